What follows belongs to an exercise in optimizing a design on an open flow for small area; a production flow would make more cautious choices. Function was checked by simulation only, so behaviour that the tests miss may differ from the original. The runs stand in the order in which they began. Some may have run side by side, so a run need not build on the results above it, and the first need not be the original design. The series may have gaps, and a smaller design here may also do less where the tests do not look. The clock port is modelled as an ideal driver; clocking choices that lean on that would not hold on a real chip.

===== flow/config.mk =====
export PLATFORM = sky130hd
export DESIGN_NAME = vecdot9
export DESIGN_NICKNAME = vecdot9
export VERILOG_FILES = /design/flow/design.v
export SDC_FILE = /design/flow/constraint.sdc
export NUM_CORES = 4
export LEC_CHECK = 0
export ABC_AREA = 1
export CAP_MARGIN = 20
export CORE_MARGIN = 2
export CORE_UTILIZATION = 75
export SLEW_MARGIN = 20

===== flow/constraint.sdc =====
create_clock -name core_clock -period 8.0 [get_ports {clk}]
set_input_delay 1.6000 -clock core_clock [delete_from_list [all_inputs] [get_ports {clk}]]
set_output_delay 1.6000 -clock core_clock [all_outputs]
set_load 0.01 [all_outputs]

===== flow/design.v =====
package vecdot_pkg;
  typedef logic signed [16-1:0] sample_t;
  typedef logic signed [2*16-1:0] product_t;
  typedef logic signed [41-1:0] acc_t;
  typedef logic [4-1:0] tap_idx_t;
  typedef logic [9*16-1:0] tap_vec_t;
endpackage
module vecdot9 (
  input  logic                clk,
  input  logic                reset,
  input  logic                en,
  input  vecdot_pkg::sample_t hin,
  input  logic                hin_valid,
  input  vecdot_pkg::sample_t xin,
  input  logic                xin_valid,
  output vecdot_pkg::sample_t dout,
  output logic                dout_valid,
  output logic                sat
);
  localparam int W = 16;
  localparam int N = 9;
  localparam int AW = 2*W + 3;
  logic [N*W-1:0]     xslot_q;
  logic [(N-1)*W-1:0] kpart_q;
  logic [N*W-1:0]     kcur_q;
  logic               kzero_q;
  logic [3:0]         fcnt_q;
  logic [3:0]         kcnt_q;
  logic [3:0]         pidx_q;
  logic               vld_q;
  logic [AW-1:0]      acc_q;
  logic x_acc, h_acc, f_done, k_done, busy;
  assign x_acc  = en && xin_valid;
  assign h_acc  = en && hin_valid;
  assign f_done = x_acc && (fcnt_q == 4'd8);
  assign k_done = h_acc && (kcnt_q == 4'd8);
  assign busy   = (pidx_q <= 4'd8);
  always_ff @(posedge clk) begin
    if (reset) begin
      fcnt_q <= '0;
    end else if (x_acc) begin
      fcnt_q <= (fcnt_q == 4'd8) ? 4'd0 : fcnt_q + 4'd1;
    end
  end
  always_ff @(posedge clk) begin
    if (reset) begin
      kcnt_q <= '0;
    end else if (h_acc) begin
      kcnt_q <= (kcnt_q == 4'd8) ? 4'd0 : kcnt_q + 4'd1;
    end
  end
  always_ff @(posedge clk) begin
    for (int i = 0; i < N; i++) begin
      if (!reset && x_acc && fcnt_q == 4'(i)) begin
        xslot_q[i*W +: W] <= xin;
      end
    end
  end
  always_ff @(posedge clk) begin
    if (!reset && h_acc) begin
      kpart_q <= {hin, kpart_q[(N-1)*W-1:W]};
    end
  end
  always_ff @(posedge clk) begin
    if (!reset && k_done) begin
      kcur_q <= {hin, kpart_q};
    end
  end
  always_ff @(posedge clk) begin
    if (reset) begin
      kzero_q <= 1'b1;
    end else if (k_done) begin
      kzero_q <= 1'b0;
    end
  end
  logic signed [W-1:0]    x_op;
  logic signed [W-1:0]    k_op;
  logic signed [2*W-1:0]  prod;
  always_comb begin
    x_op = xslot_q[0 +: W];
    k_op = kcur_q[0 +: W];
    for (int i = 1; i < N; i++) begin
      if (pidx_q == 4'(i)) begin
        x_op = xslot_q[i*W +: W];
        k_op = kcur_q[i*W +: W];
      end
    end
    if (kzero_q) k_op = '0;
  end
  assign prod = x_op * k_op;
  always_ff @(posedge clk) begin
    if (reset) begin
      pidx_q <= 4'd9;
    end else if (en) begin
      if (f_done) begin
        pidx_q <= 4'd0;
      end else if (busy) begin
        pidx_q <= pidx_q + 4'd1;
      end
    end
  end
  always_ff @(posedge clk) begin
    if (reset) begin
      vld_q <= 1'b0;
    end else if (en) begin
      vld_q <= (pidx_q == 4'd8);
    end
  end
  always_ff @(posedge clk) begin
    if (!reset && en && busy) begin
      acc_q <= ((pidx_q == 4'd0) ? AW'(1 << (10 - 1)) : acc_q) + AW'(prod);
    end
  end
  logic pos_ovf, neg_ovf;
  assign pos_ovf = !acc_q[AW-1] && (|acc_q[AW-2:W+10-1]);
  assign neg_ovf =  acc_q[AW-1] && !(&acc_q[AW-2:W+10-1]);
  always_comb begin
    if (pos_ovf)      dout = {1'b0, {(W-1){1'b1}}};
    else if (neg_ovf) dout = {1'b1, {(W-1){1'b0}}};
    else              dout = acc_q[10 +: W];
  end
  assign sat        = pos_ovf || neg_ovf;
  assign dout_valid = vld_q;
endmodule

===== flow/run.sh =====
#!/bin/bash
# synth_recipe.tcl (not shown) runs the flow's synth.tcl, then flattens the netlist and writes it again
# the make line also repeats each setting of config.mk as NAME=value (left out here)
make -C /OpenROAD-flow-scripts/flow DESIGN_CONFIG=/design/flow/config.mk WORK_HOME=/design/flow/orfs CLKGATE_MAP_FILE= SYNTH_SCRIPT=/design/flow/synth_recipe.tcl finish

==> results of run 1 <==
==> stage by stage <==
stage | hold slack [ps] | cells | instance area [um2] | TNS, ps
floorplan | 400 | 2957 | 30100 | 0
global placement | 401 | 3847 | 34200 | -6250
detailed placement | 405 | 3847 | 34200 | -10460
CTS | 420 | 4021 | 38200 | -1850
==> how the worst max path moves through the flow <==
stage                          from         to
after floorplan           pidx_q[1]  acc_q[34]
after global placement    pidx_q[0]  acc_q[34]
after detailed placement  pidx_q[0]  acc_q[34]
after CTS                 pidx_q[2]  acc_q[34]
==> what timing repair did <==
| item | CTS |
|---|---|
| setup buffers | 81 |
| endpoints found under the setup margin | 24 |
| resized for setup | 391 |
| pin swaps | 115 |
| gates cloned | 8 |
==> Yosys cell counts (37+ instances only) <==
master,number,area [um2]
a21oi_1,88,440
buf_2,41,205
edfxtp_1,451,13500
fa_1,263,5270
ha_1,126,1580
inv_1,524,1970
nand2_1,556,2090
nand3_1,173,866
nor2_1,342,1280
o211ai_1,45,338
o21ai_0,57,285
xor2_1,37,324
==> cells by family after synthesis <==
logic type	share of synthesized area (%)
xor gates and xnor gates	1.69
AOI/OAI and AO/OA	5.07
buffers and inverters	8.08
adders and majority gates	22.8
and+or+nand+nor	16.4
DFF	46.0
==> routing by layer <==
metal | GRT usage, % | GRT overflow
met5 | 33.5 | 1
met2 | 96.3 | 226
met3 | 67.6 | 11
met4 | 79.2 | 162
met1 | 79.8 | 10
==> metrics.md, run 1 <==
| Metric | Value |
|---|---|
| CTS Root Buffer Type | clkbuf_16 |
| Cell variety after synth | 47 |
| Failing step | global routing (5_1_grt) |
| Final RePlAce weighted congestion | 0.950 |
| Cts-stage hold buffer count | 0 |
| Io pins | 55 |
| Status | did not finish |
| Register bit total from synthesis | 465 |
| First-pass GRT wire length | 242 mm |
| Register area share after synthesis | 46.0% |
| Grt total ovfl | 410 |
| Post-DP HPWL | around 64 mm |
| # clock sinks | 465 |
| Post-synth EDFFs | 451 |
| Row Count | 73 |
| CTS H-Tree Depth | 2 |
| Initial Util | 75.8% |
| Syn Area/Cell | 10.2 um2 |
| Ys Warns | 1 |
| Num CTS Buffers | 46 |
| Die H | 204 um |
| Maximum number of pins on one net before global-route repair | ~150 |
| Syn nets | 3,383 |
| Total track usage | 80.5% |
| Top_reg_cell synth | edfxtp_1 |
| Asr flop ratio synth | 0% |
| Setup WS pre-CTS | -868 ps |
| Chip width | 204 um |
| Netlist Area Pre-Place | 30,100 um2 |
| Vias in the first global route | 35,500 |
| Cells after Synth | slightly below 3,000 |
| Longest Clk Path Bufs | 3 |
| Err | [ERROR GRT-0116] Global routing finished with congestion. Check the congestion regions in the DRC Viewer. |
| Buffers on Ports | 54 |
==> run 2: changes to the inputs <==
--- a/flow/design.v
+++ b/flow/design.v
@@ -77,3 +77,2 @@
   logic signed [W-1:0]    k_op;
-  logic signed [2*W-1:0]  prod;
   always_comb begin
@@ -89,3 +88,21 @@
   end
-  assign prod = x_op * k_op;
+  localparam int NR = W/2;
+  logic [W:0]      xb;
+  logic [NR-1:0]   b_one, b_two, b_neg;
+  logic [W:0]      row  [NR];
+  logic [AW-1:0]   rsum;
+  assign xb = {x_op, 1'b0};
+  always_comb begin
+    rsum = '0;
+    for (int j = 0; j < NR; j++) begin
+      b_one[j] = xb[2*j+1] ^ xb[2*j];
+      b_two[j] = (xb[2*j+2] & ~xb[2*j+1] & ~xb[2*j]) | (~xb[2*j+2] & xb[2*j+1] & xb[2*j]);
+      b_neg[j] = xb[2*j+2];
+      for (int i = 0; i <= W; i++) begin
+        row[j][i] = ((b_one[j] & (i == W ? k_op[W-1] : k_op[i])) |
+                     (b_two[j] & (i == 0 ? 1'b0 : k_op[i-1]))) ^ b_neg[j];
+      end
+      rsum = rsum + (AW'({~row[j][W], row[j][W-1:0]}) << (2*j)) + (AW'(b_neg[j]) << (2*j));
+    end
+  end
   always_ff @(posedge clk) begin
@@ -108,5 +125,6 @@
   end
+  localparam logic [AW-1:0] START = AW'(35'd512 - 35'd9 * 35'h0_5555_0000);
   always_ff @(posedge clk) begin
     if (!reset && en && busy) begin
-      acc_q <= ((pidx_q == 4'd0) ? AW'(1 << (10 - 1)) : acc_q) + AW'(prod);
+      acc_q <= ((pidx_q == 4'd0) ? START : acc_q) + rsum;
     end
--- a/flow/config.mk
+++ b/flow/config.mk
@@ -7,6 +7,5 @@
 export LEC_CHECK = 0
-export ABC_AREA = 1
 export CAP_MARGIN = 20
 export CORE_MARGIN = 2
-export CORE_UTILIZATION = 75
+export CORE_UTILIZATION = 45
 export SLEW_MARGIN = 20
==> metrics.md, run 2 <==
| Metric | Value |
|---|---|
| Data required time at the worst endpoint | 8410 ps |
| Syn Area/Cell | 12.2 um2 (was 10.2 um2) |
| Cts-stage hold buffer count | 0 (unchanged) |
| Hold WS | roughly 410 ps |
| Final Hold Fails | 0 |
| Synth area leaders | edfxtp_1, fa_1, ha_1 (was edfxtp_1, fa_1, nand2_1) |
| Final RePlAce weighted congestion | 0.941 (was 0.950) |
| Final setup margin | 301 ps |
| Crit share post-route | 96.2% |
| P&R area growth vs syn | 17.4% |
| Initial Util | 45.8% (was 75.8%) |
| Setup TNS | 0 ps |
| # clock sinks | 465 (unchanged) |
| Clock Skew | 14.1 ps |
| Row Count | 89 (was 73) |
| ANT cells | 0 |
| Biggest regs | kcur_q x144, xslot_q x144, kpart_q x128 |
| Ys Warns | 2 (was 1) |
| Count leader, synth | edfxtp_1 (was nand2_1) |
| Drt drc | 0 |
| CP Capture Type | register |
| Num CTS Buffers | 49 (was 46) |
| Vias | 19,400 |
| Die H | 249 um (was 204 um) |
| Setup WS pre-CTS | -356 ps (was -868 ps) |
| Syn nets | 2,487 (was 3,383) |
| WL/cell | ~24 um |
| Via-to-Cell Ratio | 6.09 |
| MaxCap Viol Count | 0 |
| Netlist Area Pre-Place | 27,100 um2 (was 30,100 um2) |
| Final min period | approximately 7700 ps |
| Most frequent cells in the layout | edfxtp_1, buf_4, nor2_1 |
| CP max stage delay | 540 ps |
| Buffers on Ports | 54 (unchanged) |
| Cells after Synth | 2,218 (was 2,957) |
| CTS H-Tree Depth | 2 (unchanged) |
| Critical Path Slowest Stage Cell | fa_1 |
| Cell taking the most area after synthesis | edfxtp_1 (unchanged) |
| Routed wire length | 75.4 mm |
| Layout cell share with drive strength beyond 1 | 18.9% |
| Grt total ovfl | 0 |
| DRT iter0 DRCs | 2,294 |
| Max Freq | 130 MHz |
| Initial antenna violation count | 0 |
| # setup viols final | 0 |
| Cell variety after synth | 85 (was 47) |
| Clock latency at the later pin of the worst-skew pair | approximately 600 ps |
| Status | timing/DRC/antenna clean (was did not finish) |
| Vias in the first global route | around 19,000 |
| Crit-path max FO | 23 |
| Io pins | 55 (unchanged) |
| Final ANT Viol Nets | 0 |
| DR pass1 iterations | 8 |
| Post-synth EDFFs | 451 (unchanged) |
| Nets | 2,644 |
| Chip width | 249 um (was 204 um) |
| TritonCTS clock tree | built |
| Top_reg_cell synth | edfxtp_1 (unchanged) |
| Core region area | 59,200 um2 |
| Register bit total from synthesis | 465 (unchanged) |
| Register area share after synthesis | 51.0% (was 46.0%) |
| Top-area cell type share of the netlist area | 49.9% (was 45.1%) |
| Worst path arrival time | 8110 ps |
| Most common cell after layout, fill and taps aside | edfxtp_1 |
| Asr flop ratio synth | 0% (unchanged) |
| Longest Clk Path Bufs | 3 (unchanged) |
| Total track usage | a little under a quarter |
| CTS Root Buffer Type | clkbuf_16 (unchanged) |
| Worst Hold Class | reg2reg |
| Max-slew violation count | 0 |
| Top cells by instance count after synthesis | edfxtp_1, nor2_1, ha_1, inv_1, nand3_1 (was nand2_1, inv_1, edfxtp_1, nor2_1, fa_1) |
| Maximum number of pins on one net before global-route repair | 146 |
| Worst-Margin Slew | about 1000 ps |
| Slew headroom | 32.1% |
| Post-DP HPWL | 53.7 mm (was 63.5 mm) |
| Setup CP Type | reg2reg |
| CTS clk-pin slew, worst paths | 60 ps |
| DIE AREA | 62,200 um2 |
| First-pass GRT wire length | between 100 and 150 mm |
| CP startpoint kind | register |
[run 2: critical path, delay by kind of cell, from the launching register on]
family,cells,cell delay (ps)
AO/OA/AOI/OAI,10,2210
buffers and inverters,9,1230
flip-flops,1,350
adder cells (fa/ha/maj),8,2840
AND/OR/NAND/NOR,3,840
[run 2: cell families (layout without fill, tap and decap cells)]
logic type,after synthesis,after routing,synth area share (%)
AOI/OAI and AO/OA,673,673,18.3
adders and majority gates,232,232,13.8
muxes,38,38,1.40
DFF,465,465,51.0
and+or+nand+nor,455,455,8.26
buffers and inverters,300,496,5.33
xor gates and xnor gates,55,55,1.93
[run 2: what timing repair did]
item | 4_1_cts | 5_1_grt
gates cloned | 1 | 0
setup buffers | 6 | 9
pin swaps | 3 | 21
setup endpoints to repair | 12 | 14
resized for setup | 26 | 73
[run 2: routing by layer]
layer	vias to the layer above	wire length, um	part of all wire [%]	GRT usage (%)
li1	8861	-	-	-
met1	9557	33300	44	34.2
met2	851	34200	45	37.6
met3	153	5370	7.1	3.31
met4	0	2510	3.3	8.69
met5	-	0	0	0
[run 2: final timing paths]
kind                            startpoint   endpoint  slack [ps]  cells after the start
worst min-delay path            kpart_q[1]  kcur_q[1]         410                      0
worst min register to register  kpart_q[1]  kcur_q[1]         410                      0
worst max register to register   pidx_q[0]  acc_q[33]         300                     30
worst max-delay path             pidx_q[0]  acc_q[33]         300                     30
[run 2: cell type report]
cell class,instances,area [um2]
flip-flops and latches,465,13800
repair buffers,289,2560
clock buffers,55,1250
inverters,117,444
clock inverters,35,405
well taps,773,967
fillers,5058,27400
multi-input cells,1453,12400
[run 2: stage by stage]
step                std cells  util [%]  area [um2]
floorplan                2218         -       27100
global placement         3080      49.9       29600
detailed placement       3080      49.9       29600
CTS                      3177      53.0       31400
global route             3187      53.7       31800
finish                   3187      53.7       31800
Power of run 2 is not shown: the default activity estimate is doubtful for this run.
==> run 3: changes to the inputs <==
--- a/flow/design.v
+++ b/flow/design.v
@@ -19,6 +19,6 @@
 );
-  localparam int W = 16;
-  localparam int N = 9;
+  localparam int W  = 16;
+  localparam int N  = 9;
   localparam int AW = 2*W + 3;
-  logic [N*W-1:0]     xslot_q;
+  logic [(N-1)*W-1:0] xslot_q;
   logic [(N-1)*W-1:0] kpart_q;
@@ -36,3 +36,3 @@
   assign k_done = h_acc && (kcnt_q == 4'd8);
-  assign busy   = (pidx_q <= 4'd8);
+  assign busy   = !pidx_q[3];
   always_ff @(posedge clk) begin
@@ -52,3 +52,3 @@
   always_ff @(posedge clk) begin
-    for (int i = 0; i < N; i++) begin
+    for (int i = 0; i < N-1; i++) begin
       if (!reset && x_acc && fcnt_q == 4'(i)) begin
@@ -75,14 +75,19 @@
   end
-  logic signed [W-1:0]    x_op;
-  logic signed [W-1:0]    k_op;
+  logic [W-1:0] x_op;
+  logic [W-1:0] k_op;
   always_comb begin
-    x_op = xslot_q[0 +: W];
-    k_op = kcur_q[0 +: W];
-    for (int i = 1; i < N; i++) begin
-      if (pidx_q == 4'(i)) begin
-        x_op = xslot_q[i*W +: W];
-        k_op = kcur_q[i*W +: W];
+    if (f_done) begin
+      x_op = xin;
+      k_op = k_done ? hin : kcur_q[(N-1)*W +: W];
+    end else begin
+      x_op = xslot_q[0 +: W];
+      k_op = kcur_q[0 +: W];
+      for (int i = 1; i < N-1; i++) begin
+        if (pidx_q[2:0] == 3'(i)) begin
+          x_op = xslot_q[i*W +: W];
+          k_op = kcur_q[i*W +: W];
+        end
       end
     end
-    if (kzero_q) k_op = '0;
+    if (kzero_q && !k_done) k_op = '0;
   end
@@ -109,3 +114,3 @@
     if (reset) begin
-      pidx_q <= 4'd9;
+      pidx_q <= 4'd8;
     end else if (en) begin
@@ -122,3 +127,3 @@
     end else if (en) begin
-      vld_q <= (pidx_q == 4'd8);
+      vld_q <= (pidx_q == 4'd7);
     end
@@ -127,4 +132,4 @@
   always_ff @(posedge clk) begin
-    if (!reset && en && busy) begin
-      acc_q <= ((pidx_q == 4'd0) ? START : acc_q) + rsum;
+    if (!reset && (f_done || (en && busy))) begin
+      acc_q <= (f_done ? START : acc_q) + rsum;
     end
==> metrics.md, run 3 <==
| Metric | Value |
|---|---|
| Status | timing/DRC/antenna clean (unchanged) |
| # clock sinks | 449 (was 465) |
| Die H | 250 um (was 249 um) |
| Top-area cell type share of the netlist area | 48.2% (was 49.9%) |
| Setup WS pre-CTS | -1080 ps (was -356 ps) |
| CP max stage delay | 580 ps (was 540 ps) |
| Top cells by instance count after synthesis | edfxtp_1, a21oi_1, nand2_1, nor2_1 (was edfxtp_1, nor2_1, ha_1, inv_1, nand3_1) |
| Syn Area/Cell | 11.7 um2 (was 12.2 um2) |
| Maximum number of pins on one net before global-route repair | 145 (was 146) |
| DRT iter0 DRCs | 1,950 (was 2,294) |
| Cell variety after synth | 97 (was 85) |
| Min-delay src | kpart_q[10] (was kpart_q[1]) |
| P&R area growth vs syn | 30.0% (was 17.4%) |
| Max Freq | 127 MHz (was 130 MHz) |
| Vias in the first global route | 21,300 (was 19,300) |
| Synth area leaders | edfxtp_1, fa_1, ha_1 (unchanged) |
| Worst Hold Class | reg2reg (unchanged) |
| Worst reg2reg path startpoint | pidx_q[1] (was pidx_q[0]) |
| Via-to-Cell Ratio | 5.79 (was 6.09) |
| Cells after Synth | 2,321 (was 2,218) |
| CTS Root Buffer Type | clkbuf_16 (unchanged) |
| Fin area | 35,300 um2 (was 31,800 um2) |
| Max-slew violation count | 0 (unchanged) |
| Slew headroom | 27.9% (was 32.1%) |
| DIE AREA | 62,300 um2 (was 62,200 um2) |
| Final setup margin | 143 ps (was 301 ps) |
| Ys Warns | 2 (unchanged) |
| Final Hold Fails | 0 (unchanged) |
| # setup viols final | 0 (unchanged) |
| Initial antenna violation count | 0 (unchanged) |
| Syn nets | 2,592 (was 2,487) |
| Cell taking the most area after synthesis | edfxtp_1 (unchanged) |
| Core region area | 60,000 um2 (was 59,200 um2) |
| Asr flop ratio synth | 0% (unchanged) |
| Final min period | 7860 ps (was 7700 ps) |
| Worst path arrival time | 8290 ps (was 8110 ps) |
| TritonCTS clock tree | built (unchanged) |
| Most frequent cells in the layout | buf_4, edfxtp_1, a21oi_1 (was edfxtp_1, buf_4, nor2_1) |
| Clock Skew | 35.0 ps (was 14.1 ps) |
| Post-DP HPWL | 59.9 mm (was 53.7 mm) |
| Drt drc | 0 (unchanged) |
| CTS H-Tree Depth | 2 (unchanged) |
| CP startpoint kind | input pin (was register) |
| Reg with most FFs | kcur_q |
| Data required time at the worst endpoint | 8440 ps (was 8410 ps) |
| Register bit total from synthesis | 449 (was 465) |
| Critical Path Slowest Stage Cell | fa_1 (unchanged) |
| Biggest regs | kcur_q x144, kpart_q x128, xslot_q x128 (was kcur_q x144, xslot_q x144, kpart_q x128) |
| Clock latency at the later pin of the worst-skew pair | 610 ps (was 600 ps) |
| Longest Clk Path Bufs | 3 (unchanged) |
| Crit share post-route | 98.2% (was 96.2%) |
| First-pass GRT wire length | 128 mm (was 116 mm) |
| Layout cell share with drive strength beyond 1 | 30.5% (was 18.9%) |
| Register area share after synthesis | 49.2% (was 51.0%) |
| Worst-Margin Slew | 1080 ps (was 1020 ps) |
| Vias | 20,900 (was 19,400) |
| Hold WS | 420 ps (was 413 ps) |
| Chip width | 250 um (was 249 um) |
| Crit-path max FO | 7 (was 23) |
| Initial Util | 45.2% (was 45.8%) |
| Final ANT Viol Nets | 0 (unchanged) |
| Cts-stage hold buffer count | 0 (unchanged) |
| Total track usage | 26.7% (was 24.0%) |
| Row Count | 90 (was 89) |
| Post-synth EDFFs | 435 (was 451) |
| Io pins | 55 (unchanged) |
| Setup CP Type | in2reg (was reg2reg) |
| Worst Setup SP | en (was pidx_q[0]) |
| MaxCap Viol Count | 0 (unchanged) |
| Final RePlAce weighted congestion | 0.930 (was 0.941) |
| Buffers on Ports | 54 (unchanged) |
| Routed wire length | 83.0 mm (was 75.4 mm) |
| ANT cells | 0 (unchanged) |
| Grt total ovfl | 0 (unchanged) |
| Placed Area | 31,800 um2 (was 29,600 um2) |
| Max reg flops | 144 |
| Count leader, synth | edfxtp_1 (unchanged) |
| Top_reg_cell synth | edfxtp_1 (unchanged) |
| Most common cell after layout, fill and taps aside | buf_4 (was edfxtp_1) |
| WL/cell | 23.0 um (was 23.7 um) |
| CP Capture Type | register (unchanged) |
| Nets | 3,064 (was 2,644) |
| DR pass1 iterations | 5 (was 8) |
| Num CTS Buffers | 50 (was 49) |
| Netlist Area Pre-Place | 27,100 um2 (about the same) |
| CTS clk-pin slew, worst paths | 60 ps (about the same) |
## run 3: cell count changes after synthesis, moves of 15 or more
cell | previous run | this run
o22ai_1 | 56 | 40
a21oi_1 | 86 | 215
maj3_1 | 0 | 17
mux2i_1 | 38 | 60
nand3_1 | 113 | 37
a222oi_1 | 30 | 2
nand2b_1 | 9 | 31
nand2_1 | 77 | 156
a211oi_1 | 36 | 18
o211ai_1 | 34 | 19
a211o_1 | 1 | 19
edfxtp_1 | 451 | 435
## run 3: layout make-up
type                    count  area [um2]
flip-flops and latches    449       13400
multi-input cells        1562       13300
clock buffers              59        1280
repair buffers            605        5500
well taps                 782         978
fillers                  4905       24800
inverters                 125         472
clock inverters            33         347
## run 3: worst paths after layout
check | slack, ps | cells past startpoint | endpoint
worst max-delay path | 140 | 28 | acc_q[25]
worst min-delay path | 420 | 0 | kcur_q[10]
worst max register to register | 200 | 30 | acc_q[25]
worst min register to register | 420 | 0 | kcur_q[10]
## run 3: worst max-delay path, delay by kind of cell
family | cells | cell delay, ps
adders and majority gates | 7 | 3000
AOI/OAI and AO/OA | 11 | 1790
buffers and inverters | 6 | 860
and+or+nand+nor | 3 | 730
muxes | 1 | 300
## run 3: timing repair
action,4_1_cts,5_1_grt
resized for setup,148,100
pin swaps,65,63
setup buffers,40,29
gates cloned,2,2
setup endpoints to repair,12,15
## run 3: kinds of logic after synthesis
group	after synthesis	share of synthesized area (%)
buffers and inverters	310	5.57
and+or+nand+nor	495	8.70
xor gates and xnor gates	43	1.42
muxes	62	2.34
DFF	449	49.2
AOI/OAI and AO/OA	711	18.3
adders and majority gates	251	14.5
## run 3: metrics by stage
stage / std cells / util [%] / TNS, ps
floorplan: 2321 / - / 0
global placement: 3451 / 52.9 / -12930
detailed placement: 3451 / 52.9 / -14100
CTS: 3584 / 57.5 / 0
global route: 3615 / 58.8 / -83.4
finish: 3615 / 58.8 / 0
## run 3: routing by layer
layer  vias to the layer above  track usage, %  wire [um]
met5                         -               0          0
met2                       685            45.7      41100
met4                         0            7.64       2240
met3                       129            3.04       4610
li1                       9626               -          -
met1                     10500            35.9      35100
Power of run 3 is not shown: the default activity estimate is doubtful for this run.
==> run 4: changes to the inputs <==
--- a/flow/design.v
+++ b/flow/design.v
@@ -7,2 +7,547 @@
 endpackage
+module mac_tree (
+  input  logic [135:0] rows,
+  input  logic [7:0]  b_neg,
+  input  logic [34:0] acc_in,
+  output logic [34:0] acc_sum
+);
+  logic s1, c2, s3, c4, s5, c6, s7, c8, s9, c10, s11, c12;
+  logic s13, c14, s15, c16, s17, c18, s19, c20, s21, c22, s23, c24;
+  logic s25, c26, s27, c28, s29, c30, s31, c32, s33, c34, s35, c36;
+  logic s37, c38, s39, c40, s41, c42, s43, c44, s45, c46, s47, c48;
+  logic s49, c50, s51, c52, s53, c54, s55, c56, s57, c58, s59, c60;
+  logic s61, c62, s63, c64, s65, c66, s67, c68, s69, c70, s71, c72;
+  logic s73, c74, s75, c76, s77, c78, s79, c80, s81, c82, s83, c84;
+  logic s85, c86, s87, c88, s89, c90, s91, c92, s93, c94, s95, c96;
+  logic s97, c98, s99, c100, s101, c102, s103, c104, s105, c106, s107, c108;
+  logic s109, c110, s111, c112, s113, c114, s115, c116, s117, c118, s119, c120;
+  logic s121, c122, s123, c124, s125, c126, s127, c128, s129, c130, s131, c132;
+  logic s133, c134, s135, c136, s137, c138, s139, c140, s141, c142, s143, c144;
+  logic s145, c146, s147, c148, s149, c150, s151, c152, s153, c154, s155, c156;
+  logic s157, c158, s159, c160, s161, c162, s163, c164, s165, c166, s167, c168;
+  logic s169, c170, s171, c172, s173, c174, s175, c176, s177, c178, s179, c180;
+  logic s181, c182, s183, c184, s185, c186, s187, c188, s189, c190, s191, c192;
+  logic s193, c194, s195, c196, s197, c198, s199, c200, s201, c202, s203, c204;
+  logic s205, c206, s207, c208, s209, c210, s211, c212, s213, c214, s215, c216;
+  logic s217, c218, s219, c220, s221, c222, s223, c224, s225, c226, s227, c228;
+  logic s229, c230, s231, c232, s233, c234, s235, c236, s237, c238, s239, c240;
+  logic s241, c242, s243, c244, s245, c246, s247, c248, s249, c250, s251, c252;
+  logic s253, c254, s255, c256, s257, c258, s259, c260, s261, c262, s263, c264;
+  logic s265, c266, s267, c268, s269, c270, s271, c272, g0_0, p0_0, g0_1, p0_1;
+  logic g0_2, p0_2, g0_3, p0_3, g0_4, p0_4, g0_5, p0_5, g0_6, p0_6, g0_7, p0_7;
+  logic g0_8, p0_8, g0_9, p0_9, g0_10, p0_10, g0_11, p0_11, g0_12, p0_12, g0_13, p0_13;
+  logic g0_14, p0_14, g0_15, p0_15, g0_16, p0_16, g0_17, p0_17, g0_18, p0_18, g0_19, p0_19;
+  logic g0_20, p0_20, g0_21, p0_21, g0_22, p0_22, g0_23, p0_23, g0_24, p0_24, g0_25, p0_25;
+  logic g0_26, p0_26, g0_27, p0_27, g0_28, p0_28, g0_29, p0_29, g0_30, p0_30, g0_31, p0_31;
+  logic g0_32, p0_32, g0_33, p0_33, g0_34, p0_34, gu1_1, pu1_1, gu1_3, pu1_3, gu1_5, pu1_5;
+  logic gu1_7, pu1_7, gu1_9, pu1_9, gu1_11, pu1_11, gu1_13, pu1_13, gu1_15, pu1_15, gu1_17, pu1_17;
+  logic gu1_19, pu1_19, gu1_21, pu1_21, gu1_23, pu1_23, gu1_25, pu1_25, gu1_27, pu1_27, gu1_29, pu1_29;
+  logic gu1_31, pu1_31, gu1_33, pu1_33, gu2_3, pu2_3, gu2_7, pu2_7, gu2_11, pu2_11, gu2_15, pu2_15;
+  logic gu2_19, pu2_19, gu2_23, pu2_23, gu2_27, pu2_27, gu2_31, pu2_31, gu3_7, pu3_7, gu3_15, pu3_15;
+  logic gu3_23, pu3_23, gu3_31, pu3_31, gu4_15, pu4_15, gu4_31, pu4_31, gu5_31, pu5_31, gd9_23, pd9_23;
+  logic gd10_11, pd10_11, gd10_19, pd10_19, gd10_27, pd10_27, gd11_5, pd11_5, gd11_9, pd11_9, gd11_13, pd11_13;
+  logic gd11_17, pd11_17, gd11_21, pd11_21, gd11_25, pd11_25, gd11_29, pd11_29, gd11_33, pd11_33, gd12_2, pd12_2;
+  logic gd12_4, pd12_4, gd12_6, pd12_6, gd12_8, pd12_8, gd12_10, pd12_10, gd12_12, pd12_12, gd12_14, pd12_14;
+  logic gd12_16, pd12_16, gd12_18, pd12_18, gd12_20, pd12_20, gd12_22, pd12_22, gd12_24, pd12_24, gd12_26, pd12_26;
+  logic gd12_28, pd12_28, gd12_30, pd12_30, gd12_32, pd12_32, gd12_34, pd12_34;
+  assign s1 = acc_in[14] ^ rows[14];
+  assign c2 = acc_in[14] & rows[14];
+  assign s3 = acc_in[15] ^ rows[15];
+  assign c4 = acc_in[15] & rows[15];
+  assign s5 = acc_in[16] ^ ~rows[16];
+  assign c6 = acc_in[16] & ~rows[16];
+  assign s7 = acc_in[8] ^ rows[8];
+  assign c8 = acc_in[8] & rows[8];
+  assign s9 = acc_in[9] ^ rows[9];
+  assign c10 = acc_in[9] & rows[9];
+  assign s11 = acc_in[10] ^ rows[10] ^ rows[25];
+  assign c12 = (acc_in[10] & rows[10]) | (acc_in[10] & rows[25]) | (rows[10] & rows[25]);
+  assign s13 = rows[40] ^ rows[55];
+  assign c14 = rows[40] & rows[55];
+  assign s15 = acc_in[11] ^ rows[11] ^ rows[26];
+  assign c16 = (acc_in[11] & rows[11]) | (acc_in[11] & rows[26]) | (rows[11] & rows[26]);
+  assign s17 = rows[41] ^ rows[56];
+  assign c18 = rows[41] & rows[56];
+  assign s19 = acc_in[12] ^ rows[12] ^ rows[27];
+  assign c20 = (acc_in[12] & rows[12]) | (acc_in[12] & rows[27]) | (rows[12] & rows[27]);
+  assign s21 = rows[42] ^ rows[57] ^ rows[72];
+  assign c22 = (rows[42] & rows[57]) | (rows[42] & rows[72]) | (rows[57] & rows[72]);
+  assign s23 = rows[87] ^ rows[102];
+  assign c24 = rows[87] & rows[102];
+  assign s25 = acc_in[13] ^ rows[13] ^ rows[28];
+  assign c26 = (acc_in[13] & rows[13]) | (acc_in[13] & rows[28]) | (rows[13] & rows[28]);
+  assign s27 = rows[43] ^ rows[58] ^ rows[73];
+  assign c28 = (rows[43] & rows[58]) | (rows[43] & rows[73]) | (rows[58] & rows[73]);
+  assign s29 = rows[88] ^ rows[103];
+  assign c30 = rows[88] & rows[103];
+  assign s31 = rows[29] ^ rows[44] ^ rows[59];
+  assign c32 = (rows[29] & rows[44]) | (rows[29] & rows[59]) | (rows[44] & rows[59]);
+  assign s33 = rows[74] ^ rows[89] ^ rows[104];
+  assign c34 = (rows[74] & rows[89]) | (rows[74] & rows[104]) | (rows[89] & rows[104]);
+  assign s35 = rows[119] ^ b_neg[7] ^ s1;
+  assign c36 = (rows[119] & b_neg[7]) | (rows[119] & s1) | (b_neg[7] & s1);
+  assign s37 = rows[30] ^ rows[45] ^ rows[60];
+  assign c38 = (rows[30] & rows[45]) | (rows[30] & rows[60]) | (rows[45] & rows[60]);
+  assign s39 = rows[75] ^ rows[90] ^ rows[105];
+  assign c40 = (rows[75] & rows[90]) | (rows[75] & rows[105]) | (rows[90] & rows[105]);
+  assign s41 = rows[120] ^ s3 ^ c2;
+  assign c42 = (rows[120] & s3) | (rows[120] & c2) | (s3 & c2);
+  assign s43 = rows[31] ^ rows[46] ^ rows[61];
+  assign c44 = (rows[31] & rows[46]) | (rows[31] & rows[61]) | (rows[46] & rows[61]);
+  assign s45 = rows[76] ^ rows[91] ^ rows[106];
+  assign c46 = (rows[76] & rows[91]) | (rows[76] & rows[106]) | (rows[91] & rows[106]);
+  assign s47 = rows[121] ^ s5 ^ c4;
+  assign c48 = (rows[121] & s5) | (rows[121] & c4) | (s5 & c4);
+  assign s49 = acc_in[17] ^ rows[32] ^ rows[47];
+  assign c50 = (acc_in[17] & rows[32]) | (acc_in[17] & rows[47]) | (rows[32] & rows[47]);
+  assign s51 = rows[62] ^ rows[77] ^ rows[92];
+  assign c52 = (rows[62] & rows[77]) | (rows[62] & rows[92]) | (rows[77] & rows[92]);
+  assign s53 = rows[107] ^ rows[122] ^ c6;
+  assign c54 = (rows[107] & rows[122]) | (rows[107] & c6) | (rows[122] & c6);
+  assign s55 = acc_in[18] ^ ~rows[33] ^ rows[48];
+  assign c56 = (acc_in[18] & ~rows[33]) | (acc_in[18] & rows[48]) | (~rows[33] & rows[48]);
+  assign s57 = rows[63] ^ rows[78] ^ rows[93];
+  assign c58 = (rows[63] & rows[78]) | (rows[63] & rows[93]) | (rows[78] & rows[93]);
+  assign s59 = rows[108] ^ rows[123];
+  assign c60 = rows[108] & rows[123];
+  assign s61 = acc_in[19] ^ rows[49] ^ rows[64];
+  assign c62 = (acc_in[19] & rows[49]) | (acc_in[19] & rows[64]) | (rows[49] & rows[64]);
+  assign s63 = rows[79] ^ rows[94] ^ rows[109];
+  assign c64 = (rows[79] & rows[94]) | (rows[79] & rows[109]) | (rows[94] & rows[109]);
+  assign s65 = acc_in[20] ^ ~rows[50] ^ rows[65];
+  assign c66 = (acc_in[20] & ~rows[50]) | (acc_in[20] & rows[65]) | (~rows[50] & rows[65]);
+  assign s67 = rows[80] ^ rows[95];
+  assign c68 = rows[80] & rows[95];
+  assign s69 = acc_in[21] ^ rows[66] ^ rows[81];
+  assign c70 = (acc_in[21] & rows[66]) | (acc_in[21] & rows[81]) | (rows[66] & rows[81]);
+  assign s71 = acc_in[22] ^ ~rows[67];
+  assign c72 = acc_in[22] & ~rows[67];
+  assign s73 = acc_in[4] ^ rows[4];
+  assign c74 = acc_in[4] & rows[4];
+  assign s75 = acc_in[5] ^ rows[5];
+  assign c76 = acc_in[5] & rows[5];
+  assign s77 = acc_in[6] ^ rows[6] ^ rows[21];
+  assign c78 = (acc_in[6] & rows[6]) | (acc_in[6] & rows[21]) | (rows[6] & rows[21]);
+  assign s79 = rows[36] ^ rows[51];
+  assign c80 = rows[36] & rows[51];
+  assign s81 = acc_in[7] ^ rows[7] ^ rows[22];
+  assign c82 = (acc_in[7] & rows[7]) | (acc_in[7] & rows[22]) | (rows[7] & rows[22]);
+  assign s83 = rows[37] ^ rows[52];
+  assign c84 = rows[37] & rows[52];
+  assign s85 = rows[23] ^ rows[38] ^ rows[53];
+  assign c86 = (rows[23] & rows[38]) | (rows[23] & rows[53]) | (rows[38] & rows[53]);
+  assign s87 = rows[68] ^ b_neg[4] ^ s7;
+  assign c88 = (rows[68] & b_neg[4]) | (rows[68] & s7) | (b_neg[4] & s7);
+  assign s89 = rows[24] ^ rows[39] ^ rows[54];
+  assign c90 = (rows[24] & rows[39]) | (rows[24] & rows[54]) | (rows[39] & rows[54]);
+  assign s91 = rows[69] ^ s9 ^ c8;
+  assign c92 = (rows[69] & s9) | (rows[69] & c8) | (s9 & c8);
+  assign s93 = rows[70] ^ rows[85] ^ b_neg[5];
+  assign c94 = (rows[70] & rows[85]) | (rows[70] & b_neg[5]) | (rows[85] & b_neg[5]);
+  assign s95 = s11 ^ s13 ^ c10;
+  assign c96 = (s11 & s13) | (s11 & c10) | (s13 & c10);
+  assign s97 = rows[71] ^ rows[86] ^ s15;
+  assign c98 = (rows[71] & rows[86]) | (rows[71] & s15) | (rows[86] & s15);
+  assign s99 = s17 ^ c12 ^ c14;
+  assign c100 = (s17 & c12) | (s17 & c14) | (c12 & c14);
+  assign s101 = b_neg[6] ^ s19 ^ s21;
+  assign c102 = (b_neg[6] & s19) | (b_neg[6] & s21) | (s19 & s21);
+  assign s103 = s23 ^ c16 ^ c18;
+  assign c104 = (s23 & c16) | (s23 & c18) | (c16 & c18);
+  assign s105 = s25 ^ s27 ^ s29;
+  assign c106 = (s25 & s27) | (s25 & s29) | (s27 & s29);
+  assign s107 = c20 ^ c22 ^ c24;
+  assign c108 = (c20 & c22) | (c20 & c24) | (c22 & c24);
+  assign s109 = s31 ^ s33 ^ s35;
+  assign c110 = (s31 & s33) | (s31 & s35) | (s33 & s35);
+  assign s111 = c26 ^ c28 ^ c30;
+  assign c112 = (c26 & c28) | (c26 & c30) | (c28 & c30);
+  assign s113 = s37 ^ s39 ^ s41;
+  assign c114 = (s37 & s39) | (s37 & s41) | (s39 & s41);
+  assign s115 = c32 ^ c34 ^ c36;
+  assign c116 = (c32 & c34) | (c32 & c36) | (c34 & c36);
+  assign s117 = s43 ^ s45 ^ s47;
+  assign c118 = (s43 & s45) | (s43 & s47) | (s45 & s47);
+  assign s119 = c38 ^ c40 ^ c42;
+  assign c120 = (c38 & c40) | (c38 & c42) | (c40 & c42);
+  assign s121 = s49 ^ s51 ^ s53;
+  assign c122 = (s49 & s51) | (s49 & s53) | (s51 & s53);
+  assign s123 = c44 ^ c46 ^ c48;
+  assign c124 = (c44 & c46) | (c44 & c48) | (c46 & c48);
+  assign s125 = s55 ^ s57 ^ s59;
+  assign c126 = (s55 & s57) | (s55 & s59) | (s57 & s59);
+  assign s127 = c50 ^ c52 ^ c54;
+  assign c128 = (c50 & c52) | (c50 & c54) | (c52 & c54);
+  assign s129 = rows[124] ^ s61 ^ s63;
+  assign c130 = (rows[124] & s61) | (rows[124] & s63) | (s61 & s63);
+  assign s131 = c56 ^ c58 ^ c60;
+  assign c132 = (c56 & c58) | (c56 & c60) | (c58 & c60);
+  assign s133 = rows[110] ^ rows[125] ^ s65;
+  assign c134 = (rows[110] & rows[125]) | (rows[110] & s65) | (rows[125] & s65);
+  assign s135 = s67 ^ c62 ^ c64;
+  assign c136 = (s67 & c62) | (s67 & c64) | (c62 & c64);
+  assign s137 = rows[96] ^ rows[111] ^ rows[126];
+  assign c138 = (rows[96] & rows[111]) | (rows[96] & rows[126]) | (rows[111] & rows[126]);
+  assign s139 = s69 ^ c66 ^ c68;
+  assign c140 = (s69 & c66) | (s69 & c68) | (c66 & c68);
+  assign s141 = rows[82] ^ rows[97] ^ rows[112];
+  assign c142 = (rows[82] & rows[97]) | (rows[82] & rows[112]) | (rows[97] & rows[112]);
+  assign s143 = rows[127] ^ s71 ^ c70;
+  assign c144 = (rows[127] & s71) | (rows[127] & c70) | (s71 & c70);
+  assign s145 = acc_in[23] ^ rows[83] ^ rows[98];
+  assign c146 = (acc_in[23] & rows[83]) | (acc_in[23] & rows[98]) | (rows[83] & rows[98]);
+  assign s147 = rows[113] ^ rows[128] ^ c72;
+  assign c148 = (rows[113] & rows[128]) | (rows[113] & c72) | (rows[128] & c72);
+  assign s149 = acc_in[24] ^ ~rows[84] ^ rows[99];
+  assign c150 = (acc_in[24] & ~rows[84]) | (acc_in[24] & rows[99]) | (~rows[84] & rows[99]);
+  assign s151 = rows[114] ^ rows[129];
+  assign c152 = rows[114] & rows[129];
+  assign s153 = acc_in[25] ^ rows[100] ^ rows[115];
+  assign c154 = (acc_in[25] & rows[100]) | (acc_in[25] & rows[115]) | (rows[100] & rows[115]);
+  assign s155 = acc_in[26] ^ ~rows[101];
+  assign c156 = acc_in[26] & ~rows[101];
+  assign s157 = acc_in[2] ^ rows[2];
+  assign c158 = acc_in[2] & rows[2];
+  assign s159 = acc_in[3] ^ rows[3];
+  assign c160 = acc_in[3] & rows[3];
+  assign s161 = rows[19] ^ rows[34] ^ b_neg[2];
+  assign c162 = (rows[19] & rows[34]) | (rows[19] & b_neg[2]) | (rows[34] & b_neg[2]);
+  assign s163 = rows[20] ^ rows[35] ^ s75;
+  assign c164 = (rows[20] & rows[35]) | (rows[20] & s75) | (rows[35] & s75);
+  assign s165 = b_neg[3] ^ s77 ^ s79;
+  assign c166 = (b_neg[3] & s77) | (b_neg[3] & s79) | (s77 & s79);
+  assign s167 = s81 ^ s83 ^ c78;
+  assign c168 = (s81 & s83) | (s81 & c78) | (s83 & c78);
+  assign s169 = s85 ^ s87 ^ c82;
+  assign c170 = (s85 & s87) | (s85 & c82) | (s87 & c82);
+  assign s171 = s89 ^ s91 ^ c86;
+  assign c172 = (s89 & s91) | (s89 & c86) | (s91 & c86);
+  assign s173 = s93 ^ s95 ^ c90;
+  assign c174 = (s93 & s95) | (s93 & c90) | (s95 & c90);
+  assign s175 = s97 ^ s99 ^ c94;
+  assign c176 = (s97 & s99) | (s97 & c94) | (s99 & c94);
+  assign s177 = s101 ^ s103 ^ c98;
+  assign c178 = (s101 & s103) | (s101 & c98) | (s103 & c98);
+  assign s179 = s105 ^ s107 ^ c102;
+  assign c180 = (s105 & s107) | (s105 & c102) | (s107 & c102);
+  assign s181 = s109 ^ s111 ^ c106;
+  assign c182 = (s109 & s111) | (s109 & c106) | (s111 & c106);
+  assign s183 = s113 ^ s115 ^ c110;
+  assign c184 = (s113 & s115) | (s113 & c110) | (s115 & c110);
+  assign s185 = s117 ^ s119 ^ c114;
+  assign c186 = (s117 & s119) | (s117 & c114) | (s119 & c114);
+  assign s187 = s121 ^ s123 ^ c118;
+  assign c188 = (s121 & s123) | (s121 & c118) | (s123 & c118);
+  assign s189 = s125 ^ s127 ^ c122;
+  assign c190 = (s125 & s127) | (s125 & c122) | (s127 & c122);
+  assign s191 = s129 ^ s131 ^ c126;
+  assign c192 = (s129 & s131) | (s129 & c126) | (s131 & c126);
+  assign s193 = s133 ^ s135 ^ c130;
+  assign c194 = (s133 & s135) | (s133 & c130) | (s135 & c130);
+  assign s195 = s137 ^ s139 ^ c134;
+  assign c196 = (s137 & s139) | (s137 & c134) | (s139 & c134);
+  assign s197 = s141 ^ s143 ^ c138;
+  assign c198 = (s141 & s143) | (s141 & c138) | (s143 & c138);
+  assign s199 = s145 ^ s147 ^ c142;
+  assign c200 = (s145 & s147) | (s145 & c142) | (s147 & c142);
+  assign s201 = s149 ^ s151 ^ c146;
+  assign c202 = (s149 & s151) | (s149 & c146) | (s151 & c146);
+  assign s203 = rows[130] ^ s153 ^ c150;
+  assign c204 = (rows[130] & s153) | (rows[130] & c150) | (s153 & c150);
+  assign s205 = rows[116] ^ rows[131] ^ s155;
+  assign c206 = (rows[116] & rows[131]) | (rows[116] & s155) | (rows[131] & s155);
+  assign s207 = acc_in[27] ^ rows[117] ^ rows[132];
+  assign c208 = (acc_in[27] & rows[117]) | (acc_in[27] & rows[132]) | (rows[117] & rows[132]);
+  assign s209 = acc_in[28] ^ ~rows[118];
+  assign c210 = acc_in[28] & ~rows[118];
+  assign s211 = acc_in[0] ^ rows[0];
+  assign c212 = acc_in[0] & rows[0];
+  assign s213 = acc_in[1] ^ rows[1];
+  assign c214 = acc_in[1] & rows[1];
+  assign s215 = rows[17] ^ b_neg[1] ^ s157;
+  assign c216 = (rows[17] & b_neg[1]) | (rows[17] & s157) | (b_neg[1] & s157);
+  assign s217 = rows[18] ^ s159 ^ c158;
+  assign c218 = (rows[18] & s159) | (rows[18] & c158) | (s159 & c158);
+  assign s219 = s73 ^ s161 ^ c160;
+  assign c220 = (s73 & s161) | (s73 & c160) | (s161 & c160);
+  assign s221 = c74 ^ s163 ^ c162;
+  assign c222 = (c74 & s163) | (c74 & c162) | (s163 & c162);
+  assign s223 = c76 ^ s165 ^ c164;
+  assign c224 = (c76 & s165) | (c76 & c164) | (s165 & c164);
+  assign s225 = c80 ^ s167 ^ c166;
+  assign c226 = (c80 & s167) | (c80 & c166) | (s167 & c166);
+  assign s227 = c84 ^ s169 ^ c168;
+  assign c228 = (c84 & s169) | (c84 & c168) | (s169 & c168);
+  assign s229 = c88 ^ s171 ^ c170;
+  assign c230 = (c88 & s171) | (c88 & c170) | (s171 & c170);
+  assign s231 = c92 ^ s173 ^ c172;
+  assign c232 = (c92 & s173) | (c92 & c172) | (s173 & c172);
+  assign s233 = c96 ^ s175 ^ c174;
+  assign c234 = (c96 & s175) | (c96 & c174) | (s175 & c174);
+  assign s235 = c100 ^ s177 ^ c176;
+  assign c236 = (c100 & s177) | (c100 & c176) | (s177 & c176);
+  assign s237 = c104 ^ s179 ^ c178;
+  assign c238 = (c104 & s179) | (c104 & c178) | (s179 & c178);
+  assign s239 = c108 ^ s181 ^ c180;
+  assign c240 = (c108 & s181) | (c108 & c180) | (s181 & c180);
+  assign s241 = c112 ^ s183 ^ c182;
+  assign c242 = (c112 & s183) | (c112 & c182) | (s183 & c182);
+  assign s243 = c116 ^ s185 ^ c184;
+  assign c244 = (c116 & s185) | (c116 & c184) | (s185 & c184);
+  assign s245 = c120 ^ s187 ^ c186;
+  assign c246 = (c120 & s187) | (c120 & c186) | (s187 & c186);
+  assign s247 = c124 ^ s189 ^ c188;
+  assign c248 = (c124 & s189) | (c124 & c188) | (s189 & c188);
+  assign s249 = c128 ^ s191 ^ c190;
+  assign c250 = (c128 & s191) | (c128 & c190) | (s191 & c190);
+  assign s251 = c132 ^ s193 ^ c192;
+  assign c252 = (c132 & s193) | (c132 & c192) | (s193 & c192);
+  assign s253 = c136 ^ s195 ^ c194;
+  assign c254 = (c136 & s195) | (c136 & c194) | (s195 & c194);
+  assign s255 = c140 ^ s197 ^ c196;
+  assign c256 = (c140 & s197) | (c140 & c196) | (s197 & c196);
+  assign s257 = c144 ^ s199 ^ c198;
+  assign c258 = (c144 & s199) | (c144 & c198) | (s199 & c198);
+  assign s259 = c148 ^ s201 ^ c200;
+  assign c260 = (c148 & s201) | (c148 & c200) | (s201 & c200);
+  assign s261 = c152 ^ s203 ^ c202;
+  assign c262 = (c152 & s203) | (c152 & c202) | (s203 & c202);
+  assign s263 = c154 ^ s205 ^ c204;
+  assign c264 = (c154 & s205) | (c154 & c204) | (s205 & c204);
+  assign s265 = c156 ^ s207 ^ c206;
+  assign c266 = (c156 & s207) | (c156 & c206) | (s207 & c206);
+  assign s267 = rows[133] ^ s209 ^ c208;
+  assign c268 = (rows[133] & s209) | (rows[133] & c208) | (s209 & c208);
+  assign s269 = acc_in[29] ^ rows[134] ^ c210;
+  assign c270 = (acc_in[29] & rows[134]) | (acc_in[29] & c210) | (rows[134] & c210);
+  assign s271 = acc_in[30] ^ ~rows[135];
+  assign c272 = acc_in[30] & ~rows[135];
+  assign p0_0 = b_neg[0] ^ s211;
+  assign g0_0 = b_neg[0] & s211;
+  assign p0_1 = s213 ^ c212;
+  assign g0_1 = s213 & c212;
+  assign p0_2 = s215 ^ c214;
+  assign g0_2 = s215 & c214;
+  assign p0_3 = s217 ^ c216;
+  assign g0_3 = s217 & c216;
+  assign p0_4 = s219 ^ c218;
+  assign g0_4 = s219 & c218;
+  assign p0_5 = s221 ^ c220;
+  assign g0_5 = s221 & c220;
+  assign p0_6 = s223 ^ c222;
+  assign g0_6 = s223 & c222;
+  assign p0_7 = s225 ^ c224;
+  assign g0_7 = s225 & c224;
+  assign p0_8 = s227 ^ c226;
+  assign g0_8 = s227 & c226;
+  assign p0_9 = s229 ^ c228;
+  assign g0_9 = s229 & c228;
+  assign p0_10 = s231 ^ c230;
+  assign g0_10 = s231 & c230;
+  assign p0_11 = s233 ^ c232;
+  assign g0_11 = s233 & c232;
+  assign p0_12 = s235 ^ c234;
+  assign g0_12 = s235 & c234;
+  assign p0_13 = s237 ^ c236;
+  assign g0_13 = s237 & c236;
+  assign p0_14 = s239 ^ c238;
+  assign g0_14 = s239 & c238;
+  assign p0_15 = s241 ^ c240;
+  assign g0_15 = s241 & c240;
+  assign p0_16 = s243 ^ c242;
+  assign g0_16 = s243 & c242;
+  assign p0_17 = s245 ^ c244;
+  assign g0_17 = s245 & c244;
+  assign p0_18 = s247 ^ c246;
+  assign g0_18 = s247 & c246;
+  assign p0_19 = s249 ^ c248;
+  assign g0_19 = s249 & c248;
+  assign p0_20 = s251 ^ c250;
+  assign g0_20 = s251 & c250;
+  assign p0_21 = s253 ^ c252;
+  assign g0_21 = s253 & c252;
+  assign p0_22 = s255 ^ c254;
+  assign g0_22 = s255 & c254;
+  assign p0_23 = s257 ^ c256;
+  assign g0_23 = s257 & c256;
+  assign p0_24 = s259 ^ c258;
+  assign g0_24 = s259 & c258;
+  assign p0_25 = s261 ^ c260;
+  assign g0_25 = s261 & c260;
+  assign p0_26 = s263 ^ c262;
+  assign g0_26 = s263 & c262;
+  assign p0_27 = s265 ^ c264;
+  assign g0_27 = s265 & c264;
+  assign p0_28 = s267 ^ c266;
+  assign g0_28 = s267 & c266;
+  assign p0_29 = s269 ^ c268;
+  assign g0_29 = s269 & c268;
+  assign p0_30 = s271 ^ c270;
+  assign g0_30 = s271 & c270;
+  assign p0_31 = acc_in[31] ^ c272;
+  assign g0_31 = acc_in[31] & c272;
+  assign p0_32 = acc_in[32] ^ 1'b0;
+  assign g0_32 = acc_in[32] & 1'b0;
+  assign p0_33 = acc_in[33] ^ 1'b0;
+  assign g0_33 = acc_in[33] & 1'b0;
+  assign p0_34 = acc_in[34] ^ 1'b0;
+  assign g0_34 = acc_in[34] & 1'b0;
+  assign gu1_1 = g0_1 | (p0_1 & g0_0);
+  assign pu1_1 = p0_1 & p0_0;
+  assign gu1_3 = g0_3 | (p0_3 & g0_2);
+  assign pu1_3 = p0_3 & p0_2;
+  assign gu1_5 = g0_5 | (p0_5 & g0_4);
+  assign pu1_5 = p0_5 & p0_4;
+  assign gu1_7 = g0_7 | (p0_7 & g0_6);
+  assign pu1_7 = p0_7 & p0_6;
+  assign gu1_9 = g0_9 | (p0_9 & g0_8);
+  assign pu1_9 = p0_9 & p0_8;
+  assign gu1_11 = g0_11 | (p0_11 & g0_10);
+  assign pu1_11 = p0_11 & p0_10;
+  assign gu1_13 = g0_13 | (p0_13 & g0_12);
+  assign pu1_13 = p0_13 & p0_12;
+  assign gu1_15 = g0_15 | (p0_15 & g0_14);
+  assign pu1_15 = p0_15 & p0_14;
+  assign gu1_17 = g0_17 | (p0_17 & g0_16);
+  assign pu1_17 = p0_17 & p0_16;
+  assign gu1_19 = g0_19 | (p0_19 & g0_18);
+  assign pu1_19 = p0_19 & p0_18;
+  assign gu1_21 = g0_21 | (p0_21 & g0_20);
+  assign pu1_21 = p0_21 & p0_20;
+  assign gu1_23 = g0_23 | (p0_23 & g0_22);
+  assign pu1_23 = p0_23 & p0_22;
+  assign gu1_25 = g0_25 | (p0_25 & g0_24);
+  assign pu1_25 = p0_25 & p0_24;
+  assign gu1_27 = g0_27 | (p0_27 & g0_26);
+  assign pu1_27 = p0_27 & p0_26;
+  assign gu1_29 = g0_29 | (p0_29 & g0_28);
+  assign pu1_29 = p0_29 & p0_28;
+  assign gu1_31 = g0_31 | (p0_31 & g0_30);
+  assign pu1_31 = p0_31 & p0_30;
+  assign gu1_33 = g0_33 | (p0_33 & g0_32);
+  assign pu1_33 = p0_33 & p0_32;
+  assign gu2_3 = gu1_3 | (pu1_3 & gu1_1);
+  assign pu2_3 = pu1_3 & pu1_1;
+  assign gu2_7 = gu1_7 | (pu1_7 & gu1_5);
+  assign pu2_7 = pu1_7 & pu1_5;
+  assign gu2_11 = gu1_11 | (pu1_11 & gu1_9);
+  assign pu2_11 = pu1_11 & pu1_9;
+  assign gu2_15 = gu1_15 | (pu1_15 & gu1_13);
+  assign pu2_15 = pu1_15 & pu1_13;
+  assign gu2_19 = gu1_19 | (pu1_19 & gu1_17);
+  assign pu2_19 = pu1_19 & pu1_17;
+  assign gu2_23 = gu1_23 | (pu1_23 & gu1_21);
+  assign pu2_23 = pu1_23 & pu1_21;
+  assign gu2_27 = gu1_27 | (pu1_27 & gu1_25);
+  assign pu2_27 = pu1_27 & pu1_25;
+  assign gu2_31 = gu1_31 | (pu1_31 & gu1_29);
+  assign pu2_31 = pu1_31 & pu1_29;
+  assign gu3_7 = gu2_7 | (pu2_7 & gu2_3);
+  assign pu3_7 = pu2_7 & pu2_3;
+  assign gu3_15 = gu2_15 | (pu2_15 & gu2_11);
+  assign pu3_15 = pu2_15 & pu2_11;
+  assign gu3_23 = gu2_23 | (pu2_23 & gu2_19);
+  assign pu3_23 = pu2_23 & pu2_19;
+  assign gu3_31 = gu2_31 | (pu2_31 & gu2_27);
+  assign pu3_31 = pu2_31 & pu2_27;
+  assign gu4_15 = gu3_15 | (pu3_15 & gu3_7);
+  assign pu4_15 = pu3_15 & pu3_7;
+  assign gu4_31 = gu3_31 | (pu3_31 & gu3_23);
+  assign pu4_31 = pu3_31 & pu3_23;
+  assign gu5_31 = gu4_31 | (pu4_31 & gu4_15);
+  assign pu5_31 = pu4_31 & pu4_15;
+  assign gd9_23 = gu3_23 | (pu3_23 & gu4_15);
+  assign pd9_23 = pu3_23 & pu4_15;
+  assign gd10_11 = gu2_11 | (pu2_11 & gu3_7);
+  assign pd10_11 = pu2_11 & pu3_7;
+  assign gd10_19 = gu2_19 | (pu2_19 & gu4_15);
+  assign pd10_19 = pu2_19 & pu4_15;
+  assign gd10_27 = gu2_27 | (pu2_27 & gd9_23);
+  assign pd10_27 = pu2_27 & pd9_23;
+  assign gd11_5 = gu1_5 | (pu1_5 & gu2_3);
+  assign pd11_5 = pu1_5 & pu2_3;
+  assign gd11_9 = gu1_9 | (pu1_9 & gu3_7);
+  assign pd11_9 = pu1_9 & pu3_7;
+  assign gd11_13 = gu1_13 | (pu1_13 & gd10_11);
+  assign pd11_13 = pu1_13 & pd10_11;
+  assign gd11_17 = gu1_17 | (pu1_17 & gu4_15);
+  assign pd11_17 = pu1_17 & pu4_15;
+  assign gd11_21 = gu1_21 | (pu1_21 & gd10_19);
+  assign pd11_21 = pu1_21 & pd10_19;
+  assign gd11_25 = gu1_25 | (pu1_25 & gd9_23);
+  assign pd11_25 = pu1_25 & pd9_23;
+  assign gd11_29 = gu1_29 | (pu1_29 & gd10_27);
+  assign pd11_29 = pu1_29 & pd10_27;
+  assign gd11_33 = gu1_33 | (pu1_33 & gu5_31);
+  assign pd11_33 = pu1_33 & pu5_31;
+  assign gd12_2 = g0_2 | (p0_2 & gu1_1);
+  assign pd12_2 = p0_2 & pu1_1;
+  assign gd12_4 = g0_4 | (p0_4 & gu2_3);
+  assign pd12_4 = p0_4 & pu2_3;
+  assign gd12_6 = g0_6 | (p0_6 & gd11_5);
+  assign pd12_6 = p0_6 & pd11_5;
+  assign gd12_8 = g0_8 | (p0_8 & gu3_7);
+  assign pd12_8 = p0_8 & pu3_7;
+  assign gd12_10 = g0_10 | (p0_10 & gd11_9);
+  assign pd12_10 = p0_10 & pd11_9;
+  assign gd12_12 = g0_12 | (p0_12 & gd10_11);
+  assign pd12_12 = p0_12 & pd10_11;
+  assign gd12_14 = g0_14 | (p0_14 & gd11_13);
+  assign pd12_14 = p0_14 & pd11_13;
+  assign gd12_16 = g0_16 | (p0_16 & gu4_15);
+  assign pd12_16 = p0_16 & pu4_15;
+  assign gd12_18 = g0_18 | (p0_18 & gd11_17);
+  assign pd12_18 = p0_18 & pd11_17;
+  assign gd12_20 = g0_20 | (p0_20 & gd10_19);
+  assign pd12_20 = p0_20 & pd10_19;
+  assign gd12_22 = g0_22 | (p0_22 & gd11_21);
+  assign pd12_22 = p0_22 & pd11_21;
+  assign gd12_24 = g0_24 | (p0_24 & gd9_23);
+  assign pd12_24 = p0_24 & pd9_23;
+  assign gd12_26 = g0_26 | (p0_26 & gd11_25);
+  assign pd12_26 = p0_26 & pd11_25;
+  assign gd12_28 = g0_28 | (p0_28 & gd10_27);
+  assign pd12_28 = p0_28 & pd10_27;
+  assign gd12_30 = g0_30 | (p0_30 & gd11_29);
+  assign pd12_30 = p0_30 & pd11_29;
+  assign gd12_32 = g0_32 | (p0_32 & gu5_31);
+  assign pd12_32 = p0_32 & pu5_31;
+  assign gd12_34 = g0_34 | (p0_34 & gd11_33);
+  assign pd12_34 = p0_34 & pd11_33;
+  assign acc_sum[0] = p0_0;
+  assign acc_sum[1] = p0_1 ^ g0_0;
+  assign acc_sum[2] = p0_2 ^ gu1_1;
+  assign acc_sum[3] = p0_3 ^ gd12_2;
+  assign acc_sum[4] = p0_4 ^ gu2_3;
+  assign acc_sum[5] = p0_5 ^ gd12_4;
+  assign acc_sum[6] = p0_6 ^ gd11_5;
+  assign acc_sum[7] = p0_7 ^ gd12_6;
+  assign acc_sum[8] = p0_8 ^ gu3_7;
+  assign acc_sum[9] = p0_9 ^ gd12_8;
+  assign acc_sum[10] = p0_10 ^ gd11_9;
+  assign acc_sum[11] = p0_11 ^ gd12_10;
+  assign acc_sum[12] = p0_12 ^ gd10_11;
+  assign acc_sum[13] = p0_13 ^ gd12_12;
+  assign acc_sum[14] = p0_14 ^ gd11_13;
+  assign acc_sum[15] = p0_15 ^ gd12_14;
+  assign acc_sum[16] = p0_16 ^ gu4_15;
+  assign acc_sum[17] = p0_17 ^ gd12_16;
+  assign acc_sum[18] = p0_18 ^ gd11_17;
+  assign acc_sum[19] = p0_19 ^ gd12_18;
+  assign acc_sum[20] = p0_20 ^ gd10_19;
+  assign acc_sum[21] = p0_21 ^ gd12_20;
+  assign acc_sum[22] = p0_22 ^ gd11_21;
+  assign acc_sum[23] = p0_23 ^ gd12_22;
+  assign acc_sum[24] = p0_24 ^ gd9_23;
+  assign acc_sum[25] = p0_25 ^ gd12_24;
+  assign acc_sum[26] = p0_26 ^ gd11_25;
+  assign acc_sum[27] = p0_27 ^ gd12_26;
+  assign acc_sum[28] = p0_28 ^ gd10_27;
+  assign acc_sum[29] = p0_29 ^ gd12_28;
+  assign acc_sum[30] = p0_30 ^ gd11_29;
+  assign acc_sum[31] = p0_31 ^ gd12_30;
+  assign acc_sum[32] = p0_32 ^ gu5_31;
+  assign acc_sum[33] = p0_33 ^ gd12_32;
+  assign acc_sum[34] = p0_34 ^ gd11_33;
+endmodule
 module vecdot9 (
@@ -19,6 +564,6 @@
 );
-  localparam int W  = 16;
-  localparam int N  = 9;
+  localparam int W = 16;
+  localparam int N = 9;
   localparam int AW = 2*W + 3;
-  logic [(N-1)*W-1:0] xslot_q;
+  logic [N*W-1:0]     xslot_q;
   logic [(N-1)*W-1:0] kpart_q;
@@ -36,3 +581,3 @@
   assign k_done = h_acc && (kcnt_q == 4'd8);
-  assign busy   = !pidx_q[3];
+  assign busy   = (pidx_q <= 4'd8);
   always_ff @(posedge clk) begin
@@ -52,4 +597,4 @@
   always_ff @(posedge clk) begin
-    for (int i = 0; i < N-1; i++) begin
-      if (!reset && x_acc && fcnt_q == 4'(i)) begin
+    for (int i = 0; i < N; i++) begin
+      if (x_acc && fcnt_q == 4'(i)) begin
         xslot_q[i*W +: W] <= xin;
@@ -59,3 +604,3 @@
   always_ff @(posedge clk) begin
-    if (!reset && h_acc) begin
+    if (h_acc) begin
       kpart_q <= {hin, kpart_q[(N-1)*W-1:W]};
@@ -64,3 +609,3 @@
   always_ff @(posedge clk) begin
-    if (!reset && k_done) begin
+    if (k_done) begin
       kcur_q <= {hin, kpart_q};
@@ -75,28 +620,23 @@
   end
-  logic [W-1:0] x_op;
-  logic [W-1:0] k_op;
+  logic signed [W-1:0]    x_op;
+  logic signed [W-1:0]    k_op;
+  logic [N-1:0] psel;
   always_comb begin
-    if (f_done) begin
-      x_op = xin;
-      k_op = k_done ? hin : kcur_q[(N-1)*W +: W];
-    end else begin
-      x_op = xslot_q[0 +: W];
-      k_op = kcur_q[0 +: W];
-      for (int i = 1; i < N-1; i++) begin
-        if (pidx_q[2:0] == 3'(i)) begin
-          x_op = xslot_q[i*W +: W];
-          k_op = kcur_q[i*W +: W];
-        end
-      end
+    for (int i = 0; i < N; i++) psel[i] = (pidx_q == 4'(i));
+    x_op = '0;
+    k_op = '0;
+    for (int i = 0; i < N; i++) begin
+      x_op = x_op | (xslot_q[i*W +: W] & {W{psel[i]}});
+      k_op = k_op | (kcur_q[i*W +: W] & {W{psel[i]}});
     end
-    if (kzero_q && !k_done) k_op = '0;
+    if (kzero_q) k_op = '0;
   end
   localparam int NR = W/2;
-  logic [W:0]      xb;
-  logic [NR-1:0]   b_one, b_two, b_neg;
-  logic [W:0]      row  [NR];
-  logic [AW-1:0]   rsum;
+  logic [W:0]          xb;
+  logic [NR-1:0]       b_one, b_two, b_neg;
+  logic [NR*(W+1)-1:0] rows;
+  logic [AW-1:0]       acc_in;
+  logic [AW-1:0]       acc_sum;
   assign xb = {x_op, 1'b0};
   always_comb begin
-    rsum = '0;
     for (int j = 0; j < NR; j++) begin
@@ -106,11 +646,16 @@
       for (int i = 0; i <= W; i++) begin
-        row[j][i] = ((b_one[j] & (i == W ? k_op[W-1] : k_op[i])) |
-                     (b_two[j] & (i == 0 ? 1'b0 : k_op[i-1]))) ^ b_neg[j];
+        rows[j*(W+1)+i] = ((b_one[j] & (i == W ? k_op[W-1] : k_op[i])) |
+                           (b_two[j] & (i == 0 ? 1'b0 : k_op[i-1]))) ^ b_neg[j];
       end
-      rsum = rsum + (AW'({~row[j][W], row[j][W-1:0]}) << (2*j)) + (AW'(b_neg[j]) << (2*j));
     end
   end
+  mac_tree u_tree (
+    .rows    (rows),
+    .b_neg   (b_neg),
+    .acc_in  (acc_in),
+    .acc_sum (acc_sum)
+  );
   always_ff @(posedge clk) begin
     if (reset) begin
-      pidx_q <= 4'd8;
+      pidx_q <= 4'd9;
     end else if (en) begin
@@ -127,3 +672,3 @@
     end else if (en) begin
-      vld_q <= (pidx_q == 4'd7);
+      vld_q <= (pidx_q == 4'd8);
     end
@@ -131,5 +676,6 @@
   localparam logic [AW-1:0] START = AW'(35'd512 - 35'd9 * 35'h0_5555_0000);
+  assign acc_in = (pidx_q == 4'd0) ? START : acc_q;
   always_ff @(posedge clk) begin
-    if (!reset && (f_done || (en && busy))) begin
-      acc_q <= (f_done ? START : acc_q) + rsum;
+    if (en && busy) begin
+      acc_q <= acc_sum;
     end
--- a/flow/config.mk
+++ b/flow/config.mk
@@ -7,2 +7,3 @@
 export LEC_CHECK = 0
+export ABC_AREA = 1
 export CAP_MARGIN = 20
@@ -10,2 +11,3 @@
 export CORE_UTILIZATION = 45
+export CTS_BUF_LIST = sky130_fd_sc_hd__clkbuf_8
 export SLEW_MARGIN = 20
==> metrics.md, run 4 <==
| Metric | Value |
|---|---|
| Flop2flop setup slack | 550 ps (was 200 ps) |
| Status | timing/DRC/antenna clean (unchanged) |
| # setup viols final | 0 (unchanged) |
| Post-layout util | 51.0% (was 58.8%) |
| CP Capture Type | register (unchanged) |
| Final ANT Viol Nets | 0 (unchanged) |
| # clock sinks | 465 (was 449) |
| Crit-path max FO | 26 (was 7) |
| Top-area cell type share of the netlist area | 53.9% (was 48.2%) |
| Vias in the first global route | 17,100 (was 21,300) |
| Vias | 17,500 (was 20,900) |
| Asr flop ratio synth | 0% (unchanged) |
| Register area share after synthesis | 55.0% (was 49.2%) |
| Reg2reg path depth | 33 (was 30) |
| Setup CP Type | reg2reg (was in2reg) |
| CTS Root Buffer Type | clkbuf_8 (was clkbuf_16) |
| MaxCap Viol Count | 0 (unchanged) |
| Cell taking the most area after synthesis | edfxtp_1 (unchanged) |
| Initial antenna violation count | 0 (unchanged) |
| Max Freq | 134 MHz (was 127 MHz) |
| Chip width | 240 um (was 250 um) |
| Register bit total from synthesis | 465 (was 449) |
| DR pass1 iterations | 6 (was 5) |
| Initial Util | 45.5% (was 45.2%) |
| Post-CTS Setup Inserts | 0 (was 40) |
| Syn Area/Cell | 10.2 um2 (was 11.7 um2) |
| Layout cell share with drive strength beyond 1 | 9.35% (was 30.5%) |
| Most frequent CP cell | nand2_1 |
| Final min period | 7450 ps (was 7860 ps) |
| Final RePlAce weighted congestion | 0.957 (was 0.930) |
| Worst reg2reg path startpoint | pidx_q[0] (was pidx_q[1]) |
| Synth area leaders | edfxtp_1, nand2_1, fa_1 (was edfxtp_1, fa_1, ha_1) |
| Max-slew violation count | 0 (unchanged) |
| Worst-Margin Slew | 1070 ps (was 1080 ps) |
| Top cells by instance count after synthesis | nand2_1, edfxtp_1, inv_1, nand3_1, nor2_1 (was edfxtp_1, a21oi_1, nand2_1, nor2_1) |
| Setup TNS | 0 ps (unchanged) |
| DRT iter0 DRCs | 1,632 (was 1,950) |
| Num CTS Buffers | 77 (was 50) |
| Routed wire length | 65.0 mm (was 83.0 mm) |
| WP buf/inv | 5 (was 6) |
| Buffers on Ports | 54 (unchanged) |
| Syn nets | 2,686 (was 2,592) |
| CTS H-Tree Depth | 3 (was 2) |
| Netlist Area Pre-Place | 25,100 um2 (was 27,100 um2) |
| Biggest regs | kcur_q x144, xslot_q x144, kpart_q x128 (was kcur_q x144, kpart_q x128, xslot_q x128) |
| Crit share post-route | 93.1% (was 98.2%) |
| Post-DP HPWL | 46.0 mm (was 59.9 mm) |
| ANT cells | 0 (unchanged) |
| Clock Skew | 34.9 ps (was 35.0 ps) |
| First-pass GRT wire length | 99.8 mm (was 128 mm) |
| Most frequent cells in the layout | nand2_1, edfxtp_1, inv_1 (was buf_4, edfxtp_1, a21oi_1) |
| Worst path arrival time | 7860 ps (was 8290 ps) |
| Total track usage | 23.1% (was 26.7%) |
| Via-to-Cell Ratio | 5.18 (was 5.79) |
| Data required time at the worst endpoint | 8410 ps (was 8440 ps) |
| Most common cell after layout, fill and taps aside | nand2_1 (was buf_4) |
| DIE AREA | 57,800 um2 (was 62,300 um2) |
| WL/cell | 19.2 um (was 23.0 um) |
| Ys Warns | 1 (was 2) |
| Count leader, synth | nand2_1 (was edfxtp_1) |
| Clock latency at the later pin of the worst-skew pair | 660 ps (was 610 ps) |
| Post-synth EDFFs | 451 (was 435) |
| Core region area | 55,200 um2 (was 60,000 um2) |
| Final Hold Fails | 0 (unchanged) |
| Worst Hold Class | reg2reg (unchanged) |
| P&R area growth vs syn | 12.0% (was 30.0%) |
| Cell variety after synth | 47 (was 97) |
| Nets | 2,805 (was 3,064) |
| Cell family with most CP delay | adder cells (unchanged) |
| Hold path cells | 0 (unchanged) |
| Drt drc | 0 (unchanged) |
| CP max stage delay | 580 ps (about the same) |
| Slew headroom | 27.9% (about the same) |
| Maximum number of pins on one net before global-route repair | 146 (was 145) |
| Min-Delay Endpoint | kpart_q[29] (was kcur_q[10]) |
| CTS clk-pin slew, worst paths | 60 ps (about the same) |
| Cells after Synth | 2,460 (was 2,321) |
| Grt total ovfl | 0 (unchanged) |
| Io pins | 55 (unchanged) |
| Min-delay src | kpart_q[45] (was kpart_q[10]) |
| Die H | 240 um (was 250 um) |
| Worst R2R End | acc_q[31] (was acc_q[25]) |
| Longest Clk Path Bufs | 3 (unchanged) |
| TritonCTS clock tree | built (unchanged) |
| Critical Path Slowest Stage Cell | fa_1 (unchanged) |
| CP startpoint kind | register (was input pin) |
| Row Count | 86 (was 90) |
| RSZ-0062 raised after global routing | no |
| Top_reg_cell synth | edfxtp_1 (unchanged) |
[run 4: changes by cell type after synthesis, moves of 43 or more]
cell      change
ha_1         -56
a21oi_1     -144
a221oi_1     -49
inv_1       +161
o21ai_0      -80
clkbuf_1     -43
mux2i_1      -60
nand3_1     +197
nand2_1     +574
[run 4: worst register-to-register path, delay by kind of cell (launching register included)]
family / cells / cell delay, ps
compound gates: 2 / 280
flops: 1 / 350
simple gates: 18 / 2270
xor+xnor: 1 / 150
fa+ha+maj: 7 / 3190
buf+inv: 5 / 980
[run 4: stage by stage]
stage	instance area [um2]	hold WS, ps	worst slack (ps)	cells
after global routing	28200	424	19.2	3379
after floorplan	25100	400	1030	2460
after detailed placement	26800	405	491	3248
after CTS	28200	422	483	3379
final	28200	418	550	3379
after global placement	26800	402	589	3248
[run 4: kinds of logic after synthesis]
kind of cell	after synthesis	synth area share [%]
compound gates	168	3.74
buf+inv	400	6.55
flops	465	55.0
xor+xnor	42	1.49
simple gates	1196	20.1
fa+ha+maj	189	13.1
[run 4: repair_timing]
item,in CTS,in global routing
hold buffers,0,0
gates resized for setup,0,2
endpoints found under the setup margin,0,4
[run 4: metal layers]
metal  GRT usage (%)  part of all wire (%)  wire, um  vias up
met5               0                     0         0        -
met4            7.89                   2.8      1810        0
met3            4.40                   6.8      4420      103
met2            36.9                    47     30300      571
met1            31.7                    44     28400     8489
li1                -                     -         -     8353
[run 4: worst max-delay path by stage]
stage / startpoint / to / slack (ps) / depth (start not counted)
after floorplan: hin_valid / kcur_q[0] / 1030 / 4
after global placement: pidx_q[1] / acc_q[31] / 590 / 33
after detailed placement: pidx_q[1] / acc_q[31] / 490 / 38
after CTS: pidx_q[1] / acc_q[31] / 480 / 38
after global routing: pidx_q[0] / acc_q[30] / 20 / 33
final: pidx_q[0] / acc_q[31] / 550 / 33
[run 4: cell type report]
type,count,area (um2)
Timing Repair Buffer,133,1170
Inverter,307,1160
Fill cell,5010,27000
Tap cell,748,936
Clock buffer,79,1090
Clock inverter,52,269
Multi-Input combinational cell,1595,9720
Sequential cell,465,13800
Power of run 4 is not shown: the default activity estimate is doubtful for this run.
==> run 5: changes to the inputs <==
--- a/flow/design.v
+++ b/flow/design.v
@@ -573,3 +573,3 @@
   logic [3:0]         kcnt_q;
-  logic [3:0]         pidx_q;
+  logic [N-1:0]       step_q;
   logic               vld_q;
@@ -581,3 +581,3 @@
   assign k_done = h_acc && (kcnt_q == 4'd8);
-  assign busy   = (pidx_q <= 4'd8);
+  assign busy   = |step_q;
   always_ff @(posedge clk) begin
@@ -622,5 +622,3 @@
   logic signed [W-1:0]    k_op;
-  logic [N-1:0] psel;
   always_comb begin
-    for (int i = 0; i < N; i++) psel[i] = (pidx_q == 4'(i));
     x_op = '0;
@@ -628,4 +626,4 @@
     for (int i = 0; i < N; i++) begin
-      x_op = x_op | (xslot_q[i*W +: W] & {W{psel[i]}});
-      k_op = k_op | (kcur_q[i*W +: W] & {W{psel[i]}});
+      x_op = x_op | (xslot_q[i*W +: W] & {W{step_q[i]}});
+      k_op = k_op | (kcur_q[i*W +: W] & {W{step_q[i]}});
     end
@@ -659,9 +657,5 @@
     if (reset) begin
-      pidx_q <= 4'd9;
+      step_q <= '0;
     end else if (en) begin
-      if (f_done) begin
-        pidx_q <= 4'd0;
-      end else if (busy) begin
-        pidx_q <= pidx_q + 4'd1;
-      end
+      step_q <= {step_q[N-2:0], f_done};
     end
@@ -672,3 +666,3 @@
     end else if (en) begin
-      vld_q <= (pidx_q == 4'd8);
+      vld_q <= step_q[N-1];
     end
@@ -676,3 +670,3 @@
   localparam logic [AW-1:0] START = AW'(35'd512 - 35'd9 * 35'h0_5555_0000);
-  assign acc_in = (pidx_q == 4'd0) ? START : acc_q;
+  assign acc_in = step_q[0] ? START : acc_q;
   always_ff @(posedge clk) begin
--- a/flow/config.mk
+++ b/flow/config.mk
@@ -11,3 +11,5 @@
 export CORE_UTILIZATION = 45
-export CTS_BUF_LIST = sky130_fd_sc_hd__clkbuf_8
+export CTS_CLUSTER_DIAMETER = 100
+export CTS_CLUSTER_SIZE = 30
+export GPL_TIMING_DRIVEN = 0
 export SLEW_MARGIN = 20
==> metrics.md, run 5 <==
| Metric | Value |
|---|---|
| Asr flop ratio synth | 0% (unchanged) |
| Cell variety after synth | 47 (unchanged) |
| Ys Warns | 1 (unchanged) |
| Post-layout util | 50.1% (was 51.0%) |
| Initial antenna violation count | 0 (unchanged) |
| Num CTS Buffers | 22 (was 77) |
| Syn Area/Cell | 10.4 um2 (was 10.2 um2) |
| MaxCap Viol Count | 0 (unchanged) |
| CTS Root Buffer Type | clkbuf_16 (was clkbuf_8) |
| DRT iter0 DRCs | 1,507 (was 1,632) |
| Netlist Area Pre-Place | 25,000 um2 (was 25,100 um2) |
| Register bit total from synthesis | 470 (was 465) |
| WL/cell | 19.5 um (was 19.2 um) |
| Syn nets | 2,623 (was 2,686) |
| Resized Gates After CTS | 0 (unchanged) |
| Min-delay src | kpart_q[12] (was kpart_q[45]) |
| Flop2flop setup slack | 460 ps (was 550 ps) |
| Nets | 2,723 (was 2,805) |
| Max-slew violation count | 0 (unchanged) |
| Initial Util | 45.4% (was 45.5%) |
| Clock Skew | 27.8 ps (was 34.9 ps) |
| Top_reg_cell synth | edfxtp_1 (unchanged) |
| Status | timing/DRC/antenna clean (unchanged) |
| Crit-path max FO | 10 (was 26) |
| Hold WS | 427 ps (was 418 ps) |
| Post-DP HPWL | 47.4 mm (was 46.0 mm) |
| Final Hold Fails | 0 (unchanged) |
| Hold path cells | 0 (unchanged) |
| Worst reg2reg path startpoint | step_q[6] (was pidx_q[0]) |
| Cell taking the most area after synthesis | edfxtp_1 (unchanged) |
| Max Freq | 133 MHz (was 134 MHz) |
| Row Count | 86 (unchanged) |
| Reg2reg path depth | 29 (was 33) |
| Register area share after synthesis | 55.8% (was 55.0%) |
| Count leader, synth | nand2_1 (unchanged) |
| Setup CP Type | reg2reg (unchanged) |
| Top cells by instance count after synthesis | nand2_1, edfxtp_1, inv_1, nand3_1, fa_1 (was nand2_1, edfxtp_1, inv_1, nand3_1, nor2_1) |
| Post-synth EDFFs | 451 (unchanged) |
| Die H | 240 um (about the same) |
| First-pass GRT wire length | 97.6 mm (was 99.8 mm) |
| Vias in the first global route | 16,600 (was 17,100) |
| RSZ-0062 raised after global routing | no (unchanged) |
| Grt total ovfl | 0 (unchanged) |
| # setup viols final | 0 (unchanged) |
| Core region area | 55,000 um2 (was 55,200 um2) |
| Crit share post-route | 94.3% (was 93.1%) |
| Min-Delay Endpoint | kcur_q[12] (was kpart_q[29]) |
| Final RePlAce weighted congestion | 0.944 (was 0.957) |
| Most frequent cells in the layout | nand2_1, edfxtp_1, inv_1 (unchanged) |
| Vias | 17,000 (was 17,500) |
| Synth area leaders | edfxtp_1, nand2_1, fa_1 (unchanged) |
| Top-area cell type share of the netlist area | 54.3% (was 53.9%) |
| Slew headroom | 43.6% (was 27.9%) |
| Maximum number of pins on one net before global-route repair | 105 (was 146) |
| Final ANT Viol Nets | 0 (unchanged) |
| Final min period | 7540 ps (was 7450 ps) |
| Fill count | 5,023 (was 5,010) |
| Cts-stage hold buffer count | 0 (unchanged) |
| Placed instance count | 3,224 (was 3,248) |
| Buffers on Ports | 54 (unchanged) |
| Worst-Margin Slew | 846 ps (was 1070 ps) |
| CP Capture Type | register (unchanged) |
| Drt drc | 0 (unchanged) |
| TritonCTS clock tree | built (unchanged) |
| Critical Path Slowest Stage Cell | o21ai_0 (was fa_1) |
| Most frequent CP cell | nand2_1 (unchanged) |
| Final Non-Filler Cells | 3,265 (was 3,379) |
| Most common cell after layout, fill and taps aside | nand2_1 (unchanged) |
| DIE AREA | 57,400 um2 (was 57,800 um2) |
| Clock latency at the later pin of the worst-skew pair | 600 ps (was 660 ps) |
| Layout cell share with drive strength beyond 1 | 6.63% (was 9.35%) |
| # clock sinks | 470 (was 465) |
| Biggest regs | kcur_q x144, xslot_q x144, kpart_q x128 (unchanged) |
| Chip width | 240 um (about the same) |
| DR pass1 iterations | 6 (unchanged) |
| Data required time at the worst endpoint | 8330 ps (was 8410 ps) |
| ANT cells | 0 (unchanged) |
| P&R area growth vs syn | 10.4% (was 12.0%) |
| CTS clk-pin slew, worst paths | 110 ps (was 60 ps) |
| CP startpoint kind | register (unchanged) |
| Cells after Synth | 2,401 (was 2,460) |
| CTS H-Tree Depth | 1 (was 3) |
| CP max stage delay | 600 ps (was 580 ps) |
| Worst path arrival time | 7880 ps (was 7860 ps) |
| Total track usage | 22.5% (was 23.1%) |
| Post-CTS Setup Inserts | 0 (unchanged) |
| Worst R2R End | acc_q[30] (was acc_q[31]) |
| Worst Hold Class | reg2reg (unchanged) |
| Routed wire length | 63.6 mm (was 65.0 mm) |
| Via-to-Cell Ratio | 5.20 (was 5.18) |
| Longest Clk Path Bufs | 3 (unchanged) |
| Worst Setup SP | step_q[6] (was pidx_q[0]) |
| Io pins | 55 (unchanged) |
-- run 5: logic make-up after synthesis --
| logic type | Yosys count | synth area share [%] |
|---|---|---|
| AND/OR/NAND/NOR | 1169 | 19.6 |
| flip-flops | 470 | 55.8 |
| multiplexers | 1 | 0.0401 |
| XOR/XNOR | 42 | 1.47 |
| AO/OA/AOI/OAI | 185 | 4.13 |
| adder cells (fa/ha/maj) | 185 | 13.0 |
| buffers and inverters | 349 | 6.06 |
-- run 5: worst max-delay path by stage --
stage	depth (start not counted)	slack (ps)	end
after floorplan	4	1030	kcur_q[0]
after global placement	5	-1810	kcur_q[140]
after detailed placement	29	470	acc_q[30]
after CTS	29	450	acc_q[30]
after global routing	32	130	acc_q[31]
final	29	460	acc_q[30]
-- run 5: area by class of cell --
cell class,count,area (um2),area share [%]
plain buffers,103,589,2.14
clock buffers,32,588,2.13
clock inverters,8,154,0.558
inverters,246,935,3.39
multi-input cells,1582,9580,34.8
flip-flops and latches,470,13900,50.5
well taps,748,936,3.40
repair buffers,76,857,3.11
-- run 5: worst max-delay path: cells and delay by family, from the launching register on --
kind / cells / cell delay [ps]
adder cells (fa/ha/maj): 6 / 2650
AND/OR/NAND/NOR: 10 / 1110
flip-flops: 1 / 310
buffers and inverters: 9 / 1760
AO/OA/AOI/OAI: 4 / 1400
-- run 5: metrics by stage --
step	setup slack, ps	setup TNS [ps]	instance area [um2]
after global routing	125	0	27600
after CTS	454	0	27600
after global placement	-1810	-259370	26400
final	456	0	27600
after floorplan	1030	0	25000
after detailed placement	473	0	26800
-- run 5: per-layer routing --
layer	vias up	track usage, %	share of wire [%]
met1	8255	31.9	44
met5	-	0	0
met3	87	2.20	5.6
li1	8120	-	-
met2	513	37.7	48
met4	0	5.36	2.5
Power of run 5 is not shown: the default activity estimate is doubtful for this run.
==> run 6: changes to the inputs <==
==> flow/flow/run.sh (new file) <==
#!/bin/bash
# The standard layout, with synthesis mapping through an area-oriented ABC
# script (flow/abc_area.script) in place of ORFS's. Everything else is ORFS's
# own scripts, unchanged.
set -euo pipefail
here=$(pwd)
rm -rf "$here/scripts_abc"
cp -r "$FLOW_HOME/scripts" "$here/scripts_abc"
cp "$here/flow/abc_area.script" "$here/scripts_abc/abc_area.script"
bash standard.sh SCRIPTS_DIR="$here/scripts_abc" synth > "$here/synth.log" 2>&1
bash standard.sh > "$here/layout.log" 2>&1
==> flow/flow/abc_area.script (new file) <==
strash
&get -n
&st
&dch
&nf -R 1000
&put
topo
stime -c
upsize -c
dnsize -c
==> flow/standard.sh (new file) <==
#!/bin/bash
# synth_recipe.tcl (not shown) runs the flow's synth.tcl, then flattens the netlist and writes it again
# the make line also repeats each setting of config.mk as NAME=value (left out here)
make -C /OpenROAD-flow-scripts/flow DESIGN_CONFIG=/design/flow/config.mk WORK_HOME=/design/flow/orfs CLKGATE_MAP_FILE= SYNTH_SCRIPT=/design/flow/synth_recipe.tcl "${@:-finish}"
removed: flow/run.sh
==> metrics.md, run 6 <==
| Metric | Value |
|---|---|
| Maximum number of pins on one net before global-route repair | 71 (was 105) |
| Data required time at the worst endpoint | 8360 ps (was 8330 ps) |
| Chip width | 228 um (was 240 um) |
| CP startpoint kind | register (unchanged) |
| Final setup margin | 474 ps (was 456 ps) |
| Layout cell share with drive strength beyond 1 | 7.95% (was 6.63%) |
| Drt drc | 0 (unchanged) |
| Setup CP Type | reg2reg (unchanged) |
| Hold WS | 425 ps (was 427 ps) |
| Io pins | 55 (unchanged) |
| Most frequent cells in the layout | edfxtp_1, clkinv_1, fa_1 (was nand2_1, edfxtp_1, inv_1) |
| DR pass1 iterations | 5 (was 6) |
| Num CTS Buffers | 22 (unchanged) |
| Final ANT Viol Nets | 0 (unchanged) |
| Top cells by instance count after synthesis | edfxtp_1, clkinv_1, fa_1, o22ai_1, nand2_1 (was nand2_1, edfxtp_1, inv_1, nand3_1, fa_1) |
| Top-area cell type share of the netlist area | 60.0% (was 54.3%) |
| Initial Util | 45.3% (was 45.4%) |
| Via-to-Cell Ratio | 5.62 (was 5.20) |
| First-pass GRT wire length | 77.8 mm (was 97.6 mm) |
| Register area share after synthesis | 61.7% (was 55.8%) |
| Row Count | 82 (was 86) |
| DRT iter0 DRCs | 1,376 (was 1,507) |
| Final RePlAce weighted congestion | 0.805 (was 0.944) |
| Most common cell after layout, fill and taps aside | edfxtp_1 (was nand2_1) |
| Synth area leaders | edfxtp_1, fa_1, a222oi_1 (was edfxtp_1, nand2_1, fa_1) |
| Cell taking the most area after synthesis | edfxtp_1 (unchanged) |
| Ys Warns | 1 (unchanged) |
| Buffers on Ports | 54 (unchanged) |
| Clock Skew | 28.1 ps (was 27.8 ps) |
| MaxCap Viol Count | 0 (unchanged) |
| Worst-Margin Slew | 814 ps (was 846 ps) |
| Max Freq | 133 MHz (about the same) |
| Final Hold Fails | 0 (unchanged) |
| Setup WS pre-CTS | 126 ps (was 473 ps) |
| Routed wire length | 49.5 mm (was 63.6 mm) |
| Longest Clk Path Bufs | 3 (unchanged) |
| WL/cell | 21.5 um (was 19.5 um) |
| Status | timing/DRC/antenna clean (unchanged) |
| # setup viols final | 0 (unchanged) |
| Vias | 12,900 (was 17,000) |
| Post-DP HPWL | 32.6 mm (was 47.4 mm) |
| CTS H-Tree Depth | 1 (unchanged) |
| Syn nets | 1,707 (was 2,623) |
| Core region area | 49,900 um2 (was 55,000 um2) |
| Cells after Synth | 1,485 (was 2,401) |
| Initial antenna violation count | 4 (was 0) |
| Top_reg_cell synth | edfxtp_1 (unchanged) |
| Flop2flop setup slack | 470 ps (was 460 ps) |
| Crit-path max FO | 22 (was 10) |
| Crit share post-route | 94.1% (was 94.3%) |
| Netlist Area Pre-Place | 22,600 um2 (was 25,000 um2) |
| Worst path arrival time | 7880 ps (about the same) |
| CP Capture Type | register (unchanged) |
| DIE AREA | 52,000 um2 (was 57,400 um2) |
| Post-synth EDFFs | 451 (unchanged) |
| CTS Root Buffer Type | clkbuf_16 (unchanged) |
| Final min period | 7530 ps (was 7540 ps) |
| Vias in the first global route | 13,200 (was 16,600) |
| Nets | 1,829 (was 2,723) |
| Clock latency at the later pin of the worst-skew pair | 600 ps (about the same) |
| Grt total ovfl | 0 (unchanged) |
| Count leader, synth | edfxtp_1 (was nand2_1) |
| P&R area growth vs syn | 12.8% (was 10.4%) |
| RSZ-0062 raised after global routing | no (unchanged) |
| Slew headroom | 45.6% (was 43.6%) |
| Max-slew violation count | 0 (unchanged) |
| Asr flop ratio synth | 0% (unchanged) |
| Worst Hold Class | reg2reg (unchanged) |
| TritonCTS clock tree | built (unchanged) |
| Syn Area/Cell | 15.2 um2 (was 10.4 um2) |
| Cell variety after synth | 52 (was 47) |
| Die H | 228 um (was 240 um) |
| Cts-stage hold buffer count | 0 (unchanged) |
| CTS clk-pin slew, worst paths | 110 ps (about the same) |
| # clock sinks | 470 (unchanged) |
| Register bit total from synthesis | 470 (unchanged) |
| Biggest regs | kcur_q x144, xslot_q x144, kpart_q x128 (unchanged) |
| Total track usage | 19.1% (was 22.5%) |
run 6: final cells by class:
class	instances	area, um2
inverters	133	504
repair buffers	98	1180
clock buffers	32	588
well taps	672	841
multi-input cells	881	8260
plain buffers	1	3.75
fillers	4306	24400
flip-flops and latches	470	13900
clock inverters	8	153
diodes	1	2.50
run 6: critical path: stages (launching register included):
cell,delay [ps]
dfxtp_2,540
buf_16,260
a222oi_1,470
nand3_4,490
nand2_1,300
nor2_1,100
a21oi_4,490
o22ai_1,200
xnor2_1,240
fa_1,470
fa_1,470
fa_1,550
clkinv_1,80
fa_1,460
ha_1,350
a21oi_1,200
o21ai_0,160
nand2_1,80
o211ai_1,90
a31oi_2,340
o31ai_1,180
nand3_1,110
nand2_1,70
fa_1,380
xor2_1,140
run 6: logic make-up after synthesis:
kind of cell | Yosys count | share of synthesized area, %
muxes | 15 | 0.682
DFF | 470 | 61.7
buffers and inverters | 134 | 2.23
adders and majority gates | 185 | 14.3
xor gates and xnor gates | 157 | 6.18
and+or+nand+nor | 253 | 5.63
AOI/OAI and AO/OA | 271 | 9.24
run 6: path summary, 6_finish.rpt:
kind / start / endpoint / depth (start not counted)
max: step_q[1] / acc_q[31] / 24
min: kpart_q[3] / kcur_q[3] / 0
min reg2reg: kpart_q[3] / kcur_q[3] / 0
max reg2reg: step_q[1] / acc_q[31] / 24
run 6: layer usage:
layer / share of wire (%) / GRT usage [%] / vias up
met1: 44 / 27.4 / 6531
met5: 0.081 / 0 / -
met3: 6.8 / 2.95 / 74
met4: 2.1 / 4.35 / 6
li1: - / - / 5873
met2: 47 / 30.9 / 413
run 6: stage by stage:
step           std cells  TNS (ps)  instance area (um2)  util, %
2_1_floorplan       1485         0                22600        -
3_3_place_gp        2211   -517970                24000     48.0
3_5_place_dp        2251         0                24700     49.5
4_1_cts             2291         0                25400     50.9
5_1_grt             2296         0                25500     51.1
6_report            2296         0                25500     51.1
run 6: timing repair:
item | in CTS | in global routing
endpoints found under the setup margin | 0 | 9
setup buffers | 0 | 4
resized for setup | 0 | 5
Power of run 6 is not shown: the default activity estimate is doubtful for this run.
==> run 7: changes to the inputs <==
==> flow/flow/run.sh (replaced) <==
#!/bin/bash
# The standard layout with three changes:
#  - synthesis maps through an area-oriented ABC script (flow/abc_area.script)
#    in place of ORFS's; ORFS's other scripts are used unchanged;
#  - every port still gets its own buffer, of the smallest buffer cell;
#  - clock tree synthesis inserts no dummy loads.
set -euo pipefail
here=$(pwd)
rm -rf "$here/scripts_abc"
cp -r "$FLOW_HOME/scripts" "$here/scripts_abc"
cp "$here/flow/abc_area.script" "$here/scripts_abc/abc_area.script"
bash standard.sh SCRIPTS_DIR="$here/scripts_abc" synth > "$here/synth.log" 2>&1
bash standard.sh \
  "BUFFER_PORTS_ARGS=-buffer_cell sky130_fd_sc_hd__buf_1" \
  "CTS_ARGS=-sink_clustering_enable -repair_clock_nets -sink_clustering_size 30 -sink_clustering_max_diameter 100 -dont_use_dummy_load" \
  finish > "$here/layout.log" 2>&1
--- a/flow/config.mk
+++ b/flow/config.mk
@@ -10,3 +10,3 @@
 export CORE_MARGIN = 2
-export CORE_UTILIZATION = 45
+export CORE_UTILIZATION = 60
 export CTS_CLUSTER_DIAMETER = 100
==> metrics.md, run 7 <==
| Metric | Value |
|---|---|
| MaxCap Viol Count | 0 (unchanged) |
| Worst reg2reg path startpoint | step_q[2] (was step_q[1]) |
| Chip width | 198 um (was 228 um) |
| Grt total ovfl | 0 (unchanged) |
| # setup viols final | 0 (unchanged) |
| Post-DP HPWL | 32.0 mm (was 32.6 mm) |
| Data required time at the worst endpoint | 8280 ps (was 8360 ps) |
| Cell taking the most area after synthesis | edfxtp_1 (unchanged) |
| Worst R2R End | acc_q[30] (was acc_q[31]) |
| Initial Util | 60.5% (was 45.3%) |
| TritonCTS clock tree | built (unchanged) |
| Crit-path max FO | 22 (unchanged) |
| Asr flop ratio synth | 0% (unchanged) |
| # clock sinks | 470 (unchanged) |
| Most common cell after layout, fill and taps aside | edfxtp_1 (unchanged) |
| ANT cells | 0 (was 1) |
| Nets | 1,832 (was 1,829) |
| Syn nets | 1,707 (unchanged) |
| Vias | 12,900 (about the same) |
| Most frequent CP cell | fa_1 (unchanged) |
| Biggest regs | kcur_q x144, xslot_q x144, kpart_q x128 (unchanged) |
| Syn Area/Cell | 15.2 um2 (unchanged) |
| Post-layout util | 66.2% (was 51.1%) |
| Max Freq | 132 MHz (was 133 MHz) |
| Crit share post-route | 94.8% (was 94.1%) |
| Critical Path Slowest Stage Cell | fa_1 (unchanged) |
| Cells after Synth | 1,485 (unchanged) |
| Longest Clk Path Bufs | 3 (unchanged) |
| Critical Path, Cell by Cell | buf_16 -> a222oi_1 -> nand3_4 -> nand2_4 -> nor2_1 -> a21oi_4 -> o22ai_1 -> xnor2_1 -> fa_1 -> fa_1 -> fa_1 -> clkinv_1 -> fa_1 -> ha_1 -> a21oi_1 -> o21ai_0 -> a21o_1 -> a31oi_2 -> o31ai_1 -> nand3_1 -> nand2_1 -> fa_1 (was buf_16 -> a222oi_1 -> nand3_4 -> nand2_1 -> nor2_1 -> a21oi_4 -> o22ai_1 -> xnor2_1 -> fa_1 -> fa_1 -> fa_1 -> clkinv_1 -> fa_1 -> ha_1 -> a21oi_1 -> o21ai_0 -> nand2_1 -> o211ai_1 -> a31oi_2 -> o31ai_1 -> nand3_1 -> nand2_1 -> fa_1 -> xor2_1) |
| Final ANT Viol Nets | 0 (unchanged) |
| Top_reg_cell synth | edfxtp_1 (unchanged) |
| Row Count | 71 (was 82) |
| Final min period | 7580 ps (was 7530 ps) |
| Die H | 198 um (was 228 um) |
| CP max stage delay | 550 ps (about the same) |
| Synth area leaders | edfxtp_1, fa_1, a222oi_1 (unchanged) |
| Cell variety after synth | 52 (unchanged) |
| Worst path arrival time | 7860 ps (was 7880 ps) |
| Total track usage | 25.6% (was 19.1%) |
| DIE AREA | 39,200 um2 (was 52,000 um2) |
| Drt drc | 0 (unchanged) |
| Netlist Area Pre-Place | 22,600 um2 (unchanged) |
| Via-to-Cell Ratio | 6.22 (was 5.62) |
| Initial antenna violation count | 3 (was 4) |
| Setup CP Type | reg2reg (unchanged) |
| DR pass1 iterations | 9 (was 5) |
| Most frequent cells in the layout | edfxtp_1, clkinv_1, fa_1 (unchanged) |
| Clock latency at the later pin of the worst-skew pair | 580 ps (was 600 ps) |
| Hold path cells | 0 (unchanged) |
| CTS H-Tree Depth | 1 (unchanged) |
| CTS clk-pin slew, worst paths | 70 ps (was 110 ps) |
| DRT iter0 DRCs | 1,282 (was 1,376) |
| Flop2flop setup slack | 420 ps (was 470 ps) |
| Final Hold Fails | 0 (unchanged) |
| Slew headroom | 43.8% (was 45.6%) |
| Top-area cell type share of the netlist area | 60.0% (unchanged) |
| Final RePlAce weighted congestion | 0.809 (was 0.805) |
| Count leader, synth | edfxtp_1 (unchanged) |
| Reg2reg path depth | 22 (was 24) |
| Post-synth EDFFs | 451 (unchanged) |
| Vias in the first global route | 13,400 (was 13,200) |
| Min-Delay Endpoint | kcur_q[15] (was kcur_q[3]) |
| Final setup margin | 415 ps (was 474 ps) |
| P&R area growth vs syn | 9.46% (was 12.8%) |
| Register area share after synthesis | 61.7% (unchanged) |
| Status | timing/DRC/antenna clean (unchanged) |
| Routed wire length | 48.5 mm (was 49.5 mm) |
| WL/cell | 23.3 um (was 21.5 um) |
| Core region area | 37,300 um2 (was 49,900 um2) |
| Worst-Margin Slew | 841 ps (was 814 ps) |
| CP startpoint kind | register (unchanged) |
| Min-delay src | kpart_q[15] (was kpart_q[3]) |
| CP Capture Type | register (unchanged) |
| Buffers on Ports | 54 (unchanged) |
| Layout cell share with drive strength beyond 1 | 7.90% (was 7.95%) |
| Fill count | 2,735 (was 4,306) |
| Worst Hold Class | reg2reg (unchanged) |
| Max-slew violation count | 0 (unchanged) |
| Maximum number of pins on one net before global-route repair | 72 (was 71) |
| Setup WS pre-CTS | 46.1 ps (was 126 ps) |
| Num CTS Buffers | 21 (was 22) |
| Cell family with most CP delay | adder cells (unchanged) |
| Clock Skew | 63.2 ps (was 28.1 ps) |
| Io pins | 55 (unchanged) |
| Register bit total from synthesis | 470 (unchanged) |
| First-pass GRT wire length | 75.8 mm (was 77.8 mm) |
| CTS Root Buffer Type | clkbuf_16 (unchanged) |
| WP buf/inv | 2 (unchanged) |
| Top cells by instance count after synthesis | edfxtp_1, clkinv_1, fa_1, o22ai_1, nand2_1 (unchanged) |
| Ys Warns | 1 (unchanged) |
[run 7: cell types whose count changed in the layout (fill, tap and decap cells not counted), moves of 3 or more]
| cell | previous run | this run |
|---|---|---|
| clkinv_8 | 3 | 0 |
| buf_4 | 10 | 17 |
| clkdlybuf4s50_1 | 54 | 0 |
| clkbuf_1 | 10 | 0 |
| buf_6 | 11 | 8 |
| buf_1 | 1 | 55 |
[run 7: logic make-up after synthesis]
logic type,Yosys count,share of synthesized area (%)
xor+xnor,157,6.18
flops,470,61.7
mux,15,0.682
compound gates,271,9.24
buf+inv,134,2.23
simple gates,253,5.63
fa+ha+maj,185,14.3
[run 7: repair_timing]
item                       4_1_cts  5_1_grt
hold buffers                     0        0
gates resized for setup          0        8
pin swaps                        1        2
setup endpoints to repair        1        9
setup buffers                    0        8
[run 7: metrics by stage]
step	setup TNS (ps)	area (um2)	hold WS (ps)	cells
CTS	0	24600	430	2074
global route	-17.1	24700	433	2082
detailed placement	0	24100	405	2053
global placement	-477140	23400	403	2013
finish	0	24700	426	2082
floorplan	0	22600	400	1485
[run 7: layout make-up]
cell class                 instances  area (um2)  area share, %
buffer                             1        3.75         0.0152
clock buffer                      21         526           2.13
inverter                         133         508           2.06
multi-input combinational        881        8270           33.5
sequential                       470       13900           56.4
tap                              474         593           2.40
timing repair buffer             102         868           3.51
[run 7: worst max-delay path by stage]
stage,start,end,slack (ps),cells after the start
global placement,en,kcur_q[15],-3060,3
finish,step_q[2],acc_q[30],420,22
CTS,step_q[2],acc_q[31],10,27
floorplan,hin_valid,kcur_q[0],130,2
detailed placement,step_q[2],acc_q[31],50,27
global route,step_q[2],acc_q[30],-20,26
[run 7: worst register-to-register path: stages, from the launching register on]
cell,delay (ps)
dfxtp_2,500
buf_16,260
a222oi_1,490
nand3_4,510
nand2_4,220
nor2_1,90
a21oi_4,530
o22ai_1,210
xnor2_1,210
fa_1,490
fa_1,510
fa_1,550
clkinv_1,80
fa_1,500
ha_1,370
a21oi_1,100
o21ai_0,170
a21o_1,230
a31oi_2,220
o31ai_1,450
nand3_1,130
nand2_1,100
fa_1,400
[run 7: per-layer routing]
layer  track usage (%)  wire, um  part of all wire (%)
met1              36.1     20400                    42
met2              41.9     23000                    48
met3              4.05      3670                   7.6
met4              7.10      1300                   2.7
met5                 0        37                 0.076
Power of run 7 is not shown: the default activity estimate is doubtful for this run.
==> run 8: changes to the inputs <==
--- a/flow/flow/run.sh
+++ b/flow/flow/run.sh
@@ -2,3 +2,4 @@
 # The standard layout with three changes:
-#  - synthesis maps through an area-oriented ABC script (flow/abc_area.script)
+#  - synthesis skips the generic ABC pass inside Yosys's synth command and maps
+#    through an area-oriented ABC script (flow/abc_area.script)
 #    in place of ORFS's; ORFS's other scripts are used unchanged;
@@ -11,3 +12,3 @@
 cp "$here/flow/abc_area.script" "$here/scripts_abc/abc_area.script"
-bash standard.sh SCRIPTS_DIR="$here/scripts_abc" synth > "$here/synth.log" 2>&1
+bash standard.sh SCRIPTS_DIR="$here/scripts_abc" "SYNTH_ARGS=-noabc" synth > "$here/synth.log" 2>&1
 bash standard.sh \
==> flow/flow/abc_area.script (replaced) <==
strash
ifraig
dc2
dch -f
amap
topo
stime -c
upsize -c
dnsize -c
==> metrics.md, run 8 <==
| Metric | Value |
|---|---|
| Status | timing/DRC/antenna clean (unchanged) |
| Final ANT Viol Nets | 0 (unchanged) |
| Core region area | 36,500 um2 (was 37,300 um2) |
| Syn Area/Cell | 15.0 um2 (was 15.2 um2) |
| Via-to-Cell Ratio | 6.49 (was 6.22) |
| Routed wire length | 50.1 mm (was 48.5 mm) |
| Max Freq | 134 MHz (was 132 MHz) |
| Row Count | 70 (was 71) |
| Most frequent cells in the layout | edfxtp_1, nand2_1, fa_1 (was edfxtp_1, clkinv_1, fa_1) |
| Post-synth EDFFs | 451 (unchanged) |
| Ys Warns | 1 (unchanged) |
| Syn nets | 1,706 (was 1,707) |
| Longest Clk Path Bufs | 3 (unchanged) |
| Most frequent CP cell | nand3_2 (was fa_1) |
| Drt drc | 0 (unchanged) |
| CP Capture Type | register (unchanged) |
| Netlist Area Pre-Place | 22,100 um2 (was 22,600 um2) |
| Crit-path max FO | 33 (was 22) |
| Hold WS | 412 ps (was 426 ps) |
| Nets | 1,862 (was 1,832) |
| Multi-input logic area | 8130 um2 (was 8270 um2) |
| Register bit total from synthesis | 470 (unchanged) |
| Crit share post-route | 93.1% (was 94.8%) |
| Asr flop ratio synth | 0% (unchanged) |
| Most common cell after layout, fill and taps aside | edfxtp_1 (unchanged) |
| Grt total ovfl | 0 (unchanged) |
| Final Non-Filler Cells | 2,095 (was 2,082) |
| Worst Hold Class | reg2reg (unchanged) |
| Clock Skew | 114 ps (was 63.2 ps) |
| Maximum number of pins on one net before global-route repair | 79 (was 72) |
| Slew headroom | 25.8% (was 43.8%) |
| ANT cells | 0 (unchanged) |
| WL/cell | 23.9 um (was 23.3 um) |
| CTS Root Buffer Type | clkbuf_16 (unchanged) |
| Buffers on Ports | 54 (unchanged) |
| Worst-Margin Slew | 1110 ps (was 841 ps) |
| Layout cell share with drive strength beyond 1 | 12.5% (was 7.90%) |
| CP max stage delay | 550 ps (about the same) |
| Post-DP HPWL | 33.0 mm (was 32.0 mm) |
| First-pass GRT wire length | 77.4 mm (was 75.8 mm) |
| Critical Path Slowest Stage Cell | fa_1 (unchanged) |
| Num CTS Buffers | 20 (was 21) |
| CTS H-Tree Depth | 1 (unchanged) |
| Worst path arrival time | 7700 ps (was 7860 ps) |
| Final Hold Fails | 0 (unchanged) |
| Placed instance count | 2,033 (was 2,053) |
| DR pass1 iterations | 6 (was 9) |
| Io pins | 55 (unchanged) |
| Reg2reg path depth | 30 (was 22) |
| Data required time at the worst endpoint | 8250 ps (was 8280 ps) |
| Top_reg_cell synth | edfxtp_1 (unchanged) |
| MaxCap Viol Count | 0 (unchanged) |
| TritonCTS clock tree | built (unchanged) |
| Register area share after synthesis | 62.9% (was 61.7%) |
| Clock latency at the later pin of the worst-skew pair | 590 ps (was 580 ps) |
| Cell variety after synth | 44 (was 52) |
| Top-area cell type share of the netlist area | 61.1% (was 60.0%) |
| P&R area growth vs syn | 11.5% (was 9.46%) |
| Vias in the first global route | 13,400 (about the same) |
| DIE AREA | 38,500 um2 (was 39,200 um2) |
| Top cells by instance count after synthesis | edfxtp_1, nand2_1, fa_1, o22ai_1, a222oi_1 (was edfxtp_1, clkinv_1, fa_1, o22ai_1, nand2_1) |
| Total track usage | 26.5% (was 25.6%) |
| Final min period | 7450 ps (was 7580 ps) |
| Synth area leaders | edfxtp_1, fa_1, a222oi_1 (unchanged) |
| Setup CP Type | reg2reg (unchanged) |
| Cts-stage hold buffer count | 0 (unchanged) |
| Biggest regs | kcur_q x144, xslot_q x144, kpart_q x128 (unchanged) |
| CP startpoint kind | register (unchanged) |
| Cell taking the most area after synthesis | edfxtp_1 (unchanged) |
| Fin area | 24,700 um2 (about the same) |
| CTS clk-pin slew, worst paths | 110 ps (was 70 ps) |
| Die H | 196 um (was 198 um) |
| Initial Util | 60.6% (was 60.5%) |
| Total area of sequential cells | 13,900 um2 (about the same) |
| Final RePlAce weighted congestion | 0.859 (was 0.809) |
| # clock sinks | 470 (unchanged) |
| Fill count | 2,642 (was 2,735) |
| Vias | 13,600 (was 12,900) |
| Count leader, synth | edfxtp_1 (unchanged) |
| Hold path cells | 0 (unchanged) |
| Cells after Synth | 1,473 (was 1,485) |
| # setup viols final | 0 (unchanged) |
| Max-slew violation count | 0 (unchanged) |
| Initial antenna violation count | 0 (was 3) |
| Flop2flop setup slack | 550 ps (was 420 ps) |
| Placed Area | 23,700 um2 (was 24,100 um2) |
| Chip width | 196 um (was 198 um) |
| DRT iter0 DRCs | 1,691 (was 1,282) |
==> run 8: cell count changes in the layout (fill, tap and decap cells not counted), sizes merged, moves of 32 or more <==
cell / before / now
clkinv: 131 / 42
buf: 103 / 135
xor2: 68 / 0
o21ai: 11 / 134
xnor2: 89 / 0
nand2: 111 / 144
==> run 8: cell families after synthesis <==
group	after synthesis	synth area share (%)
buffers and inverters	70	1.27
AND/OR/NAND/NOR	292	6.09
AO/OA/AOI/OAI	445	14.4
flip-flops	470	62.9
adder cells (fa/ha/maj)	196	15.4
==> run 8: area by class of cell <==
| type | count | area share, % |
|---|---|---|
| Timing Repair Buffer | 134 | 4.73 |
| Sequential cell | 470 | 56.5 |
| Clock buffer | 20 | 2.03 |
| Multi-Input combinational cell | 933 | 32.9 |
| Buffer | 1 | 0.0152 |
| Inverter | 69 | 1.44 |
| Tap cell | 468 | 2.37 |
==> run 8: final timing paths <==
check                    from          end
setup reg to reg    step_q[4]    acc_q[34]
hold reg to reg   kpart_q[71]  kpart_q[55]
setup / recovery    step_q[4]    acc_q[34]
hold / removal    kpart_q[71]  kpart_q[55]
==> run 8: metrics by stage <==
| step | util, % | TNS [ps] | setup WS [ps] |
|---|---|---|---|
| 2_1_floorplan | - | 0 | 96.6 |
| 3_3_place_gp | 62.8 | -461960 | -2900 |
| 3_5_place_dp | 64.8 | -732 | -181 |
| 4_1_cts | 66.2 | 0 | 19.2 |
| 5_1_grt | 67.6 | -30.5 | -30.5 |
| 6_report | 67.6 | 0 | 549 |
==> run 8: what timing repair did <==
action                                  in CTS  in global routing
setup buffers                                0                 42
endpoints found under the setup margin       7                  9
resized for setup                            5                 45
pin swaps                                    0                  9
==> run 8: critical path, delay by kind of cell (launching register included) <==
family,cells,cell delay (ps)
AOI/OAI and AO/OA,9,2010
DFF,1,490
buffers and inverters,2,490
adders and majority gates,5,2390
and+or+nand+nor,14,1710
==> run 8: metal layers <==
metal	wire length, um	share of wire [%]	track usage, %
met3	3030	6.1	2.82
met4	852	1.7	5.64
met2	24300	49	43.8
met5	0	0	0
met1	21900	44	38.9
Power of run 8 is not shown: the default activity estimate is doubtful for this run.
==> run 9: changes to the inputs <==
==> flow/design.v (replaced) <==
package vecdot_pkg;
  typedef logic signed [16-1:0] sample_t;
  typedef logic signed [2*16-1:0] product_t;
  typedef logic signed [41-1:0] acc_t;
  typedef logic [4-1:0] tap_idx_t;
  typedef logic [9*16-1:0] tap_vec_t;
endpackage
module mac_tree (
  input  logic [135:0] rows,
  input  logic [7:0]  b_neg,
  input  logic [34:0] acc_in,
  output logic [34:0] acc_sum
);
  logic s1, c2, s3, c4, s5, c6, s7, c8, s9, c10, s11, c12;
  logic s13, c14, s15, c16, s17, c18, s19, c20, s21, c22, s23, c24;
  logic s25, c26, s27, c28, s29, c30, s31, c32, s33, c34, s35, c36;
  logic s37, c38, s39, c40, s41, c42, s43, c44, s45, c46, s47, c48;
  logic s49, c50, s51, c52, s53, c54, s55, c56, s57, c58, s59, c60;
  logic s61, c62, s63, c64, s65, c66, s67, c68, s69, c70, s71, c72;
  logic s73, c74, s75, c76, s77, c78, s79, c80, s81, c82, s83, c84;
  logic s85, c86, s87, c88, s89, c90, s91, c92, s93, c94, s95, c96;
  logic s97, c98, s99, c100, s101, c102, s103, c104, s105, c106, s107, c108;
  logic s109, c110, s111, c112, s113, c114, s115, c116, s117, c118, s119, c120;
  logic s121, c122, s123, c124, s125, c126, s127, c128, s129, c130, s131, c132;
  logic s133, c134, s135, c136, s137, c138, s139, c140, s141, c142, s143, c144;
  logic s145, c146, s147, c148, s149, c150, s151, c152, s153, c154, s155, c156;
  logic s157, c158, s159, c160, s161, c162, s163, c164, s165, c166, s167, c168;
  logic s169, c170, s171, c172, s173, c174, s175, c176, s177, c178, s179, c180;
  logic s181, c182, s183, c184, s185, c186, s187, c188, s189, c190, s191, c192;
  logic s193, c194, s195, c196, s197, c198, s199, c200, s201, c202, s203, c204;
  logic s205, c206, s207, c208, s209, c210, s211, c212, s213, c214, s215, c216;
  logic s217, c218, s219, c220, s221, c222, s223, c224, s225, c226, s227, c228;
  logic s229, c230, s231, c232, s233, c234, s235, c236, s237, c238, s239, c240;
  logic s241, c242, s243, c244, s245, c246, s247, c248, s249, c250, s251, c252;
  logic s253, c254, s255, c256, s257, c258, s259, c260, s261, c262, s263, c264;
  logic s265, c266, s267, c268, s269, c270, s271, c272, g0_0, p0_0, g0_1, p0_1;
  logic g0_2, p0_2, g0_3, p0_3, g0_4, p0_4, g0_5, p0_5, g0_6, p0_6, g0_7, p0_7;
  logic g0_8, p0_8, g0_9, p0_9, g0_10, p0_10, g0_11, p0_11, g0_12, p0_12, g0_13, p0_13;
  logic g0_14, p0_14, g0_15, p0_15, g0_16, p0_16, g0_17, p0_17, g0_18, p0_18, g0_19, p0_19;
  logic g0_20, p0_20, g0_21, p0_21, g0_22, p0_22, g0_23, p0_23, g0_24, p0_24, g0_25, p0_25;
  logic g0_26, p0_26, g0_27, p0_27, g0_28, p0_28, g0_29, p0_29, g0_30, p0_30, g0_31, p0_31;
  logic g0_32, p0_32, g0_33, p0_33, g0_34, p0_34, gu1_1, pu1_1, gu1_3, pu1_3, gu1_5, pu1_5;
  logic gu1_7, pu1_7, gu1_9, pu1_9, gu1_11, pu1_11, gu1_13, pu1_13, gu1_15, pu1_15, gu1_17, pu1_17;
  logic gu1_19, pu1_19, gu1_21, pu1_21, gu1_23, pu1_23, gu1_25, pu1_25, gu1_27, pu1_27, gu1_29, pu1_29;
  logic gu1_31, pu1_31, gu1_33, pu1_33, gu2_3, pu2_3, gu2_7, pu2_7, gu2_11, pu2_11, gu2_15, pu2_15;
  logic gu2_19, pu2_19, gu2_23, pu2_23, gu2_27, pu2_27, gu2_31, pu2_31, gu3_7, pu3_7, gu3_15, pu3_15;
  logic gu3_23, pu3_23, gu3_31, pu3_31, gu4_15, pu4_15, gu4_31, pu4_31, gu5_31, pu5_31, gd9_23, pd9_23;
  logic gd10_11, pd10_11, gd10_19, pd10_19, gd10_27, pd10_27, gd11_5, pd11_5, gd11_9, pd11_9, gd11_13, pd11_13;
  logic gd11_17, pd11_17, gd11_21, pd11_21, gd11_25, pd11_25, gd11_29, pd11_29, gd11_33, pd11_33, gd12_2, pd12_2;
  logic gd12_4, pd12_4, gd12_6, pd12_6, gd12_8, pd12_8, gd12_10, pd12_10, gd12_12, pd12_12, gd12_14, pd12_14;
  logic gd12_16, pd12_16, gd12_18, pd12_18, gd12_20, pd12_20, gd12_22, pd12_22, gd12_24, pd12_24, gd12_26, pd12_26;
  logic gd12_28, pd12_28, gd12_30, pd12_30, gd12_32, pd12_32, gd12_34, pd12_34;
  assign s1 = acc_in[0] ^ b_neg[0];
  assign c2 = acc_in[0] & b_neg[0];
  assign s3 = acc_in[1] ^ c2;
  assign c4 = acc_in[1] & c2;
  assign s5 = acc_in[2] ^ b_neg[1] ^ c4;
  assign c6 = (acc_in[2] & b_neg[1]) | (acc_in[2] & c4) | (b_neg[1] & c4);
  assign s7 = rows[2] ^ rows[17];
  assign c8 = rows[2] & rows[17];
  assign s9 = acc_in[3] ^ rows[3] ^ rows[18];
  assign c10 = (acc_in[3] & rows[3]) | (acc_in[3] & rows[18]) | (rows[3] & rows[18]);
  assign s11 = c8 ^ c6;
  assign c12 = c8 & c6;
  assign s13 = acc_in[4] ^ b_neg[2] ^ rows[4];
  assign c14 = (acc_in[4] & b_neg[2]) | (acc_in[4] & rows[4]) | (b_neg[2] & rows[4]);
  assign s15 = rows[19] ^ rows[34] ^ c10;
  assign c16 = (rows[19] & rows[34]) | (rows[19] & c10) | (rows[34] & c10);
  assign s17 = c12 ^ s13;
  assign c18 = c12 & s13;
  assign s19 = acc_in[5] ^ rows[5] ^ rows[20];
  assign c20 = (acc_in[5] & rows[5]) | (acc_in[5] & rows[20]) | (rows[5] & rows[20]);
  assign s21 = rows[35] ^ c14 ^ s19;
  assign c22 = (rows[35] & c14) | (rows[35] & s19) | (c14 & s19);
  assign s23 = c18 ^ c16;
  assign c24 = c18 & c16;
  assign s25 = acc_in[6] ^ b_neg[3] ^ rows[6];
  assign c26 = (acc_in[6] & b_neg[3]) | (acc_in[6] & rows[6]) | (b_neg[3] & rows[6]);
  assign s27 = rows[21] ^ rows[36] ^ rows[51];
  assign c28 = (rows[21] & rows[36]) | (rows[21] & rows[51]) | (rows[36] & rows[51]);
  assign s29 = c20 ^ s25 ^ s27;
  assign c30 = (c20 & s25) | (c20 & s27) | (s25 & s27);
  assign s31 = c22 ^ c24;
  assign c32 = c22 & c24;
  assign s33 = acc_in[7] ^ rows[7] ^ rows[22];
  assign c34 = (acc_in[7] & rows[7]) | (acc_in[7] & rows[22]) | (rows[7] & rows[22]);
  assign s35 = rows[37] ^ rows[52] ^ c26;
  assign c36 = (rows[37] & rows[52]) | (rows[37] & c26) | (rows[52] & c26);
  assign s37 = c28 ^ s33 ^ c30;
  assign c38 = (c28 & s33) | (c28 & c30) | (s33 & c30);
  assign s39 = s35 ^ c32;
  assign c40 = s35 & c32;
  assign s41 = acc_in[8] ^ b_neg[4] ^ rows[8];
  assign c42 = (acc_in[8] & b_neg[4]) | (acc_in[8] & rows[8]) | (b_neg[4] & rows[8]);
  assign s43 = rows[23] ^ rows[38] ^ rows[53];
  assign c44 = (rows[23] & rows[38]) | (rows[23] & rows[53]) | (rows[38] & rows[53]);
  assign s45 = rows[68] ^ c34 ^ s41;
  assign c46 = (rows[68] & c34) | (rows[68] & s41) | (c34 & s41);
  assign s47 = s43 ^ c36 ^ s45;
  assign c48 = (s43 & c36) | (s43 & s45) | (c36 & s45);
  assign s49 = c38 ^ c40;
  assign c50 = c38 & c40;
  assign s51 = acc_in[9] ^ rows[9] ^ rows[24];
  assign c52 = (acc_in[9] & rows[9]) | (acc_in[9] & rows[24]) | (rows[9] & rows[24]);
  assign s53 = rows[39] ^ rows[54] ^ rows[69];
  assign c54 = (rows[39] & rows[54]) | (rows[39] & rows[69]) | (rows[54] & rows[69]);
  assign s55 = c42 ^ c44 ^ s51;
  assign c56 = (c42 & c44) | (c42 & s51) | (c44 & s51);
  assign s57 = s53 ^ c46 ^ s55;
  assign c58 = (s53 & c46) | (s53 & s55) | (c46 & s55);
  assign s59 = c48 ^ s57;
  assign c60 = c48 & s57;
  assign s61 = acc_in[10] ^ b_neg[5] ^ rows[10];
  assign c62 = (acc_in[10] & b_neg[5]) | (acc_in[10] & rows[10]) | (b_neg[5] & rows[10]);
  assign s63 = rows[25] ^ rows[40] ^ rows[55];
  assign c64 = (rows[25] & rows[40]) | (rows[25] & rows[55]) | (rows[40] & rows[55]);
  assign s65 = rows[70] ^ rows[85] ^ c52;
  assign c66 = (rows[70] & rows[85]) | (rows[70] & c52) | (rows[85] & c52);
  assign s67 = c54 ^ s61 ^ s63;
  assign c68 = (c54 & s61) | (c54 & s63) | (s61 & s63);
  assign s69 = c56 ^ s65 ^ s67;
  assign c70 = (c56 & s65) | (c56 & s67) | (s65 & s67);
  assign s71 = c58 ^ s69;
  assign c72 = c58 & s69;
  assign s73 = acc_in[11] ^ rows[11] ^ rows[26];
  assign c74 = (acc_in[11] & rows[11]) | (acc_in[11] & rows[26]) | (rows[11] & rows[26]);
  assign s75 = rows[41] ^ rows[56] ^ rows[71];
  assign c76 = (rows[41] & rows[56]) | (rows[41] & rows[71]) | (rows[56] & rows[71]);
  assign s77 = rows[86] ^ c62 ^ c64;
  assign c78 = (rows[86] & c62) | (rows[86] & c64) | (c62 & c64);
  assign s79 = s73 ^ s75 ^ c66;
  assign c80 = (s73 & s75) | (s73 & c66) | (s75 & c66);
  assign s81 = c68 ^ s77 ^ s79;
  assign c82 = (c68 & s77) | (c68 & s79) | (s77 & s79);
  assign s83 = c70 ^ c72;
  assign c84 = c70 & c72;
  assign s85 = acc_in[12] ^ b_neg[6] ^ rows[12];
  assign c86 = (acc_in[12] & b_neg[6]) | (acc_in[12] & rows[12]) | (b_neg[6] & rows[12]);
  assign s87 = rows[27] ^ rows[42] ^ rows[57];
  assign c88 = (rows[27] & rows[42]) | (rows[27] & rows[57]) | (rows[42] & rows[57]);
  assign s89 = rows[72] ^ rows[87] ^ rows[102];
  assign c90 = (rows[72] & rows[87]) | (rows[72] & rows[102]) | (rows[87] & rows[102]);
  assign s91 = c74 ^ c76 ^ s85;
  assign c92 = (c74 & c76) | (c74 & s85) | (c76 & s85);
  assign s93 = s87 ^ s89 ^ c78;
  assign c94 = (s87 & s89) | (s87 & c78) | (s89 & c78);
  assign s95 = s91 ^ c80 ^ s93;
  assign c96 = (s91 & c80) | (s91 & s93) | (c80 & s93);
  assign s97 = c82 ^ s95;
  assign c98 = c82 & s95;
  assign s99 = acc_in[13] ^ rows[13] ^ rows[28];
  assign c100 = (acc_in[13] & rows[13]) | (acc_in[13] & rows[28]) | (rows[13] & rows[28]);
  assign s101 = rows[43] ^ rows[58] ^ rows[73];
  assign c102 = (rows[43] & rows[58]) | (rows[43] & rows[73]) | (rows[58] & rows[73]);
  assign s103 = rows[88] ^ rows[103] ^ c86;
  assign c104 = (rows[88] & rows[103]) | (rows[88] & c86) | (rows[103] & c86);
  assign s105 = c88 ^ c90 ^ s99;
  assign c106 = (c88 & c90) | (c88 & s99) | (c90 & s99);
  assign s107 = s101 ^ c92 ^ s103;
  assign c108 = (s101 & c92) | (s101 & s103) | (c92 & s103);
  assign s109 = s105 ^ c94 ^ s107;
  assign c110 = (s105 & c94) | (s105 & s107) | (c94 & s107);
  assign s111 = c96 ^ s109;
  assign c112 = c96 & s109;
  assign s113 = acc_in[14] ^ b_neg[7] ^ rows[14];
  assign c114 = (acc_in[14] & b_neg[7]) | (acc_in[14] & rows[14]) | (b_neg[7] & rows[14]);
  assign s115 = rows[29] ^ rows[44] ^ rows[59];
  assign c116 = (rows[29] & rows[44]) | (rows[29] & rows[59]) | (rows[44] & rows[59]);
  assign s117 = rows[74] ^ rows[89] ^ rows[104];
  assign c118 = (rows[74] & rows[89]) | (rows[74] & rows[104]) | (rows[89] & rows[104]);
  assign s119 = rows[119] ^ c100 ^ c102;
  assign c120 = (rows[119] & c100) | (rows[119] & c102) | (c100 & c102);
  assign s121 = s113 ^ s115 ^ s117;
  assign c122 = (s113 & s115) | (s113 & s117) | (s115 & s117);
  assign s123 = c104 ^ c106 ^ s119;
  assign c124 = (c104 & c106) | (c104 & s119) | (c106 & s119);
  assign s125 = s121 ^ c108 ^ s123;
  assign c126 = (s121 & c108) | (s121 & s123) | (c108 & s123);
  assign s127 = c110 ^ s125;
  assign c128 = c110 & s125;
  assign s129 = acc_in[15] ^ rows[15] ^ rows[30];
  assign c130 = (acc_in[15] & rows[15]) | (acc_in[15] & rows[30]) | (rows[15] & rows[30]);
  assign s131 = rows[45] ^ rows[60] ^ rows[75];
  assign c132 = (rows[45] & rows[60]) | (rows[45] & rows[75]) | (rows[60] & rows[75]);
  assign s133 = rows[90] ^ rows[105] ^ rows[120];
  assign c134 = (rows[90] & rows[105]) | (rows[90] & rows[120]) | (rows[105] & rows[120]);
  assign s135 = c114 ^ c116 ^ c118;
  assign c136 = (c114 & c116) | (c114 & c118) | (c116 & c118);
  assign s137 = s129 ^ s131 ^ s133;
  assign c138 = (s129 & s131) | (s129 & s133) | (s131 & s133);
  assign s139 = c120 ^ c122 ^ s135;
  assign c140 = (c120 & c122) | (c120 & s135) | (c122 & s135);
  assign s141 = s137 ^ c124 ^ s139;
  assign c142 = (s137 & c124) | (s137 & s139) | (c124 & s139);
  assign s143 = c126 ^ s141;
  assign c144 = c126 & s141;
  assign s145 = acc_in[16] ^ ~rows[16] ^ rows[31];
  assign c146 = (acc_in[16] & ~rows[16]) | (acc_in[16] & rows[31]) | (~rows[16] & rows[31]);
  assign s147 = rows[46] ^ rows[61] ^ rows[76];
  assign c148 = (rows[46] & rows[61]) | (rows[46] & rows[76]) | (rows[61] & rows[76]);
  assign s149 = rows[91] ^ rows[106] ^ rows[121];
  assign c150 = (rows[91] & rows[106]) | (rows[91] & rows[121]) | (rows[106] & rows[121]);
  assign s151 = c130 ^ c132 ^ c134;
  assign c152 = (c130 & c132) | (c130 & c134) | (c132 & c134);
  assign s153 = s145 ^ s147 ^ s149;
  assign c154 = (s145 & s147) | (s145 & s149) | (s147 & s149);
  assign s155 = c136 ^ c138 ^ s151;
  assign c156 = (c136 & c138) | (c136 & s151) | (c138 & s151);
  assign s157 = s153 ^ c140 ^ s155;
  assign c158 = (s153 & c140) | (s153 & s155) | (c140 & s155);
  assign s159 = c142 ^ s157;
  assign c160 = c142 & s157;
  assign s161 = acc_in[17] ^ rows[32] ^ rows[47];
  assign c162 = (acc_in[17] & rows[32]) | (acc_in[17] & rows[47]) | (rows[32] & rows[47]);
  assign s163 = rows[62] ^ rows[77] ^ rows[92];
  assign c164 = (rows[62] & rows[77]) | (rows[62] & rows[92]) | (rows[77] & rows[92]);
  assign s165 = rows[107] ^ rows[122] ^ c146;
  assign c166 = (rows[107] & rows[122]) | (rows[107] & c146) | (rows[122] & c146);
  assign s167 = c148 ^ c150 ^ s161;
  assign c168 = (c148 & c150) | (c148 & s161) | (c150 & s161);
  assign s169 = s163 ^ c152 ^ c154;
  assign c170 = (s163 & c152) | (s163 & c154) | (c152 & c154);
  assign s171 = s165 ^ s167 ^ c156;
  assign c172 = (s165 & s167) | (s165 & c156) | (s167 & c156);
  assign s173 = s169 ^ c158 ^ s171;
  assign c174 = (s169 & c158) | (s169 & s171) | (c158 & s171);
  assign s175 = acc_in[18] ^ ~rows[33] ^ rows[48];
  assign c176 = (acc_in[18] & ~rows[33]) | (acc_in[18] & rows[48]) | (~rows[33] & rows[48]);
  assign s177 = rows[63] ^ rows[78] ^ rows[93];
  assign c178 = (rows[63] & rows[78]) | (rows[63] & rows[93]) | (rows[78] & rows[93]);
  assign s179 = rows[108] ^ rows[123] ^ c162;
  assign c180 = (rows[108] & rows[123]) | (rows[108] & c162) | (rows[123] & c162);
  assign s181 = c164 ^ s175 ^ s177;
  assign c182 = (c164 & s175) | (c164 & s177) | (s175 & s177);
  assign s183 = c166 ^ c168 ^ s179;
  assign c184 = (c166 & c168) | (c166 & s179) | (c168 & s179);
  assign s185 = s181 ^ c170 ^ s183;
  assign c186 = (s181 & c170) | (s181 & s183) | (c170 & s183);
  assign s187 = c172 ^ s185;
  assign c188 = c172 & s185;
  assign s189 = acc_in[19] ^ rows[49] ^ rows[64];
  assign c190 = (acc_in[19] & rows[49]) | (acc_in[19] & rows[64]) | (rows[49] & rows[64]);
  assign s191 = rows[79] ^ rows[94] ^ rows[109];
  assign c192 = (rows[79] & rows[94]) | (rows[79] & rows[109]) | (rows[94] & rows[109]);
  assign s193 = rows[124] ^ c176 ^ c178;
  assign c194 = (rows[124] & c176) | (rows[124] & c178) | (c176 & c178);
  assign s195 = s189 ^ s191 ^ c180;
  assign c196 = (s189 & s191) | (s189 & c180) | (s191 & c180);
  assign s197 = c182 ^ s193 ^ c184;
  assign c198 = (c182 & s193) | (c182 & c184) | (s193 & c184);
  assign s199 = s195 ^ c186 ^ s197;
  assign c200 = (s195 & c186) | (s195 & s197) | (c186 & s197);
  assign s201 = acc_in[20] ^ ~rows[50] ^ rows[65];
  assign c202 = (acc_in[20] & ~rows[50]) | (acc_in[20] & rows[65]) | (~rows[50] & rows[65]);
  assign s203 = rows[80] ^ rows[95] ^ rows[110];
  assign c204 = (rows[80] & rows[95]) | (rows[80] & rows[110]) | (rows[95] & rows[110]);
  assign s205 = rows[125] ^ c190 ^ c192;
  assign c206 = (rows[125] & c190) | (rows[125] & c192) | (c190 & c192);
  assign s207 = s201 ^ s203 ^ c194;
  assign c208 = (s201 & s203) | (s201 & c194) | (s203 & c194);
  assign s209 = s205 ^ c196 ^ s207;
  assign c210 = (s205 & c196) | (s205 & s207) | (c196 & s207);
  assign s211 = c198 ^ s209;
  assign c212 = c198 & s209;
  assign s213 = acc_in[21] ^ rows[66] ^ rows[81];
  assign c214 = (acc_in[21] & rows[66]) | (acc_in[21] & rows[81]) | (rows[66] & rows[81]);
  assign s215 = rows[96] ^ rows[111] ^ rows[126];
  assign c216 = (rows[96] & rows[111]) | (rows[96] & rows[126]) | (rows[111] & rows[126]);
  assign s217 = c202 ^ c204 ^ s213;
  assign c218 = (c202 & c204) | (c202 & s213) | (c204 & s213);
  assign s219 = s215 ^ c206 ^ s217;
  assign c220 = (s215 & c206) | (s215 & s217) | (c206 & s217);
  assign s221 = c208 ^ s219 ^ c210;
  assign c222 = (c208 & s219) | (c208 & c210) | (s219 & c210);
  assign s223 = acc_in[22] ^ ~rows[67] ^ rows[82];
  assign c224 = (acc_in[22] & ~rows[67]) | (acc_in[22] & rows[82]) | (~rows[67] & rows[82]);
  assign s225 = rows[97] ^ rows[112] ^ rows[127];
  assign c226 = (rows[97] & rows[112]) | (rows[97] & rows[127]) | (rows[112] & rows[127]);
  assign s227 = c214 ^ c216 ^ s223;
  assign c228 = (c214 & c216) | (c214 & s223) | (c216 & s223);
  assign s229 = s225 ^ c218 ^ s227;
  assign c230 = (s225 & c218) | (s225 & s227) | (c218 & s227);
  assign s231 = c220 ^ s229;
  assign c232 = c220 & s229;
  assign s233 = acc_in[23] ^ rows[83] ^ rows[98];
  assign c234 = (acc_in[23] & rows[83]) | (acc_in[23] & rows[98]) | (rows[83] & rows[98]);
  assign s235 = rows[113] ^ rows[128] ^ c224;
  assign c236 = (rows[113] & rows[128]) | (rows[113] & c224) | (rows[128] & c224);
  assign s237 = c226 ^ s233 ^ c228;
  assign c238 = (c226 & s233) | (c226 & c228) | (s233 & c228);
  assign s239 = s235 ^ c230 ^ s237;
  assign c240 = (s235 & c230) | (s235 & s237) | (c230 & s237);
  assign s241 = acc_in[24] ^ ~rows[84] ^ rows[99];
  assign c242 = (acc_in[24] & ~rows[84]) | (acc_in[24] & rows[99]) | (~rows[84] & rows[99]);
  assign s243 = rows[114] ^ rows[129] ^ c234;
  assign c244 = (rows[114] & rows[129]) | (rows[114] & c234) | (rows[129] & c234);
  assign s245 = s241 ^ c236 ^ s243;
  assign c246 = (s241 & c236) | (s241 & s243) | (c236 & s243);
  assign s247 = c238 ^ s245;
  assign c248 = c238 & s245;
  assign s249 = acc_in[25] ^ rows[100] ^ rows[115];
  assign c250 = (acc_in[25] & rows[100]) | (acc_in[25] & rows[115]) | (rows[100] & rows[115]);
  assign s251 = rows[130] ^ c242 ^ s249;
  assign c252 = (rows[130] & c242) | (rows[130] & s249) | (c242 & s249);
  assign s253 = c244 ^ s251 ^ c246;
  assign c254 = (c244 & s251) | (c244 & c246) | (s251 & c246);
  assign s255 = acc_in[26] ^ ~rows[101] ^ rows[116];
  assign c256 = (acc_in[26] & ~rows[101]) | (acc_in[26] & rows[116]) | (~rows[101] & rows[116]);
  assign s257 = rows[131] ^ c250 ^ s255;
  assign c258 = (rows[131] & c250) | (rows[131] & s255) | (c250 & s255);
  assign s259 = c252 ^ s257;
  assign c260 = c252 & s257;
  assign s261 = acc_in[27] ^ rows[117] ^ rows[132];
  assign c262 = (acc_in[27] & rows[117]) | (acc_in[27] & rows[132]) | (rows[117] & rows[132]);
  assign s263 = c256 ^ s261 ^ c258;
  assign c264 = (c256 & s261) | (c256 & c258) | (s261 & c258);
  assign s265 = acc_in[28] ^ ~rows[118] ^ rows[133];
  assign c266 = (acc_in[28] & ~rows[118]) | (acc_in[28] & rows[133]) | (~rows[118] & rows[133]);
  assign s267 = c262 ^ s265;
  assign c268 = c262 & s265;
  assign s269 = acc_in[29] ^ rows[134] ^ c266;
  assign c270 = (acc_in[29] & rows[134]) | (acc_in[29] & c266) | (rows[134] & c266);
  assign s271 = acc_in[30] ^ ~rows[135];
  assign c272 = acc_in[30] & ~rows[135];
  assign p0_0 = s1 ^ rows[0];
  assign g0_0 = s1 & rows[0];
  assign p0_1 = rows[1] ^ s3;
  assign g0_1 = rows[1] & s3;
  assign p0_2 = s7 ^ s5;
  assign g0_2 = s7 & s5;
  assign p0_3 = s9 ^ s11;
  assign g0_3 = s9 & s11;
  assign p0_4 = s17 ^ s15;
  assign g0_4 = s17 & s15;
  assign p0_5 = s21 ^ s23;
  assign g0_5 = s21 & s23;
  assign p0_6 = s29 ^ s31;
  assign g0_6 = s29 & s31;
  assign p0_7 = s37 ^ s39;
  assign g0_7 = s37 & s39;
  assign p0_8 = s47 ^ s49;
  assign g0_8 = s47 & s49;
  assign p0_9 = c50 ^ s59;
  assign g0_9 = c50 & s59;
  assign p0_10 = c60 ^ s71;
  assign g0_10 = c60 & s71;
  assign p0_11 = s81 ^ s83;
  assign g0_11 = s81 & s83;
  assign p0_12 = c84 ^ s97;
  assign g0_12 = c84 & s97;
  assign p0_13 = c98 ^ s111;
  assign g0_13 = c98 & s111;
  assign p0_14 = c112 ^ s127;
  assign g0_14 = c112 & s127;
  assign p0_15 = c128 ^ s143;
  assign g0_15 = c128 & s143;
  assign p0_16 = c144 ^ s159;
  assign g0_16 = c144 & s159;
  assign p0_17 = c160 ^ s173;
  assign g0_17 = c160 & s173;
  assign p0_18 = s187 ^ c174;
  assign g0_18 = s187 & c174;
  assign p0_19 = c188 ^ s199;
  assign g0_19 = c188 & s199;
  assign p0_20 = s211 ^ c200;
  assign g0_20 = s211 & c200;
  assign p0_21 = c212 ^ s221;
  assign g0_21 = c212 & s221;
  assign p0_22 = s231 ^ c222;
  assign g0_22 = s231 & c222;
  assign p0_23 = c232 ^ s239;
  assign g0_23 = c232 & s239;
  assign p0_24 = s247 ^ c240;
  assign g0_24 = s247 & c240;
  assign p0_25 = c248 ^ s253;
  assign g0_25 = c248 & s253;
  assign p0_26 = s259 ^ c254;
  assign g0_26 = s259 & c254;
  assign p0_27 = c260 ^ s263;
  assign g0_27 = c260 & s263;
  assign p0_28 = s267 ^ c264;
  assign g0_28 = s267 & c264;
  assign p0_29 = c268 ^ s269;
  assign g0_29 = c268 & s269;
  assign p0_30 = s271 ^ c270;
  assign g0_30 = s271 & c270;
  assign p0_31 = acc_in[31] ^ c272;
  assign g0_31 = acc_in[31] & c272;
  assign p0_32 = acc_in[32] ^ 1'b0;
  assign g0_32 = acc_in[32] & 1'b0;
  assign p0_33 = acc_in[33] ^ 1'b0;
  assign g0_33 = acc_in[33] & 1'b0;
  assign p0_34 = acc_in[34] ^ 1'b0;
  assign g0_34 = acc_in[34] & 1'b0;
  assign gu1_1 = g0_1 | (p0_1 & g0_0);
  assign pu1_1 = p0_1 & p0_0;
  assign gu1_3 = g0_3 | (p0_3 & g0_2);
  assign pu1_3 = p0_3 & p0_2;
  assign gu1_5 = g0_5 | (p0_5 & g0_4);
  assign pu1_5 = p0_5 & p0_4;
  assign gu1_7 = g0_7 | (p0_7 & g0_6);
  assign pu1_7 = p0_7 & p0_6;
  assign gu1_9 = g0_9 | (p0_9 & g0_8);
  assign pu1_9 = p0_9 & p0_8;
  assign gu1_11 = g0_11 | (p0_11 & g0_10);
  assign pu1_11 = p0_11 & p0_10;
  assign gu1_13 = g0_13 | (p0_13 & g0_12);
  assign pu1_13 = p0_13 & p0_12;
  assign gu1_15 = g0_15 | (p0_15 & g0_14);
  assign pu1_15 = p0_15 & p0_14;
  assign gu1_17 = g0_17 | (p0_17 & g0_16);
  assign pu1_17 = p0_17 & p0_16;
  assign gu1_19 = g0_19 | (p0_19 & g0_18);
  assign pu1_19 = p0_19 & p0_18;
  assign gu1_21 = g0_21 | (p0_21 & g0_20);
  assign pu1_21 = p0_21 & p0_20;
  assign gu1_23 = g0_23 | (p0_23 & g0_22);
  assign pu1_23 = p0_23 & p0_22;
  assign gu1_25 = g0_25 | (p0_25 & g0_24);
  assign pu1_25 = p0_25 & p0_24;
  assign gu1_27 = g0_27 | (p0_27 & g0_26);
  assign pu1_27 = p0_27 & p0_26;
  assign gu1_29 = g0_29 | (p0_29 & g0_28);
  assign pu1_29 = p0_29 & p0_28;
  assign gu1_31 = g0_31 | (p0_31 & g0_30);
  assign pu1_31 = p0_31 & p0_30;
  assign gu1_33 = g0_33 | (p0_33 & g0_32);
  assign pu1_33 = p0_33 & p0_32;
  assign gu2_3 = gu1_3 | (pu1_3 & gu1_1);
  assign pu2_3 = pu1_3 & pu1_1;
  assign gu2_7 = gu1_7 | (pu1_7 & gu1_5);
  assign pu2_7 = pu1_7 & pu1_5;
  assign gu2_11 = gu1_11 | (pu1_11 & gu1_9);
  assign pu2_11 = pu1_11 & pu1_9;
  assign gu2_15 = gu1_15 | (pu1_15 & gu1_13);
  assign pu2_15 = pu1_15 & pu1_13;
  assign gu2_19 = gu1_19 | (pu1_19 & gu1_17);
  assign pu2_19 = pu1_19 & pu1_17;
  assign gu2_23 = gu1_23 | (pu1_23 & gu1_21);
  assign pu2_23 = pu1_23 & pu1_21;
  assign gu2_27 = gu1_27 | (pu1_27 & gu1_25);
  assign pu2_27 = pu1_27 & pu1_25;
  assign gu2_31 = gu1_31 | (pu1_31 & gu1_29);
  assign pu2_31 = pu1_31 & pu1_29;
  assign gu3_7 = gu2_7 | (pu2_7 & gu2_3);
  assign pu3_7 = pu2_7 & pu2_3;
  assign gu3_15 = gu2_15 | (pu2_15 & gu2_11);
  assign pu3_15 = pu2_15 & pu2_11;
  assign gu3_23 = gu2_23 | (pu2_23 & gu2_19);
  assign pu3_23 = pu2_23 & pu2_19;
  assign gu3_31 = gu2_31 | (pu2_31 & gu2_27);
  assign pu3_31 = pu2_31 & pu2_27;
  assign gu4_15 = gu3_15 | (pu3_15 & gu3_7);
  assign pu4_15 = pu3_15 & pu3_7;
  assign gu4_31 = gu3_31 | (pu3_31 & gu3_23);
  assign pu4_31 = pu3_31 & pu3_23;
  assign gu5_31 = gu4_31 | (pu4_31 & gu4_15);
  assign pu5_31 = pu4_31 & pu4_15;
  assign gd9_23 = gu3_23 | (pu3_23 & gu4_15);
  assign pd9_23 = pu3_23 & pu4_15;
  assign gd10_11 = gu2_11 | (pu2_11 & gu3_7);
  assign pd10_11 = pu2_11 & pu3_7;
  assign gd10_19 = gu2_19 | (pu2_19 & gu4_15);
  assign pd10_19 = pu2_19 & pu4_15;
  assign gd10_27 = gu2_27 | (pu2_27 & gd9_23);
  assign pd10_27 = pu2_27 & pd9_23;
  assign gd11_5 = gu1_5 | (pu1_5 & gu2_3);
  assign pd11_5 = pu1_5 & pu2_3;
  assign gd11_9 = gu1_9 | (pu1_9 & gu3_7);
  assign pd11_9 = pu1_9 & pu3_7;
  assign gd11_13 = gu1_13 | (pu1_13 & gd10_11);
  assign pd11_13 = pu1_13 & pd10_11;
  assign gd11_17 = gu1_17 | (pu1_17 & gu4_15);
  assign pd11_17 = pu1_17 & pu4_15;
  assign gd11_21 = gu1_21 | (pu1_21 & gd10_19);
  assign pd11_21 = pu1_21 & pd10_19;
  assign gd11_25 = gu1_25 | (pu1_25 & gd9_23);
  assign pd11_25 = pu1_25 & pd9_23;
  assign gd11_29 = gu1_29 | (pu1_29 & gd10_27);
  assign pd11_29 = pu1_29 & pd10_27;
  assign gd11_33 = gu1_33 | (pu1_33 & gu5_31);
  assign pd11_33 = pu1_33 & pu5_31;
  assign gd12_2 = g0_2 | (p0_2 & gu1_1);
  assign pd12_2 = p0_2 & pu1_1;
  assign gd12_4 = g0_4 | (p0_4 & gu2_3);
  assign pd12_4 = p0_4 & pu2_3;
  assign gd12_6 = g0_6 | (p0_6 & gd11_5);
  assign pd12_6 = p0_6 & pd11_5;
  assign gd12_8 = g0_8 | (p0_8 & gu3_7);
  assign pd12_8 = p0_8 & pu3_7;
  assign gd12_10 = g0_10 | (p0_10 & gd11_9);
  assign pd12_10 = p0_10 & pd11_9;
  assign gd12_12 = g0_12 | (p0_12 & gd10_11);
  assign pd12_12 = p0_12 & pd10_11;
  assign gd12_14 = g0_14 | (p0_14 & gd11_13);
  assign pd12_14 = p0_14 & pd11_13;
  assign gd12_16 = g0_16 | (p0_16 & gu4_15);
  assign pd12_16 = p0_16 & pu4_15;
  assign gd12_18 = g0_18 | (p0_18 & gd11_17);
  assign pd12_18 = p0_18 & pd11_17;
  assign gd12_20 = g0_20 | (p0_20 & gd10_19);
  assign pd12_20 = p0_20 & pd10_19;
  assign gd12_22 = g0_22 | (p0_22 & gd11_21);
  assign pd12_22 = p0_22 & pd11_21;
  assign gd12_24 = g0_24 | (p0_24 & gd9_23);
  assign pd12_24 = p0_24 & pd9_23;
  assign gd12_26 = g0_26 | (p0_26 & gd11_25);
  assign pd12_26 = p0_26 & pd11_25;
  assign gd12_28 = g0_28 | (p0_28 & gd10_27);
  assign pd12_28 = p0_28 & pd10_27;
  assign gd12_30 = g0_30 | (p0_30 & gd11_29);
  assign pd12_30 = p0_30 & pd11_29;
  assign gd12_32 = g0_32 | (p0_32 & gu5_31);
  assign pd12_32 = p0_32 & pu5_31;
  assign gd12_34 = g0_34 | (p0_34 & gd11_33);
  assign pd12_34 = p0_34 & pd11_33;
  assign acc_sum[0] = p0_0;
  assign acc_sum[1] = p0_1 ^ g0_0;
  assign acc_sum[2] = p0_2 ^ gu1_1;
  assign acc_sum[3] = p0_3 ^ gd12_2;
  assign acc_sum[4] = p0_4 ^ gu2_3;
  assign acc_sum[5] = p0_5 ^ gd12_4;
  assign acc_sum[6] = p0_6 ^ gd11_5;
  assign acc_sum[7] = p0_7 ^ gd12_6;
  assign acc_sum[8] = p0_8 ^ gu3_7;
  assign acc_sum[9] = p0_9 ^ gd12_8;
  assign acc_sum[10] = p0_10 ^ gd11_9;
  assign acc_sum[11] = p0_11 ^ gd12_10;
  assign acc_sum[12] = p0_12 ^ gd10_11;
  assign acc_sum[13] = p0_13 ^ gd12_12;
  assign acc_sum[14] = p0_14 ^ gd11_13;
  assign acc_sum[15] = p0_15 ^ gd12_14;
  assign acc_sum[16] = p0_16 ^ gu4_15;
  assign acc_sum[17] = p0_17 ^ gd12_16;
  assign acc_sum[18] = p0_18 ^ gd11_17;
  assign acc_sum[19] = p0_19 ^ gd12_18;
  assign acc_sum[20] = p0_20 ^ gd10_19;
  assign acc_sum[21] = p0_21 ^ gd12_20;
  assign acc_sum[22] = p0_22 ^ gd11_21;
  assign acc_sum[23] = p0_23 ^ gd12_22;
  assign acc_sum[24] = p0_24 ^ gd9_23;
  assign acc_sum[25] = p0_25 ^ gd12_24;
  assign acc_sum[26] = p0_26 ^ gd11_25;
  assign acc_sum[27] = p0_27 ^ gd12_26;
  assign acc_sum[28] = p0_28 ^ gd10_27;
  assign acc_sum[29] = p0_29 ^ gd12_28;
  assign acc_sum[30] = p0_30 ^ gd11_29;
  assign acc_sum[31] = p0_31 ^ gd12_30;
  assign acc_sum[32] = p0_32 ^ gu5_31;
  assign acc_sum[33] = p0_33 ^ gd12_32;
  assign acc_sum[34] = p0_34 ^ gd11_33;
endmodule
module vecdot9 (
  input  logic                clk,
  input  logic                reset,
  input  logic                en,
  input  vecdot_pkg::sample_t hin,
  input  logic                hin_valid,
  input  vecdot_pkg::sample_t xin,
  input  logic                xin_valid,
  output vecdot_pkg::sample_t dout,
  output logic                dout_valid,
  output logic                sat
);
  localparam int W = 16;
  localparam int N = 9;
  localparam int AW = 2*W + 3;
  logic [N*W-1:0]     xslot_q;
  logic [(N-1)*W-1:0] kpart_q;
  logic [N*W-1:0]     kcur_q;
  logic               kzero_q;
  logic [3:0]         fcnt_q;
  logic [3:0]         kcnt_q;
  logic [N-1:0]       step_q;
  logic               vld_q;
  logic [AW-1:0]      acc_q;
  logic x_acc, h_acc, f_done, k_done, busy;
  assign x_acc  = en && xin_valid;
  assign h_acc  = en && hin_valid;
  assign f_done = x_acc && (fcnt_q == 4'd8);
  assign k_done = h_acc && (kcnt_q == 4'd8);
  assign busy   = |step_q;
  always_ff @(posedge clk) begin
    if (reset) begin
      fcnt_q <= '0;
    end else if (x_acc) begin
      fcnt_q <= (fcnt_q == 4'd8) ? 4'd0 : fcnt_q + 4'd1;
    end
  end
  always_ff @(posedge clk) begin
    if (reset) begin
      kcnt_q <= '0;
    end else if (h_acc) begin
      kcnt_q <= (kcnt_q == 4'd8) ? 4'd0 : kcnt_q + 4'd1;
    end
  end
  always_ff @(posedge clk) begin
    for (int i = 0; i < N; i++) begin
      if (x_acc && fcnt_q == 4'(i)) begin
        xslot_q[i*W +: W] <= xin;
      end
    end
  end
  always_ff @(posedge clk) begin
    if (h_acc) begin
      kpart_q <= {hin, kpart_q[(N-1)*W-1:W]};
    end
  end
  always_ff @(posedge clk) begin
    if (k_done) begin
      kcur_q <= {hin, kpart_q};
    end
  end
  always_ff @(posedge clk) begin
    if (reset) begin
      kzero_q <= 1'b1;
    end else if (k_done) begin
      kzero_q <= 1'b0;
    end
  end
  logic signed [W-1:0]    x_op;
  logic signed [W-1:0]    k_op;
  always_comb begin
    x_op = '0;
    k_op = '0;
    for (int i = 0; i < N; i++) begin
      x_op = x_op | (xslot_q[i*W +: W] & {W{step_q[i]}});
      k_op = k_op | (kcur_q[i*W +: W] & {W{step_q[i]}});
    end
    if (kzero_q) k_op = '0;
  end
  localparam int NR = W/2;
  logic [W:0]          xb;
  logic [NR-1:0]       b_one, b_two, b_neg;
  logic [NR*(W+1)-1:0] rows;
  logic [AW-1:0]       acc_in;
  logic [AW-1:0]       acc_sum;
  assign xb = {x_op, 1'b0};
  always_comb begin
    for (int j = 0; j < NR; j++) begin
      b_one[j] = xb[2*j+1] ^ xb[2*j];
      b_two[j] = (xb[2*j+2] & ~xb[2*j+1] & ~xb[2*j]) | (~xb[2*j+2] & xb[2*j+1] & xb[2*j]);
      b_neg[j] = xb[2*j+2];
      for (int i = 0; i <= W; i++) begin
        rows[j*(W+1)+i] = ((b_one[j] & (i == W ? k_op[W-1] : k_op[i])) |
                           (b_two[j] & (i == 0 ? 1'b0 : k_op[i-1]))) ^ b_neg[j];
      end
    end
  end
  mac_tree u_tree (
    .rows    (rows),
    .b_neg   (b_neg),
    .acc_in  (acc_in),
    .acc_sum (acc_sum)
  );
  always_ff @(posedge clk) begin
    if (reset) begin
      step_q <= '0;
    end else if (en) begin
      step_q <= {step_q[N-2:0], f_done};
    end
  end
  always_ff @(posedge clk) begin
    if (reset) begin
      vld_q <= 1'b0;
    end else if (en) begin
      vld_q <= step_q[N-1];
    end
  end
  localparam logic [AW-1:0] START = AW'(35'd512 - 35'd9 * 35'h0_5555_0000);
  assign acc_in = step_q[0] ? START : acc_q;
  always_ff @(posedge clk) begin
    if (en && busy) begin
      acc_q <= acc_sum;
    end
  end
  logic pos_ovf, neg_ovf;
  assign pos_ovf = !acc_q[AW-1] && (|acc_q[AW-2:W+10-1]);
  assign neg_ovf =  acc_q[AW-1] && !(&acc_q[AW-2:W+10-1]);
  always_comb begin
    if (pos_ovf)      dout = {1'b0, {(W-1){1'b1}}};
    else if (neg_ovf) dout = {1'b1, {(W-1){1'b0}}};
    else              dout = acc_q[10 +: W];
  end
  assign sat        = pos_ovf || neg_ovf;
  assign dout_valid = vld_q;
endmodule
==> metrics.md, run 9 <==
| Metric | Value |
|---|---|
| Status | timing/DRC/antenna clean (unchanged) |
| Post-DP HPWL | 32.6 mm (was 33.0 mm) |
| Syn Area/Cell | 15.0 um2 (about the same) |
| Vias in the first global route | 13,600 (was 13,400) |
| First-pass GRT wire length | 76.6 mm (was 77.4 mm) |
| Netlist Area Pre-Place | 22,100 um2 (about the same) |
| Io pins | 55 (unchanged) |
| Nets | 1,848 (was 1,862) |
| Final RePlAce weighted congestion | 0.885 (was 0.859) |
| Post-layout util | 67.0% (was 67.6%) |
| Ys Warns | 1 (unchanged) |
| Initial antenna violation count | 4 (was 0) |
| Setup TNS | 0 ps (unchanged) |
| Final Hold Fails | 0 (unchanged) |
| Crit share post-route | 94.6% (was 93.1%) |
| Placed Area | 23,600 um2 (was 23,700 um2) |
| P&R area growth vs syn | 10.6% (was 11.5%) |
| Setup CP Type | reg2reg (unchanged) |
| Top-area cell type share of the netlist area | 61.3% (was 61.1%) |
| CTS clk-pin slew, worst paths | 110 ps (about the same) |
| # clock sinks | 470 (unchanged) |
| Final ANT Viol Nets | 0 (unchanged) |
| Drt drc | 0 (unchanged) |
| Register bit total from synthesis | 470 (unchanged) |
| Row Count | 70 (unchanged) |
| Top cells by instance count after synthesis | edfxtp_1, nand2_1, fa_1, o21ai_0, o22ai_1 (was edfxtp_1, nand2_1, fa_1, o22ai_1, a222oi_1) |
| Num CTS Buffers | 22 (was 20) |
| Count leader, synth | edfxtp_1 (unchanged) |
| Fin area | 24,400 um2 (was 24,700 um2) |
| Die H | 196 um (about the same) |
| Longest Clk Path Bufs | 3 (unchanged) |
| TritonCTS clock tree | built (unchanged) |
| Top_reg_cell synth | edfxtp_1 (unchanged) |
| CTS H-Tree Depth | 1 (unchanged) |
| Final min period | 7570 ps (was 7450 ps) |
| Most common cell after layout, fill and taps aside | edfxtp_1 (unchanged) |
| Initial Util | 60.6% (about the same) |
| Total track usage | 26.1% (was 26.5%) |
| Grt total ovfl | 0 (unchanged) |
| MaxCap Viol Count | 0 (unchanged) |
| Routed wire length | 49.7 mm (was 50.1 mm) |
| CTS Root Buffer Type | clkbuf_16 (unchanged) |
| Via-to-Cell Ratio | 6.48 (was 6.49) |
| Biggest regs | kcur_q x144, xslot_q x144, kpart_q x128 (unchanged) |
| Cells after Synth | 1,475 (was 1,473) |
| Worst path arrival time | 7860 ps (was 7700 ps) |
| DIE AREA | 38,400 um2 (was 38,500 um2) |
| Core region area | 36,400 um2 (was 36,500 um2) |
| Maximum number of pins on one net before global-route repair | 70 (was 79) |
| Max-slew violation count | 0 (unchanged) |
| Vias | 13,600 (about the same) |
| Register area share after synthesis | 63.0% (was 62.9%) |
| # setup viols final | 0 (unchanged) |
| Chip width | 196 um (about the same) |
| Clock Skew | 51.7 ps (was 114 ps) |
| CP Capture Type | register (unchanged) |
| Layout cell share with drive strength beyond 1 | 10.4% (was 12.5%) |
| Cts-stage hold buffer count | 0 (unchanged) |
| Max Freq | 132 MHz (was 134 MHz) |
| Synth area leaders | edfxtp_1, fa_1, a222oi_1 (unchanged) |
| Buffers on Ports | 54 (unchanged) |
| Most frequent cells in the layout | edfxtp_1, nand2_1, fa_1 (unchanged) |
| Clock latency at the later pin of the worst-skew pair | 570 ps (was 590 ps) |
| DRT iter0 DRCs | 1,633 (was 1,691) |
| Worst Hold Class | reg2reg (unchanged) |
| Worst-Margin Slew | 823 ps (was 1110 ps) |
| Syn nets | 1,703 (was 1,706) |
| DR pass1 iterations | 10 (was 6) |
| Cell taking the most area after synthesis | edfxtp_1 (unchanged) |
| Data required time at the worst endpoint | 8300 ps (was 8250 ps) |
| CP startpoint kind | register (unchanged) |
| Cell variety after synth | 39 (was 44) |
| Crit-path max FO | 37 (was 33) |
| Asr flop ratio synth | 0% (unchanged) |
| Slew headroom | 45.0% (was 25.8%) |
| WL/cell | 23.8 um (was 23.9 um) |
| Post-synth EDFFs | 451 (unchanged) |
==> run 9: changes by cell type after synthesis, sizes merged, moves of 9 or more <==
cell / before / now
a31oi: 16 / 2
a22oi: 9 / 0
clkinv: 57 / 45
o221ai: 8 / 23
nand2: 144 / 162
nand3: 21 / 36
==> run 9: cell type report <==
type / instances / area (um2)
inverters: 53 / 238
repair buffers: 120 / 1000
plain buffers: 1 / 3.75
diodes: 4 / 10.0
well taps: 468 / 586
fillers: 2600 / 12000
flip-flops and latches: 470 / 13900
multi-input cells: 952 / 8100
clock buffers: 22 / 551
==> run 9: path summary, 6_finish.rpt <==
kind,start,endpoint,slack (ps),cells past startpoint
min reg2reg,kpart_q[0],kcur_q[0],430,0
max reg2reg,step_q[0],acc_q[30],430,25
max,step_q[0],acc_q[30],430,25
min,kpart_q[0],kcur_q[0],430,0
==> run 9: cells by family (layout without fill, tap and decap cells) <==
| logic type | count (synthesis) | count (layout) | synth area share, % |
|---|---|---|---|
| AOI/OAI and AO/OA | 435 | 435 | 14.1 |
| adders and majority gates | 191 | 191 | 15.2 |
| buffers and inverters | 54 | 196 | 0.951 |
| other | 0 | 4 | 0 |
| DFF | 470 | 470 | 63.0 |
| and+or+nand+nor | 325 | 326 | 6.72 |
==> run 9: repair_timing <==
item	4_1_cts	5_1_grt
hold endpoints to repair	0	0
setup buffers	0	28
setup endpoints to repair	0	9
resized for setup	0	32
==> run 9: worst max-delay path: stages (launching register included) <==
cell and delay (ps):
dfxtp_4 640, buf_12 310, a222oi_1 170, nand3_2 240, clkinv_2 430, o221ai_4 440
o22ai_1 150, nand2_1 110, o21ai_0 140, fa_1 480, fa_1 530, fa_1 490
fa_1 480, fa_1 490, ha_1 360, a21oi_1 100, nand2_2 110, nand3_2 80
nand2_2 110, nand3_2 100, o221ai_2 240, nand3_2 140, o221ai_2 270, nand3_2 140
nand2_1 110, fa_1 400
==> run 9: metrics by stage <==
step,std cells,hold slack [ps],setup WS (ps)
3_5_place_dp,2035,405,42.1
4_1_cts,2057,431,1.44
3_3_place_gp,1997,401,-2990
5_1_grt,2089,436,-2.42
2_1_floorplan,1475,400,96.6
6_report,2090,429,435
==> run 9: routing by layer <==
metal,share of wire [%],GRT usage (%)
met1,42,36.4
met2,48,43.1
met3,7.7,4.50
met4,2.5,7.15
met5,0,0
Power of run 9 is not shown: the default activity estimate is doubtful for this run.
==> run 10: changes to the inputs <==
--- a/flow/config.mk
+++ b/flow/config.mk
@@ -14,2 +14,3 @@
 export GPL_TIMING_DRIVEN = 0
+export SETUP_SLACK_MARGIN = -0.3
 export SLEW_MARGIN = 20
==> metrics.md, run 10 <==
| Metric | Value |
|---|---|
| Synth area leaders | edfxtp_1, fa_1, a222oi_1 (unchanged) |
| CP max stage delay | 520 ps (was 640 ps) |
| Final ANT Viol Nets | 0 (unchanged) |
| Data required time at the worst endpoint | 8300 ps (about the same) |
| Final RePlAce weighted congestion | 0.885 (unchanged) |
| Wl on met1 | 21.0 mm (about the same) |
| CTS clk-pin slew, worst paths | 110 ps (about the same) |
| Top-area cell type share of the netlist area | 61.3% (unchanged) |
| Setup CP Type | reg2reg (unchanged) |
| Most common cell after layout, fill and taps aside | edfxtp_1 (unchanged) |
| Critical Path Slowest Stage Cell | dfxtp_2 (was dfxtp_4) |
| Total track usage | 26.1% (unchanged) |
| Via-to-Cell Ratio | 6.50 (was 6.48) |
| Layout cell share with drive strength beyond 1 | 9.18% (was 10.4%) |
| Cts-stage hold buffer count | 0 (unchanged) |
| Post-synth EDFFs | 451 (unchanged) |
| CP Capture Type | register (unchanged) |
| Crit-path max FO | 35 (was 37) |
| Die H | 196 um (unchanged) |
| Max Freq | 129 MHz (was 132 MHz) |
| Clock latency at the later pin of the worst-skew pair | 570 ps (about the same) |
| CTS H-Tree Depth | 1 (unchanged) |
| Most frequent cells in the layout | edfxtp_1, nand2_1, fa_1 (unchanged) |
| # setup viols final | 0 (unchanged) |
| First-pass GRT wire length | 76.6 mm (unchanged) |
| Cell taking the most area after synthesis | edfxtp_1 (unchanged) |
| Post-DP HPWL | 32.6 mm (unchanged) |
| Biggest regs | kcur_q x144, xslot_q x144, kpart_q x128 (unchanged) |
| Row Count | 70 (unchanged) |
| Top cells by instance count after synthesis | edfxtp_1, nand2_1, fa_1, o21ai_0, o22ai_1 (unchanged) |
| MaxCap Viol Count | 0 (unchanged) |
| TritonCTS clock tree | built (unchanged) |
| Most frequent CP cell | nand3_2 (was fa_1) |
| Syn Area/Cell | 15.0 um2 (unchanged) |
| Grt total ovfl | 0 (unchanged) |
| Clock Skew | 54.7 ps (was 51.7 ps) |
| Max-slew violation count | 0 (unchanged) |
| DRT iter0 DRCs | 1,681 (was 1,633) |
| Worst Hold Class | reg2reg (unchanged) |
| Worst path arrival time | 8020 ps (was 7860 ps) |
| WL/cell | 23.9 um (was 23.8 um) |
| Num CTS Buffers | 22 (unchanged) |
| Longest Clk Path Bufs | 3 (unchanged) |
| # clock sinks | 470 (unchanged) |
| DIE AREA | 38,400 um2 (unchanged) |
| Core region area | 36,400 um2 (unchanged) |
| Routed met2 length | 23.6 mm (about the same) |
| Routed wire length | 49.6 mm (was 49.7 mm) |
| Initial antenna violation count | 4 (unchanged) |
| DR top layer | met4 (unchanged) |
| Vias in the first global route | 13,600 (unchanged) |
| CTS Root Buffer Type | clkbuf_16 (unchanged) |
| Register bit total from synthesis | 470 (unchanged) |
| Status | timing/DRC/antenna clean (unchanged) |
| Initial Util | 60.6% (unchanged) |
| Cells after Synth | 1,475 (unchanged) |
| Chip width | 196 um (unchanged) |
| Worst-Margin Slew | 1040 ps (was 823 ps) |
| Io pins | 55 (unchanged) |
| DR pass1 iterations | 7 (was 10) |
| Vias | 13,500 (was 13,600) |
| Register area share after synthesis | 63.0% (unchanged) |
| Slew headroom | 30.6% (was 45.0%) |
| Count leader, synth | edfxtp_1 (unchanged) |
| Buffers on Ports | 54 (unchanged) |
| Final min period | 7720 ps (was 7570 ps) |
| Nets | 1,831 (was 1,848) |
| CP startpoint kind | register (unchanged) |
| Ys Warns | 1 (unchanged) |
| Maximum number of pins on one net before global-route repair | 70 (unchanged) |
| Syn nets | 1,703 (unchanged) |
| Cell variety after synth | 39 (unchanged) |
| Top_reg_cell synth | edfxtp_1 (unchanged) |
| P&R area growth vs syn | 9.69% (was 10.6%) |
| Met3 wire length | 3.93 mm (was 3.83 mm) |
| Hold WS | 429 ps (about the same) |
| Final Hold Fails | 0 (unchanged) |
| Crit share post-route | 96.6% (was 94.6%) |
| Netlist Area Pre-Place | 22,100 um2 (unchanged) |
| Asr flop ratio synth | 0% (unchanged) |
| Drt drc | 0 (unchanged) |
-- run 10: cell counts after synthesis --
No cell type changed its count.
-- run 10: cell type report --
class | instances | area [um2]
flip-flops and latches | 470 | 13900
multi-input cells | 952 | 8060
fillers | 2616 | 12200
plain buffers | 1 | 3.75
well taps | 468 | 586
inverters | 53 | 216
diodes | 4 | 10.0
clock buffers | 22 | 551
repair buffers | 103 | 872
-- run 10: cell families (layout without fill, tap and decap cells) --
group,Yosys count,after routing,synth area share [%]
DFF,470,470,63.0
adders and majority gates,191,191,15.2
other,0,4,0
AOI/OAI and AO/OA,435,435,14.1
buffers and inverters,54,179,0.951
and+or+nand+nor,325,326,6.72
-- run 10: repair_timing --
item,CTS,global route
resized for setup,0,9
setup buffers,0,11
endpoints found under the setup margin,0,6
-- run 10: final timing paths --
path,start,endpoint,slack [ps],depth (start not counted)
setup reg to reg,step_q[8],acc_q[30],280,31
hold / removal,kpart_q[0],kcur_q[0],430,0
hold reg to reg,kpart_q[0],kcur_q[0],430,0
setup / recovery,step_q[8],acc_q[30],280,31
-- run 10: worst max-delay path: cells and delay by family, from the launching register on --
family / cells / cell delay [ps]
fa+ha+maj: 7 / 2750
simple gates: 15 / 1800
compound gates: 7 / 1730
buf+inv: 2 / 600
flops: 1 / 520
-- run 10: routing by layer --
metal	global-route usage (%)	up-vias
met4	7.15	0
met3	4.50	85
met2	43.1	530
li1	-	6175
met1	36.4	6678
met5	0	-
-- run 10: through the flow --
step                instances  TNS (ps)  util, %  setup slack, ps  cell area, um2
finish                   2073         0     66.5              275           24200
detailed placement       2035         0     64.7             42.1           23600
floorplan                1475         0        -             96.6           22100
CTS                      2057         0     66.2             1.44           24100
global route             2072      -898     66.5             -241           24200
global placement         1997   -462020     62.8            -2990           22900
Power of run 10 is not shown: the default activity estimate is doubtful for this run.
==> run 11: changes to the inputs <==
--- a/flow/config.mk
+++ b/flow/config.mk
@@ -10,3 +10,3 @@
 export CORE_MARGIN = 2
-export CORE_UTILIZATION = 60
+export CORE_UTILIZATION = 70
 export CTS_CLUSTER_DIAMETER = 100
==> metrics.md, run 11 <==
| Metric | Value |
|---|---|
| Cell taking the most area after synthesis | edfxtp_1 (unchanged) |
| CP max stage delay | 610 ps (was 520 ps) |
| Cts-stage hold buffer count | 0 (unchanged) |
| Compound-gate portion of the synthesized area | 14.1% (unchanged) |
| Most common cell after layout, fill and taps aside | edfxtp_1 (unchanged) |
| MaxCap Viol Count | 0 (unchanged) |
| Setup CP Type | reg2reg (unchanged) |
| Num CTS Buffers | 22 (unchanged) |
| Worst path arrival time | 8070 ps (was 8020 ps) |
| DR pass1 iterations | 7 (unchanged) |
| Vias | 13,700 (was 13,500) |
| Die H | 182 um (was 196 um) |
| Status | timing/DRC/antenna clean (unchanged) |
| Post-DP HPWL | 32.3 mm (was 32.6 mm) |
| Longest Clk Path Bufs | 3 (unchanged) |
| Final Hold Fails | 0 (unchanged) |
| Max Freq | 128 MHz (was 129 MHz) |
| First-pass GRT wire length | 75.8 mm (was 76.6 mm) |
| Nets | 1,825 (was 1,831) |
| Critical Path Slowest Stage Cell | o221ai_4 (was dfxtp_2) |
| Routed wire length | 48.4 mm (was 49.6 mm) |
| # setup viols final | 0 (unchanged) |
| Asr flop ratio synth | 0% (unchanged) |
| Top_reg_cell synth | edfxtp_1 (unchanged) |
| Drt drc | 0 (unchanged) |
| Buffers on Ports | 54 (unchanged) |
| Clock Skew | 66.8 ps (was 54.7 ps) |
| Post-synthesis simple-gate area fraction | 6.72% (unchanged) |
| Final ANT Viol Nets | 0 (unchanged) |
| WL/cell | 24.2 um (was 23.9 um) |
| Core region area | 31,300 um2 (was 36,400 um2) |
| Top cells by instance count after synthesis | edfxtp_1, nand2_1, fa_1, o21ai_0, o22ai_1 (unchanged) |
| Worst Hold Class | reg2reg (unchanged) |
| Top-area cell type share of the netlist area | 61.3% (unchanged) |
| Post-layout util | 77.0% (was 66.5%) |
| Io pins | 55 (unchanged) |
| DRT iter0 DRCs | 1,932 (was 1,681) |
| Adder-cell share of the synthesized area | 15.2% (unchanged) |
| Via-to-Cell Ratio | 6.84 (was 6.50) |
| Final min period | 7780 ps (was 7720 ps) |
| Maximum number of pins on one net before global-route repair | 85 (was 70) |
| Vias in the first global route | 13,600 (about the same) |
| Combinational family with the most area after synthesis | adder cells (unchanged) |
| CTS Root Buffer Type | clkbuf_16 (unchanged) |
| Grt total ovfl | 0 (unchanged) |
| Crit share post-route | 97.3% (was 96.6%) |
| Register area share after synthesis | 63.0% (unchanged) |
| Post-synthesis xor/xnor area fraction | 0% (unchanged) |
| Worst-Margin Slew | 957 ps (was 1040 ps) |
| Initial Util | 70.6% (was 60.6%) |
| Netlist Area Pre-Place | 22,100 um2 (unchanged) |
| Initial antenna violation count | 2 (was 4) |
| Max-slew violation count | 0 (unchanged) |
| Most frequent cells in the layout | edfxtp_1, nand2_1, fa_1 (unchanged) |
| Syn nets | 1,703 (unchanged) |
| Fill count | 1,834 (was 2,616) |
| Chip width | 182 um (was 196 um) |
| CP startpoint kind | register (unchanged) |
| Biggest regs | kcur_q x144, xslot_q x144, kpart_q x128 (unchanged) |
| P&R area growth vs syn | 9.14% (was 9.69%) |
| Crit-path max FO | 24 (was 35) |
| Data required time at the worst endpoint | 8290 ps (was 8300 ps) |
| Cells after Synth | 1,475 (unchanged) |
| Final RePlAce weighted congestion | 0.881 (was 0.885) |
| Slew headroom | 36.2% (was 30.6%) |
| Layout cell share with drive strength beyond 1 | 8.78% (was 9.18%) |
| # clock sinks | 470 (unchanged) |
| Cell variety after synth | 39 (unchanged) |
| Mux cell area share after synthesis | 0% (unchanged) |
| Ys Warns | 1 (unchanged) |
| CTS H-Tree Depth | 1 (unchanged) |
| CP Capture Type | register (unchanged) |
| Row Count | 65 (was 70) |
| Total track usage | 30.0% (was 26.1%) |
| Most frequent CP cell | nand3_2 (unchanged) |
| TritonCTS clock tree | built (unchanged) |
| CTS clk-pin slew, worst paths | 100 ps (was 110 ps) |
| Post-synth EDFFs | 451 (unchanged) |
| Count leader, synth | edfxtp_1 (unchanged) |
| Syn Area/Cell | 15.0 um2 (unchanged) |
| Synth area leaders | edfxtp_1, fa_1, a222oi_1 (unchanged) |
| Clock latency at the later pin of the worst-skew pair | 560 ps (was 570 ps) |
| Register bit total from synthesis | 470 (unchanged) |
| DIE AREA | 33,000 um2 (was 38,400 um2) |
[run 11: cell counts after synthesis]
Identical to the previous run, type by type.
[run 11: path summary, 6_finish.rpt]
kind / start / end / slack, ps / cells past startpoint
max: step_q[8] / acc_q[34] / 220 / 31
min: kpart_q[77] / kcur_q[77] / 410 / 0
max reg2reg: step_q[8] / acc_q[34] / 220 / 31
min reg2reg: kpart_q[77] / kcur_q[77] / 410 / 0
[run 11: per-stage QoR]
stage	worst slack (ps)	cells	area [um2]	hold slack, ps	TNS (ps)
after global routing	-301	1999	24100	417	-1160
after floorplan	96.6	1475	22100	400	0
after CTS	10.1	1990	24000	411	0
after detailed placement	58.6	1968	23500	405	0
final	216	1999	24100	412	0
after global placement	-2780	1931	22800	401	-424730
[run 11: kinds of logic (layout without fill, tap and decap cells)]
group | count (synthesis) | in the layout
compound gates | 435 | 435
fa+ha+maj | 191 | 191
buf+inv | 54 | 174
flops | 470 | 470
other cells | 0 | 2
simple gates | 325 | 325
[run 11: layout make-up]
type	count	area (um2)	area share [%]
diodes	2	5.00	0.0208
plain buffers	1	3.75	0.0156
clock buffers	22	551	2.28
inverters	53	214	0.887
multi-input cells	951	8050	33.4
flip-flops and latches	470	13900	57.8
well taps	402	503	2.09
repair buffers	98	850	3.52
[run 11: worst max-delay path: cells and delay by family, from the launching register on]
kind / cells / cell delay (ps)
AOI/OAI and AO/OA: 10 / 2650
DFF: 1 / 520
adders and majority gates: 6 / 2360
and+or+nand+nor: 14 / 1720
buffers and inverters: 1 / 260
[run 11: timing repair]
item / 4_1_cts / 5_1_grt
setup buffers: 0 / 7
endpoints found under the setup margin: 0 / 5
gates resized for setup: 0 / 7
[run 11: routing by layer]
| layer | share of wire, % | track usage (%) | vias up |
|---|---|---|---|
| met1 | 39 | 42.1 | 6749 |
| met5 | 0 | 0 | - |
| met3 | 9.0 | 3.65 | 94 |
| met4 | 2.2 | 7.45 | 0 |
| li1 | - | - | 6152 |
| met2 | 49 | 51.1 | 679 |
Power of run 11 is not shown: the default activity estimate is doubtful for this run.
==> run 12: changes to the inputs <==
--- a/flow/flow/run.sh
+++ b/flow/flow/run.sh
@@ -6,3 +6,5 @@
 #  - every port still gets its own buffer, of the smallest buffer cell;
-#  - clock tree synthesis inserts no dummy loads.
+#  - clock tree synthesis inserts no dummy loads;
+#  - after global routing, gates on paths with positive slack are downsized
+#    (ORFS's RECOVER_POWER step, for all such paths).
 set -euo pipefail
@@ -15,2 +17,3 @@
   "BUFFER_PORTS_ARGS=-buffer_cell sky130_fd_sc_hd__buf_1" \
+  RECOVER_POWER=100 \
   "CTS_ARGS=-sink_clustering_enable -repair_clock_nets -sink_clustering_size 30 -sink_clustering_max_diameter 100 -dont_use_dummy_load" \
==> metrics.md, run 12 <==
| Metric | Value |
|---|---|
| Ys Warns | 1 (unchanged) |
| Top_reg_cell synth | edfxtp_1 (unchanged) |
| Num CTS Buffers | 22 (unchanged) |
| Placed Area | 23,500 um2 (unchanged) |
| Cell variety after synth | 39 (unchanged) |
| Fin area | 23,800 um2 (was 24,100 um2) |
| Setup CP Type | reg2reg (unchanged) |
| DRT iter0 DRCs | 1,706 (was 1,932) |
| Most frequent cells in the layout | edfxtp_1, nand2_1, fa_1 (unchanged) |
| Register area share after synthesis | 63.0% (unchanged) |
| Chip width | 182 um (unchanged) |
| Max-slew violation count | 149 (was 0) |
| Biggest regs | kcur_q x144, xslot_q x144, kpart_q x128 (unchanged) |
| Cell taking the most area after synthesis | edfxtp_1 (unchanged) |
| Most frequent CP cell | nand3_2 (unchanged) |
| Layout cell share with drive strength beyond 1 | 6.33% (was 8.78%) |
| Top cells by instance count after synthesis | edfxtp_1, nand2_1, fa_1, o21ai_0, o22ai_1 (unchanged) |
| CP startpoint kind | register (unchanged) |
| Io pins | 55 (unchanged) |
| Total track usage | 30.0% (unchanged) |
| Netlist Area Pre-Place | 22,100 um2 (unchanged) |
| MaxCap Viol Count | 3 (was 0) |
| CTS clk-pin slew, worst paths | 100 ps (about the same) |
| Worst Hold Class | reg2reg (unchanged) |
| Setup WS pre-CTS | 58.6 ps (unchanged) |
| Post-DP HPWL | 32.3 mm (unchanged) |
| CTS Root Buffer Type | clkbuf_16 (unchanged) |
| Worst-Margin Slew | 2080 ps (was 957 ps) |
| WL/cell | 24.3 um (was 24.2 um) |
| Clock latency at the later pin of the worst-skew pair | 560 ps (about the same) |
| Min-delay src | kpart_q[77] (unchanged) |
| DR pass1 iterations | 8 (was 7) |
| CP Capture Type | register (unchanged) |
| Worst reg2reg path startpoint | step_q[8] (unchanged) |
| First-pass GRT wire length | 75.8 mm (unchanged) |
| Worst R2R End | acc_q[34] (unchanged) |
| Vias in the first global route | 13,600 (unchanged) |
| Synth area leaders | edfxtp_1, fa_1, a222oi_1 (unchanged) |
| Register bit total from synthesis | 470 (unchanged) |
| Grt total ovfl | 0 (unchanged) |
| TritonCTS clock tree | built (unchanged) |
| Clock Skew | 66.6 ps (was 66.8 ps) |
| Status | failed layout checks (was timing/DRC/antenna clean) |
| Core region area | 31,300 um2 (unchanged) |
| Maximum number of pins on one net before global-route repair | 85 (unchanged) |
| Reg2reg path depth | 31 (unchanged) |
| Max Freq | 128 MHz (about the same) |
| Most common cell after layout, fill and taps aside | edfxtp_1 (unchanged) |
| Syn Area/Cell | 15.0 um2 (unchanged) |
| Syn nets | 1,703 (unchanged) |
| Via-to-Cell Ratio | 6.88 (was 6.84) |
| Die H | 182 um (unchanged) |
| Data required time at the worst endpoint | 8290 ps (about the same) |
| Min-Delay Endpoint | kcur_q[77] (unchanged) |
| Drt drc | 0 (unchanged) |
| Flop2flop setup slack | 210 ps (was 220 ps) |
| Longest Clk Path Bufs | 3 (unchanged) |
| Top-area cell type share of the netlist area | 61.3% (unchanged) |
| Nets | 1,825 (unchanged) |
| Hold path cells | 0 (unchanged) |
| Crit-path max FO | 24 (unchanged) |
| # setup viols final | 0 (unchanged) |
| CP max stage delay | 630 ps (was 610 ps) |
| Final Hold Fails | 0 (unchanged) |
| Critical Path Slowest Stage Cell | o221ai_4 (unchanged) |
| Crit share post-route | 97.4% (was 97.3%) |
| Final min period | 7790 ps (was 7780 ps) |
| Initial Util | 70.6% (unchanged) |
| Vias | 13,800 (was 13,700) |
| Cells after Synth | 1,475 (unchanged) |
| Buffers on Ports | 54 (unchanged) |
| Count leader, synth | edfxtp_1 (unchanged) |
| Slew headroom | -38.8% (was 36.2%) |
| Cts-stage hold buffer count | 0 (unchanged) |
| Final RePlAce weighted congestion | 0.881 (unchanged) |
| Initial antenna violation count | 2 (unchanged) |
| Row Count | 65 (unchanged) |
| Blocking Checks | max-capacitance violations, max-slew violations |
| # clock sinks | 470 (unchanged) |
| Post-synth EDFFs | 451 (unchanged) |
| Final setup margin | 212 ps (was 216 ps) |
| CTS H-Tree Depth | 1 (unchanged) |
| Asr flop ratio synth | 0% (unchanged) |
| Final ANT Viol Nets | 0 (unchanged) |
| P&R area growth vs syn | 7.61% (was 9.14%) |
| Routed wire length | 48.6 mm (was 48.4 mm) |
| Worst path arrival time | 8080 ps (was 8070 ps) |
| DIE AREA | 33,000 um2 (unchanged) |
## run 12: cell counts after synthesis
No cell type changed its count.
## run 12: layout make-up
type / instances / area, um2
tap: 402 / 503
sequential: 470 / 13900
timing repair buffer: 98 / 587
multi-input combinational: 951 / 7980
antenna: 2 / 5.00
buffer: 1 / 3.75
fill: 1889 / 7540
inverter: 53 / 210
clock buffer: 22 / 551
## run 12: how the worst max path moves through the flow
stage,from,end,slack [ps],depth (start not counted)
2_1_floorplan,hin_valid,kcnt_q[1],100,4
3_3_place_gp,en,kzero_q,-2780,4
3_5_place_dp,step_q[8],acc_q[34],60,32
4_1_cts,step_q[8],acc_q[34],10,32
5_1_grt,step_q[0],acc_q[34],-300,29
6_report,step_q[8],acc_q[34],210,31
## run 12: critical path, delay by kind of cell (launching register included)
kind	cells	cell delay (ps)
adders and majority gates	6	2360
DFF	1	530
AOI/OAI and AO/OA	10	2640
and+or+nand+nor	14	1710
buffers and inverters	1	260
## run 12: stage by stage
step / TNS (ps) / util (%) / cells / hold WS, ps
2_1_floorplan: 0 / - / 1475 / 400
3_3_place_gp: -424730 / 72.8 / 1931 / 401
3_5_place_dp: 0 / 75.0 / 1968 / 405
4_1_cts: 0 / 76.8 / 1990 / 411
5_1_grt: -1140 / 75.9 / 1999 / 417
6_report: 0 / 75.9 / 1999 / 412
## run 12: what timing repair did
item | 4_1_cts | 5_1_grt
setup buffers | 0 | 7
resized for setup | 0 | 7
endpoints found under the setup margin | 0 | 5
## run 12: metal layers
metal / share of wire [%] / wire, um / vias to the layer above / global-route usage, %
met5: 0 / 0 / - / 0
met4: 2.2 / 1080 / 0 / 7.45
met3: 9.1 / 4400 / 105 / 3.65
met2: 49 / 23900 / 719 / 51.1
met1: 40 / 19200 / 6788 / 42.1
li1: - / - / 6151 / -
## run 12: logic make-up after synthesis
family	after synthesis	share of synthesized area, %
compound gates	435	14.1
fa+ha+maj	191	15.2
buf+inv	54	0.951
flops	470	63.0
simple gates	325	6.72
Power of run 12 is not shown: the default activity estimate is doubtful for this run.
==> run 13: changes to the inputs <==
==> flow/flow/run.sh (replaced) <==
#!/bin/bash
# The standard layout with these changes:
#  - synthesis skips the generic ABC pass inside Yosys's synth command and maps
#    through an area-oriented ABC script (flow/abc_area.script) in place of
#    ORFS's; ORFS's other scripts are used unchanged;
#  - every port still gets its own buffer, of the smallest buffer cell;
#  - clock tree synthesis inserts no dummy loads;
#  - after global routing, gates on paths with positive slack are downsized
#    (ORFS's RECOVER_POWER step), and flow/pre_grt.tcl has that step repair the
#    slew and capacitance limits again right after.
set -euo pipefail
here=$(pwd)
rm -rf "$here/scripts_abc"
cp -r "$FLOW_HOME/scripts" "$here/scripts_abc"
cp "$here/flow/abc_area.script" "$here/scripts_abc/abc_area.script"
bash standard.sh SCRIPTS_DIR="$here/scripts_abc" "SYNTH_ARGS=-noabc" synth > "$here/synth.log" 2>&1
bash standard.sh \
  "BUFFER_PORTS_ARGS=-buffer_cell sky130_fd_sc_hd__buf_1" \
  "CTS_ARGS=-sink_clustering_enable -repair_clock_nets -sink_clustering_size 30 -sink_clustering_max_diameter 100 -dont_use_dummy_load" \
  RECOVER_POWER=100 \
  PRE_GLOBAL_ROUTE_TCL="$here/flow/pre_grt.tcl" \
  finish > "$here/layout.log" 2>&1
==> flow/flow/pre_grt.tcl (new file) <==
# Power recovery downsizes gates on paths with positive slack, and may leave
# slew or capacitance violations; repair them right after, then legalize.
proc recover_power_helper { } {
  if { $::env(RECOVER_POWER) == 0 } {
    return
  }
  log_cmd repair_timing -verbose -recover_power $::env(RECOVER_POWER)
  log_cmd repair_design -verbose -cap_margin $::env(CAP_MARGIN) \
    -slew_margin $::env(SLEW_MARGIN) -match_cell_footprint
  log_cmd detailed_placement
}
==> metrics.md, run 13 <==
| Metric | Value |
|---|---|
| Synth area leaders | edfxtp_1, fa_1, a222oi_1 (unchanged) |
| DR pass1 iterations | 9 (was 8) |
| Max-slew violation count | 0 (was 149) |
| Grt total ovfl | 0 (unchanged) |
| Via-to-Cell Ratio | 6.88 (about the same) |
| Chip width | 182 um (unchanged) |
| Biggest regs | kcur_q x144, xslot_q x144, kpart_q x128 (unchanged) |
| Max Freq | 128 MHz (about the same) |
| Ys Warns | 1 (unchanged) |
| Asr flop ratio synth | 0% (unchanged) |
| Most frequent CP cell | nand3_2 (unchanged) |
| Register bit total from synthesis | 470 (unchanged) |
| Syn Area/Cell | 15.0 um2 (unchanged) |
| # clock sinks | 470 (unchanged) |
| CTS Root Buffer Type | clkbuf_16 (unchanged) |
| Crit-path max FO | 19 (was 24) |
| TritonCTS clock tree | built (unchanged) |
| Clock Skew | 69.3 ps (was 66.6 ps) |
| Final ANT Viol Nets | 0 (unchanged) |
| Final min period | 7830 ps (was 7790 ps) |
| Num CTS Buffers | 22 (unchanged) |
| Cell variety after synth | 39 (unchanged) |
| CP startpoint kind | register (unchanged) |
| Critical Path Slowest Stage Cell | nand2_1 (was o221ai_4) |
| Syn nets | 1,703 (unchanged) |
| Final Hold Fails | 0 (unchanged) |
| Layout cell share with drive strength beyond 1 | 6.64% (was 6.33%) |
| Initial Util | 70.6% (unchanged) |
| Fill count | 1,882 (was 1,889) |
| CTS clk-pin slew, worst paths | 100 ps (about the same) |
| CP Capture Type | register (unchanged) |
| Worst reg2reg path startpoint | step_q[7] (was step_q[8]) |
| DIE AREA | 33,000 um2 (unchanged) |
| Crit share post-route | 97.9% (was 97.4%) |
| Cell taking the most area after synthesis | edfxtp_1 (unchanged) |
| Core region area | 31,300 um2 (unchanged) |
| Vias | 13,800 (about the same) |
| Setup CP Type | reg2reg (unchanged) |
| Status | timing/DRC/antenna clean (was failed layout checks) |
| CP max stage delay | 660 ps (was 630 ps) |
| WL/cell | 24.3 um (about the same) |
| Worst setup path endpoint | acc_q[34] (unchanged) |
| CTS H-Tree Depth | 1 (unchanged) |
| Worst Hold Class | reg2reg (unchanged) |
| Worst path arrival time | 8120 ps (was 8080 ps) |
| Register area share after synthesis | 63.0% (unchanged) |
| Cells after Synth | 1,475 (unchanged) |
| Reg2reg path depth | 31 (unchanged) |
| Netlist Area Pre-Place | 22,100 um2 (unchanged) |
| Slew headroom | 34.9% (was -38.8%) |
| Initial antenna violation count | 2 (unchanged) |
| Vias in the first global route | 13,600 (unchanged) |
| Most frequent cells in the layout | edfxtp_1, nand2_1, fa_1 (unchanged) |
| Flop2flop setup slack | 170 ps (was 210 ps) |
| Drt drc | 0 (unchanged) |
| First-pass GRT wire length | 75.8 mm (unchanged) |
| # setup viols final | 0 (unchanged) |
| Top-area cell type share of the netlist area | 61.3% (unchanged) |
| Top_reg_cell synth | edfxtp_1 (unchanged) |
| Die H | 182 um (unchanged) |
| Hold WS | 412 ps (about the same) |
| P&R area growth vs syn | 7.86% (was 7.61%) |
| Buffers on Ports | 54 (unchanged) |
| Longest Clk Path Bufs | 3 (unchanged) |
| Data required time at the worst endpoint | 8290 ps (about the same) |
| Row Count | 65 (unchanged) |
| Count leader, synth | edfxtp_1 (unchanged) |
| Io pins | 55 (unchanged) |
| Clock latency at the later pin of the worst-skew pair | 570 ps (was 560 ps) |
| MaxCap Viol Count | 0 (was 3) |
| Final RePlAce weighted congestion | 0.881 (unchanged) |
| Routed wire length | 48.6 mm (about the same) |
| Most common cell after layout, fill and taps aside | edfxtp_1 (unchanged) |
| Nets | 1,827 (was 1,825) |
| Post-DP HPWL | 32.3 mm (unchanged) |
| Total track usage | 30.0% (unchanged) |
| DRT iter0 DRCs | 1,892 (was 1,706) |
| Cts-stage hold buffer count | 0 (unchanged) |
| Worst R2R End | acc_q[34] (unchanged) |
| Post-synth EDFFs | 451 (unchanged) |
| Maximum number of pins on one net before global-route repair | 85 (unchanged) |
| Worst-Margin Slew | 976 ps (was 2080 ps) |
| Worst Setup SP | step_q[7] (was step_q[8]) |
| Top cells by instance count after synthesis | edfxtp_1, nand2_1, fa_1, o21ai_0, o22ai_1 (unchanged) |
-- run 13: cell counts after synthesis --
Identical to the previous run, type by type.
-- run 13: worst min-delay path by stage --
stage | startpoint | to | depth (start not counted) | slack (ps)
3_3_place_gp | kpart_q[12] | kcur_q[12] | 0 | 400
3_5_place_dp | kpart_q[14] | kcur_q[14] | 0 | 400
4_1_cts | kpart_q[77] | kcur_q[77] | 0 | 410
2_1_floorplan | kpart_q[0] | kcur_q[0] | 0 | 400
5_1_grt | kpart_q[98] | kpart_q[82] | 0 | 420
6_report | kpart_q[77] | kcur_q[77] | 0 | 410
-- run 13: cell type report --
| type | count | area, um2 | share of cell area (%) |
|---|---|---|---|
| clock buffers | 22 | 551 | 2.31 |
| plain buffers | 1 | 3.75 | 0.0158 |
| diodes | 2 | 5.00 | 0.0210 |
| flip-flops and latches | 470 | 13900 | 58.5 |
| inverters | 53 | 213 | 0.893 |
| well taps | 402 | 503 | 2.11 |
| repair buffers | 100 | 628 | 2.64 |
| multi-input cells | 951 | 7990 | 33.5 |
-- run 13: worst max-delay path, delay by kind of cell, from the launching register on --
| family | cells | cell delay [ps] |
|---|---|---|
| AO/OA/AOI/OAI | 9 | 2000 |
| adder cells (fa/ha/maj) | 6 | 2370 |
| buffers and inverters | 1 | 310 |
| flip-flops | 1 | 600 |
| AND/OR/NAND/NOR | 15 | 2280 |
-- run 13: per-layer routing --
metal	routed length, um	vias to the layer above	GRT usage (%)
met1	19400	6833	42.1
li1	-	6153	-
met5	0	-	0
met2	24000	667	51.1
met3	4040	107	3.65
met4	1110	0	7.45
-- run 13: cells by family after synthesis --
logic type | Yosys count | synth area share, %
buffers and inverters | 54 | 0.951
flip-flops | 470 | 63.0
AO/OA/AOI/OAI | 435 | 14.1
AND/OR/NAND/NOR | 325 | 6.72
adder cells (fa/ha/maj) | 191 | 15.2
-- run 13: timing repair --
action                     in CTS  in global routing
setup buffers                   0                  7
gates resized for setup         0                  7
setup endpoints to repair       0                  5
-- run 13: through the flow --
stage          setup TNS, ps  util (%)  instance area (um2)  instances  setup slack, ps
3_3_place_gp         -424730      72.8                22800       1931            -2780
4_1_cts                    0      76.8                24000       1990             10.1
5_1_grt                -1140      76.1                23800       2001             -297
6_report                   0      76.1                23800       2001              168
3_5_place_dp               0      75.0                23500       1968             58.6
2_1_floorplan              0         -                22100       1475             96.6
Power of run 13 is not shown: the default activity estimate is doubtful for this run.
==> run 14: changes to the inputs <==
--- a/flow/flow/run.sh
+++ b/flow/flow/run.sh
@@ -7,5 +7,6 @@
 #  - clock tree synthesis inserts no dummy loads;
-#  - after global routing, gates on paths with positive slack are downsized
-#    (ORFS's RECOVER_POWER step), and flow/pre_grt.tcl has that step repair the
-#    slew and capacitance limits again right after.
+#  - after clock tree synthesis (flow/post_cts.tcl) and after global routing
+#    (ORFS's RECOVER_POWER step), gates on paths with positive slack are
+#    downsized, and the slew and capacitance limits repaired right after
+#    (flow/pre_grt.tcl adds that repair to ORFS's step).
 set -euo pipefail
@@ -21,2 +22,3 @@
   PRE_GLOBAL_ROUTE_TCL="$here/flow/pre_grt.tcl" \
+  POST_CTS_TCL="$here/flow/post_cts.tcl" \
   finish > "$here/layout.log" 2>&1
==> flow/flow/post_cts.tcl (new file) <==
# Downsize gates on paths with positive slack after clock tree synthesis too,
# then repair slew and capacitance limits and legalize.
if { $::env(RECOVER_POWER) != 0 } {
  log_cmd estimate_parasitics -placement
  log_cmd repair_timing -verbose -recover_power $::env(RECOVER_POWER)
  log_cmd repair_design -verbose -cap_margin $::env(CAP_MARGIN) \
    -slew_margin $::env(SLEW_MARGIN) -match_cell_footprint
  log_cmd detailed_placement
  check_placement -verbose
}
==> metrics.md, run 14 <==
| Metric | Value |
|---|---|
| Vias | 13,700 (was 13,800) |
| First-pass GRT wire length | 76.0 mm (was 75.8 mm) |
| Min-delay src | kpart_q[77] (unchanged) |
| P&R area growth vs syn | 7.84% (was 7.86%) |
| Cells after Synth | 1,475 (unchanged) |
| DRT iter0 DRCs | 1,890 (was 1,892) |
| CP startpoint kind | register (unchanged) |
| CTS clk-pin slew, worst paths | 110 ps (was 100 ps) |
| Min-Delay Endpoint | kcur_q[77] (unchanged) |
| Fill count | 1,885 (was 1,882) |
| Post-synth EDFFs | 451 (unchanged) |
| DR pass1 iterations | 11 (was 9) |
| Critical Path Slowest Stage Cell | o221ai_4 (was nand2_1) |
| Top-area cell type share of the netlist area | 61.3% (unchanged) |
| Final RePlAce weighted congestion | 0.881 (unchanged) |
| Reg2reg path depth | 31 (unchanged) |
| Max Freq | 129 MHz (was 128 MHz) |
| Maximum number of pins on one net before global-route repair | 44 (was 85) |
| Worst R2R End | acc_q[34] (unchanged) |
| Chip width | 182 um (unchanged) |
| Clock latency at the later pin of the worst-skew pair | 570 ps (about the same) |
| Total track usage | 30.0% (about the same) |
| Setup CP Type | reg2reg (unchanged) |
| Status | timing/DRC/antenna clean (unchanged) |
| Die H | 182 um (unchanged) |
| WL/cell | 24.2 um (was 24.3 um) |
| Register bit total from synthesis | 470 (unchanged) |
| DIE AREA | 33,000 um2 (unchanged) |
| Nets | 1,830 (was 1,827) |
| Most frequent cells in the layout | edfxtp_1, nand2_1, fa_1 (unchanged) |
| Setup TNS | 0 ps (unchanged) |
| MaxCap Viol Count | 0 (unchanged) |
| Most common cell after layout, fill and taps aside | edfxtp_1 (unchanged) |
| CP Capture Type | register (unchanged) |
| Final Hold Fails | 0 (unchanged) |
| Asr flop ratio synth | 0% (unchanged) |
| Top_reg_cell synth | edfxtp_1 (unchanged) |
| Ys Warns | 1 (unchanged) |
| Worst path arrival time | 8060 ps (was 8120 ps) |
| Crit-path max FO | 24 (was 19) |
| Initial Util | 70.6% (unchanged) |
| Vias in the first global route | 13,700 (was 13,600) |
| Syn nets | 1,703 (unchanged) |
| CP max stage delay | 630 ps (was 660 ps) |
| Data required time at the worst endpoint | 8290 ps (about the same) |
| Routed met2 length | 24.2 mm (was 24.0 mm) |
| Final min period | 7770 ps (was 7830 ps) |
| Grt total ovfl | 0 (unchanged) |
| Buffers on Ports | 54 (unchanged) |
| Hold path cells | 0 (unchanged) |
| Synth area leaders | edfxtp_1, fa_1, a222oi_1 (unchanged) |
| Netlist Area Pre-Place | 22,100 um2 (unchanged) |
| Met3 wire length | 4.30 mm (was 4.04 mm) |
| Worst Hold Class | reg2reg (unchanged) |
| Register area share after synthesis | 63.0% (unchanged) |
| # clock sinks | 470 (unchanged) |
| Biggest regs | kcur_q x144, xslot_q x144, kpart_q x128 (unchanged) |
| DR top layer | met4 (unchanged) |
| Io pins | 55 (unchanged) |
| Cell variety after synth | 39 (unchanged) |
| Flop2flop setup slack | 230 ps (was 170 ps) |
| Worst-Margin Slew | 958 ps (was 976 ps) |
| Core region area | 31,300 um2 (unchanged) |
| Wl on met1 | 19.1 mm (was 19.4 mm) |
| Max-slew violation count | 0 (unchanged) |
| Clock Skew | 69.0 ps (was 69.3 ps) |
| Top cells by instance count after synthesis | edfxtp_1, nand2_1, fa_1, o21ai_0, o22ai_1 (unchanged) |
| Via-to-Cell Ratio | 6.83 (was 6.88) |
| Count leader, synth | edfxtp_1 (unchanged) |
| Crit share post-route | 97.1% (was 97.9%) |
| Syn Area/Cell | 15.0 um2 (unchanged) |
| Final ANT Viol Nets | 0 (unchanged) |
| Routed wire length | 48.6 mm (about the same) |
| Post-DP HPWL | 32.3 mm (unchanged) |
| Drt drc | 0 (unchanged) |
| Slew headroom | 36.2% (was 34.9%) |
| Cell taking the most area after synthesis | edfxtp_1 (unchanged) |
| Layout cell share with drive strength beyond 1 | 6.50% (was 6.64%) |
| Worst reg2reg path startpoint | step_q[8] (was step_q[7]) |
| Row Count | 65 (unchanged) |
| Initial antenna violation count | 2 (unchanged) |
| # setup viols final | 0 (unchanged) |
| TritonCTS clock tree | built (unchanged) |
| Most frequent CP cell | nand3_2 (unchanged) |
run 14: cell counts after synthesis:
Identical to the previous run, type by type.
run 14: worst max path at each step:
stage / start / endpoint / slack (ps) / cells past startpoint
2_1_floorplan: hin_valid / kcnt_q[1] / 100 / 4
3_3_place_gp: en / kzero_q / -2780 / 4
3_5_place_dp: step_q[8] / acc_q[34] / 60 / 32
5_1_grt: step_q[0] / acc_q[34] / -290 / 31
6_report: step_q[8] / acc_q[34] / 230 / 31
run 14: worst max-delay path, delay by kind of cell, from the launching register on:
kind,cells,cell delay [ps]
AO/OA/AOI/OAI,10,2650
adder cells (fa/ha/maj),6,2380
AND/OR/NAND/NOR,14,1700
flip-flops,1,510
buffers and inverters,1,250
run 14: metal layers:
| layer | up-vias | GRT usage (%) |
|---|---|---|
| met4 | 0 | 8.00 |
| met1 | 6721 | 41.9 |
| li1 | 6163 | - |
| met5 | - | 0 |
| met2 | 704 | 50.9 |
| met3 | 96 | 4.05 |
run 14: cell type report:
cell class,count,area (um2),share of cell area [%]
Multi-Input combinational cell,951,7970,33.4
Buffer,1,3.75,0.0158
Inverter,53,211,0.888
Clock buffer,22,551,2.31
Antenna cell,2,5.00,0.0210
Timing Repair Buffer,103,647,2.72
Tap cell,402,503,2.11
Sequential cell,470,13900,58.5
run 14: cells by family after synthesis:
logic type | synth area share (%)
buf+inv | 0.951
compound gates | 14.1
simple gates | 6.72
fa+ha+maj | 15.2
flops | 63.0
run 14: metrics by stage:
stage                     hold slack (ps)  area, um2  instances  worst slack, ps  utilization [%]
final                                 412      23800       2004              230             76.1
after global routing                  417      23800       2004             -290             76.1
after detailed placement              405      23500       1968             58.6             75.0
after global placement                401      22800       1931            -2780             72.8
after floorplan                       400      22100       1475             96.6                -
Power of run 14 is not shown: the default activity estimate is doubtful for this run.

re-timing with driven ports:
The flow's constraints put no driver on any port. The routed layouts listed below were extracted and timed again, unchanged, in two steps. Step 1, drivers: a clkbuf_16 drives clk and a buf_2 each remaining input, both assumed. Step 2, shift: input delay + t, output delay - t, t = (earliest + latest rising clock arrival at the registers) / 2. This alone moves slack from input paths to output paths. Slacks: ideal ports / drivers / drivers and shift; pairs: ideal ports / drivers.
run | t, ns | slack for setup (ns) | pins driven straight from the clock port
run 2 | 0.657 | 0.301 / 0.301 / 0.301 | 1
run 3 | 0.657 | 0.143 / 0.178 / -0.480 | 1
run 4 | 0.702 | 0.550 / 0.550 / 0.550 | 1
run 5 | 0.647 | 0.456 / 0.456 / 0.456 | 1
run 6 | 0.643 | 0.474 / 0.474 / 0.474 | 1
run 7 | 0.607 | 0.415 / 0.415 / 0.415 | 1
run 8 | 0.584 | 0.549 / 0.549 / 0.549 | 1
run 9 | 0.604 | 0.435 / 0.435 / 0.435 | 1
run 10 | 0.603 | 0.275 / 0.275 / 0.275 | 1
run 11 | 0.585 | 0.216 / 0.216 / 0.216 | 1
run 12 | 0.584 | 0.212 / 0.212 / 0.212 | 1
run 13 | 0.586 | 0.168 / 0.168 / 0.168 | 1
run 14 | 0.584 | 0.230 / 0.230 / 0.230 | 1
Met with ideal ports but missed after step 2: setup timing in run 3. The setup slack of run 3, which loses most, moves by +0.035 ns with the drivers and by -0.623 ns with both steps.
